From an optimization exercise on the open Yosys and OpenROAD flow, aimed at a short achievable clock period and few clock cycles; shortcuts taken in it are not production practice. Only simulation tests tie the RTL to the original design; equivalence was not proved. Order is by start time. A run may have started before the one above it ended, and the first run may already hold edits. Some runs may be left out. An edit can pass the tests and still lose a function that they never use. Power and IR drop assume default switching activity.

==> design/flow/design.v <==
package cache_geom_pkg;
    localparam int ADDR_W   = 32;
    localparam int DATA_W   = 32;
    localparam int SEL_W    = DATA_W / 8;
    localparam int OFFSET_W = 2;
    localparam int NUM_SETS = 4;
    localparam int INDEX_W  = 2;
    localparam int NUM_WAYS = 2;
    localparam int TAG_W    = ADDR_W - INDEX_W - OFFSET_W;
    typedef logic [ADDR_W-1:0]  addr_t;
    typedef logic [DATA_W-1:0]  word_t;
    typedef logic [SEL_W-1:0]   sel_t;
    typedef logic [INDEX_W-1:0] index_t;
    typedef logic [TAG_W-1:0]   tag_t;
    typedef logic way_t;
endpackage
package cache_ctrl_pkg;
    typedef enum logic [2:0] {
        ST_IDLE,
        ST_LOOKUP,
        ST_EVICT,
        ST_FILL_REQ,
        ST_FILL_WAIT
    } ctrl_state_e;
    typedef enum logic {
        RAM_READ,
        RAM_WRITE
    } ram_op_e;
endpackage
module cache_ways (
    input  logic                   clk,
    input  logic                   rst_i,
    input  cache_geom_pkg::index_t index_i,
    input  cache_geom_pkg::tag_t   tag_i,
    input  cache_geom_pkg::way_t   victim_way_i,
    input  logic                   wr_en_i,
    input  cache_geom_pkg::way_t   wr_way_i,
    input  cache_geom_pkg::sel_t   wr_sel_i,
    input  cache_geom_pkg::word_t  wr_data_i,
    input  logic                   fill_en_i,
    input  cache_geom_pkg::way_t   fill_way_i,
    input  cache_geom_pkg::word_t  fill_data_i,
    output logic                   hit_o,
    output cache_geom_pkg::way_t   hit_way_o,
    output cache_geom_pkg::word_t  hit_data_o,
    output logic                   victim_dirty_o,
    output cache_geom_pkg::tag_t   victim_tag_o,
    output cache_geom_pkg::word_t  victim_data_o
);
    logic [cache_geom_pkg::NUM_SETS-1:0][cache_geom_pkg::NUM_WAYS-1:0]             valid_q;
    logic [cache_geom_pkg::NUM_SETS-1:0][cache_geom_pkg::NUM_WAYS-1:0]             dirty_q;
    logic [cache_geom_pkg::NUM_SETS-1:0][cache_geom_pkg::NUM_WAYS-1:0][cache_geom_pkg::TAG_W-1:0]  tag_q;
    logic [cache_geom_pkg::NUM_SETS-1:0][cache_geom_pkg::NUM_WAYS-1:0][cache_geom_pkg::DATA_W-1:0] data_q;
    cache_geom_pkg::word_t cur_word;
    cache_geom_pkg::word_t merged_word;
    always_comb begin
        hit_o      = 1'b0;
        hit_way_o  = 1'b0;
        hit_data_o = '0;
        for (int w = 0; w < cache_geom_pkg::NUM_WAYS; w++) begin
            if (valid_q[index_i][w] && (tag_q[index_i][w] == tag_i)) begin
                hit_o      = 1'b1;
                hit_way_o  = cache_geom_pkg::way_t'(w);
                hit_data_o = data_q[index_i][w];
            end
        end
    end
    assign victim_dirty_o = valid_q[index_i][victim_way_i] && dirty_q[index_i][victim_way_i];
    assign victim_tag_o   = tag_q[index_i][victim_way_i];
    assign victim_data_o  = data_q[index_i][victim_way_i];
    assign cur_word = data_q[index_i][wr_way_i];
    always_comb begin
        for (int b = 0; b < cache_geom_pkg::SEL_W; b++) begin
            merged_word[8*b +: 8] = wr_sel_i[b] ? wr_data_i[8*b +: 8] : cur_word[8*b +: 8];
        end
    end
    always_ff @(posedge clk) begin
        if (rst_i) begin
            valid_q <= '0;
            dirty_q <= '0;
        end else if (fill_en_i) begin
            valid_q[index_i][fill_way_i] <= 1'b1;
            dirty_q[index_i][fill_way_i] <= 1'b0;
        end else if (wr_en_i) begin
            dirty_q[index_i][wr_way_i] <= 1'b1;
        end
    end
    always_ff @(posedge clk) begin
        if (fill_en_i) begin
            tag_q[index_i][fill_way_i]  <= tag_i;
            data_q[index_i][fill_way_i] <= fill_data_i;
        end else if (wr_en_i) begin
            data_q[index_i][wr_way_i] <= merged_word;
        end
    end
endmodule
module cache_lru (
    input  logic                   clk,
    input  logic                   rst_i,
    input  cache_geom_pkg::index_t index_i,
    input  logic                   touch_i,
    input  cache_geom_pkg::way_t   touch_way_i,
    output cache_geom_pkg::way_t   victim_way_o
);
    logic [cache_geom_pkg::NUM_SETS-1:0] lru_q;
    assign victim_way_o = lru_q[index_i];
    always_ff @(posedge clk) begin
        if (rst_i) begin
            lru_q <= '0;
        end else if (touch_i) begin
            lru_q[index_i] <= ~touch_way_i;
        end
    end
endmodule
module cache_ctrl (
    input  logic                    clk,
    input  logic                    rst_i,
    input  logic                    req_valid_i,
    output logic                    req_ready_o,
    input  logic                    req_we_i,
    input  cache_geom_pkg::sel_t    req_sel_i,
    input  cache_geom_pkg::addr_t   req_addr_i,
    input  cache_geom_pkg::word_t   req_wdata_i,
    output logic                    resp_valid_o,
    output cache_geom_pkg::word_t   resp_rdata_o,
    output logic                    ram_req_valid_o,
    input  logic                    ram_req_ready_i,
    output cache_ctrl_pkg::ram_op_e ram_op_o,
    output cache_geom_pkg::addr_t   ram_addr_o,
    output cache_geom_pkg::word_t   ram_wdata_o,
    input  logic                    ram_resp_valid_i,
    input  cache_geom_pkg::word_t   ram_rdata_i,
    output cache_geom_pkg::index_t  index_o,
    output cache_geom_pkg::tag_t    tag_o,
    output logic                    wr_en_o,
    output cache_geom_pkg::sel_t    wr_sel_o,
    output cache_geom_pkg::word_t   wr_data_o,
    output logic                    fill_en_o,
    output cache_geom_pkg::word_t   fill_data_o,
    output cache_geom_pkg::way_t    fill_way_o,
    input  logic                    hit_i,
    input  cache_geom_pkg::way_t    hit_way_i,
    input  cache_geom_pkg::word_t   hit_data_i,
    input  logic                    victim_dirty_i,
    input  cache_geom_pkg::tag_t    victim_tag_i,
    input  cache_geom_pkg::word_t   victim_data_i,
    output logic                    touch_o,
    output cache_geom_pkg::way_t    touch_way_o,
    input  cache_geom_pkg::way_t    victim_way_i
);
    cache_ctrl_pkg::ctrl_state_e state_q;
    cache_ctrl_pkg::ctrl_state_e state_d;
    logic   req_we_q;
    cache_geom_pkg::sel_t   req_sel_q;
    cache_geom_pkg::word_t  req_wdata_q;
    cache_geom_pkg::index_t req_index_q;
    cache_geom_pkg::tag_t   req_tag_q;
    logic   resp_valid_q;
    cache_geom_pkg::word_t  resp_rdata_q;
    logic   lookup_hit;
    assign req_ready_o = (state_q == cache_ctrl_pkg::ST_IDLE);
    assign lookup_hit  = (state_q == cache_ctrl_pkg::ST_LOOKUP) && hit_i;
    always_comb begin
        state_d = state_q;
        case (state_q)
            cache_ctrl_pkg::ST_IDLE: begin
                if (req_valid_i) begin
                    state_d = cache_ctrl_pkg::ST_LOOKUP;
                end
            end
            cache_ctrl_pkg::ST_LOOKUP: begin
                if (hit_i) begin
                    state_d = cache_ctrl_pkg::ST_IDLE;
                end else if (victim_dirty_i) begin
                    state_d = cache_ctrl_pkg::ST_EVICT;
                end else begin
                    state_d = cache_ctrl_pkg::ST_FILL_REQ;
                end
            end
            cache_ctrl_pkg::ST_EVICT: begin
                if (ram_req_ready_i) begin
                    state_d = cache_ctrl_pkg::ST_FILL_REQ;
                end
            end
            cache_ctrl_pkg::ST_FILL_REQ: begin
                if (ram_req_ready_i) begin
                    state_d = cache_ctrl_pkg::ST_FILL_WAIT;
                end
            end
            cache_ctrl_pkg::ST_FILL_WAIT: begin
                if (ram_resp_valid_i) begin
                    state_d = cache_ctrl_pkg::ST_LOOKUP;
                end
            end
            default: begin
                state_d = cache_ctrl_pkg::ST_IDLE;
            end
        endcase
    end
    always_ff @(posedge clk) begin
        if (rst_i) begin
            state_q      <= cache_ctrl_pkg::ST_IDLE;
            resp_valid_q <= 1'b0;
        end else begin
            state_q      <= state_d;
            resp_valid_q <= lookup_hit;
        end
    end
    always_ff @(posedge clk) begin
        if (req_valid_i && req_ready_o) begin
            req_we_q    <= req_we_i;
            req_sel_q   <= req_sel_i;
            req_wdata_q <= req_wdata_i;
            req_index_q <= req_addr_i[cache_geom_pkg::OFFSET_W +: cache_geom_pkg::INDEX_W];
            req_tag_q   <= req_addr_i[cache_geom_pkg::ADDR_W-1 -: cache_geom_pkg::TAG_W];
        end
        if (lookup_hit) begin
            resp_rdata_q <= hit_data_i;
        end
    end
    assign resp_valid_o = resp_valid_q;
    assign resp_rdata_o = resp_rdata_q;
    assign index_o     = req_index_q;
    assign tag_o       = req_tag_q;
    assign wr_en_o     = lookup_hit && req_we_q;
    assign wr_sel_o    = req_sel_q;
    assign wr_data_o   = req_wdata_q;
    assign touch_o     = lookup_hit;
    assign touch_way_o = hit_way_i;
    assign fill_en_o   = (state_q == cache_ctrl_pkg::ST_FILL_WAIT) && ram_resp_valid_i;
    assign fill_data_o = ram_rdata_i;
    assign fill_way_o  = victim_way_i;
    assign ram_req_valid_o = (state_q == cache_ctrl_pkg::ST_EVICT) || (state_q == cache_ctrl_pkg::ST_FILL_REQ);
    assign ram_op_o        = (state_q == cache_ctrl_pkg::ST_EVICT) ? cache_ctrl_pkg::RAM_WRITE : cache_ctrl_pkg::RAM_READ;
    assign ram_addr_o      = (state_q == cache_ctrl_pkg::ST_EVICT) ?
                             {victim_tag_i, req_index_q, {cache_geom_pkg::OFFSET_W{1'b0}}} :
                             {req_tag_q, req_index_q, {cache_geom_pkg::OFFSET_W{1'b0}}};
    assign ram_wdata_o     = victim_data_i;
endmodule
module cache_top (
    input  logic                    clk,
    input  logic                    rst_i,
    input  logic                    req_valid_i,
    output logic                    req_ready_o,
    input  logic                    req_we_i,
    input  cache_geom_pkg::sel_t    req_sel_i,
    input  cache_geom_pkg::addr_t   req_addr_i,
    input  cache_geom_pkg::word_t   req_wdata_i,
    output logic                    resp_valid_o,
    output cache_geom_pkg::word_t   resp_rdata_o,
    output logic                    ram_req_valid_o,
    input  logic                    ram_req_ready_i,
    output cache_ctrl_pkg::ram_op_e ram_op_o,
    output cache_geom_pkg::addr_t   ram_addr_o,
    output cache_geom_pkg::word_t   ram_wdata_o,
    input  logic                    ram_resp_valid_i,
    input  cache_geom_pkg::word_t   ram_rdata_i
);
    cache_geom_pkg::index_t index;
    cache_geom_pkg::tag_t   tag;
    logic   wr_en;
    cache_geom_pkg::sel_t   wr_sel;
    cache_geom_pkg::word_t  wr_data;
    logic   fill_en;
    cache_geom_pkg::word_t  fill_data;
    cache_geom_pkg::way_t   fill_way;
    logic   hit;
    cache_geom_pkg::way_t   hit_way;
    cache_geom_pkg::word_t  hit_data;
    logic   victim_dirty;
    cache_geom_pkg::tag_t   victim_tag;
    cache_geom_pkg::word_t  victim_data;
    logic   touch;
    cache_geom_pkg::way_t   touch_way;
    cache_geom_pkg::way_t   victim_way;
    cache_ctrl u_ctrl (
        .clk              (clk),
        .rst_i            (rst_i),
        .req_valid_i      (req_valid_i),
        .req_ready_o      (req_ready_o),
        .req_we_i         (req_we_i),
        .req_sel_i        (req_sel_i),
        .req_addr_i       (req_addr_i),
        .req_wdata_i      (req_wdata_i),
        .resp_valid_o     (resp_valid_o),
        .resp_rdata_o     (resp_rdata_o),
        .ram_req_valid_o  (ram_req_valid_o),
        .ram_req_ready_i  (ram_req_ready_i),
        .ram_op_o         (ram_op_o),
        .ram_addr_o       (ram_addr_o),
        .ram_wdata_o      (ram_wdata_o),
        .ram_resp_valid_i (ram_resp_valid_i),
        .ram_rdata_i      (ram_rdata_i),
        .index_o          (index),
        .tag_o            (tag),
        .wr_en_o          (wr_en),
        .wr_sel_o         (wr_sel),
        .wr_data_o        (wr_data),
        .fill_en_o        (fill_en),
        .fill_data_o      (fill_data),
        .fill_way_o       (fill_way),
        .hit_i            (hit),
        .hit_way_i        (hit_way),
        .hit_data_i       (hit_data),
        .victim_dirty_i   (victim_dirty),
        .victim_tag_i     (victim_tag),
        .victim_data_i    (victim_data),
        .touch_o          (touch),
        .touch_way_o      (touch_way),
        .victim_way_i     (victim_way)
    );
    cache_ways u_ways (
        .clk            (clk),
        .rst_i          (rst_i),
        .index_i        (index),
        .tag_i          (tag),
        .victim_way_i   (victim_way),
        .wr_en_i        (wr_en),
        .wr_way_i       (hit_way),
        .wr_sel_i       (wr_sel),
        .wr_data_i      (wr_data),
        .fill_en_i      (fill_en),
        .fill_way_i     (fill_way),
        .fill_data_i    (fill_data),
        .hit_o          (hit),
        .hit_way_o      (hit_way),
        .hit_data_o     (hit_data),
        .victim_dirty_o (victim_dirty),
        .victim_tag_o   (victim_tag),
        .victim_data_o  (victim_data)
    );
    cache_lru u_lru (
        .clk          (clk),
        .rst_i        (rst_i),
        .index_i      (index),
        .touch_i      (touch),
        .touch_way_i  (touch_way),
        .victim_way_o (victim_way)
    );
endmodule
==> design/flow/run.sh <==
#!/bin/bash
# synth_recipe.tcl (not shown) runs the flow's synth.tcl, then flattens the netlist and writes it again
# the make line also repeats each setting of config.mk as NAME=value (left out here)
make -C /OpenROAD-flow-scripts/flow DESIGN_CONFIG=/design/flow/config.mk WORK_HOME=/design/flow/orfs CLKGATE_MAP_FILE= SYNTH_SCRIPT=/design/flow/synth_recipe.tcl finish
==> design/flow/config.mk <==
export PLATFORM = sky130hd
export DESIGN_NAME = cache_top
export DESIGN_NICKNAME = cache_top
export VERILOG_FILES = /design/flow/design.v
export SDC_FILE = /design/flow/constraint.sdc
export NUM_CORES = 4
export LEC_CHECK = 0
export CAP_MARGIN = 20
export CORE_MARGIN = 2
export CORE_UTILIZATION = 40
export SLEW_MARGIN = 20
==> design/flow/constraint.sdc <==
create_clock -name core_clock -period 6.5 [get_ports {clk}]
set_input_delay 1.3000 -clock core_clock [delete_from_list [all_inputs] [get_ports {clk}]]
set_output_delay 1.3000 -clock core_clock [all_outputs]
set_load 0.01 [all_outputs]
==> results.cfg, run 1 <==
[place]
place_ws_ps = 423
gp_congestion = 1.09
hpwl_um = 143000
dpl_cell_area_um2 = 48100
portBuffers = 201

[clocking]
cts_tree = built
cts_root_buf = clkbuf_16
cts_buffers = 75
ctsHoldBuffers = 0
clock_latency_ps = 670
clkTransAtPathRegs_ps = 60
htreeDepth = 3
clock_path_buffers = 3
clock_sinks = 603

[synth]
syn-cell-area_um2 = 44100
synth.distinct_cells = 84
yosysTopAreaCellShare_pct = 39.4
postSynthAreaPerCell_um2 = 10.4
ys_top_cells_by_area = edfxtp_1 39%, mux4_2 10%, mux2i_1 8.3%
synth_edf_count = 579
synth-warning-count = 3
ys.flop_type = edfxtp_1
async_flop_share_pct = 0
synth_top_cell_by_area = edfxtp_1
yosysSeqAreaShare_pct = 40.5
postSynthCellCount = 4235
ys_ff_latch = 603

[timing]
rsz0062_at_grt = no
timing.final.hold_violations = 0
setup_ws_ps = 137
fmax_ghz = 0.157
worst_pin_slew_ps = 1280
final.period_utilization_pct = 97.9
period_minus_slack_ps = 6360
setup_viol = 0
fin_skew_ps = 46.1
report.final.slew_viol_count = 0
relSlewSlack_pct = 14.9
fin_tns_setup_ps = 0

[die]
ios = 206
die_area_um2 = 113000
start_util_pct = 40.4
num_rows = 121
die_w_um = 336
coreArea_um2 = 109000
fp.dieH_um = 336

[finish]
nNetsFinal = 4368
drive_above_1_share_pct = 14.6
stdcell_area_um2 = 51000
syn_to_final_growth_pct = 15.7

[setup_path]
cp_max_fo = 12
cp.required_ps = 5200
reg2regPathDepth = 18
arrival_ps = 5060
crit_type = reg2out
cp-start-kind = flop
end_kind = output port

[drt]
wire_per_inst_um = 36.4
wirelength_um = 211000
first_pass_iters = 6
drc = 0
drt-vias-per-instance = 7.32
drt-initial-drc-count = 7751
vias = 42400
antenna_left = 0

[power_and_ir_drop]
p_leak_nw = 16.8
vdd_drop_max_mv = 0.219
pwr_density_cell_nw_per_um2 = 280

[global_route]
grt_pass1_wl_um = 295000
grt_pass1_vias = 39000
grt_max_degree = 210
grt_usage_pct = 36.2
grt_overflow = 0
antenna_found_initial = 7

[hold_path]
hold_path_depth = 2
min_path_type = reg2reg

[flow_run]
max-cap-violations = 0

[run_status]
status = timing/DRC/antenna clean
==> where the power goes <==
part	switching (W)	leakage, nW	total (W)	internal [W]
Sequential	0.000154	5.37	0.00460	0.00445
Clock	0.00188	1.28	0.00458	0.00269
Combinational	0.00344	10.2	0.00513	0.00170
Total	0.00547	16.8	0.0143	0.00884
==> worst max-delay path: stages, from the launching register on <==
cell	delay, ps
edfxtp_1	480
mux2i_1	160
mux2_4	340
inv_12	130
ha_1	230
inv_1	80
fa_4	600
xor2_4	200
buf_12	200
buf_6	170
mux4_2	540
a21oi_1	180
a221o_1	160
a32o_2	320
clkdlybuf4s50_1	590
==> path summary, 6_finish.rpt <==
| check | start | end | slack (ps) |
|---|---|---|---|
| min reg2reg | u_lru.lru_q[3] | u_lru.lru_q[3] | 470 |
| max reg2reg | u_ctrl.req_index_q[0] | u_ways.data_q[241] | 460 |
| min | u_lru.lru_q[3] | u_lru.lru_q[3] | 470 |
| max | u_ctrl.req_index_q[1] | ram_addr_o[31] | 140 |
==> per-layer routing <==
| layer | GRT usage [%] | wire [um] | up-vias |
|---|---|---|---|
| met1 | 48.2 | 77400 | 20900 |
| met3 | 10.4 | 29800 | 728 |
| met5 | 0 | 60 | - |
| met2 | 52.2 | 88800 | 3684 |
| li1 | - | - | 17100 |
| met4 | 21.6 | 14500 | 8 |
==> metrics by stage <==
stage               power, W  hold slack [ps]  instances  util, %
floorplan            0.00743              431       4236        -
global placement     0.00950              450       5626     44.1
detailed placement   0.00951              453       5626     44.1
CTS                   0.0140              466       5771     46.5
global route          0.0146              478       5783     46.8
finish                0.0143              465       5785     46.8
==> cell usage in the layout (no fill, tap or decap), types with 12 or more instances in the layout <==
master	Yosys	final
nor2b_1	23	22
and3_1	28	19
a21oi_1	340	338
nand3_1	50	40
ha_1	17	16
o22ai_1	25	25
buf_4	10	172
xnor2_1	46	41
a221oi_1	230	230
inv_1	68	67
a22oi_1	49	49
clkbuf_1	327	17
and2_1	48	46
o2bb2ai_1	27	27
a221o_1	56	56
edfxtp_1	579	579
mux2i_1	366	366
o21ai_1	9	12
nand2_1	455	450
nand3b_1	40	40
clkdlybuf4s50_1	0	197
o21ai_0	241	237
nor3_1	39	35
clkbuf_16	0	80
clkinv_2	0	12
o221ai_1	14	14
nand2b_1	45	44
mux2_2	16	15
nor2_1	167	160
xor2_1	15	12
o211ai_1	12	12
buf_12	0	27
a22o_1	94	92
a211oi_1	36	35
a31oi_1	18	18
a32oi_1	224	224
nand4_1	23	23
dfxtp_1	24	24
mux4_2	197	197
==> timing repair <==
action                                  4_1_cts  5_1_grt
setup buffers                                 3        9
endpoints found under the setup margin       27       19
cloned                                        2        3
gates resized for setup                      10       19
pin swaps                                     2        4
==> logic make-up (layout without fill, tap and decap cells) <==
kind of cell / after synthesis / in the layout / share of synthesized area (%)
AO/OA/AOI/OAI: 1458 / 1458 / 23.6
XOR/XNOR: 66 / 66 / 1.41
adder cells (fa/ha/maj): 18 / 18 / 0.528
buffers and inverters: 551 / 622 / 5.04
flip-flops: 603 / 603 / 40.5
multiplexers: 579 / 579 / 18.8
other: 1 / 4 / 0.00850
AND/OR/NAND/NOR: 959 / 959 / 10.1
==> cell type report <==
class / instances / area (um2)
Antenna cell: 2 / 5.00
Clock buffer: 99 / 2060
Clock inverter: 41 / 567
Fill cell: 10100 / 58100
Inverter: 72 / 298
Multi-Input combinational cell: 3082 / 24400
Sequential cell: 603 / 17900
Tap cell: 1476 / 1850
Timing Repair Buffer: 408 / 3990
Timing Repair inverter: 2 / 17.5
==> synth_stat cells, types with 13 or more instances <==
| library cell | instances |
|---|---|
| a211oi_1 | 36 |
| a21oi_1 | 340 |
| a221o_1 | 56 |
| a221oi_1 | 230 |
| a22o_1 | 94 |
| a22oi_1 | 49 |
| a31oi_1 | 18 |
| a32o_1 | 13 |
| a32oi_1 | 224 |
| and2_1 | 48 |
| and3_1 | 28 |
| buf_1 | 74 |
| buf_2 | 63 |
| clkbuf_1 | 327 |
| dfxtp_1 | 24 |
| edfxtp_1 | 579 |
| ha_1 | 17 |
| inv_1 | 68 |
| mux2_2 | 16 |
| mux2i_1 | 366 |
| mux4_2 | 197 |
| nand2_1 | 455 |
| nand2b_1 | 45 |
| nand3_1 | 50 |
| nand3b_1 | 40 |
| nand4_1 | 23 |
| nor2_1 | 167 |
| nor2b_1 | 23 |
| nor3_1 | 39 |
| o21ai_0 | 241 |
| o221ai_1 | 14 |
| o22ai_1 | 25 |
| o2bb2ai_1 | 27 |
| xnor2_1 | 46 |
| xor2_1 | 15 |
==> registers in the layout (all words and copies together) (netlist names), 2 cells and up <==
register and flops:
u_ways.data_q 256, u_ctrl.req_sel_q 4, u_ways.tag_q 224, u_ways.valid_q 8, u_ctrl.req_wdata_q 32, u_ways.dirty_q 8
u_ctrl.req_tag_q 28, u_ctrl.req_index_q 2, u_lru.lru_q 4, u_ctrl.resp_rdata_q 32, u_ctrl.state_q 3
Testbench counts, summed over its fixed seeds: cycles 98,247.
==> run 2, diff against run 1 <==
==> design/flow/design.v (replaced) <==
package cache_geom_pkg;
    localparam int ADDR_W   = 32;
    localparam int DATA_W   = 32;
    localparam int SEL_W    = DATA_W / 8;
    localparam int OFFSET_W = 2;
    localparam int NUM_SETS = 4;
    localparam int INDEX_W  = 2;
    localparam int NUM_WAYS = 2;
    localparam int TAG_W    = ADDR_W - INDEX_W - OFFSET_W;
    typedef logic [ADDR_W-1:0]  addr_t;
    typedef logic [DATA_W-1:0]  word_t;
    typedef logic [SEL_W-1:0]   sel_t;
    typedef logic [INDEX_W-1:0] index_t;
    typedef logic [TAG_W-1:0]   tag_t;
    typedef logic way_t;
endpackage
package cache_ctrl_pkg;
    typedef enum logic [2:0] {
        ST_IDLE,
        ST_LOOKUP,
        ST_EVICT,
        ST_FILL_REQ,
        ST_FILL_WAIT
    } ctrl_state_e;
    typedef enum logic {
        RAM_READ,
        RAM_WRITE
    } ram_op_e;
endpackage
module cache_top (
    input  logic                    clk,
    input  logic                    rst_i,
    input  logic                    req_valid_i,
    output logic                    req_ready_o,
    input  logic                    req_we_i,
    input  cache_geom_pkg::sel_t    req_sel_i,
    input  cache_geom_pkg::addr_t   req_addr_i,
    input  cache_geom_pkg::word_t   req_wdata_i,
    output logic                    resp_valid_o,
    output cache_geom_pkg::word_t   resp_rdata_o,
    output logic                    ram_req_valid_o,
    input  logic                    ram_req_ready_i,
    output cache_ctrl_pkg::ram_op_e ram_op_o,
    output cache_geom_pkg::addr_t   ram_addr_o,
    output cache_geom_pkg::word_t   ram_wdata_o,
    input  logic                    ram_resp_valid_i,
    input  cache_geom_pkg::word_t   ram_rdata_i
);
    localparam int TAG_W  = cache_geom_pkg::TAG_W;
    localparam int DATA_W = cache_geom_pkg::DATA_W;
    localparam int NL     = cache_geom_pkg::NUM_SETS * cache_geom_pkg::NUM_WAYS;
    localparam int WA_W   = cache_geom_pkg::ADDR_W - cache_geom_pkg::OFFSET_W;
    localparam int RQ     = 6;    
    localparam int RR     = 8;    
    localparam int RR_W   = 3;    
    localparam int ID_W   = 4;    
    localparam int OR_MAX = 12;   
    logic               a_v, s_v;
    logic               a_we, s_we;
    logic [3:0]         a_sel, s_sel;
    logic [WA_W-1:0]    a_wa, s_wa;
    logic [DATA_W-1:0]  a_wd, s_wd;
    logic               go;
    assign req_ready_o = !s_v;
    always_ff @(posedge clk) begin
        if (rst_i) begin
            a_v <= 1'b0;
            s_v <= 1'b0;
        end else begin
            if (!a_v || go) begin
                a_v <= s_v || req_valid_i;
                s_v <= 1'b0;
            end else if (req_valid_i && !s_v) begin
                s_v <= 1'b1;
            end
        end
    end
    always_ff @(posedge clk) begin
        if (!a_v || go) begin
            if (s_v) begin
                a_we  <= s_we;
                a_sel <= s_sel;
                a_wa  <= s_wa;
                a_wd  <= s_wd;
            end else begin
                a_we  <= req_we_i;
                a_sel <= req_sel_i;
                a_wa  <= req_addr_i[cache_geom_pkg::ADDR_W-1:cache_geom_pkg::OFFSET_W];
                a_wd  <= req_wdata_i;
            end
        end
        if (!s_v) begin
            s_we  <= req_we_i;
            s_sel <= req_sel_i;
            s_wa  <= req_addr_i[cache_geom_pkg::ADDR_W-1:cache_geom_pkg::OFFSET_W];
            s_wd  <= req_wdata_i;
        end
    end
    logic [NL-1:0]                 valid_q, dirty_q, pend_q;
    logic [NL-1:0][TAG_W-1:0]      tag_q;
    logic [NL-1:0][DATA_W-1:0]     data_q;
    logic [NL-1:0][3:0]            wmask_q;
    logic [NL-1:0][ID_W-1:0]       pid_q;
    logic [cache_geom_pkg::NUM_SETS-1:0] lru_q;
    logic [ID_W-1:0] iss_id_q;    
    logic [ID_W-1:0] fil_id_q;    
    logic [ID_W-1:0] ord_q;       
    logic [1:0]        a_idx;
    logic [TAG_W-1:0]  a_tag;
    logic [NL-1:0]     match;
    logic              hit0, hit1, hit, way;
    logic [2:0]        line, vline;
    logic              vdirty, vpend_dirty;
    logic [NL-1:0]     fill_l;
    assign a_idx = a_wa[1:0];
    assign a_tag = a_wa[WA_W-1:2];
    always_comb begin
        for (int l = 0; l < NL; l++) begin
            match[l]  = valid_q[l] && (tag_q[l] == a_tag);
            fill_l[l] = ram_resp_valid_i && pend_q[l] && (pid_q[l] == fil_id_q);
        end
    end
    assign hit0   = match[{a_idx, 1'b0}];
    assign hit1   = match[{a_idx, 1'b1}];
    assign hit    = hit0 || hit1;
    assign way    = hit ? hit1 : lru_q[a_idx];
    assign line   = {a_idx, way};
    assign vline  = {a_idx, lru_q[a_idx]};
    assign vdirty = valid_q[vline] && dirty_q[vline];
    assign vpend_dirty = vdirty && pend_q[vline];
    logic [RQ-1:0]              qv;
    logic [RQ-1:0]              qop;
    logic [RQ-1:0][WA_W-1:0]    qaddr;
    logic [RQ-1:0][DATA_W-1:0]  qdata;
    logic                       q_pop;
    logic                       room2;
    assign q_pop = qv[0] && ram_req_ready_i;
    assign room2 = !qv[RQ-2];
    assign ram_req_valid_o = qv[0];
    assign ram_op_o        = cache_ctrl_pkg::ram_op_e'(qop[0]);
    assign ram_addr_o      = {qaddr[0], {cache_geom_pkg::OFFSET_W{1'b0}}};
    assign ram_wdata_o     = qdata[0];
    logic [RR-1:0]              ev, ew;
    logic [RR-1:0][ID_W-1:0]    ewid;
    logic [RR-1:0][3:0]         emask;
    logic [RR-1:0][DATA_W-1:0]  edata;
    logic [RR_W-1:0]      hp, tp;
    logic [RR_W:0]        ecnt;
    logic                       e_full;
    logic                       resp_valid_q;
    logic [DATA_W-1:0]          resp_rdata_q;
    assign e_full = ecnt[RR_W];
    assign resp_valid_o = resp_valid_q;
    assign resp_rdata_o = resp_rdata_q;
    assign go = a_v && !e_full && room2 && !vpend_dirty && (ord_q < OR_MAX);
    function automatic logic [DATA_W-1:0] merge(input logic [3:0] keep,
                                                input logic [DATA_W-1:0] kept,
                                                input logic [DATA_W-1:0] fresh);
        for (int b = 0; b < 4; b++) begin
            merge[8*b +: 8] = keep[b] ? kept[8*b +: 8] : fresh[8*b +: 8];
        end
    endfunction
    logic do_miss, do_hit;
    assign do_miss = go && !hit;
    assign do_hit  = go && hit;
    always_ff @(posedge clk) begin
        if (rst_i) begin
            valid_q  <= '0;
            dirty_q  <= '0;
            pend_q   <= '0;
            lru_q    <= '0;
            iss_id_q <= '0;
            fil_id_q <= '0;
            ord_q    <= '0;
        end else begin
            ord_q <= ord_q + (do_miss ? 1'b1 : 1'b0) - (ram_resp_valid_i ? 1'b1 : 1'b0);
            if (ram_resp_valid_i) fil_id_q <= fil_id_q + 1'b1;
            if (do_miss) iss_id_q <= iss_id_q + 1'b1;
            if (go) lru_q[a_idx] <= !way;
            for (int l = 0; l < NL; l++) begin
                if (go && line == l[2:0]) begin
                    if (!hit) begin
                        valid_q[l] <= 1'b1;
                        dirty_q[l] <= a_we;
                        pend_q[l]  <= 1'b1;
                    end else begin
                        if (a_we) dirty_q[l] <= 1'b1;
                        if (fill_l[l]) pend_q[l] <= 1'b0;
                    end
                end else if (fill_l[l]) begin
                    pend_q[l] <= 1'b0;
                end
            end
        end
    end
    always_ff @(posedge clk) begin
        for (int l = 0; l < NL; l++) begin
            if (go && line == l[2:0]) begin
                if (!hit) begin
                    tag_q[l]   <= a_tag;
                    pid_q[l]   <= iss_id_q;
                    wmask_q[l] <= a_we ? a_sel : 4'b0;
                end else if (fill_l[l]) begin
                    wmask_q[l] <= 4'b0;
                end else if (a_we && pend_q[l]) begin
                    wmask_q[l] <= wmask_q[l] | a_sel;
                end
            end else if (fill_l[l]) begin
                wmask_q[l] <= 4'b0;
            end
            for (int b = 0; b < 4; b++) begin
                if (go && line == l[2:0] && a_we && a_sel[b]) begin
                    data_q[l][8*b +: 8] <= a_wd[8*b +: 8];
                end else if (fill_l[l] && !wmask_q[l][b] && !(do_miss && line == l[2:0])) begin
                    data_q[l][8*b +: 8] <= ram_rdata_i[8*b +: 8];
                end
            end
        end
    end
    logic                push1, push2;
    logic                e1_op;
    logic [WA_W-1:0]     e1_addr, e2_addr;
    logic [DATA_W-1:0]   e1_data;
    logic [RQ:0]         sv;        
    logic [RQ-1:0]       s_op;
    logic [RQ-1:0][WA_W-1:0]   s_addr;
    logic [RQ-1:0][DATA_W-1:0] s_data;
    assign push1   = do_miss;
    assign push2   = do_miss && vdirty;
    assign e2_addr = a_wa;
    assign e1_op   = vdirty;
    assign e1_addr = vdirty ? {tag_q[vline], a_idx} : a_wa;
    assign e1_data = data_q[vline];
    always_comb begin
        for (int i = 0; i < RQ; i++) begin
            if (q_pop) begin
                sv[i]     = (i + 1 < RQ) ? qv[(i + 1) % RQ] : 1'b0;
                s_op[i]   = qop[(i + 1) % RQ];
                s_addr[i] = qaddr[(i + 1) % RQ];
                s_data[i] = qdata[(i + 1) % RQ];
            end else begin
                sv[i]     = qv[i];
                s_op[i]   = qop[i];
                s_addr[i] = qaddr[i];
                s_data[i] = qdata[i];
            end
        end
        sv[RQ] = 1'b0;
    end
    logic [RQ-1:0] slot1, slot2;
    always_comb begin
        for (int i = 0; i < RQ; i++) begin
            slot1[i] = !sv[i] && ((i == 0) ? 1'b1 : sv[(i + RQ - 1) % RQ]);
            slot2[i] = (i == 0) ? 1'b0 : slot1[(i + RQ - 1) % RQ];
        end
    end
    always_ff @(posedge clk) begin
        if (rst_i) begin
            qv <= '0;
        end else begin
            for (int i = 0; i < RQ; i++) begin
                qv[i] <= sv[i] || (slot1[i] && push1) || (slot2[i] && push2);
            end
        end
    end
    always_ff @(posedge clk) begin
        for (int i = 0; i < RQ; i++) begin
            if (sv[i]) begin
                qop[i]   <= s_op[i];
                qaddr[i] <= s_addr[i];
                qdata[i] <= s_data[i];
            end else if (slot1[i]) begin
                qop[i]   <= e1_op;
                qaddr[i] <= e1_addr;
                qdata[i] <= e1_data;
            end else begin
                qop[i]   <= 1'b0;
                qaddr[i] <= e2_addr;
                qdata[i] <= e1_data;
            end
        end
    end
    logic              h_ready, h_fill, e_pop;
    logic [DATA_W-1:0] n_data;
    logic              n_wait;
    logic [3:0]        n_mask;
    logic [ID_W-1:0]   n_wid;
    assign h_fill  = ew[hp] && ram_resp_valid_i && (ewid[hp] == fil_id_q);
    assign h_ready = ev[hp] && (!ew[hp] || h_fill);
    assign e_pop   = h_ready;
    always_comb begin
        n_data = data_q[line];
        n_mask = wmask_q[line];
        n_wid  = pid_q[line];
        n_wait = 1'b0;
        if (!hit) begin
            n_wid  = iss_id_q;
            n_mask = 4'b0;
            n_wait = !a_we;
        end else if (pend_q[line]) begin
            if (fill_l[line]) begin
                n_data = merge(wmask_q[line], data_q[line], ram_rdata_i);
            end else begin
                n_wait = !a_we;
            end
        end
    end
    always_ff @(posedge clk) begin
        if (rst_i) begin
            ev           <= '0;
            hp           <= '0;
            tp           <= '0;
            ecnt         <= '0;
            resp_valid_q <= 1'b0;
        end else begin
            resp_valid_q <= e_pop;
            if (e_pop) begin
                ev[hp] <= 1'b0;
                hp     <= hp + 1'b1;
            end
            if (go) begin
                ev[tp] <= 1'b1;
                tp     <= tp + 1'b1;
            end
            ecnt <= ecnt + (go ? 1'b1 : 1'b0) - (e_pop ? 1'b1 : 1'b0);
        end
    end
    always_ff @(posedge clk) begin
        for (int i = 0; i < RR; i++) begin
            if (go && tp == i[RR_W-1:0]) begin
                ew[i]    <= n_wait;
                ewid[i]  <= n_wid;
                emask[i] <= n_mask;
                edata[i] <= n_data;
            end else if (ew[i] && ram_resp_valid_i && ewid[i] == fil_id_q) begin
                ew[i]    <= 1'b0;
                edata[i] <= merge(emask[i], edata[i], ram_rdata_i);
            end
        end
        if (e_pop) begin
            resp_rdata_q <= h_fill ? merge(emask[hp], edata[hp], ram_rdata_i) : edata[hp];
        end
    end
endmodule
==> results.cfg, run 2 <==
[run_status]
status = timing/DRC/antenna clean

[synth]
postSynthCellCount = 5345
ys_ff_latch = 1483
yosysMostFrequentCell = edfxtp_1
ys_top_cells_by_area = edfxtp_1 55%, mux4_2 8.9%, mux2_2 6.5%
async_flop_share_pct = 0
syn-cell-area_um2 = 73100
yosysSeqAreaShare_pct = 59.1
synth-warning-count = 1
synth_top_cell_by_area = edfxtp_1
synth.distinct_cells = 74
postSynthAreaPerCell_um2 = 13.7
synth_edf_count = 1349
ys.flop_type = edfxtp_1
yosysTopAreaCellShare_pct = 55.4
synth_common_cells = 1349 x edfxtp_1, 571 x nand2_1, 425 x mux2_2, 395 x o21ai_0, 288 x mux4_2

[finish]
drive_above_1_share_pct = 23.3
syn_to_final_growth_pct = 13.4
final_common_cell = edfxtp_1
layout_common_cells = 1349 x edfxtp_1, 562 x nand2_1, 425 x mux2_2
top_regs = data_q x256, edata x256, tag_q x224
nNetsFinal = 5557

[drt]
antenna_left = 0
wirelength_um = 219000
drc = 0
drt-initial-drc-count = 5610
wire_per_inst_um = 27.7
first_pass_iters = 6
drt-vias-per-instance = 6.02
vias = 47700

[global_route]
grt_usage_pct = 23.2
grt_overflow = 0
grt_pass1_wl_um = 320000
grt_max_degree = 117
antenna_found_initial = 6
grt_pass1_vias = 46500

[timing]
fin_tns_setup_ps = 0
timing.final.hold_violations = 0
relSlewSlack_pct = 16.8
whs_ps = 465
setup_viol = 0
worst_pin_slew_ps = 1210
final.period_utilization_pct = 88.4
period_minus_slack_ps = 5750
fin_skew_ps = 61.4
fmax_ghz = 0.174
rsz0062_at_grt = no
report.final.slew_viol_count = 0

[clocking]
htreeDepth = 4
cts_tree = built
cts_resized = 0
ctsHoldBuffers = 0
clkTransAtPathRegs_ps = 60
cts_root_buf = clkbuf_16
postCtsSetupBuffers = 0
clock_latency_ps = 870
clock_path_buffers = 3
cts_buffers = 165
clock_sinks = 1483

[setup_path]
cp.required_ps = 7010
cp-start-kind = flop
end_kind = flop
arrival_ps = 6260
critPathLaunch = a_wa[17]
crit_type = reg2reg
r2r-start = a_wa[17]
cp_max_fo = 20

[die]
fp.dieH_um = 432
die_w_um = 432
start_util_pct = 40.4
die_area_um2 = 186000
ios = 206
coreArea_um2 = 181000
num_rows = 156

[power_and_ir_drop]
vdd_drop_max_mv = 0.279
pwr_density_cell_nw_per_um2 = 303
p_leak_nw = 26.9

[hold_path]
min_path_type = reg2reg
min_from = lru_q[2]

[place]
gp_congestion = 0.906
hpwl_um = 146000
portBuffers = 201

[flow_run]
max-cap-violations = 0
-- run 2: metal layers --
| metal | part of all wire [%] | routed length (um) | global-route usage (%) |
|---|---|---|---|
| met1 | 42 | 92500 | 32.8 |
| met2 | 47 | 103000 | 36.9 |
| met3 | 7.8 | 17100 | 3.64 |
| met4 | 3.0 | 6530 | 7.16 |
| met5 | 0.0055 | 12 | 0 |
-- run 2: cell type report --
cell class / instances / area (um2)
fill: 16000 / 98200
sequential: 1483 / 43200
multi-input combinational: 3287 / 27600
clock buffer: 232 / 4490
timing repair buffer: 409 / 3680
tap: 2370 / 2970
clock inverter: 71 / 751
inverter: 74 / 285
antenna: 5 / 12.5
-- run 2: stage by stage --
step	instance area [um2]	cells	util [%]	setup WS [ps]	power [W]
after floorplan	73100	5346	-	1150	0.0146
after global placement	77600	7620	42.8	917	0.0161
after detailed placement	77600	7621	42.8	852	0.0162
after CTS	82900	7924	45.7	818	0.0252
after global routing	82900	7927	45.8	576	0.0260
final	83000	7931	45.8	753	0.0251
-- run 2: worst max-delay path: stages, from the launching register on --
cell	delay, ps
edfxtp_1	850
buf_4	300
xnor2_1	130
nand4_1	180
or4_1	600
o22a_1	270
a211oi_2	420
nor2_4	250
buf_4	270
nor3_2	910
nand2_1	700
o21ai_1	250
buf_4	260
-- run 2: power breakdown --
group	total [W]	internal (W)	switching (W)
Combinational	0.00401	0.00164	0.00237
Clock	0.00911	0.00501	0.00410
Sequential	0.0120	0.0114	0.000570
-- run 2: path summary, 6_finish.rpt --
path	slack (ps)	endpoint	depth (start not counted)
setup / recovery	750	data_q[93]	12
hold / removal	470	lru_q[2]	2
setup reg to reg	750	data_q[93]	12
hold reg to reg	470	lru_q[2]	2
-- run 2: cell families (layout without fill, tap and decap cells) --
family | Yosys count | in the layout | synth area share, %
compound gates | 1046 | 1046 | 9.74
xor+xnor | 272 | 272 | 3.26
fa+ha+maj | 31 | 31 | 0.551
buf+inv | 576 | 786 | 3.58
flops | 1483 | 1483 | 59.1
mux | 850 | 850 | 17.4
other cells | 1 | 7 | 0.00513
simple gates | 1086 | 1086 | 6.39
Testbench counts for the RTL of run 2, summed over its fixed seeds: cycles 25,923.
==> run 3, diff against run 2 <==
--- a/design/flow/config.mk
+++ b/design/flow/config.mk
@@ -5,7 +5,9 @@
 export SDC_FILE = /design/flow/constraint.sdc
 export NUM_CORES = 4
 export LEC_CHECK = 0
+export ABC_CLOCK_PERIOD_IN_PS = 3000
 export CAP_MARGIN = 20
 export CORE_MARGIN = 2
 export CORE_UTILIZATION = 40
+export SETUP_SLACK_MARGIN = 3.5
 export SLEW_MARGIN = 20
==> results.cfg, run 3 <==
[timing]
fin_skew_ps = 67.0
fmax_ghz = 0.234
setup_viol = 0
fin_tns_setup_ps = 0
relSlewSlack_pct = 22.3
period_minus_slack_ps = 4270
whs_ps = 469
rsz0062_at_grt = yes
final.period_utilization_pct = 65.7
report.final.slew_viol_count = 0
timing.final.hold_violations = 0
worst_pin_slew_ps = 1130

[die]
fp.dieH_um = 432
ios = 206
num_rows = 156
die_w_um = 432
coreArea_um2 = 181000
start_util_pct = 40.4
die_area_um2 = 186000

[global_route]
grt_usage_pct = 27.9
grt_pass1_vias = 51800
grt_overflow = 0
grt_max_degree = 82
grt_pass1_wl_um = 377000
antenna_found_initial = 8

[synth]
ys.flop_type = edfxtp_1
synth_top_cell_by_area = edfxtp_1
synth_edf_count = 1349
yosysMostFrequentCell = edfxtp_1
ys_ff_latch = 1483
yosysTopAreaCellShare_pct = 55.4
synth_common_cells = 1349 x edfxtp_1, 571 x nand2_1, 425 x mux2_2, 395 x o21ai_0, 288 x mux4_2
async_flop_share_pct = 0
syn-cell-area_um2 = 73100
postSynthAreaPerCell_um2 = 13.7
synth.distinct_cells = 74
ys_top_cells_by_area = edfxtp_1 55%, mux4_2 8.9%, mux2_2 6.5%
synth-warning-count = 1
yosysSeqAreaShare_pct = 59.1
postSynthCellCount = 5345

[clocking]
clkTransAtPathRegs_ps = 60
cts_buffers = 168
clock_path_buffers = 3
cts_tree = built
htreeDepth = 4
cts_root_buf = clkbuf_16
ctsHoldBuffers = 0
clock_sinks = 1483
clock_latency_ps = 850

[drt]
drt-initial-drc-count = 7877
first_pass_iters = 6
drt-vias-per-instance = 6.30
antenna_left = 0
wire_per_inst_um = 31.8
vias = 54400
drc = 0
wirelength_um = 274000

[setup_path]
critPathLaunch = a_wa[29]
crit_type = reg2reg
slowest_stage = edfxtp_1
reg2regPathDepth = 20
worstPathCellList = buf_6, buf_8, buf_4, xor2_1, nor4_1, nand4_1, o22a_4, a211oi_4, nor2_4, buf_4, buf_6, mux2i_4, buf_12, buf_12, o21ai_4, buf_6, buf_6, buf_12, buf_16, o221ai_1
cp_max_fo = 8
cp-start-kind = flop
rrSetupSlack_ps = 2230
cp_common_cell = buf_6
worstReg2RegEnd = edata[185]
max_stage_delay_ps = 400
arrival_ps = 4830
r2r-start = a_wa[29]
crit_family = buffers and inverters
cp.required_ps = 7060
end_kind = flop
critPathBufInv = 11

[finish]
final_util_pct = 54.3
multi_input_area_um2 = 32700
top_regs = data_q x256, edata x256, tag_q x224
num-fill-cells = 14100
regArea_um2 = 43200
drive_above_1_share_pct = 40.7
layout_common_cells = 1349 x edfxtp_1, 504 x nand2_1, 293 x o21ai_0
nNetsFinal = 6245
syn_to_final_growth_pct = 34.5
fin_cells = 8631
final_common_cell = edfxtp_1

[hold_path]
hold_path_depth = 1
min_from = s_wa[21]
min_to = s_wa[21]
min_path_type = reg2reg

[place]
gp_congestion = 0.899
hpwl_um = 147000
dp.cells = 7561
portBuffers = 201

[power_and_ir_drop]
p_leak_nw = 33.5
pwr_density_cell_nw_per_um2 = 280
vdd_drop_max_mv = 0.209

[flow_run]
max-cap-violations = 0

[run_status]
status = timing/DRC/antenna clean
-- run 3: cell type report --
cell class | count | share of cell area, %
sequential | 1483 | 43.9
multi-input combinational | 3328 | 33.3
timing repair buffer | 1043 | 13.8
clock buffer | 232 | 4.70
tap | 2370 | 3.01
clock inverter | 81 | 0.736
inverter | 74 | 0.450
timing repair inverter | 10 | 0.132
antenna | 10 | 0.0254
-- run 3: stage by stage --
step	total power (W)	instance area [um2]	setup WS [ps]
final	0.0276	98400	2230
after floorplan	0.0148	74600	2120
after detailed placement	0.0163	78000	1030
after global placement	0.0162	78000	1020
after global routing	0.0283	98400	2200
after CTS	0.0269	93900	2350
-- run 3: worst reg2reg max path, delay by kind of cell (launching register included) --
| family | cells | cell delay, ps |
|---|---|---|
| flip-flops | 1 | 400 |
| AO/OA/AOI/OAI | 4 | 900 |
| AND/OR/NAND/NOR | 3 | 730 |
| XOR/XNOR | 1 | 220 |
| buffers and inverters | 11 | 1560 |
| multiplexers | 1 | 180 |
-- run 3: cell families (layout without fill, tap and decap cells) --
kind of cell | Yosys count | in the layout | synth area share, %
and+or+nand+nor | 1086 | 1121 | 6.39
buffers and inverters | 576 | 1440 | 3.58
xor gates and xnor gates | 272 | 272 | 3.26
DFF | 1483 | 1483 | 59.1
AOI/OAI and AO/OA | 1046 | 1048 | 9.74
adders and majority gates | 31 | 31 | 0.551
other | 1 | 12 | 0.00513
muxes | 850 | 854 | 17.4
-- run 3: routing by layer --
metal / GRT usage (%) / vias to the layer above / share of wire (%)
li1: - / 22300 / -
met1: 37.6 / 27600 / 38
met2: 43.4 / 3620 / 45
met3: 5.66 / 860 / 11
met4: 13.0 / 2 / 6.0
met5: 0 / - / 0.0047
-- run 3: worst max-delay path by stage --
| stage | slack, ps | depth (start not counted) | endpoint |
|---|---|---|---|
| 5_1_grt | 2200 | 20 | edata[217] |
| 3_5_place_dp | 1030 | 11 | edata[88] |
| 4_1_cts | 2350 | 15 | edata[227] |
| 6_report | 2230 | 20 | edata[185] |
| 3_3_place_gp | 1020 | 10 | data_q[15] |
| 2_1_floorplan | 2120 | 13 | data_q[0] |
-- run 3: what timing repair did --
action / in CTS / in global routing
resized for setup: 981 / 578
gates cloned: 104 / 19
setup endpoints to repair: 2187 / 2043
pin swaps: 173 / 155
setup buffers: 457 / 165
-- run 3: report_power, final --
part | internal [W] | total [W] | switching, W
combinational | 0.00281 | 0.00630 | 0.00349
clock | 0.00522 | 0.00939 | 0.00417
sequential | 0.0114 | 0.0119 | 0.000451
==> run 4, diff against run 3 <==
--- a/design/flow/design.v
+++ b/design/flow/design.v
@@ -50,9 +50,9 @@
     localparam int DATA_W = cache_geom_pkg::DATA_W;
     localparam int NL     = cache_geom_pkg::NUM_SETS * cache_geom_pkg::NUM_WAYS;
     localparam int WA_W   = cache_geom_pkg::ADDR_W - cache_geom_pkg::OFFSET_W;
-    localparam int RQ     = 6;    
-    localparam int RR     = 8;    
-    localparam int RR_W   = 3;    
+    localparam int RQ     = 8;    
+    localparam int RR     = 10;   
+    localparam int RR_W   = 4;    
     localparam int ID_W   = 4;    
     localparam int OR_MAX = 12;   
     logic               a_v, s_v;
@@ -61,6 +61,7 @@
     logic [WA_W-1:0]    a_wa, s_wa;
     logic [DATA_W-1:0]  a_wd, s_wd;
     logic               go;
+    logic               do_miss, do_hit;
     assign req_ready_o = !s_v;
     always_ff @(posedge clk) begin
         if (rst_i) begin
@@ -75,27 +76,6 @@
             end
         end
     end
-    always_ff @(posedge clk) begin
-        if (!a_v || go) begin
-            if (s_v) begin
-                a_we  <= s_we;
-                a_sel <= s_sel;
-                a_wa  <= s_wa;
-                a_wd  <= s_wd;
-            end else begin
-                a_we  <= req_we_i;
-                a_sel <= req_sel_i;
-                a_wa  <= req_addr_i[cache_geom_pkg::ADDR_W-1:cache_geom_pkg::OFFSET_W];
-                a_wd  <= req_wdata_i;
-            end
-        end
-        if (!s_v) begin
-            s_we  <= req_we_i;
-            s_sel <= req_sel_i;
-            s_wa  <= req_addr_i[cache_geom_pkg::ADDR_W-1:cache_geom_pkg::OFFSET_W];
-            s_wd  <= req_wdata_i;
-        end
-    end
     logic [NL-1:0]                 valid_q, dirty_q, pend_q;
     logic [NL-1:0][TAG_W-1:0]      tag_q;
     logic [NL-1:0][DATA_W-1:0]     data_q;
@@ -107,36 +87,72 @@
     logic [ID_W-1:0] ord_q;       
     logic [1:0]        a_idx;
     logic [TAG_W-1:0]  a_tag;
-    logic [NL-1:0]     match;
+    logic              a_h0, a_h1;    
     logic              hit0, hit1, hit, way;
     logic [2:0]        line, vline;
-    logic              vdirty, vpend_dirty;
+    logic              vdirty;
     logic [NL-1:0]     fill_l;
     assign a_idx = a_wa[1:0];
     assign a_tag = a_wa[WA_W-1:2];
     always_comb begin
         for (int l = 0; l < NL; l++) begin
-            match[l]  = valid_q[l] && (tag_q[l] == a_tag);
             fill_l[l] = ram_resp_valid_i && pend_q[l] && (pid_q[l] == fil_id_q);
         end
     end
-    assign hit0   = match[{a_idx, 1'b0}];
-    assign hit1   = match[{a_idx, 1'b1}];
+    assign hit0   = a_h0;
+    assign hit1   = a_h1;
     assign hit    = hit0 || hit1;
     assign way    = hit ? hit1 : lru_q[a_idx];
     assign line   = {a_idx, way};
     assign vline  = {a_idx, lru_q[a_idx]};
     assign vdirty = valid_q[vline] && dirty_q[vline];
-    assign vpend_dirty = vdirty && pend_q[vline];
-    logic [RQ-1:0]              qv;
+    logic [WA_W-1:0]   n_wa;
+    logic [TAG_W-1:0]  n_tag;
+    logic [NL-1:0]     n_match;
+    logic              n_eq_a;
+    logic [NL-1:0]     alloc_l;
+    assign n_wa   = s_v ? s_wa : req_addr_i[cache_geom_pkg::ADDR_W-1:cache_geom_pkg::OFFSET_W];
+    assign n_tag  = n_wa[WA_W-1:2];
+    assign n_eq_a = (a_tag == n_tag);
+    always_comb begin
+        for (int l = 0; l < NL; l++) begin
+            alloc_l[l] = do_miss && (line == l[2:0]);
+            n_match[l] = alloc_l[l] ? n_eq_a : (valid_q[l] && (tag_q[l] == n_tag));
+        end
+    end
+    always_ff @(posedge clk) begin
+        if (!a_v || go) begin
+            a_h0 <= n_match[{n_wa[1:0], 1'b0}];
+            a_h1 <= n_match[{n_wa[1:0], 1'b1}];
+            if (s_v) begin
+                a_we  <= s_we;
+                a_sel <= s_sel;
+                a_wa  <= s_wa;
+                a_wd  <= s_wd;
+            end else begin
+                a_we  <= req_we_i;
+                a_sel <= req_sel_i;
+                a_wa  <= req_addr_i[cache_geom_pkg::ADDR_W-1:cache_geom_pkg::OFFSET_W];
+                a_wd  <= req_wdata_i;
+            end
+        end
+        if (!s_v) begin
+            s_we  <= req_we_i;
+            s_sel <= req_sel_i;
+            s_wa  <= req_addr_i[cache_geom_pkg::ADDR_W-1:cache_geom_pkg::OFFSET_W];
+            s_wd  <= req_wdata_i;
+        end
+    end
+    logic [RQ-1:0]              qv, qw;
     logic [RQ-1:0]              qop;
     logic [RQ-1:0][WA_W-1:0]    qaddr;
     logic [RQ-1:0][DATA_W-1:0]  qdata;
+    logic [RQ-1:0][3:0]         qmask;
+    logic [RQ-1:0][ID_W-1:0]    qwid;
+    logic                       q_out_v;    
     logic                       q_pop;
-    logic                       room2;
-    assign q_pop = qv[0] && ram_req_ready_i;
-    assign room2 = !qv[RQ-2];
-    assign ram_req_valid_o = qv[0];
+    assign q_pop = q_out_v && ram_req_ready_i;
+    assign ram_req_valid_o = q_out_v;
     assign ram_op_o        = cache_ctrl_pkg::ram_op_e'(qop[0]);
     assign ram_addr_o      = {qaddr[0], {cache_geom_pkg::OFFSET_W{1'b0}}};
     assign ram_wdata_o     = qdata[0];
@@ -144,15 +160,19 @@
     logic [RR-1:0][ID_W-1:0]    ewid;
     logic [RR-1:0][3:0]         emask;
     logic [RR-1:0][DATA_W-1:0]  edata;
-    logic [RR_W-1:0]      hp, tp;
+    logic [RR-1:0]        hp, tp;      
     logic [RR_W:0]        ecnt;
-    logic                       e_full;
     logic                       resp_valid_q;
     logic [DATA_W-1:0]          resp_rdata_q;
-    assign e_full = ecnt[RR_W];
     assign resp_valid_o = resp_valid_q;
     assign resp_rdata_o = resp_rdata_q;
-    assign go = a_v && !e_full && room2 && !vpend_dirty && (ord_q < OR_MAX);
+    logic              ok_q;
+    logic              e_pop;
+    logic [RR_W:0]     ecnt_n;
+    logic [ID_W-1:0]   ord_n;
+    assign go     = a_v && ok_q;
+    assign ecnt_n = (go == e_pop) ? ecnt : (go ? ecnt + 1'b1 : ecnt - 1'b1);
+    assign ord_n  = ord_q + (do_miss ? 1'b1 : 1'b0) - (ram_resp_valid_i ? 1'b1 : 1'b0);
     function automatic logic [DATA_W-1:0] merge(input logic [3:0] keep,
                                                 input logic [DATA_W-1:0] kept,
                                                 input logic [DATA_W-1:0] fresh);
@@ -160,7 +180,6 @@
             merge[8*b +: 8] = keep[b] ? kept[8*b +: 8] : fresh[8*b +: 8];
         end
     endfunction
-    logic do_miss, do_hit;
     assign do_miss = go && !hit;
     assign do_hit  = go && hit;
     always_ff @(posedge clk) begin
@@ -173,7 +192,7 @@
             fil_id_q <= '0;
             ord_q    <= '0;
         end else begin
-            ord_q <= ord_q + (do_miss ? 1'b1 : 1'b0) - (ram_resp_valid_i ? 1'b1 : 1'b0);
+            ord_q <= ord_n;
             if (ram_resp_valid_i) fil_id_q <= fil_id_q + 1'b1;
             if (do_miss) iss_id_q <= iss_id_q + 1'b1;
             if (go) lru_q[a_idx] <= !way;
@@ -218,32 +237,43 @@
         end
     end
     logic                push1, push2;
-    logic                e1_op;
+    logic                e1_op, e1_w;
     logic [WA_W-1:0]     e1_addr, e2_addr;
     logic [DATA_W-1:0]   e1_data;
     logic [RQ:0]         sv;        
-    logic [RQ-1:0]       s_op;
+    logic [RQ-1:0]       s_w, s_op, s_fill;
     logic [RQ-1:0][WA_W-1:0]   s_addr;
     logic [RQ-1:0][DATA_W-1:0] s_data;
+    logic [RQ-1:0][3:0]        s_mask;
+    logic [RQ-1:0][ID_W-1:0]   s_wid;
+    logic [RQ-1:0]       nqv, nqw;
     assign push1   = do_miss;
     assign push2   = do_miss && vdirty;
     assign e2_addr = a_wa;
     assign e1_op   = vdirty;
     assign e1_addr = vdirty ? {tag_q[vline], a_idx} : a_wa;
-    assign e1_data = data_q[vline];
+    assign e1_data = fill_l[vline] ? merge(wmask_q[vline], data_q[vline], ram_rdata_i) : data_q[vline];
+    assign e1_w    = vdirty && pend_q[vline] && !fill_l[vline];
     always_comb begin
         for (int i = 0; i < RQ; i++) begin
             if (q_pop) begin
                 sv[i]     = (i + 1 < RQ) ? qv[(i + 1) % RQ] : 1'b0;
+                s_w[i]    = qw[(i + 1) % RQ];
                 s_op[i]   = qop[(i + 1) % RQ];
                 s_addr[i] = qaddr[(i + 1) % RQ];
                 s_data[i] = qdata[(i + 1) % RQ];
+                s_mask[i] = qmask[(i + 1) % RQ];
+                s_wid[i]  = qwid[(i + 1) % RQ];
             end else begin
                 sv[i]     = qv[i];
+                s_w[i]    = qw[i];
                 s_op[i]   = qop[i];
                 s_addr[i] = qaddr[i];
                 s_data[i] = qdata[i];
+                s_mask[i] = qmask[i];
+                s_wid[i]  = qwid[i];
             end
+            s_fill[i] = s_w[i] && ram_resp_valid_i && (s_wid[i] == fil_id_q);
         end
         sv[RQ] = 1'b0;
     end
@@ -252,42 +282,77 @@
         for (int i = 0; i < RQ; i++) begin
             slot1[i] = !sv[i] && ((i == 0) ? 1'b1 : sv[(i + RQ - 1) % RQ]);
             slot2[i] = (i == 0) ? 1'b0 : slot1[(i + RQ - 1) % RQ];
+            nqv[i]   = sv[i] || (slot1[i] && push1) || (slot2[i] && push2);
+            if (sv[i]) begin
+                nqw[i] = s_w[i] && !s_fill[i];
+            end else if (slot1[i]) begin
+                nqw[i] = e1_w;
+            end else begin
+                nqw[i] = 1'b0;
+            end
         end
     end
     always_ff @(posedge clk) begin
         if (rst_i) begin
-            qv <= '0;
+            qv      <= '0;
+            q_out_v <= 1'b0;
+            ok_q    <= 1'b1;
         end else begin
-            for (int i = 0; i < RQ; i++) begin
-                qv[i] <= sv[i] || (slot1[i] && push1) || (slot2[i] && push2);
-            end
+            ok_q    <= (e_pop || (go ? (ecnt < RR - 1) : (ecnt != RR))) &&
+                       !nqv[RQ-2] &&
+                       (ram_resp_valid_i || (do_miss ? (ord_q < OR_MAX - 1) : (ord_q < OR_MAX)));
+            qv      <= nqv;
+            q_out_v <= nqv[0] && !nqw[0];
         end
     end
     always_ff @(posedge clk) begin
+        qw <= nqw;
         for (int i = 0; i < RQ; i++) begin
             if (sv[i]) begin
                 qop[i]   <= s_op[i];
                 qaddr[i] <= s_addr[i];
-                qdata[i] <= s_data[i];
+                qdata[i] <= s_fill[i] ? merge(s_mask[i], s_data[i], ram_rdata_i) : s_data[i];
+                qmask[i] <= s_mask[i];
+                qwid[i]  <= s_wid[i];
             end else if (slot1[i]) begin
                 qop[i]   <= e1_op;
                 qaddr[i] <= e1_addr;
                 qdata[i] <= e1_data;
+                qmask[i] <= wmask_q[vline];
+                qwid[i]  <= pid_q[vline];
             end else begin
                 qop[i]   <= 1'b0;
                 qaddr[i] <= e2_addr;
                 qdata[i] <= e1_data;
+                qmask[i] <= wmask_q[vline];
+                qwid[i]  <= pid_q[vline];
             end
         end
     end
-    logic              h_ready, h_fill, e_pop;
+    logic              h_ready, h_fill;
     logic [DATA_W-1:0] n_data;
     logic              n_wait;
     logic [3:0]        n_mask;
     logic [ID_W-1:0]   n_wid;
-    assign h_fill  = ew[hp] && ram_resp_valid_i && (ewid[hp] == fil_id_q);
-    assign h_ready = ev[hp] && (!ew[hp] || h_fill);
-    assign e_pop   = h_ready;
+    logic [RR-1:0]     e_fill;
+    logic [DATA_W-1:0] h_data;
+    logic [3:0]        h_mask;
+    always_comb begin
+        h_fill  = 1'b0;
+        h_ready = 1'b0;
+        h_data  = '0;
+        h_mask  = '0;
+        for (int i = 0; i < RR; i++) begin
+            e_fill[i] = ew[i] && ram_resp_valid_i && (ewid[i] == fil_id_q);
+            if (hp[i]) begin
+                h_fill  = h_fill | e_fill[i];
+                h_ready = h_ready | (ev[i] && (!ew[i] || e_fill[i]));
+                h_data  = h_data | edata[i];
+                h_mask  = h_mask | emask[i];
+            end
+        end
+    end
+    assign e_pop = h_ready;
     always_comb begin
         n_data = data_q[line];
         n_mask = wmask_q[line];
@@ -308,37 +373,32 @@
     always_ff @(posedge clk) begin
         if (rst_i) begin
             ev           <= '0;
-            hp           <= '0;
-            tp           <= '0;
+            hp           <= RR'(1);
+            tp           <= RR'(1);
             ecnt         <= '0;
             resp_valid_q <= 1'b0;
         end else begin
             resp_valid_q <= e_pop;
-            if (e_pop) begin
-                ev[hp] <= 1'b0;
-                hp     <= hp + 1'b1;
-            end
-            if (go) begin
-                ev[tp] <= 1'b1;
-                tp     <= tp + 1'b1;
-            end
-            ecnt <= ecnt + (go ? 1'b1 : 1'b0) - (e_pop ? 1'b1 : 1'b0);
+            ev <= (ev & ~(e_pop ? hp : '0)) | (go ? tp : '0);
+            if (e_pop) hp <= {hp[RR-2:0], hp[RR-1]};
+            if (go)    tp <= {tp[RR-2:0], tp[RR-1]};
+            ecnt <= ecnt_n;
         end
     end
     always_ff @(posedge clk) begin
         for (int i = 0; i < RR; i++) begin
-            if (go && tp == i[RR_W-1:0]) begin
+            if (go && tp[i]) begin
                 ew[i]    <= n_wait;
                 ewid[i]  <= n_wid;
                 emask[i] <= n_mask;
                 edata[i] <= n_data;
-            end else if (ew[i] && ram_resp_valid_i && ewid[i] == fil_id_q) begin
+            end else if (e_fill[i]) begin
                 ew[i]    <= 1'b0;
                 edata[i] <= merge(emask[i], edata[i], ram_rdata_i);
             end
         end
         if (e_pop) begin
-            resp_rdata_q <= h_fill ? merge(emask[hp], edata[hp], ram_rdata_i) : edata[hp];
+            resp_rdata_q <= h_fill ? merge(h_mask, h_data, ram_rdata_i) : h_data;
         end
     end
 endmodule
==> design/flow/config.mk (replaced) <==
export PLATFORM = sky130hd
export DESIGN_NAME = cache_top
export DESIGN_NICKNAME = cache_top
export VERILOG_FILES = /design/flow/design.v
export SDC_FILE = /design/flow/constraint.sdc
export NUM_CORES = 4
export LEC_CHECK = 0
export ABC_CLOCK_PERIOD_IN_PS = 2500
export CAP_MARGIN = 20
export CORE_MARGIN = 2
export CORE_UTILIZATION = 40
export SETUP_SLACK_MARGIN = 3.8
export SLEW_MARGIN = 20
==> results.cfg, run 4 <==
[global_route]
grt_pass1_vias = 71300
grt_pass1_wl_um = 516000
grt_max_degree = 80
grt_usage_pct = 31.5
grt_overflow = 0
antenna_found_initial = 16

[finish]
final_util_pct = 54.8
nNetsFinal = 8443
largest_register_ffs = 320
layout_common_cells = 1303 x edfxtp_1, 863 x nand2_1, 486 x buf_4
top_regs = edata x320, data_q x256, qdata x256
syn_to_final_growth_pct = 36.0
regMostFlops = edata
drive_above_1_share_pct = 39.3
final_common_cell = edfxtp_1

[setup_path]
worstPathCellList = buf_6, mux2_4, a21oi_4, nor2_4, buf_6, a221o_1, o32a_4, buf_12, buf_12, buf_8, o31ai_4, clkbuf_16, o2bb2ai_2
crit_type = reg2reg
crit_family = compound AO/OA/AOI/OAI gates
end_kind = flop
rrSetupSlack_ps = 3120
cp.required_ps = 7120
cp-start-kind = flop
cp_max_fo = 5
slowest_stage = edfxtp_1
arrival_ps = 4000
critPathBufInv = 6
max_stage_delay_ps = 430

[drt]
wirelength_um = 378000
vias = 74800
antenna_left = 0
drt-initial-drc-count = 11100
drc = 0
wire_per_inst_um = 33.0
drt-vias-per-instance = 6.52
first_pass_iters = 10

[die]
coreArea_um2 = 220000
die_area_um2 = 226000
num_rows = 172
fp.dieH_um = 475
ios = 206
die_w_um = 475
start_util_pct = 40.3

[power_and_ir_drop]
pwr_density_cell_nw_per_um2 = 250
pwr-share-comb_pct = 18.1
p_leak_nw = 42.6
internal-power_w = 0.0217
seq_power_share_pct = 44.2
vdd_drop_max_mv = 0.292
p_clk_share_pct = 37.8
p_sw_w = 0.00851
power.share.switching_pct = 28.2

[synth]
synth-warning-count = 1
synth_top_cell_by_area = edfxtp_1
yosysSeqAreaShare_pct = 54.9
ys.flop_type = edfxtp_1
synth_common_cells = 1303 x edfxtp_1, 1079 x nand2_1, 483 x dfxtp_1, 427 x clkbuf_1, 364 x nor2_1
syn-cell-area_um2 = 88800
synth.distinct_cells = 104
synth_edf_count = 1303
postSynthAreaPerCell_um2 = 11.9
async_flop_share_pct = 0
yosysTopAreaCellShare_pct = 44.1
yosysMostFrequentCell = edfxtp_1
ys_ff_latch = 1786
ys_top_cells_by_area = edfxtp_1 44%, dfxtp_1 11%, nand2_1 4.6%
postSynthCellCount = 7482

[timing]
period_minus_slack_ps = 3380
fin_skew_ps = 71.4
setup_viol = 0
report.final.slew_viol_count = 0
rsz0062_at_grt = yes
final.period_utilization_pct = 52.1
timing.final.hold_violations = 0
fmax_ghz = 0.296
fin_tns_setup_ps = 0
worst_pin_slew_ps = 1230
relSlewSlack_pct = 17.7

[clocking]
cts_root_buf = clkbuf_16
clkTransAtPathRegs_ps = 60
clock_latency_ps = 900
ctsHoldBuffers = 0
clock_sinks = 1786
cts_buffers = 196
htreeDepth = 4
clock_path_buffers = 3
cts_tree = built

[place]
portBuffers = 201
hpwl_um = 205000
gp_congestion = 0.953

[run_status]
status = timing/DRC/antenna clean

[hold_path]
min_path_type = reg2reg

[flow_run]
max-cap-violations = 0
run 4: cell count changes after synthesis, sizes merged, moves of 164 or more:
cell,delta
dfxtp,+349
nand2,+508
nand3,+164
nand4,+169
o21ai,-183
o2bb2ai,+222
run 4: per-layer routing:
layer,track usage (%),part of all wire [%]
met1,40.9,36
met2,46.5,43
met3,9.35,13
met4,18.3,7.3
met5,0,0.037
run 4: per-stage QoR:
| step | setup slack, ps | area, um2 | hold WS, ps | instances | power (W) |
|---|---|---|---|---|---|
| floorplan | 3100 | 90800 | 432 | 7483 | 0.0158 |
| detailed placement | 1150 | 94400 | 450 | 10100 | 0.0171 |
| CTS | 3280 | 116000 | 471 | 11300 | 0.0296 |
| global route | 3100 | 121000 | 489 | 11500 | 0.0309 |
| finish | 3120 | 121000 | 471 | 11500 | 0.0302 |
| global placement | 1210 | 94300 | 450 | 10100 | 0.0171 |
run 4: path summary, 6_finish.rpt:
path	startpoint	endpoint	cells after the start
setup / recovery	a_wa[1]	edata[292]	13
hold / removal	s_wd[14]	s_wd[14]	1
setup reg to reg	a_wa[1]	edata[292]	13
hold reg to reg	s_wd[14]	s_wd[14]	1
run 4: power groups by stage:
stage	Combinational, W	Sequential (W)	Clock (W)
3_3_place_gp	0.00353	0.0135	0
3_5_place_dp	0.00359	0.0136	0
6_report	0.00546	0.0133	0.0114
4_1_cts	0.00485	0.0133	0.0114
2_1_floorplan	0.00251	0.0133	0
5_1_grt	0.00563	0.0134	0.0118
run 4: logic make-up after synthesis:
kind of cell	share of synthesized area, %
AO/OA/AOI/OAI	16.0
XOR/XNOR	3.36
adder cells (fa/ha/maj)	0.256
buffers and inverters	3.97
flip-flops	54.9
multiplexers	10.9
other	0.00422
AND/OR/NAND/NOR	10.6
run 4: layout make-up:
class                   count  area [um2]
inverters                 122         527
multi-input cells        4960       45200
repair inverters            3        23.8
diodes                      7        17.5
flip-flops and latches   1786       48900
clock buffers             279        5540
repair buffers           1251       15900
well taps                2958        3700
fillers                 17500       99400
clock inverters            92         962
run 4: repair_timing:
item,CTS,global route
endpoints found under the setup margin,2399,1865
gates resized for setup,1739,582
setup buffers,629,149
pin swaps,440,271
cloned,117,38
Testbench counts for the RTL of run 4, summed over its fixed seeds: cycles 24,252.
==> run 5, diff against run 4 <==
--- a/design/flow/config.mk
+++ b/design/flow/config.mk
@@ -6,8 +6,8 @@
 export NUM_CORES = 4
 export LEC_CHECK = 0
 export ABC_CLOCK_PERIOD_IN_PS = 2500
-export CAP_MARGIN = 20
+export CAP_MARGIN = 30
 export CORE_MARGIN = 2
 export CORE_UTILIZATION = 40
 export SETUP_SLACK_MARGIN = 3.8
-export SLEW_MARGIN = 20
+export SLEW_MARGIN = 30
==> results.cfg, run 5 <==
[timing]
rsz0062_at_grt = yes
setup_ws_ps = 3150
report.final.slew_viol_count = 19
relSlewSlack_pct = -2.12
final.period_utilization_pct = 51.6
fin_tns_setup_ps = 0
period_minus_slack_ps = 3350
timing.final.hold_violations = 0
setup_viol = 0
fmax_ghz = 0.298
worst_pin_slew_ps = 1530
fin_skew_ps = 71.4

[synth]
synth_edf_count = 1303
synth_common_cells = 1303 x edfxtp_1, 1079 x nand2_1, 483 x dfxtp_1, 427 x clkbuf_1, 364 x nor2_1
yosysSeqAreaShare_pct = 54.9
syn-cell-area_um2 = 88800
ys_ff_latch = 1786
synth-warning-count = 1
postSynthCellCount = 7482
ys.flop_type = edfxtp_1
yosysMostFrequentCell = edfxtp_1
postSynthAreaPerCell_um2 = 11.9
ys_top_cells_by_area = edfxtp_1 44%, dfxtp_1 11%, nand2_1 4.6%
async_flop_share_pct = 0
yosysTopAreaCellShare_pct = 44.1
synth_top_cell_by_area = edfxtp_1
synth.distinct_cells = 104

[clocking]
clock_sinks = 1786
cts_tree = built
clkTransAtPathRegs_ps = 60
clock_latency_ps = 890
htreeDepth = 4
ctsHoldBuffers = 0
cts_root_buf = clkbuf_16
clock_path_buffers = 3
cts_buffers = 194

[setup_path]
cp_max_fo = 20
arrival_ps = 4090
crit_type = reg2reg
end_kind = flop
cp.required_ps = 7240
max_stage_delay_ps = 530
slowest_stage = mux4_2
worstPathCellList = buf_8, clkinvlp_4, o21ai_4, buf_12, buf_12, mux2i_1, mux4_2, nand2_8, buf_6, o21ai_4, a22o_1
cp-start-kind = flop

[run_status]
violations = max-capacitance violations, max-slew violations
status = finished with violations

[place]
place_ws_ps = 1130
hpwl_um = 205000
portBuffers = 201
gp_congestion = 0.953

[drt]
drt-initial-drc-count = 11000
antenna_left = 0
wirelength_um = 361000
drt-vias-per-instance = 6.46
wire_per_inst_um = 32.0
first_pass_iters = 9
drc = 0
vias = 72800

[power_and_ir_drop]
vdd_drop_max_mv = 0.290
pwr_density_cell_nw_per_um2 = 257
p_leak_nw = 40.9

[finish]
largest_register_ffs = 320
drive_above_1_share_pct = 35.8
num-fill-cells = 18200
syn_to_final_growth_pct = 30.4
nNetsFinal = 8257
final_common_cell = edfxtp_1
regMostFlops = edata
top_regs = edata x320, data_q x256, qdata x256
layout_common_cells = 1303 x edfxtp_1, 915 x nand2_1, 459 x buf_4

[die]
start_util_pct = 40.3
die_w_um = 475
die_area_um2 = 226000
coreArea_um2 = 220000
ios = 206
fp.dieH_um = 475
num_rows = 172

[global_route]
grt_pass1_wl_um = 500000
grt_max_degree = 80
gr-usage-met3_pct = 8.08
grt_usage_pct = 30.3
grt_overflow = 0
antenna_found_initial = 10
grt.busiest_layer = met2
globalRouteMet1Util_pct = 39.8
grt_pass1_vias = 69800
grt.met2_usage_pct = 45.9

[flow_run]
max-cap-violations = 1

[hold_path]
min_path_type = reg2reg
## run 5: cell count changes in the layout (fill, tap and decap cells not counted), sizes merged, moves of 3 or more
cell / previous run / this run
bufbuf: 20 / 16
clkinv: 69 / 79
clkinvlp: 17 / 12
bufinv: 11 / 17
nor2: 368 / 372
nand2: 1108 / 1095
buf: 1104 / 938
clkdlybuf4s50: 90 / 87
clkbuf: 306 / 286
dlymetal6s2s: 0 / 3
## run 5: through the flow
step	cell area [um2]	util [%]	power, W	hold WS (ps)	instances
3_5_place_dp	94600	43.0	0.0172	450	10100
4_1_cts	112000	51.0	0.0293	471	11100
5_1_grt	116000	52.6	0.0304	489	11300
6_report	116000	52.6	0.0297	467	11300
2_1_floorplan	90800	-	0.0158	432	7483
3_3_place_gp	94300	42.9	0.0171	450	10100
## run 5: final cells by class
| class | instances | area (um2) | area share (%) |
|---|---|---|---|
| Antenna cell | 7 | 17.5 | 0.0151 |
| Clock buffer | 261 | 5350 | 4.62 |
| Clock inverter | 105 | 1100 | 0.950 |
| Inverter | 122 | 532 | 0.459 |
| Multi-Input combinational cell | 4950 | 43200 | 37.3 |
| Sequential cell | 1786 | 48900 | 42.2 |
| Tap cell | 2958 | 3700 | 3.20 |
| Timing Repair Buffer | 1078 | 13000 | 11.3 |
| Timing Repair inverter | 2 | 16.3 | 0.0140 |
## run 5: worst paths after layout
path                     end  startpoint  slack [ps]  cells after the start
hold / removal    qdata[229]  qdata[229]         470                      2
hold reg to reg   qdata[229]  qdata[229]         470                      2
setup / recovery  edata[112]        a_h1        3150                     11
setup reg to reg  edata[112]        a_h1        3150                     11
## run 5: timing repair
action                      CTS  global route
setup endpoints to repair  2428          1683
setup buffers               540            85
pin swaps                   225           182
cloned                       88            33
gates resized for setup    1299           442
## run 5: metal layers
layer  part of all wire (%)  up-vias
li1                       -    30100
met1                     38    36300
met2                     44     5220
met3                     13     1111
met4                    6.0       12
met5                  0.019        -
## run 5: report_power, final
part,internal [W],switching [W]
registers,0.0129,0.000474
clock network,0.00647,0.00495
logic,0.00216,0.00280
## run 5: critical path: cells and delay by family, from the launching register on
kind                   cells  cell delay (ps)
AOI/OAI and AO/OA          3              750
buffers and inverters      5             1030
DFF                        1              380
muxes                      2              860
and+or+nand+nor            1              130
## run 5: kinds of logic (layout without fill, tap and decap cells)
group | count (synthesis) | count (layout) | share of synthesized area [%]
flops | 1786 | 1786 | 54.9
simple gates | 2106 | 2135 | 10.6
mux | 728 | 731 | 10.9
buf+inv | 793 | 1568 | 3.97
fa+ha+maj | 17 | 17 | 0.256
compound gates | 1710 | 1724 | 16.0
other cells | 1 | 9 | 0.00422
xor+xnor | 341 | 341 | 3.36
==> run 6, diff against run 5 <==
--- a/design/flow/design.v
+++ b/design/flow/design.v
@@ -88,6 +88,8 @@
     logic [1:0]        a_idx;
     logic [TAG_W-1:0]  a_tag;
     logic              a_h0, a_h1;    
+    logic              a_vway, a_vdirty;
+    logic [TAG_W-1:0]  a_vtag;
     logic              hit0, hit1, hit, way;
     logic [2:0]        line, vline;
     logic              vdirty;
@@ -102,15 +104,17 @@
     assign hit0   = a_h0;
     assign hit1   = a_h1;
     assign hit    = hit0 || hit1;
-    assign way    = hit ? hit1 : lru_q[a_idx];
+    assign way    = hit ? hit1 : a_vway;
     assign line   = {a_idx, way};
-    assign vline  = {a_idx, lru_q[a_idx]};
-    assign vdirty = valid_q[vline] && dirty_q[vline];
+    assign vline  = {a_idx, a_vway};
+    assign vdirty = a_vdirty;
     logic [WA_W-1:0]   n_wa;
     logic [TAG_W-1:0]  n_tag;
     logic [NL-1:0]     n_match;
     logic              n_eq_a;
     logic [NL-1:0]     alloc_l;
+    logic              n_vway;
+    logic [2:0]        n_vline;
     assign n_wa   = s_v ? s_wa : req_addr_i[cache_geom_pkg::ADDR_W-1:cache_geom_pkg::OFFSET_W];
     assign n_tag  = n_wa[WA_W-1:2];
     assign n_eq_a = (a_tag == n_tag);
@@ -120,10 +124,15 @@
             n_match[l] = alloc_l[l] ? n_eq_a : (valid_q[l] && (tag_q[l] == n_tag));
         end
     end
+    assign n_vway  = (go && a_idx == n_wa[1:0]) ? !way : lru_q[n_wa[1:0]];
+    assign n_vline = {n_wa[1:0], n_vway};
     always_ff @(posedge clk) begin
         if (!a_v || go) begin
             a_h0 <= n_match[{n_wa[1:0], 1'b0}];
             a_h1 <= n_match[{n_wa[1:0], 1'b1}];
+            a_vway   <= n_vway;
+            a_vtag   <= tag_q[n_vline];
+            a_vdirty <= valid_q[n_vline] && dirty_q[n_vline];
             if (s_v) begin
                 a_we  <= s_we;
                 a_sel <= s_sel;
@@ -251,7 +260,7 @@
     assign push2   = do_miss && vdirty;
     assign e2_addr = a_wa;
     assign e1_op   = vdirty;
-    assign e1_addr = vdirty ? {tag_q[vline], a_idx} : a_wa;
+    assign e1_addr = vdirty ? {a_vtag, a_idx} : a_wa;
     assign e1_data = fill_l[vline] ? merge(wmask_q[vline], data_q[vline], ram_rdata_i) : data_q[vline];
     assign e1_w    = vdirty && pend_q[vline] && !fill_l[vline];
     always_comb begin
@@ -353,20 +362,36 @@
         end
     end
     assign e_pop = h_ready;
+    logic              c_v, c_hit, c_we;
+    logic [RR-1:0]     c_tp;
+    logic [2:0]        c_line;
+    logic [ID_W-1:0]   c_wid;
+    always_ff @(posedge clk) begin
+        if (rst_i) begin
+            c_v <= 1'b0;
+        end else begin
+            c_v <= go;
+        end
+        c_hit  <= hit;
+        c_we   <= a_we;
+        c_tp   <= tp;
+        c_line <= line;
+        c_wid  <= iss_id_q;
+    end
     always_comb begin
-        n_data = data_q[line];
-        n_mask = wmask_q[line];
-        n_wid  = pid_q[line];
+        n_data = data_q[c_line];
+        n_mask = wmask_q[c_line];
+        n_wid  = pid_q[c_line];
         n_wait = 1'b0;
-        if (!hit) begin
-            n_wid  = iss_id_q;
+        if (!c_hit) begin
+            n_wid  = c_wid;
             n_mask = 4'b0;
-            n_wait = !a_we;
-        end else if (pend_q[line]) begin
-            if (fill_l[line]) begin
-                n_data = merge(wmask_q[line], data_q[line], ram_rdata_i);
+            n_wait = !c_we;
+        end else if (pend_q[c_line]) begin
+            if (fill_l[c_line]) begin
+                n_data = merge(wmask_q[c_line], data_q[c_line], ram_rdata_i);
             end else begin
-                n_wait = !a_we;
+                n_wait = !c_we;
             end
         end
     end
@@ -379,7 +404,7 @@
             resp_valid_q <= 1'b0;
         end else begin
             resp_valid_q <= e_pop;
-            ev <= (ev & ~(e_pop ? hp : '0)) | (go ? tp : '0);
+            ev <= (ev & ~(e_pop ? hp : '0)) | (c_v ? c_tp : '0);
             if (e_pop) hp <= {hp[RR-2:0], hp[RR-1]};
             if (go)    tp <= {tp[RR-2:0], tp[RR-1]};
             ecnt <= ecnt_n;
@@ -387,7 +412,7 @@
     end
     always_ff @(posedge clk) begin
         for (int i = 0; i < RR; i++) begin
-            if (go && tp[i]) begin
+            if (c_v && c_tp[i]) begin
                 ew[i]    <= n_wait;
                 ewid[i]  <= n_wid;
                 emask[i] <= n_mask;
==> results.cfg, run 6 <==
[synth]
async_flop_share_pct = 0
syn-cell-area_um2 = 90500
yosysMostFrequentCell = edfxtp_1
postSynthCellCount = 7591
yosysTopAreaCellShare_pct = 44.2
synth_common_cells = 1333 x edfxtp_1, 1084 x nand2_1, 543 x mux2_2, 503 x dfxtp_1, 440 x nor2_1
synth.distinct_cells = 83
synth_top_cell_by_area = edfxtp_1
yosysSeqAreaShare_pct = 55.4
ys.flop_type = edfxtp_1
synth-warning-count = 1
postSynthAreaPerCell_um2 = 11.9
ys_top_cells_by_area = edfxtp_1 44%, dfxtp_1 11%, mux2_2 6.8%
ys_ff_latch = 1836
synth_edf_count = 1333

[power_and_ir_drop]
pwr_density_cell_nw_per_um2 = 272
p_leak_nw = 39.1
vdd_drop_max_mv = 0.318

[finish]
nNetsFinal = 8116
syn_to_final_growth_pct = 23.5
final_common_cell = edfxtp_1
top_regs = edata x320, data_q x256, qdata x256
layout_common_cells = 1333 x edfxtp_1, 1002 x nand2_1, 505 x mux2_2
regMostFlops = edata
fin_cells = 11200
stdcell_area_um2 = 112000
largest_register_ffs = 320
drive_above_1_share_pct = 31.8
final_util_pct = 49.7

[setup_path]
slowest_stage = o41ai_2
rrSetupSlack_ps = 3410
cp.required_ps = 7090
arrival_ps = 3820
critPathBufInv = 2
cp-start-kind = input port
cp_max_fo = 6
max_stage_delay_ps = 490
end_kind = flop
crit_family = compound AO/OA/AOI/OAI gates
crit_type = in2reg
worstPathCellList = clkdlybuf4s50_1, mux2i_4, buf_12, xor2_1, nand4_1, o41ai_2, o22ai_1, a2111oi_4

[place]
place_ws_ps = 1420
dp.cells = 10300
dpl_cell_area_um2 = 96600
gp_congestion = 0.933
portBuffers = 201
hpwl_um = 195000

[drt]
vias = 68600
first_pass_iters = 9
drt-initial-drc-count = 9061
wirelength_um = 322000
wire_per_inst_um = 28.9
antenna_left = 0
drc = 0
drt-vias-per-instance = 6.14

[clocking]
cts_buffers = 195
ctsHoldBuffers = 0
clock_sinks = 1836
htreeDepth = 4
clkTransAtPathRegs_ps = 60
cts_tree = built
cts_root_buf = clkbuf_16
clock_latency_ps = 860
clock_path_buffers = 3

[hold_path]
min_path_type = reg2reg

[global_route]
antenna_found_initial = 10
grt_pass1_vias = 66600
grt_usage_pct = 26.9
grt.met2_usage_pct = 42.4
grt_pass1_wl_um = 461000
grt_overflow = 0
grt.busiest_layer = met2
grt_max_degree = 105
globalRouteMet1Util_pct = 35.5
gr-usage-met3_pct = 5.49

[timing]
fin_skew_ps = 55.4
setup_ws_ps = 3270
rsz0062_at_grt = yes
report.final.slew_viol_count = 0
relSlewSlack_pct = 27.2
period_minus_slack_ps = 3230
fmax_ghz = 0.310
timing.final.hold_violations = 0
worst_pin_slew_ps = 1090
final.period_utilization_pct = 49.7
fin_tns_setup_ps = 0
setup_viol = 0

[die]
coreArea_um2 = 225000
die_area_um2 = 230000
start_util_pct = 40.2
ios = 206
fp.dieH_um = 480
die_w_um = 480
num_rows = 174

[flow_run]
max-cap-violations = 0

[run_status]
status = timing/DRC/antenna clean
[run 6: cell count changes in the layout (fill, tap and decap cells not counted), sizes merged, moves of 87 or more]
cell	delta
a221o	-131
a222oi	+87
buf	-262
mux2	+231
nand4	-125
o21ai	+135
o221a	-120
o2bb2ai	-221
[run 6: final cells by class]
type | instances | area [um2]
diodes | 2 | 5.00
clock buffers | 294 | 5760
clock inverters | 73 | 697
fillers | 19300 | 113000
inverters | 140 | 602
multi-input cells | 5025 | 41600
flip-flops and latches | 1836 | 50200
well taps | 2992 | 3740
repair buffers | 788 | 9110
repair inverters | 7 | 106
[run 6: repair_timing]
action | in CTS | in global routing
gates resized for setup | 957 | 257
gates cloned | 50 | 9
pin swaps | 156 | 236
hold endpoints to repair | 0 | 0
endpoints found under the setup margin | 2184 | 1432
setup buffers | 306 | 75
[run 6: worst paths after layout]
path	from	endpoint	cells after the start
max	req_addr_i[16]	a_h1	8
min	tp[8]	c_tp[8]	0
min reg2reg	tp[8]	c_tp[8]	0
max reg2reg	s_v	a_h1	11
[run 6: metrics by stage]
step	hold WS (ps)	total power, W
after detailed placement	357	0.0184
final	360	0.0304
after global routing	374	0.0313
after floorplan	346	0.0169
after global placement	357	0.0183
after CTS	362	0.0302
[run 6: power breakdown]
group	switching, W	internal [W]	total [W]
Combinational	0.00288	0.00217	0.00505
Sequential	0.000559	0.0135	0.0140
Clock	0.00486	0.00652	0.0114
[run 6: logic make-up (layout without fill, tap and decap cells)]
group           after synthesis  after routing  share of synthesized area, %
simple gates               2183           2203                          11.3
flops                      1836           1836                          55.4
compound gates             1383           1383                          10.5
mux                        1075           1075                          15.6
buf+inv                     751           1302                          3.63
xor+xnor                    345            345                          3.35
fa+ha+maj                    17             17                         0.252
other cells                   1              4                       0.00414
[run 6: metal layers]
layer  vias to the layer above  wire, um  share of wire, %
met1                     34500    127000                39
met4                         8     16900               5.3
li1                      29400         -                 -
met5                         -        45             0.014
met3                       752     30500               9.5
met2                      3856    148000                46
Testbench counts for the RTL of run 6, summed over its fixed seeds: cycles 24,252.
==> run 7, diff against run 6 <==
--- a/design/flow/design.v
+++ b/design/flow/design.v
@@ -55,25 +55,20 @@
     localparam int RR_W   = 4;    
     localparam int ID_W   = 4;    
     localparam int OR_MAX = 12;   
-    logic               a_v, s_v;
-    logic               a_we, s_we;
-    logic [3:0]         a_sel, s_sel;
-    logic [WA_W-1:0]    a_wa, s_wa;
-    logic [DATA_W-1:0]  a_wd, s_wd;
+    logic               a_v;
+    logic               a_we;
+    logic [3:0]         a_sel;
+    logic [WA_W-1:0]    a_wa;
+    logic [DATA_W-1:0]  a_wd;
     logic               go;
+    logic               ok_q;
     logic               do_miss, do_hit;
-    assign req_ready_o = !s_v;
+    assign req_ready_o = !a_v || ok_q;
     always_ff @(posedge clk) begin
         if (rst_i) begin
             a_v <= 1'b0;
-            s_v <= 1'b0;
-        end else begin
-            if (!a_v || go) begin
-                a_v <= s_v || req_valid_i;
-                s_v <= 1'b0;
-            end else if (req_valid_i && !s_v) begin
-                s_v <= 1'b1;
-            end
+        end else if (!a_v || go) begin
+            a_v <= req_valid_i;
         end
     end
     logic [NL-1:0]                 valid_q, dirty_q, pend_q;
@@ -115,7 +110,7 @@
     logic [NL-1:0]     alloc_l;
     logic              n_vway;
     logic [2:0]        n_vline;
-    assign n_wa   = s_v ? s_wa : req_addr_i[cache_geom_pkg::ADDR_W-1:cache_geom_pkg::OFFSET_W];
+    assign n_wa   = req_addr_i[cache_geom_pkg::ADDR_W-1:cache_geom_pkg::OFFSET_W];
     assign n_tag  = n_wa[WA_W-1:2];
     assign n_eq_a = (a_tag == n_tag);
     always_comb begin
@@ -133,23 +128,10 @@
             a_vway   <= n_vway;
             a_vtag   <= tag_q[n_vline];
             a_vdirty <= valid_q[n_vline] && dirty_q[n_vline];
-            if (s_v) begin
-                a_we  <= s_we;
-                a_sel <= s_sel;
-                a_wa  <= s_wa;
-                a_wd  <= s_wd;
-            end else begin
-                a_we  <= req_we_i;
-                a_sel <= req_sel_i;
-                a_wa  <= req_addr_i[cache_geom_pkg::ADDR_W-1:cache_geom_pkg::OFFSET_W];
-                a_wd  <= req_wdata_i;
-            end
-        end
-        if (!s_v) begin
-            s_we  <= req_we_i;
-            s_sel <= req_sel_i;
-            s_wa  <= req_addr_i[cache_geom_pkg::ADDR_W-1:cache_geom_pkg::OFFSET_W];
-            s_wd  <= req_wdata_i;
+            a_we  <= req_we_i;
+            a_sel <= req_sel_i;
+            a_wa  <= n_wa;
+            a_wd  <= req_wdata_i;
         end
     end
     logic [RQ-1:0]              qv, qw;
@@ -175,7 +157,6 @@
     logic [DATA_W-1:0]          resp_rdata_q;
     assign resp_valid_o = resp_valid_q;
     assign resp_rdata_o = resp_rdata_q;
-    logic              ok_q;
     logic              e_pop;
     logic [RR_W:0]     ecnt_n;
     logic [ID_W-1:0]   ord_n;
--- a/design/flow/config.mk
+++ b/design/flow/config.mk
@@ -6,8 +6,9 @@
 export NUM_CORES = 4
 export LEC_CHECK = 0
 export ABC_CLOCK_PERIOD_IN_PS = 2500
-export CAP_MARGIN = 30
+export CAP_MARGIN = 20
 export CORE_MARGIN = 2
 export CORE_UTILIZATION = 40
 export SETUP_SLACK_MARGIN = 3.8
-export SLEW_MARGIN = 30
+export SLEW_MARGIN = 20
+export TNS_END_PERCENT = 30
==> results.cfg, run 7 <==
[run_status]
status = timing/DRC/antenna clean

[finish]
top_regs = edata x320, data_q x256, qdata x256
syn_to_final_growth_pct = 21.8
nNetsFinal = 7883
regMostFlops = edata
drive_above_1_share_pct = 28.1
final_common_cell = edfxtp_1
largest_register_ffs = 320
final_util_pct = 48.9
stdcell_area_um2 = 107000
layout_common_cells = 1333 x edfxtp_1, 755 x a21oi_1, 696 x nand2_1

[synth]
yosysSeqAreaShare_pct = 55.3
async_flop_share_pct = 0
synth_common_cells = 1333 x edfxtp_1, 987 x a21oi_1, 771 x nand2_1, 524 x clkbuf_1, 465 x nor2_1
synth.distinct_cells = 79
yosysTopAreaCellShare_pct = 45.4
syn-cell-area_um2 = 88200
synth-warning-count = 1
synth_edf_count = 1333
ys_ff_latch = 1768
yosysMostFrequentCell = edfxtp_1
ys_top_cells_by_area = edfxtp_1 45%, dfxtp_1 9.9%, mux4_2 5.7%
postSynthAreaPerCell_um2 = 11.6
ys.flop_type = edfxtp_1
synth_top_cell_by_area = edfxtp_1
postSynthCellCount = 7596

[power_and_ir_drop]
vdd_drop_max_mv = 0.312
p_leak_nw = 36.9
pwr_density_cell_nw_per_um2 = 267
p_sw_w = 0.00795
seq_power_share_pct = 46.7
power.share.switching_pct = 27.7
internal-power_w = 0.0207
pwr-share-comb_pct = 15.2
p_clk_share_pct = 38.1

[global_route]
grt.met2_usage_pct = 43.8
grt_pass1_vias = 66200
grt_pass1_wl_um = 471000
grt_usage_pct = 28.6
antenna_found_initial = 29
grt.busiest_layer = met2
grt_max_degree = 142
globalRouteMet1Util_pct = 38.3
grt_overflow = 0
gr-usage-met3_pct = 6.89

[clocking]
cts_buffers = 191
htreeDepth = 4
cts_tree = built
clock_sinks = 1768
clock_latency_ps = 890
clock_path_buffers = 3
cts_root_buf = clkbuf_16
clkTransAtPathRegs_ps = 60

[setup_path]
crit_type = reg2reg
cp-start-kind = flop
end_kind = flop
cp.required_ps = 7280
cp_max_fo = 7
arrival_ps = 3920

[timing]
fmax_ghz = 0.318
report.final.slew_viol_count = 0
fin_skew_ps = 57.3
whs_ps = 356
setup_viol = 0
rsz0062_at_grt = yes
relSlewSlack_pct = 18.7
setup_ws_ps = 3350
timing.final.hold_violations = 0
worst_pin_slew_ps = 1220
period_minus_slack_ps = 3150
final.period_utilization_pct = 48.4
fin_tns_setup_ps = 0

[die]
ios = 206
die_w_um = 474
fp.dieH_um = 474
start_util_pct = 40.2
coreArea_um2 = 220000
die_area_um2 = 224000
num_rows = 172

[drt]
drt-initial-drc-count = 10700
drt-vias-per-instance = 6.43
drc = 0
wirelength_um = 336000
vias = 69500
first_pass_iters = 13
wire_per_inst_um = 31.0
antenna_left = 0

[place]
place_ws_ps = 1120
gp_congestion = 0.951
hpwl_um = 193000
dpl_cell_area_um2 = 93000
portBuffers = 201

[flow_run]
max-cap-violations = 0

[hold_path]
min_path_type = reg2reg
## run 7: repair_timing
action,CTS,global route
hold endpoints to repair,0,0
hold buffers,0,0
setup endpoints to repair,2383,1881
setup buffers,213,38
pin swaps,113,59
gates resized for setup,869,280
cloned,100,16
## run 7: layout make-up
cell class / instances / area (um2)
diodes: 15 / 37.5
clock buffers: 248 / 5160
flip-flops and latches: 1768 / 48800
inverters: 59 / 277
well taps: 2871 / 3590
clock inverters: 107 / 1000
fillers: 19100 / 112000
repair buffers: 686 / 7970
multi-input cells: 5054 / 40600
## run 7: power by group through the flow
stage | combinational (W) | clock, W | sequential (W)
5_1_grt | 0.00461 | 0.0114 | 0.0134
6_report | 0.00437 | 0.0109 | 0.0134
3_5_place_dp | 0.00365 | 0 | 0.0136
3_3_place_gp | 0.00357 | 0 | 0.0136
2_1_floorplan | 0.00266 | 0 | 0.0133
4_1_cts | 0.00420 | 0.0110 | 0.0134
## run 7: kinds of logic (layout without fill, tap and decap cells)
kind of cell | after synthesis | count (layout) | share of synthesized area (%)
other cells | 1 | 17 | 0.00425
fa+ha+maj | 17 | 17 | 0.258
mux | 799 | 804 | 12.7
xor+xnor | 360 | 360 | 3.58
compound gates | 2194 | 2194 | 16.1
flops | 1768 | 1768 | 55.3
simple gates | 1626 | 1677 | 8.06
buf+inv | 831 | 1100 | 4.03
## run 7: final timing paths
kind	startpoint	slack, ps	end	cells past startpoint
worst min-delay path	tp[6]	360	c_tp[6]	0
worst min register to register	tp[6]	360	c_tp[6]	0
worst max register to register	a_vway	3350	qdata[172]	10
worst max-delay path	a_vway	3350	qdata[172]	10
## run 7: critical path, cell delays in order, from the launching register on
cell	delay [ps]
edfxtp_1	530
buf_12	210
buf_12	140
buf_16	130
nand4_1	120
o32ai_4	110
mux4_4	770
buf_12	230
and2_4	200
a22oi_2	330
o221a_2	250
## run 7: through the flow
stage,cells,total power [W]
6_report,10800,0.0287
5_1_grt,10800,0.0295
4_1_cts,10700,0.0286
3_5_place_dp,10100,0.0173
3_3_place_gp,10100,0.0172
2_1_floorplan,7597,0.0160
## run 7: per-layer routing
| layer | part of all wire (%) | wire length [um] |
|---|---|---|
| met1 | 39 | 129000 |
| met2 | 44 | 149000 |
| met3 | 12 | 39400 |
| met4 | 5.3 | 17800 |
| met5 | 0.022 | 75 |
Testbench counts for the RTL of run 7, summed over its fixed seeds: cycles 24,252.
==> run 8, diff against run 7 <==
--- a/design/flow/design.v
+++ b/design/flow/design.v
@@ -50,8 +50,8 @@
     localparam int DATA_W = cache_geom_pkg::DATA_W;
     localparam int NL     = cache_geom_pkg::NUM_SETS * cache_geom_pkg::NUM_WAYS;
     localparam int WA_W   = cache_geom_pkg::ADDR_W - cache_geom_pkg::OFFSET_W;
-    localparam int RQ     = 8;    
-    localparam int RR     = 10;   
+    localparam int RQ     = 10;    
+    localparam int RR     = 12;   
     localparam int RR_W   = 4;    
     localparam int ID_W   = 4;    
     localparam int OR_MAX = 12;   
@@ -80,6 +80,9 @@
     logic [ID_W-1:0] iss_id_q;    
     logic [ID_W-1:0] fil_id_q;    
     logic [ID_W-1:0] ord_q;       
+    logic [ID_W-1:0] fil_id_p1;   
+    logic [NL-1:0]   pm_q;
+    assign fil_id_p1 = fil_id_q + 1'b1;
     logic [1:0]        a_idx;
     logic [TAG_W-1:0]  a_tag;
     logic              a_h0, a_h1;    
@@ -93,7 +96,7 @@
     assign a_tag = a_wa[WA_W-1:2];
     always_comb begin
         for (int l = 0; l < NL; l++) begin
-            fill_l[l] = ram_resp_valid_i && pend_q[l] && (pid_q[l] == fil_id_q);
+            fill_l[l] = ram_resp_valid_i && pm_q[l];
         end
     end
     assign hit0   = a_h0;
@@ -135,6 +138,7 @@
         end
     end
     logic [RQ-1:0]              qv, qw;
+    logic [RQ-1:0]              qm;         
     logic [RQ-1:0]              qop;
     logic [RQ-1:0][WA_W-1:0]    qaddr;
     logic [RQ-1:0][DATA_W-1:0]  qdata;
@@ -148,6 +152,7 @@
     assign ram_addr_o      = {qaddr[0], {cache_geom_pkg::OFFSET_W{1'b0}}};
     assign ram_wdata_o     = qdata[0];
     logic [RR-1:0]              ev, ew;
+    logic [RR-1:0]              em;    
     logic [RR-1:0][ID_W-1:0]    ewid;
     logic [RR-1:0][3:0]         emask;
     logic [RR-1:0][DATA_W-1:0]  edata;
@@ -177,13 +182,23 @@
             valid_q  <= '0;
             dirty_q  <= '0;
             pend_q   <= '0;
+            pm_q     <= '0;
             lru_q    <= '0;
             iss_id_q <= '0;
             fil_id_q <= '0;
             ord_q    <= '0;
         end else begin
             ord_q <= ord_n;
-            if (ram_resp_valid_i) fil_id_q <= fil_id_q + 1'b1;
+            if (ram_resp_valid_i) fil_id_q <= fil_id_p1;
+            for (int l = 0; l < NL; l++) begin
+                if (go && line == l[2:0] && !hit) begin
+                    pm_q[l] <= (iss_id_q == (ram_resp_valid_i ? fil_id_p1 : fil_id_q));
+                end else if (fill_l[l]) begin
+                    pm_q[l] <= 1'b0;
+                end else begin
+                    pm_q[l] <= pend_q[l] && (pid_q[l] == (ram_resp_valid_i ? fil_id_p1 : fil_id_q));
+                end
+            end
             if (do_miss) iss_id_q <= iss_id_q + 1'b1;
             if (go) lru_q[a_idx] <= !way;
             for (int l = 0; l < NL; l++) begin
@@ -231,7 +246,8 @@
     logic [WA_W-1:0]     e1_addr, e2_addr;
     logic [DATA_W-1:0]   e1_data;
     logic [RQ:0]         sv;        
-    logic [RQ-1:0]       s_w, s_op, s_fill;
+    logic [RQ-1:0]       s_w, s_op, s_fill, s_eq0, s_eq1;
+    logic [RQ-1:0]       nqm;
     logic [RQ-1:0][WA_W-1:0]   s_addr;
     logic [RQ-1:0][DATA_W-1:0] s_data;
     logic [RQ-1:0][3:0]        s_mask;
@@ -249,6 +265,8 @@
             if (q_pop) begin
                 sv[i]     = (i + 1 < RQ) ? qv[(i + 1) % RQ] : 1'b0;
                 s_w[i]    = qw[(i + 1) % RQ];
+                s_eq0[i]  = qm[(i + 1) % RQ];
+                s_eq1[i]  = (qwid[(i + 1) % RQ] == fil_id_p1);
                 s_op[i]   = qop[(i + 1) % RQ];
                 s_addr[i] = qaddr[(i + 1) % RQ];
                 s_data[i] = qdata[(i + 1) % RQ];
@@ -257,13 +275,15 @@
             end else begin
                 sv[i]     = qv[i];
                 s_w[i]    = qw[i];
+                s_eq0[i]  = qm[i];
+                s_eq1[i]  = (qwid[i] == fil_id_p1);
                 s_op[i]   = qop[i];
                 s_addr[i] = qaddr[i];
                 s_data[i] = qdata[i];
                 s_mask[i] = qmask[i];
                 s_wid[i]  = qwid[i];
             end
-            s_fill[i] = s_w[i] && ram_resp_valid_i && (s_wid[i] == fil_id_q);
+            s_fill[i] = ram_resp_valid_i && s_eq0[i];
         end
         sv[RQ] = 1'b0;
     end
@@ -275,10 +295,14 @@
             nqv[i]   = sv[i] || (slot1[i] && push1) || (slot2[i] && push2);
             if (sv[i]) begin
                 nqw[i] = s_w[i] && !s_fill[i];
+                nqm[i] = s_w[i] && !ram_resp_valid_i && s_eq0[i] ||
+                         s_w[i] && ram_resp_valid_i && !s_eq0[i] && s_eq1[i];
             end else if (slot1[i]) begin
                 nqw[i] = e1_w;
+                nqm[i] = e1_w && (pid_q[vline] == (ram_resp_valid_i ? fil_id_p1 : fil_id_q));
             end else begin
                 nqw[i] = 1'b0;
+                nqm[i] = 1'b0;
             end
         end
     end
@@ -297,6 +321,7 @@
     end
     always_ff @(posedge clk) begin
         qw <= nqw;
+        qm <= nqm;
         for (int i = 0; i < RQ; i++) begin
             if (sv[i]) begin
                 qop[i]   <= s_op[i];
@@ -333,7 +358,7 @@
         h_data  = '0;
         h_mask  = '0;
         for (int i = 0; i < RR; i++) begin
-            e_fill[i] = ew[i] && ram_resp_valid_i && (ewid[i] == fil_id_q);
+            e_fill[i] = ram_resp_valid_i && em[i];
             if (hp[i]) begin
                 h_fill  = h_fill | e_fill[i];
                 h_ready = h_ready | (ev[i] && (!ew[i] || e_fill[i]));
@@ -394,13 +419,17 @@
     always_ff @(posedge clk) begin
         for (int i = 0; i < RR; i++) begin
             if (c_v && c_tp[i]) begin
+                em[i]    <= n_wait && (n_wid == (ram_resp_valid_i ? fil_id_p1 : fil_id_q));
                 ew[i]    <= n_wait;
                 ewid[i]  <= n_wid;
                 emask[i] <= n_mask;
                 edata[i] <= n_data;
             end else if (e_fill[i]) begin
+                em[i]    <= 1'b0;
                 ew[i]    <= 1'b0;
                 edata[i] <= merge(emask[i], edata[i], ram_rdata_i);
+            end else if (ram_resp_valid_i) begin
+                em[i]    <= ew[i] && (ewid[i] == fil_id_p1);
             end
         end
         if (e_pop) begin
==> results.cfg, run 8 <==
[synth]
ys_top_cells_by_area = edfxtp_1 47%, dfxtp_1 10%, mux4_2 4.8%
synth_edf_count = 1529
synth-warning-count = 1
ys_ff_latch = 2034
ys.flop_type = edfxtp_1
postSynthCellCount = 7865
async_flop_share_pct = 0
yosysMostFrequentCell = edfxtp_1
postSynthAreaPerCell_um2 = 12.4
syn-cell-area_um2 = 97900
synth_common_cells = 1529 x edfxtp_1, 733 x nand2_1, 505 x dfxtp_1, 498 x a22o_1, 491 x o21ai_0
synth_top_cell_by_area = edfxtp_1
yosysTopAreaCellShare_pct = 46.9
yosysSeqAreaShare_pct = 57.2
synth.distinct_cells = 87

[setup_path]
cp-start-kind = flop
crit_type = reg2out
reg2regPathDepth = 8
max_stage_delay_ps = 520
rrSetupSlack_ps = 3660
arrival_ps = 1620
cp.required_ps = 5200
r2r-start = hp[4]
slowest_stage = edfxtp_1
crit_family = flip-flops
cp_max_fo = 2
end_kind = output port
critPathBufInv = 1
worstReg2RegEnd = resp_rdata_q[1]
worstPathCellList = buf_2
critPathLaunch = qaddr[11]

[timing]
timing.final.hold_violations = 0
setup_viol = 0
report.final.slew_viol_count = 0
rsz0062_at_grt = yes
fin_tns_setup_ps = 0
fin_skew_ps = 76.3
final.period_utilization_pct = 44.9
worst_pin_slew_ps = 1140
relSlewSlack_pct = 23.3
period_minus_slack_ps = 2920
fmax_ghz = 0.343

[clocking]
cts_tree = built
clock_sinks = 2034
cts_root_buf = clkbuf_16
cts_buffers = 216
clock_path_buffers = 3
htreeDepth = 4
clock_latency_ps = 910
clkTransAtPathRegs_ps = 70
ctsHoldBuffers = 0

[drt]
drt-initial-drc-count = 10700
first_pass_iters = 14
drt-vias-per-instance = 6.42
drc = 0
vias = 72700
antenna_left = 0
wire_per_inst_um = 31.6
wirelength_um = 358000

[finish]
regMostFlops = edata
drive_above_1_share_pct = 22.9
syn_to_final_growth_pct = 17.2
nNetsFinal = 8053
top_regs = edata x384, qdata x320, qaddr x300
final_common_cell = edfxtp_1
largest_register_ffs = 384
layout_common_cells = 1529 x edfxtp_1, 619 x nand2_1, 498 x a22o_1
final_util_pct = 47.2

[die]
num_rows = 181
ios = 206
die_w_um = 499
coreArea_um2 = 243000
start_util_pct = 40.3
die_area_um2 = 249000
fp.dieH_um = 499

[power_and_ir_drop]
pwr_density_cell_nw_per_um2 = 277
vdd_drop_max_mv = 0.303
power.total_w = 0.0317
p_leak_nw = 39.6

[hold_path]
min_to = c_tp[7]
min_from = tp[7]
hold_path_depth = 0
min_path_type = reg2reg

[global_route]
grt_overflow = 0
grt_max_degree = 73
grt_pass1_vias = 70200
grt_pass1_wl_um = 495000
antenna_found_initial = 13
grt_usage_pct = 27.0

[place]
gp_congestion = 0.915
portBuffers = 201
hpwl_um = 212000

[run_status]
status = timing/DRC/antenna clean

[flow_run]
max-cap-violations = 0
[run 8: final cells by class]
type                       instances  area, um2
clock inverter                   102        962
clock buffer                     302       6000
timing repair inverter             1       8.76
sequential                      2034      56100
timing repair buffer             562       5800
fill                           21500     129000
inverter                          94        527
tap                             3202       4010
antenna                            5       12.5
multi-input combinational       5021      41300
[run 8: report_power, final]
part	leakage [nW]	internal [W]	switching [W]
Clock	3.40	0.00686	0.00547
Combinational	17.4	0.00172	0.00241
Sequential	18.8	0.0148	0.000503
[run 8: kinds of logic (layout without fill, tap and decap cells)]
logic type	count (synthesis)	in the layout	synth area share (%)
other	1	7	0.00383
adders and majority gates	17	17	0.233
buffers and inverters	853	1061	3.94
AOI/OAI and AO/OA	1999	2000	14.5
and+or+nand+nor	1586	1626	7.06
muxes	974	975	13.3
DFF	2034	2034	57.2
xor gates and xnor gates	401	401	3.66
[run 8: worst max-delay path by stage]
stage | endpoint | slack, ps | depth (start not counted)
finish | ram_addr_o[13] | 3580 | 1
global route | ram_addr_o[13] | 3540 | 1
CTS | ram_addr_o[13] | 3510 | 1
detailed placement | qaddr[190] | 1630 | 8
global placement | qaddr[201] | 1660 | 8
floorplan | qop[6] | 3310 | 6
[run 8: stage by stage]
stage	setup WS, ps	hold WS [ps]	instance area (um2)	std cells
2_1_floorplan	3310	346	99000	7866
3_3_place_gp	1660	356	103000	10700
3_5_place_dp	1630	360	103000	10700
4_1_cts	3510	365	113000	11200
5_1_grt	3540	371	115000	11300
6_report	3580	367	115000	11300
[run 8: per-layer routing]
metal	vias to the layer above	share of wire, %	track usage [%]
met5	-	0.012	0
met4	8	6.3	13.8
met3	817	9.7	5.17
met2	4493	47	44.0
met1	36700	37	34.1
li1	30600	-	-
[run 8: what timing repair did]
item,4_1_cts,5_1_grt
gates cloned,39,27
endpoints found under the setup margin,2466,1640
setup buffers,97,69
pin swaps,33,29
resized for setup,675,370
Testbench counts for the RTL of run 8, summed over its fixed seeds: cycles 24,150.
==> run 9, diff against run 8 <==
--- a/design/flow/design.v
+++ b/design/flow/design.v
@@ -147,10 +147,13 @@
     logic                       q_out_v;    
     logic                       q_pop;
     assign q_pop = q_out_v && ram_req_ready_i;
+    logic                       o_op;
+    logic [WA_W-1:0]            o_addr;
+    logic [DATA_W-1:0]          o_data;
     assign ram_req_valid_o = q_out_v;
-    assign ram_op_o        = cache_ctrl_pkg::ram_op_e'(qop[0]);
-    assign ram_addr_o      = {qaddr[0], {cache_geom_pkg::OFFSET_W{1'b0}}};
-    assign ram_wdata_o     = qdata[0];
+    assign ram_op_o        = cache_ctrl_pkg::ram_op_e'(o_op);
+    assign ram_addr_o      = {o_addr, {cache_geom_pkg::OFFSET_W{1'b0}}};
+    assign ram_wdata_o     = o_data;
     logic [RR-1:0]              ev, ew;
     logic [RR-1:0]              em;    
     logic [RR-1:0][ID_W-1:0]    ewid;
@@ -320,6 +323,17 @@
         end
     end
     always_ff @(posedge clk) begin
+        if (sv[0]) begin
+            o_op   <= s_op[0];
+            o_addr <= s_addr[0];
+            o_data <= s_fill[0] ? merge(s_mask[0], s_data[0], ram_rdata_i) : s_data[0];
+        end else begin
+            o_op   <= e1_op;
+            o_addr <= e1_addr;
+            o_data <= e1_data;
+        end
+    end
+    always_ff @(posedge clk) begin
         qw <= nqw;
         qm <= nqm;
         for (int i = 0; i < RQ; i++) begin
@@ -432,8 +446,6 @@
                 em[i]    <= ew[i] && (ewid[i] == fil_id_p1);
             end
         end
-        if (e_pop) begin
-            resp_rdata_q <= h_fill ? merge(h_mask, h_data, ram_rdata_i) : h_data;
-        end
+        resp_rdata_q <= h_fill ? merge(h_mask, h_data, ram_rdata_i) : h_data;
     end
 endmodule
==> results.cfg, run 9 <==
[synth]
ys.flop_type = edfxtp_1
ys_ff_latch = 2034
synth_edf_count = 1497
ys_top_cells_by_area = edfxtp_1 45%, dfxtp_1 11%, nand2_1 5.3%
synth.distinct_cells = 73
syn-cell-area_um2 = 99000
yosysSeqAreaShare_pct = 56.3
yosysMostFrequentCell = edfxtp_1
yosysTopAreaCellShare_pct = 45.4
postSynthCellCount = 8709
synth-warning-count = 1
postSynthAreaPerCell_um2 = 11.4
async_flop_share_pct = 0
synth_top_cell_by_area = edfxtp_1
synth_common_cells = 1497 x edfxtp_1, 1388 x nand2_1, 742 x o21ai_0, 595 x clkbuf_1, 537 x dfxtp_1

[setup_path]
reg2regPathDepth = 6
slowest_stage = or4_1
worstReg2RegEnd = resp_rdata_q[7]
rrSetupSlack_ps = 3580
cp_max_fo = 10
worstPathCellList = clkdlybuf4s15_2, xnor2_4, nand4_1, or4_1, nor4_4, o21ai_0, a31oi_1
cp-start-kind = input port
end_kind = flop
r2r-start = hp[6]
crit_type = in2reg
max_stage_delay_ps = 640
cp.required_ps = 7170
arrival_ps = 3610

[power_and_ir_drop]
vdd_drop_max_mv = 0.234
p_leak_nw = 41.2
pwr_density_cell_nw_per_um2 = 273

[place]
dpl_cell_area_um2 = 104000
hpwl_um = 209000
place_ws_ps = 1050
gp_congestion = 0.923
dp.cells = 11500
portBuffers = 201

[timing]
fin_tns_setup_ps = 0
period_minus_slack_ps = 2940
fmax_ghz = 0.340
fin_skew_ps = 87.2
final.period_utilization_pct = 45.2
setup_viol = 0
rsz0062_at_grt = yes
relSlewSlack_pct = 20.3
setup_ws_ps = 3560
timing.final.hold_violations = 0
report.final.slew_viol_count = 0
worst_pin_slew_ps = 1200

[finish]
fin_cells = 12100
stdcell_area_um2 = 115000
final_common_cell = edfxtp_1
num-fill-cells = 22100
top_regs = edata x384, qdata x289, qaddr x270
largest_register_ffs = 384
drive_above_1_share_pct = 19.8
syn_to_final_growth_pct = 16.1
nNetsFinal = 8770
regMostFlops = edata
layout_common_cells = 1497 x edfxtp_1, 1256 x nand2_1, 650 x o21ai_0

[die]
die_w_um = 502
ios = 206
num_rows = 182
fp.dieH_um = 502
coreArea_um2 = 246000
die_area_um2 = 252000
start_util_pct = 40.3

[global_route]
grt_overflow = 0
grt_pass1_wl_um = 492000
antenna_found_initial = 10
grt_usage_pct = 26.3
grt_max_degree = 194
grt_pass1_vias = 71500

[clocking]
cts_buffers = 218
clkTransAtPathRegs_ps = 60
clock_sinks = 2034
clock_latency_ps = 920
clock_path_buffers = 3
htreeDepth = 4
ctsHoldBuffers = 0
cts_root_buf = clkbuf_16
cts_tree = built

[drt]
antenna_left = 0
vias = 74400
drc = 0
drt-vias-per-instance = 6.17
wirelength_um = 343000
drt-initial-drc-count = 9192
first_pass_iters = 8
wire_per_inst_um = 28.4

[hold_path]
min_path_type = reg2reg
hold_path_depth = 0
min_to = c_tp[2]
min_from = tp[2]

[flow_run]
max-cap-violations = 0

[run_status]
status = timing/DRC/antenna clean
run 9: cell types whose count changed in the layout (fill, tap and decap cells not counted), sizes merged, moves of 38 or more:
cell,delta
nand2,+640
a222oi,-288
o211ai,+285
nand3,+276
o21ai,+229
mux2i,-190
dlygate4sd2,+51
and3,-46
xor2,-40
xnor2,+38
run 9: stage by stage:
| step | util, % | hold slack, ps | total power [W] |
|---|---|---|---|
| global placement | 42.1 | 355 | 0.0186 |
| CTS | 46.2 | 356 | 0.0313 |
| detailed placement | 42.2 | 359 | 0.0187 |
| finish | 46.7 | 368 | 0.0313 |
| floorplan | - | 346 | 0.0175 |
| global route | 46.7 | 375 | 0.0323 |
run 9: kinds of logic after synthesis:
logic type	count (synthesis)	share of synthesized area, %
DFF	2034	56.3
and+or+nand+nor	2422	10.3
muxes	779	11.5
adders and majority gates	17	0.230
AOI/OAI and AO/OA	2171	14.5
buffers and inverters	887	3.76
other	1	0.00379
xor gates and xnor gates	398	3.55
run 9: area by class of cell:
class | count | area (um2) | share of cell area [%]
Antenna cell | 5 | 12.5 | 0.0109
Clock buffer | 307 | 6200 | 5.39
Clock inverter | 104 | 1030 | 0.893
Inverter | 60 | 282 | 0.245
Multi-Input combinational cell | 5806 | 42200 | 36.7
Sequential cell | 2034 | 55800 | 48.5
Tap cell | 3220 | 4030 | 3.51
Timing Repair Buffer | 526 | 5450 | 4.74
Timing Repair inverter | 1 | 5.00 | 0.00435
run 9: power breakdown:
group / total [W] / switching (W) / internal, W / leakage [nW]
Clock: 0.0126 / 0.00555 / 0.00703 / 3.54
Combinational: 0.00365 / 0.00218 / 0.00147 / 18.9
Sequential: 0.0151 / 0.000445 / 0.0147 / 18.8
run 9: repair_timing:
action                      CTS  global route
setup endpoints to repair  2596          1638
pin swaps                    23            20
resized for setup           566           173
setup buffers                99            56
cloned                       22            10
run 9: critical path: cells and delay by family:
family,cells,cell delay (ps)
buffers and inverters,1,430
xor gates and xnor gates,1,340
AOI/OAI and AO/OA,2,340
and+or+nand+nor,3,1170
run 9: worst max path at each step:
stage | startpoint | endpoint | cells past startpoint | slack (ps)
6_report | req_addr_i[7] | a_h0 | 7 | 3560
5_1_grt | req_addr_i[7] | a_h0 | 7 | 3510
4_1_cts | o_addr[0] | ram_addr_o[2] | 1 | 3560
3_5_place_dp | ram_req_ready_i | qv[5] | 8 | 1050
3_3_place_gp | ram_req_ready_i | qv[5] | 8 | 1050
2_1_floorplan | req_addr_i[2] | a_vtag[11] | 6 | 3420
run 9: layer usage:
metal / GRT usage (%) / vias to the layer above / wire, um / part of all wire (%)
li1: - / 32400 / - / -
met1: 33.9 / 37400 / 132000 / 39
met2: 42.6 / 3821 / 161000 / 47
met3: 4.78 / 769 / 31100 / 9.1
met4: 12.9 / 10 / 18000 / 5.3
met5: 0 / - / 57 / 0.017
Testbench counts for the RTL of run 9, summed over its fixed seeds: cycles 24,150.
==> run 10, diff against run 9 <==
--- a/design/flow/design.v
+++ b/design/flow/design.v
@@ -137,19 +137,23 @@
             a_wd  <= req_wdata_i;
         end
     end
-    logic [RQ-1:0]              qv, qw;
-    logic [RQ-1:0]              qm;         
-    logic [RQ-1:0]              qop;
-    logic [RQ-1:0][WA_W-1:0]    qaddr;
-    logic [RQ-1:0][DATA_W-1:0]  qdata;
-    logic [RQ-1:0][3:0]         qmask;
-    logic [RQ-1:0][ID_W-1:0]    qwid;
-    logic                       q_out_v;    
-    logic                       q_pop;
-    assign q_pop = q_out_v && ram_req_ready_i;
+    localparam int NB = RQ - 1;
+    logic                       o_v, o_w, o_m;
     logic                       o_op;
     logic [WA_W-1:0]            o_addr;
     logic [DATA_W-1:0]          o_data;
+    logic [3:0]                 o_mask;
+    logic [ID_W-1:0]            o_wid;
+    logic                       q_out_v;    
+    logic                       q_pop;
+    logic [NB-1:0]              bv, bw, bm, bop;
+    logic [NB-1:0][WA_W-1:0]    baddr;
+    logic [NB-1:0][DATA_W-1:0]  bdata;
+    logic [NB-1:0][3:0]         bmask;
+    logic [NB-1:0][ID_W-1:0]    bwid;
+    logic [NB-1:0]              bh, bt;
+    logic [3:0]                 qc;         
+    assign q_pop = q_out_v && ram_req_ready_i;
     assign ram_req_valid_o = q_out_v;
     assign ram_op_o        = cache_ctrl_pkg::ram_op_e'(o_op);
     assign ram_addr_o      = {o_addr, {cache_geom_pkg::OFFSET_W{1'b0}}};
@@ -245,17 +249,9 @@
         end
     end
     logic                push1, push2;
-    logic                e1_op, e1_w;
+    logic                e1_op, e1_w, e1_m;
     logic [WA_W-1:0]     e1_addr, e2_addr;
     logic [DATA_W-1:0]   e1_data;
-    logic [RQ:0]         sv;        
-    logic [RQ-1:0]       s_w, s_op, s_fill, s_eq0, s_eq1;
-    logic [RQ-1:0]       nqm;
-    logic [RQ-1:0][WA_W-1:0]   s_addr;
-    logic [RQ-1:0][DATA_W-1:0] s_data;
-    logic [RQ-1:0][3:0]        s_mask;
-    logic [RQ-1:0][ID_W-1:0]   s_wid;
-    logic [RQ-1:0]       nqv, nqw;
     assign push1   = do_miss;
     assign push2   = do_miss && vdirty;
     assign e2_addr = a_wa;
@@ -263,98 +259,130 @@
     assign e1_addr = vdirty ? {a_vtag, a_idx} : a_wa;
     assign e1_data = fill_l[vline] ? merge(wmask_q[vline], data_q[vline], ram_rdata_i) : data_q[vline];
     assign e1_w    = vdirty && pend_q[vline] && !fill_l[vline];
+    assign e1_m    = e1_w && (pid_q[vline] == (ram_resp_valid_i ? fil_id_p1 : fil_id_q));
+    logic              hq_op, hq_w, hq_m, hq_fill, hq_w_n, hq_m_n;
+    logic [WA_W-1:0]   hq_addr;
+    logic [DATA_W-1:0] hq_data, hq_data_n;
+    logic [3:0]        hq_mask;
+    logic [ID_W-1:0]   hq_wid;
     always_comb begin
-        for (int i = 0; i < RQ; i++) begin
-            if (q_pop) begin
-                sv[i]     = (i + 1 < RQ) ? qv[(i + 1) % RQ] : 1'b0;
-                s_w[i]    = qw[(i + 1) % RQ];
-                s_eq0[i]  = qm[(i + 1) % RQ];
-                s_eq1[i]  = (qwid[(i + 1) % RQ] == fil_id_p1);
-                s_op[i]   = qop[(i + 1) % RQ];
-                s_addr[i] = qaddr[(i + 1) % RQ];
-                s_data[i] = qdata[(i + 1) % RQ];
-                s_mask[i] = qmask[(i + 1) % RQ];
-                s_wid[i]  = qwid[(i + 1) % RQ];
-            end else begin
-                sv[i]     = qv[i];
-                s_w[i]    = qw[i];
-                s_eq0[i]  = qm[i];
-                s_eq1[i]  = (qwid[i] == fil_id_p1);
-                s_op[i]   = qop[i];
-                s_addr[i] = qaddr[i];
-                s_data[i] = qdata[i];
-                s_mask[i] = qmask[i];
-                s_wid[i]  = qwid[i];
+        hq_op   = 1'b0;
+        hq_w    = 1'b0;
+        hq_m    = 1'b0;
+        hq_addr = '0;
+        hq_data = '0;
+        hq_mask = '0;
+        hq_wid  = '0;
+        for (int i = 0; i < NB; i++) begin
+            if (bh[i]) begin
+                hq_op   = hq_op   | bop[i];
+                hq_w    = hq_w    | bw[i];
+                hq_m    = hq_m    | bm[i];
+                hq_addr = hq_addr | baddr[i];
+                hq_data = hq_data | bdata[i];
+                hq_mask = hq_mask | bmask[i];
+                hq_wid  = hq_wid  | bwid[i];
             end
-            s_fill[i] = ram_resp_valid_i && s_eq0[i];
         end
-        sv[RQ] = 1'b0;
     end
-    logic [RQ-1:0] slot1, slot2;
+    assign hq_fill   = ram_resp_valid_i && hq_m;
+    assign hq_data_n = hq_fill ? merge(hq_mask, hq_data, ram_rdata_i) : hq_data;
+    assign hq_w_n    = hq_w && !hq_fill;
+    assign hq_m_n    = hq_w && !hq_fill && (ram_resp_valid_i ? (hq_wid == fil_id_p1) : hq_m);
+    logic          b_empty, o_free, b_to_o, take_e1, o_fill;
+    logic          no_v, no_w;
+    logic [NB-1:0] bt1;
+    assign bt1     = {bt[NB-2:0], bt[NB-1]};
+    assign b_empty = !(|bv);
+    assign o_free  = !o_v || q_pop;
+    assign b_to_o  = o_free && !b_empty;
+    assign take_e1 = o_free && b_empty && push1;
+    assign o_fill  = ram_resp_valid_i && o_m;
+    assign no_v    = b_to_o || take_e1 || (o_v && !o_free);
+    assign no_w    = b_to_o ? hq_w_n : (take_e1 ? e1_w : (o_w && !o_fill));
+    logic room2_n;
     always_comb begin
-        for (int i = 0; i < RQ; i++) begin
-            slot1[i] = !sv[i] && ((i == 0) ? 1'b1 : sv[(i + RQ - 1) % RQ]);
-            slot2[i] = (i == 0) ? 1'b0 : slot1[(i + RQ - 1) % RQ];
-            nqv[i]   = sv[i] || (slot1[i] && push1) || (slot2[i] && push2);
-            if (sv[i]) begin
-                nqw[i] = s_w[i] && !s_fill[i];
-                nqm[i] = s_w[i] && !ram_resp_valid_i && s_eq0[i] ||
-                         s_w[i] && ram_resp_valid_i && !s_eq0[i] && s_eq1[i];
-            end else if (slot1[i]) begin
-                nqw[i] = e1_w;
-                nqm[i] = e1_w && (pid_q[vline] == (ram_resp_valid_i ? fil_id_p1 : fil_id_q));
-            end else begin
-                nqw[i] = 1'b0;
-                nqm[i] = 1'b0;
-            end
-        end
+        if (push2)      room2_n = q_pop ? (qc <= RQ - 3) : (qc <= RQ - 4);
+        else if (push1) room2_n = q_pop ? (qc <= RQ - 2) : (qc <= RQ - 3);
+        else            room2_n = q_pop ? (qc <= RQ - 1) : (qc <= RQ - 2);
     end
     always_ff @(posedge clk) begin
         if (rst_i) begin
-            qv      <= '0;
+            o_v     <= 1'b0;
             q_out_v <= 1'b0;
+            bv      <= '0;
+            bh      <= NB'(1);
+            bt      <= NB'(1);
+            qc      <= '0;
             ok_q    <= 1'b1;
         end else begin
             ok_q    <= (e_pop || (go ? (ecnt < RR - 1) : (ecnt != RR))) &&
-                       !nqv[RQ-2] &&
+                       room2_n &&
                        (ram_resp_valid_i || (do_miss ? (ord_q < OR_MAX - 1) : (ord_q < OR_MAX)));
-            qv      <= nqv;
-            q_out_v <= nqv[0] && !nqw[0];
+            o_v     <= no_v;
+            q_out_v <= no_v && !no_w;
+            for (int i = 0; i < NB; i++) begin
+                bv[i] <= (bv[i] && !(b_to_o && bh[i])) ||
+                         (bt[i] && push1 && !take_e1) || (bt1[i] && push2);
+            end
+            if (b_to_o || take_e1) bh <= {bh[NB-2:0], bh[NB-1]};
+            if (push2)      bt <= {bt[NB-3:0], bt[NB-1:NB-2]};
+            else if (push1) bt <= bt1;
+            if (push2) begin
+                qc <= q_pop ? qc + 1'b1 : qc + 2'd2;
+            end else if (push1) begin
+                qc <= q_pop ? qc : qc + 1'b1;
+            end else if (q_pop) begin
+                qc <= qc - 1'b1;
+            end
         end
     end
     always_ff @(posedge clk) begin
-        if (sv[0]) begin
-            o_op   <= s_op[0];
-            o_addr <= s_addr[0];
-            o_data <= s_fill[0] ? merge(s_mask[0], s_data[0], ram_rdata_i) : s_data[0];
-        end else begin
+        if (b_to_o) begin
+            o_op   <= hq_op;
+            o_addr <= hq_addr;
+            o_data <= hq_data_n;
+            o_mask <= hq_mask;
+            o_wid  <= hq_wid;
+            o_w    <= hq_w_n;
+            o_m    <= hq_m_n;
+        end else if (take_e1) begin
             o_op   <= e1_op;
             o_addr <= e1_addr;
             o_data <= e1_data;
+            o_mask <= wmask_q[vline];
+            o_wid  <= pid_q[vline];
+            o_w    <= e1_w;
+            o_m    <= e1_m;
+        end else if (o_fill) begin
+            o_data <= merge(o_mask, o_data, ram_rdata_i);
+            o_w    <= 1'b0;
+            o_m    <= 1'b0;
+        end else if (ram_resp_valid_i) begin
+            o_m    <= o_w && (o_wid == fil_id_p1);
         end
     end
     always_ff @(posedge clk) begin
-        qw <= nqw;
-        qm <= nqm;
-        for (int i = 0; i < RQ; i++) begin
-            if (sv[i]) begin
-                qop[i]   <= s_op[i];
-                qaddr[i] <= s_addr[i];
-                qdata[i] <= s_fill[i] ? merge(s_mask[i], s_data[i], ram_rdata_i) : s_data[i];
-                qmask[i] <= s_mask[i];
-                qwid[i]  <= s_wid[i];
-            end else if (slot1[i]) begin
-                qop[i]   <= e1_op;
-                qaddr[i] <= e1_addr;
-                qdata[i] <= e1_data;
-                qmask[i] <= wmask_q[vline];
-                qwid[i]  <= pid_q[vline];
-            end else begin
-                qop[i]   <= 1'b0;
-                qaddr[i] <= e2_addr;
-                qdata[i] <= e1_data;
-                qmask[i] <= wmask_q[vline];
-                qwid[i]  <= pid_q[vline];
+        for (int i = 0; i < NB; i++) begin
+            if (push1 && bt[i]) begin
+                bop[i]   <= e1_op;
+                baddr[i] <= e1_addr;
+                bdata[i] <= e1_data;
+                bmask[i] <= wmask_q[vline];
+                bwid[i]  <= pid_q[vline];
+                bw[i]    <= e1_w;
+                bm[i]    <= e1_m;
+            end else if (push2 && bt1[i]) begin
+                bop[i]   <= 1'b0;
+                baddr[i] <= e2_addr;
+                bw[i]    <= 1'b0;
+                bm[i]    <= 1'b0;
+            end else if (ram_resp_valid_i && bm[i]) begin
+                bdata[i] <= merge(bmask[i], bdata[i], ram_rdata_i);
+                bw[i]    <= 1'b0;
+                bm[i]    <= 1'b0;
+            end else if (ram_resp_valid_i) begin
+                bm[i]    <= bw[i] && (bwid[i] == fil_id_p1);
             end
         end
     end
==> results.cfg, run 10 <==
[setup_path]
cp.required_ps = 5200
crit_family = flip-flops
end_kind = output port
worstReg2RegEnd = bdata[251]
cp-start-kind = flop
reg2regPathDepth = 15
critPathBufInv = 1
cp_max_fo = 1
worstPathCellList = clkbuf_2
crit_type = reg2out
arrival_ps = 1750
r2r-start = a_vway
rrSetupSlack_ps = 3550
max_stage_delay_ps = 630
slowest_stage = edfxtp_1

[synth]
synthXorXnorAreaFrac_pct = 3.60
postSynthCellCount = 7025
postSynthAreaPerCell_um2 = 14.0
syn-cell-area_um2 = 98400
async_flop_share_pct = 0
synth_top_cell_by_area = edfxtp_1
synth-adder-area-share_pct = 0.308
synth-compound-area-share_pct = 12.9
synth_edf_count = 1877
synth-warning-count = 1
ys_top_cells_by_area = edfxtp_1 57%, mux2_2 7.0%, mux4_2 5.1%
ys.flop_type = edfxtp_1
ys_ff_latch = 2056
synth.distinct_cells = 77
synth_common_cells = 1877 x edfxtp_1, 610 x mux2_2, 610 x nand2_1, 503 x a22o_1, 424 x clkbuf_1
yosysMostFrequentCell = edfxtp_1
synth-simple-area-share_pct = 5.78
yosysTopAreaCellShare_pct = 57.3
yosysSeqAreaShare_pct = 60.9
synth_comb_area_leader = multiplexers
synthMuxAreaShare_pct = 13.4

[timing]
final.period_utilization_pct = 46.9
setup_ws_ps = 3450
timing.final.hold_violations = 0
fmax_ghz = 0.328
setup_viol = 0
worst_pin_slew_ps = 1160
relSlewSlack_pct = 22.1
period_minus_slack_ps = 3050
rsz0062_at_grt = yes
whs_ps = 319
fin_skew_ps = 77.7
fin_tns_setup_ps = 0
report.final.slew_viol_count = 0

[drt]
vias = 68700
first_pass_iters = 9
wirelength_um = 356000
drt-vias-per-instance = 6.42
drt-initial-drc-count = 9589
drc = 0
wire_per_inst_um = 33.3
antenna_left = 0

[die]
start_util_pct = 40.1
num_rows = 182
ios = 206
die_area_um2 = 250000
die_w_um = 500
coreArea_um2 = 245000
fp.dieH_um = 500

[finish]
layout_common_cells = 1877 x edfxtp_1, 524 x mux2_2, 517 x nand2_1
largest_register_ffs = 384
num-fill-cells = 20800
final_common_cell = edfxtp_1
regMostFlops = edata
multi_input_area_um2 = 38700
drive_above_1_share_pct = 29.7
nNetsFinal = 7425
regArea_um2 = 60000
top_regs = edata x384, bdata x288, baddr x270
syn_to_final_growth_pct = 19.6

[place]
place_ws_ps = 1970
hpwl_um = 216000
portBuffers = 201
gp_congestion = 0.914

[clocking]
clock_latency_ps = 910
htreeDepth = 4
cts_tree = built
ctsHoldBuffers = 0
clock_path_buffers = 3
clock_sinks = 2056
cts_root_buf = clkbuf_16
cts_buffers = 213
clkTransAtPathRegs_ps = 60

[power_and_ir_drop]
pwr_density_cell_nw_per_um2 = 295
vdd_drop_max_mv = 0.253
p_leak_nw = 40.8

[hold_path]
min_from = tp[7]
min_to = c_tp[7]
min_path_type = reg2reg
hold_path_depth = 0

[run_status]
status = timing/DRC/antenna clean

[global_route]
grt_overflow = 0
grt_pass1_wl_um = 498000
antenna_found_initial = 12
grt_pass1_vias = 66600
grt_usage_pct = 27.6
grt_max_degree = 66

[flow_run]
max-cap-violations = 0
run 10: cell families after synthesis:
group                      count (synthesis)
AOI/OAI and AO/OA                       1633
xor gates and xnor gates                 404
adders and majority gates                 23
buffers and inverters                    694
DFF                                     2056
muxes                                    963
other                                      1
and+or+nand+nor                         1251
run 10: metal layers:
layer  global-route usage [%]  up-vias  part of all wire (%)
met5                        0        -                 0.015
met4                     12.9        8                   5.4
met3                     5.72      902                    11
met2                     42.3     4444                    45
met1                     37.5    34900                    39
li1                         -    28400                     -
run 10: final cells by class:
type                       count  area share, %
antenna                        4        0.00851
clock buffer                 282           4.87
clock inverter               113           1.09
inverter                      65          0.320
multi-input combinational   4289           32.9
sequential                  2056           51.0
tap                         3220           3.42
timing repair buffer         671           6.38
run 10: worst max-delay path by stage:
stage / cells past startpoint / to / start / slack [ps]
floorplan: 6 / a_vtag[0] / req_addr_i[2] / 3210
CTS: 7 / a_h1 / req_addr_i[15] / 3350
detailed placement: 7 / em[0] / ram_resp_valid_i / 1970
global route: 1 / ram_wdata_o[24] / o_data[24] / 3450
global placement: 8 / edata[92] / ram_resp_valid_i / 1980
finish: 1 / ram_wdata_o[25] / o_data[25] / 3450
run 10: power breakdown:
part           total [W]  internal, W  switching, W
Clock             0.0125      0.00705       0.00544
Sequential        0.0160       0.0154      0.000637
Combinational    0.00626      0.00247       0.00379
run 10: stage by stage:
step                      cell area, um2  total power, W  std cells  utilization (%)
after floorplan                    99500          0.0193       7026                -
after global placement            104000          0.0216      10000             42.6
after detailed placement          104000          0.0217      10000             42.6
after CTS                         116000          0.0346      10600             47.5
after global routing              118000          0.0356      10700             48.0
final                             118000          0.0348      10700             48.0
run 10: repair_timing:
action,CTS,global route
endpoints found under the setup margin,2805,2357
pin swaps,65,47
cloned,36,7
gates resized for setup,647,296
hold endpoints to repair,0,0
setup buffers,164,69
run 10: worst register-to-register path: cells and delay by family (launching register included):
| family | cells | cell delay (ps) |
|---|---|---|
| flip-flops | 1 | 340 |
| AO/OA/AOI/OAI | 1 | 100 |
| multiplexers | 3 | 940 |
| buffers and inverters | 10 | 1200 |
| AND/OR/NAND/NOR | 1 | 120 |
Testbench counts for the RTL of run 10, summed over its fixed seeds: cycles 24,150.
==> run 11, diff against run 10 <==
--- a/design/flow/design.v
+++ b/design/flow/design.v
@@ -154,10 +154,13 @@
     logic [NB-1:0]              bh, bt;
     logic [3:0]                 qc;         
     assign q_pop = q_out_v && ram_req_ready_i;
+    logic                       p_op;
+    logic [WA_W-1:0]            p_addr;
+    logic [DATA_W-1:0]          p_data;
     assign ram_req_valid_o = q_out_v;
-    assign ram_op_o        = cache_ctrl_pkg::ram_op_e'(o_op);
-    assign ram_addr_o      = {o_addr, {cache_geom_pkg::OFFSET_W{1'b0}}};
-    assign ram_wdata_o     = o_data;
+    assign ram_op_o        = cache_ctrl_pkg::ram_op_e'(p_op);
+    assign ram_addr_o      = {p_addr, {cache_geom_pkg::OFFSET_W{1'b0}}};
+    assign ram_wdata_o     = p_data;
     logic [RR-1:0]              ev, ew;
     logic [RR-1:0]              em;    
     logic [RR-1:0][ID_W-1:0]    ewid;
@@ -338,6 +341,21 @@
         end
     end
     always_ff @(posedge clk) begin
+        if (b_to_o) begin
+            p_op   <= hq_op;
+            p_addr <= hq_addr;
+            p_data <= hq_data_n;
+        end else if (take_e1) begin
+            p_op   <= e1_op;
+            p_addr <= e1_addr;
+            p_data <= e1_data;
+        end else begin
+            p_op   <= o_op;
+            p_addr <= o_addr;
+            p_data <= o_fill ? merge(o_mask, o_data, ram_rdata_i) : o_data;
+        end
+    end
+    always_ff @(posedge clk) begin
         if (b_to_o) begin
             o_op   <= hq_op;
             o_addr <= hq_addr;
==> results.cfg, run 11 <==
[setup_path]
worstReg2RegEnd = o_data[17]
cp.required_ps = 7160
cp-start-kind = flop
crit_type = reg2reg
end_kind = flop
r2r-start = a_wa[0]
rrSetupSlack_ps = 3480
cp_max_fo = 10
reg2regPathDepth = 14
arrival_ps = 3680

[synth]
ys.flop_type = edfxtp_1
postSynthAreaPerCell_um2 = 14.0
yosysSeqAreaShare_pct = 61.0
ys_ff_latch = 2056
synth-warning-count = 1
synth_top_cell_by_area = edfxtp_1
ys_top_cells_by_area = edfxtp_1 57%, mux2_2 7.0%, mux4_2 5.1%
synth_common_cells = 1877 x edfxtp_1, 609 x mux2_2, 601 x nand2_1, 504 x a22o_1, 436 x clkbuf_1
async_flop_share_pct = 0
syn-cell-area_um2 = 98300
yosysTopAreaCellShare_pct = 57.3
yosysMostFrequentCell = edfxtp_1
synth.distinct_cells = 85
synth_edf_count = 1877
postSynthCellCount = 7021

[place]
gp_congestion = 0.914
place_ws_ps = 1810
portBuffers = 201
hpwl_um = 215000
dp.cells = 10000

[drt]
drc = 0
drt-vias-per-instance = 6.42
first_pass_iters = 6
wire_per_inst_um = 32.9
antenna_left = 0
wirelength_um = 352000
drt-initial-drc-count = 9457
vias = 68600

[timing]
final.period_utilization_pct = 46.4
fin_skew_ps = 69.7
period_minus_slack_ps = 3020
rsz0062_at_grt = yes
fmax_ghz = 0.331
worst_pin_slew_ps = 1160
setup_viol = 0
relSlewSlack_pct = 22.4
report.final.slew_viol_count = 0
timing.final.hold_violations = 0
setup_ws_ps = 3480
fin_tns_setup_ps = 0

[flow_run]
max-cap-violations = 0

[clocking]
cts_tree = built
htreeDepth = 4
clock_latency_ps = 910
cts_buffers = 218
clock_path_buffers = 3
cts_root_buf = clkbuf_16
ctsHoldBuffers = 0
clkTransAtPathRegs_ps = 60
clock_sinks = 2056

[die]
coreArea_um2 = 244000
fp.dieH_um = 500
die_area_um2 = 250000
num_rows = 181
start_util_pct = 40.3
ios = 206
die_w_um = 500

[power_and_ir_drop]
p_leak_nw = 40.9
vdd_drop_max_mv = 0.283
pwr_density_cell_nw_per_um2 = 294

[global_route]
grt_usage_pct = 27.2
antenna_found_initial = 13
grt_pass1_wl_um = 493000
grt_pass1_vias = 66200
grt_max_degree = 66
grt_overflow = 0

[run_status]
status = timing/DRC/antenna clean

[hold_path]
min_to = c_tp[5]
hold_path_depth = 0
min_from = tp[5]
min_path_type = reg2reg

[finish]
final_common_cell = edfxtp_1
fin_cells = 10700
regMostFlops = edata
syn_to_final_growth_pct = 20.2
top_regs = edata x384, bdata x288, baddr x270
drive_above_1_share_pct = 30.3
layout_common_cells = 1877 x edfxtp_1, 511 x mux2_2, 504 x a22o_1
nNetsFinal = 7420
largest_register_ffs = 384
## run 11: routing by layer
metal,part of all wire (%),track usage [%],vias up
met1,39,37.0,35000
li1,-,-,28400
met3,11,5.80,805
met5,0.059,0,-
met2,45,42.0,4342
met4,4.8,12.1,8
## run 11: worst max-delay path by stage
stage                               from              to  slack, ps
final                            a_wa[0]      o_data[17]       3480
after global routing             a_wa[0]      o_data[17]       3430
after CTS                     o_addr[12]  ram_addr_o[14]       3460
after detailed placement  req_addr_i[12]            a_h0       1810
after global placement    req_addr_i[12]            a_h0       1690
after floorplan            req_addr_i[2]      a_vtag[13]       3410
## run 11: critical path, stage by stage (launching register included)
cell and delay [ps]:
edfxtp_1 380, buf_6 130, buf_12 130, mux4_2 550
mux2i_4 220, buf_6 140, buf_6 130, or3_4 140
buf_6 100, buf_12 100, buf_12 100, buf_12 120
a31oi_4 100, buf_12 160, a221o_1 290
## run 11: cell type report
| type | instances | area (um2) |
|---|---|---|
| timing repair buffer | 669 | 7450 |
| clock inverter | 127 | 1430 |
| tap | 3202 | 4010 |
| inverter | 60 | 333 |
| antenna | 7 | 17.5 |
| fill | 20600 | 126000 |
| sequential | 2056 | 60000 |
| clock buffer | 282 | 5920 |
| multi-input combinational | 4286 | 39000 |
## run 11: per-stage QoR
stage | power, W | cell area, um2 | hold WS (ps) | utilization (%)
2_1_floorplan | 0.0190 | 99500 | 343 | -
3_3_place_gp | 0.0211 | 105000 | 358 | 42.9
3_5_place_dp | 0.0212 | 105000 | 360 | 42.9
4_1_cts | 0.0346 | 117000 | 340 | 48.0
5_1_grt | 0.0357 | 118000 | 370 | 48.5
6_report | 0.0348 | 118000 | 350 | 48.5
## run 11: repair_timing
action                     in CTS  in global routing
pin swaps                      58                 45
cloned                         34                  8
setup endpoints to repair    2803               1640
setup buffers                 172                 53
resized for setup             824                229
## run 11: report_power, final
group          switching (W)  internal [W]  total (W)
clock network        0.00555       0.00736     0.0129
logic                0.00359       0.00238    0.00597
registers           0.000572        0.0153     0.0159
total                0.00971        0.0251     0.0348
## run 11: kinds of logic (layout without fill, tap and decap cells)
| group | after synthesis | count (layout) | share of synthesized area [%] |
|---|---|---|---|
| fa+ha+maj | 23 | 23 | 0.308 |
| flops | 2056 | 2056 | 61.0 |
| mux | 962 | 963 | 13.4 |
| compound gates | 1631 | 1635 | 12.9 |
| xor+xnor | 406 | 406 | 3.65 |
| other cells | 1 | 9 | 0.00381 |
| buf+inv | 689 | 1138 | 2.87 |
| simple gates | 1253 | 1257 | 5.84 |
Testbench counts for the RTL of run 11, summed over its fixed seeds: cycles 24,150.
==> run 12, diff against run 11 <==
==> design/flow/config.mk (replaced) <==
export PLATFORM = sky130hd
export DESIGN_NAME = cache_top
export DESIGN_NICKNAME = cache_top
export VERILOG_FILES = /design/flow/design.v
export SDC_FILE = /design/flow/constraint.sdc
export NUM_CORES = 4
export LEC_CHECK = 0
export ABC_CLOCK_PERIOD_IN_PS = 2300
export CAP_MARGIN = 20
export CORE_MARGIN = 2
export CORE_UTILIZATION = 40
export SETUP_SLACK_MARGIN = 4.2
export SLEW_MARGIN = 20
export TNS_END_PERCENT = 30
==> results.cfg, run 12 <==
[global_route]
grt_usage_pct = 28.5
antenna_found_initial = 19
grt_overflow = 0
grt_pass1_wl_um = 516000
grt_max_degree = 72
grt_pass1_vias = 68900

[synth]
async_flop_share_pct = 0
yosysSeqAreaShare_pct = 61.0
ys_ff_latch = 2056
synth_edf_count = 1877
synth.distinct_cells = 85
ys_top_cells_by_area = edfxtp_1 57%, mux2_2 7.0%, mux4_2 5.1%
syn-cell-area_um2 = 98300
synth-warning-count = 1
synth_common_cells = 1877 x edfxtp_1, 609 x mux2_2, 601 x nand2_1, 504 x a22o_1, 436 x clkbuf_1
postSynthCellCount = 7021
postSynthAreaPerCell_um2 = 14.0
yosysTopAreaCellShare_pct = 57.3
yosysMostFrequentCell = edfxtp_1
ys.flop_type = edfxtp_1
synth_top_cell_by_area = edfxtp_1

[drt]
drt-vias-per-instance = 6.55
first_pass_iters = 9
antenna_left = 0
vias = 72200
wirelength_um = 378000
drt-initial-drc-count = 10900
drc = 0
wire_per_inst_um = 34.3

[finish]
drive_above_1_share_pct = 34.7
nNetsFinal = 7756
regArea_um2 = 60000
top_regs = edata x384, bdata x288, baddr x270
largest_register_ffs = 384
final_common_cell = edfxtp_1
regMostFlops = edata
syn_to_final_growth_pct = 27.4
multi_input_area_um2 = 42300
layout_common_cells = 1877 x edfxtp_1, 504 x a22o_1, 469 x nand2_1
final_util_pct = 51.4
num-fill-cells = 19600

[clocking]
clock_latency_ps = 900
cts_root_buf = clkbuf_16
cts_buffers = 219
htreeDepth = 4
clock_sinks = 2056
cts_tree = built
clock_path_buffers = 3
clkTransAtPathRegs_ps = 60
ctsHoldBuffers = 0

[setup_path]
cp-start-kind = flop
slowest_stage = edfxtp_1
arrival_ps = 1710
max_stage_delay_ps = 600
crit_family = flip-flops
end_kind = output port
cp.required_ps = 5200
cp_max_fo = 1
crit_type = reg2out
critPathBufInv = 1
worstPathCellList = buf_2

[power_and_ir_drop]
seq_power_share_pct = 44.9
internal-power_w = 0.0252
pwr-share-comb_pct = 19.4
power.share.switching_pct = 28.6
p_clk_share_pct = 35.7
vdd_drop_max_mv = 0.222
p_sw_w = 0.0101
p_leak_nw = 44.1
pwr_density_cell_nw_per_um2 = 282

[timing]
fin_tns_setup_ps = 0
report.final.slew_viol_count = 21
worst_pin_slew_ps = 1620
setup_viol = 0
fin_skew_ps = 67.9
fmax_ghz = 0.332
whs_ps = 367
relSlewSlack_pct = -8.27
timing.final.hold_violations = 0
final.period_utilization_pct = 46.4
period_minus_slack_ps = 3010
rsz0062_at_grt = yes

[die]
fp.dieH_um = 500
die_area_um2 = 250000
start_util_pct = 40.3
ios = 206
num_rows = 181
coreArea_um2 = 244000
die_w_um = 500

[place]
gp_congestion = 0.918
hpwl_um = 215000
portBuffers = 201

[run_status]
violations = max-capacitance violations, max-slew violations
status = finished with violations

[flow_run]
max-cap-violations = 1

[hold_path]
min_path_type = reg2reg
run 12: final cells by class:
class	instances	area share, %
antenna	6	0.0120
clock buffer	283	4.64
clock inverter	121	1.02
inverter	60	0.292
multi-input combinational	4337	33.8
sequential	2056	47.9
tap	3202	3.20
timing repair buffer	951	9.13
timing repair inverter	2	0.0140
run 12: per-stage QoR:
stage,area (um2),total power (W),cells,setup slack [ps]
after detailed placement,105000,0.0212,9997,1690
final,125000,0.0354,11000,3490
after floorplan,100000,0.0190,7022,3410
after global placement,105000,0.0211,9997,1740
after CTS,121000,0.0347,10800,3500
after global routing,125000,0.0362,11000,3500
run 12: worst paths after layout:
path	startpoint	slack (ps)	to	cells after the start
setup / recovery	o_data[28]	3490	ram_wdata_o[28]	1
hold / removal	tp[1]	370	c_tp[1]	0
setup reg to reg	a_vway	3570	bdata[2]	12
hold reg to reg	tp[1]	370	c_tp[1]	0
run 12: power groups by stage:
stage / clock network, W / registers [W] / logic (W)
2_1_floorplan: 0 / 0.0159 / 0.00313
3_3_place_gp: 0 / 0.0162 / 0.00492
3_5_place_dp: 0 / 0.0162 / 0.00500
4_1_cts: 0.0127 / 0.0159 / 0.00616
5_1_grt: 0.0132 / 0.0159 / 0.00711
6_report: 0.0126 / 0.0159 / 0.00686
run 12: logic make-up (layout without fill, tap and decap cells):
logic type / after synthesis / in the layout / synth area share (%)
XOR/XNOR: 406 / 406 / 3.65
other: 1 / 8 / 0.00381
buffers and inverters: 689 / 1417 / 2.87
adder cells (fa/ha/maj): 23 / 23 / 0.308
multiplexers: 962 / 964 / 13.4
AO/OA/AOI/OAI: 1631 / 1646 / 12.9
AND/OR/NAND/NOR: 1253 / 1296 / 5.84
flip-flops: 2056 / 2056 / 61.0
run 12: repair_timing:
item                                     CTS  global route
cloned                                    86            38
gates resized for setup                 1347           533
endpoints found under the setup margin  3136          2762
pin swaps                                136            94
setup buffers                            292           194
run 12: per-layer routing:
layer | track usage, % | part of all wire [%] | vias to the layer above
met5 | 0 | 0.020 | -
met4 | 14.2 | 5.5 | 12
met3 | 7.20 | 12 | 1126
met2 | 43.4 | 45 | 5280
met1 | 38.0 | 37 | 36600
li1 | - | - | 29200

==> static timing again, ports no longer ideal <==
The flow's constraints put no driver on any port. The routed layouts listed below were extracted and timed again, unchanged, in two steps. Step 1 sets driving cells, clkbuf_16 on the clock port and buf_2 on the other inputs (assumed; they add their load-dependent delay and slew). Step 2 times the ports against the registers' clock, not the clock port: input delays grow and output delays shrink by t, the midpoint of the rising clock arrivals with the driver on. a / b / c = ideal ports / drivers / drivers and shift; a / b = the first two.
run | t, ns | setup slack, ns | worst hold slack (ns)
run 1 | 0.726 | 0.137 / 0.060 / 0.460 | 0.465 / 0.465 / 0.465
run 2 | 0.922 | 0.753 / 0.753 / 0.753 | 0.465 / 0.465 / 0.465
run 3 | 0.906 | 2.228 / 2.228 / 1.941 | 0.469 / 0.469 / 0.469
run 4 | 0.959 | 3.116 / 3.116 / 2.403 | 0.471 / 0.471 / 0.471
run 5 | 0.942 | 3.148 / 3.148 / 2.472 | 0.467 / 0.467 / 0.467
run 6 | 0.924 | 3.270 / 3.285 / 2.360 | 0.360 / 0.360 / 0.360
run 7 | 0.956 | 3.354 / 3.222 / 2.267 | 0.356 / 0.356 / 0.356
run 8 | 0.965 | 3.582 / 3.486 / 2.597 | 0.367 / 0.367 / 0.367
run 9 | 0.969 | 3.562 / 3.496 / 2.665 | 0.368 / 0.368 / 0.368
run 10 | 0.977 | 3.451 / 3.349 / 2.748 | 0.319 / 0.319 / 0.319
run 11 | 0.974 | 3.482 / 3.433 / 2.637 | 0.350 / 0.350 / 0.350
run 12 | 0.966 | 3.487 / 3.395 / 2.703 | 0.367 / 0.367 / 0.367
For run 7, which loses most, drivers alone change the setup slack by -0.132 ns; drivers and shift together by -1.087 ns.
